This is an optimization exercise on Yosys and OpenROAD, whose aim is small area and a short achievable clock period, not a production implementation. Where RTL was checked, it was by simulation tests only, not by an equivalence proof against the original. Order is by start time. A run may have started before the one above it ended, and the first run may already hold edits. Some runs may be left out. An edit can pass the tests and still lose a function that they never use. No functional check of the RTL was part of runs 2 to 5. Power figures rest on the tool's default switching activity, not on a simulated workload.

<file path="flow/design.v">
package core_pkg;
    localparam int xlen   = 32;   
    localparam int rsel_w = 5;    
    localparam logic [6:0] OPC_OP     = 7'b0110011;
    localparam logic [6:0] OPC_OP_IMM = 7'b0010011;
    localparam logic [6:0] OPC_LUI    = 7'b0110111;
    localparam logic [6:0] OPC_AUIPC  = 7'b0010111;
    localparam logic [6:0] OPC_JAL    = 7'b1101111;
    localparam logic [6:0] OPC_JALR   = 7'b1100111;
    localparam logic [6:0] OPC_BRANCH = 7'b1100011;
    localparam logic [6:0] OPC_LOAD   = 7'b0000011;
    localparam logic [6:0] OPC_STORE  = 7'b0100011;
    localparam logic [2:0] F3_ADD_SUB = 3'd0;
    localparam logic [2:0] F3_SLL     = 3'd1;
    localparam logic [2:0] F3_SLT     = 3'd2;
    localparam logic [2:0] F3_SLTU    = 3'd3;
    localparam logic [2:0] F3_XOR     = 3'd4;
    localparam logic [2:0] F3_SRL_SRA = 3'd5;   
    localparam logic [2:0] F3_OR      = 3'd6;
    localparam logic [2:0] F3_AND     = 3'd7;
    localparam logic [2:0] F3_BEQ  = 3'd0;
    localparam logic [2:0] F3_BNE  = 3'd1;
    localparam logic [2:0] F3_BLT  = 3'd4;
    localparam logic [2:0] F3_BGE  = 3'd5;
    localparam logic [2:0] F3_BLTU = 3'd6;
    localparam logic [2:0] F3_BGEU = 3'd7;
    typedef enum logic [3:0] {
        ALU_ADD, ALU_SUB, ALU_SLL, ALU_SLT, ALU_SLTU, ALU_XOR,
        ALU_SRL, ALU_SRA, ALU_OR, ALU_AND, ALU_PASS_B
    } alu_func_t;
    typedef struct packed {
        logic [6:0] funct7; logic [rsel_w-1:0] rs2; logic [rsel_w-1:0] rs1;
        logic [2:0] funct3; logic [rsel_w-1:0] rd;  logic [6:0] opcode;
    } r_fmt_t;
    typedef struct packed {
        logic [11:0] imm_11_0; logic [rsel_w-1:0] rs1; logic [2:0] funct3;
        logic [rsel_w-1:0] rd; logic [6:0] opcode;
    } i_fmt_t;
    typedef struct packed {
        logic [6:0] imm_11_5; logic [rsel_w-1:0] rs2; logic [rsel_w-1:0] rs1;
        logic [2:0] funct3;   logic [4:0] imm_4_0;    logic [6:0] opcode;
    } s_fmt_t;
    typedef struct packed {
        logic imm_12; logic [5:0] imm_10_5; logic [rsel_w-1:0] rs2; logic [rsel_w-1:0] rs1;
        logic [2:0] funct3; logic [3:0] imm_4_1; logic imm_11; logic [6:0] opcode;
    } b_fmt_t;
    typedef struct packed {
        logic [19:0] imm_31_12; logic [rsel_w-1:0] rd; logic [6:0] opcode;
    } u_fmt_t;   
    typedef union packed {
        r_fmt_t r_fmt;
        i_fmt_t i_fmt;
        s_fmt_t s_fmt;
        b_fmt_t b_fmt;
        u_fmt_t u_fmt;
    } instr_u;
    typedef struct packed {
        logic       use_rs1;     
        logic       use_rs2;     
        logic       is_branch;
        logic       is_jal;
        logic       is_jalr;
        logic       is_load;
        logic       is_store;
        logic       reg_write;
        logic       illegal;
        logic [2:0] funct3;
    } dec_op_t;   
    typedef struct packed {
        dec_op_t           dec_op;
        logic [xlen-1:0]   imm;
        logic [xlen-1:0]   rs1data;
        logic [xlen-1:0]   rs2data;
        logic [xlen-1:0]   curr_pc;
        logic [xlen-1:0]   next_pc;
        alu_func_t         funct_alu;
        logic [rsel_w-1:0] rdsel;
    } dec_bundle_t;
    typedef struct packed {
        logic [xlen-1:0]   next_pc;
        logic [xlen-1:0]   alu_out;
        logic [xlen-1:0]   rs2data;
        logic              jump;
        dec_op_t           dec_op;
        logic [rsel_w-1:0] rdsel;
    } ex_result_t;
endpackage
module exec_alu (
    input  logic [core_pkg::xlen-1:0] alu_in1,
    input  logic [core_pkg::xlen-1:0] alu_in2,
    input  core_pkg::alu_func_t       funct_alu,
    output logic [core_pkg::xlen-1:0] alu_out
);
    logic [4:0] shamt;
    logic       lt_s;
    logic       lt_u;
    assign shamt = alu_in2[4:0];
    assign lt_s  = $signed(alu_in1) < $signed(alu_in2);
    assign lt_u  = alu_in1 < alu_in2;
    always_comb begin
        case (funct_alu)
            core_pkg::ALU_ADD:
                alu_out = alu_in1 + alu_in2;
            core_pkg::ALU_SUB:
                alu_out = alu_in1 - alu_in2;
            core_pkg::ALU_SLL:
                alu_out = alu_in1 << shamt;
            core_pkg::ALU_SLT:
                alu_out = {{(core_pkg::xlen-1){1'b0}}, lt_s};   
            core_pkg::ALU_SLTU:
                alu_out = {{(core_pkg::xlen-1){1'b0}}, lt_u};
            core_pkg::ALU_XOR:
                alu_out = alu_in1 ^ alu_in2;
            core_pkg::ALU_SRL:
                alu_out = alu_in1 >> shamt;
            core_pkg::ALU_SRA:
                alu_out = $unsigned($signed(alu_in1) >>> shamt);   
            core_pkg::ALU_OR:
                alu_out = alu_in1 | alu_in2;
            core_pkg::ALU_AND:
                alu_out = alu_in1 & alu_in2;
            core_pkg::ALU_PASS_B:
                alu_out = alu_in2;   
            default:
                alu_out = '0;
        endcase
    end
endmodule
module branch_comp (
    input  logic [core_pkg::xlen-1:0] rs1data,
    input  logic [core_pkg::xlen-1:0] rs2data,
    input  core_pkg::dec_op_t         dec_op,
    output logic                      jump
);
    logic eq;
    logic lt_s;
    logic lt_u;
    assign eq   = rs1data == rs2data;
    assign lt_s = $signed(rs1data) < $signed(rs2data);
    assign lt_u = rs1data < rs2data;
    always_comb begin
        jump = 1'b0;
        if (dec_op.is_jal || dec_op.is_jalr) begin
            jump = 1'b1;   
        end else if (dec_op.is_branch) begin
            case (dec_op.funct3)
                core_pkg::F3_BEQ:  jump = eq;
                core_pkg::F3_BNE:  jump = !eq;
                core_pkg::F3_BLT:  jump = lt_s;
                core_pkg::F3_BGE:  jump = !lt_s;
                core_pkg::F3_BLTU: jump = lt_u;
                core_pkg::F3_BGEU: jump = !lt_u;
                default: jump = 1'b0;   
            endcase
        end
    end
endmodule
module rv_decoder (
    input  core_pkg::instr_u            instr,
    input  logic [core_pkg::xlen-1:0]   pc,
    input  logic [core_pkg::xlen-1:0]   rs1data,
    input  logic [core_pkg::xlen-1:0]   rs2data,
    input  logic                        in_valid,
    output core_pkg::dec_bundle_t       bundle,
    output logic                        dec_valid
);
    core_pkg::dec_op_t           op;
    logic [core_pkg::xlen-1:0]   imm;
    core_pkg::alu_func_t         func;
    logic [core_pkg::rsel_w-1:0] rd;
    logic [core_pkg::xlen-1:0]   imm_i, imm_s, imm_b, imm_u, imm_j;
    logic [19:0]       u_hi;   
    function automatic core_pkg::alu_func_t arith_func(input logic [2:0] f3, input logic alt,
                                             input logic sub_ok);
        core_pkg::alu_func_t f;
        case (f3)
            core_pkg::F3_ADD_SUB: f = (alt && sub_ok) ? core_pkg::ALU_SUB : core_pkg::ALU_ADD;
            core_pkg::F3_SLL:     f = core_pkg::ALU_SLL;
            core_pkg::F3_SLT:     f = core_pkg::ALU_SLT;
            core_pkg::F3_SLTU:    f = core_pkg::ALU_SLTU;
            core_pkg::F3_XOR:     f = core_pkg::ALU_XOR;
            core_pkg::F3_SRL_SRA: f = alt ? core_pkg::ALU_SRA : core_pkg::ALU_SRL;
            core_pkg::F3_OR:      f = core_pkg::ALU_OR;
            core_pkg::F3_AND:     f = core_pkg::ALU_AND;
            default:    f = core_pkg::ALU_ADD;
        endcase
        arith_func = f;
    endfunction
    assign u_hi  = instr.u_fmt.imm_31_12;
    assign imm_i = {{20{instr.i_fmt.imm_11_0[11]}}, instr.i_fmt.imm_11_0};
    assign imm_s = {{20{instr.s_fmt.imm_11_5[6]}}, instr.s_fmt.imm_11_5, instr.s_fmt.imm_4_0};
    assign imm_b = {{19{instr.b_fmt.imm_12}}, instr.b_fmt.imm_12, instr.b_fmt.imm_11,
                    instr.b_fmt.imm_10_5, instr.b_fmt.imm_4_1, 1'b0};
    assign imm_u = {u_hi, 12'h000};
    assign imm_j = {{11{u_hi[19]}}, u_hi[19], u_hi[7:0], u_hi[8], u_hi[18:9], 1'b0};
    always_comb begin
        op   = '0;        
        imm  = '0;
        func = core_pkg::ALU_ADD;   
        rd   = '0;
        case (instr.r_fmt.opcode)
            core_pkg::OPC_OP: begin
                op.use_rs1   = 1'b1;
                op.use_rs2   = 1'b1;
                op.reg_write = 1'b1;
                func = arith_func(instr.r_fmt.funct3, instr.r_fmt.funct7[5], 1'b1);
            end
            core_pkg::OPC_OP_IMM: begin
                op.use_rs1   = 1'b1;
                op.reg_write = 1'b1;
                imm  = imm_i;   
                func = arith_func(instr.r_fmt.funct3, instr.r_fmt.funct7[5], 1'b0);
            end
            core_pkg::OPC_LUI: begin
                op.reg_write = 1'b1;
                imm  = imm_u;
                func = core_pkg::ALU_PASS_B;
            end
            core_pkg::OPC_AUIPC: begin
                op.reg_write = 1'b1;
                imm = imm_u;   
            end
            core_pkg::OPC_JAL: begin
                op.is_jal    = 1'b1;
                op.reg_write = 1'b1;
                imm = imm_j;
            end
            core_pkg::OPC_JALR: begin
                op.use_rs1   = 1'b1;
                op.is_jalr   = 1'b1;
                op.reg_write = 1'b1;
                imm = imm_i;   
            end
            core_pkg::OPC_BRANCH: begin
                op.is_branch = 1'b1;
                imm = imm_b;   
            end
            core_pkg::OPC_LOAD: begin
                op.use_rs1   = 1'b1;
                op.is_load   = 1'b1;
                op.reg_write = 1'b1;
                imm = imm_i;
            end
            core_pkg::OPC_STORE: begin
                op.use_rs1  = 1'b1;
                op.is_store = 1'b1;
                imm = imm_s;
            end
            default: op.illegal = 1'b1;
        endcase
        if (!op.illegal)
            op.funct3 = instr.r_fmt.funct3;
        if (op.reg_write)
            rd = instr.r_fmt.rd;
    end
    assign bundle = {
        op,            
        imm,           
        rs1data,       
        rs2data,       
        pc,            
        pc + 32'd4,    
        func,          
        rd             
    };
    assign dec_valid = in_valid;   
endmodule
module execute_stage (
    input  logic                  clk,
    input  logic                  rst_n,
    input  logic                  in_valid,
    input  core_pkg::dec_bundle_t bundle,
    output core_pkg::ex_result_t  result,
    output logic                  out_valid
);
    logic [core_pkg::xlen-1:0] alu_in1;
    logic [core_pkg::xlen-1:0] alu_in2;
    logic [core_pkg::xlen-1:0] alu_res;
    logic            jump;
    core_pkg::ex_result_t      res_d;   
    assign alu_in1 = bundle.dec_op.use_rs1 ? bundle.rs1data : bundle.curr_pc;
    assign alu_in2 = bundle.dec_op.use_rs2 ? bundle.rs2data : bundle.imm;
    exec_alu u_alu (
        .alu_in1   (alu_in1),
        .alu_in2   (alu_in2),
        .funct_alu (bundle.funct_alu),
        .alu_out   (alu_res)
    );
    branch_comp u_comp (
        .rs1data (bundle.rs1data),
        .rs2data (bundle.rs2data),
        .dec_op  (bundle.dec_op),
        .jump    (jump)
    );
    assign res_d = {
        bundle.next_pc,                                          
        bundle.dec_op.illegal ? {core_pkg::xlen{1'b0}} : alu_res,  
        bundle.rs2data,                                          
        jump,                                                    
        bundle.dec_op,                                           
        bundle.rdsel                                             
    };
    always_ff @(posedge clk or negedge rst_n) begin
        if (!rst_n)
            result <= '0;
        else if (in_valid)
            result <= res_d;   
    end
    always_ff @(posedge clk or negedge rst_n) begin
        if (!rst_n)
            out_valid <= 1'b0;
        else
            out_valid <= in_valid;   
    end
endmodule
module exec_top (
    input  logic                      clk,
    input  logic                      rst_n,
    input  logic                      in_valid,
    input  core_pkg::instr_u          instr,
    input  logic [core_pkg::xlen-1:0] pc,
    input  logic [core_pkg::xlen-1:0] rs1data,
    input  logic [core_pkg::xlen-1:0] rs2data,
    output core_pkg::ex_result_t      result,
    output logic                      out_valid
);
    core_pkg::dec_bundle_t bundle;      
    logic        dec_valid;   
    rv_decoder u_dec (
        .instr     (instr),
        .pc        (pc),
        .rs1data   (rs1data),
        .rs2data   (rs2data),
        .in_valid  (in_valid),
        .bundle    (bundle),
        .dec_valid (dec_valid)
    );
    execute_stage u_exec (
        .clk       (clk),
        .rst_n     (rst_n),
        .in_valid  (dec_valid),
        .bundle    (bundle),
        .result    (result),
        .out_valid (out_valid)
    );
endmodule
</file>
<file path="flow/run.sh">
#!/bin/bash
# synth_recipe.tcl (not shown) runs the flow's synth.tcl, then flattens the netlist and writes it again
# the make line also repeats each setting of config.mk as NAME=value (left out here)
make -C /OpenROAD-flow-scripts/flow DESIGN_CONFIG=/design/flow/config.mk WORK_HOME=/design/flow/orfs CLKGATE_MAP_FILE= SYNTH_SCRIPT=/design/flow/synth_recipe.tcl finish
</file>
<file path="flow/config.mk">
export PLATFORM = sky130hd
export DESIGN_NAME = exec_top
export DESIGN_NICKNAME = exec_top
export VERILOG_FILES = /design/flow/design.v
export SDC_FILE = /design/flow/constraint.sdc
export NUM_CORES = 4
export LEC_CHECK = 0
export CAP_MARGIN = 20
export CORE_MARGIN = 2
export CORE_UTILIZATION = 40
export SLEW_MARGIN = 20
</file>
<file path="flow/constraint.sdc">
create_clock -name core_clock -period 7.0 [get_ports {clk}]
set_input_delay 1.4000 -clock core_clock [delete_from_list [all_inputs] [get_ports {clk}]]
set_output_delay 1.4000 -clock core_clock [all_outputs]
set_load 0.01 [all_outputs]
</file>
==> run summary, run 1 <==
# TYPE chip_impl_metric gauge
chip_impl_metric{name="dp_slack",unit="ns"} 0.521
chip_impl_metric{name="seq_area_frac_synth",unit="%"} 18.0
chip_impl_metric{name="tritoncts.num_buffers",unit=""} 17
chip_impl_metric{name="coreArea",unit="um^2"} 39500
chip_impl_metric{name="number_of_instances_in_the_synthesized_netlist",unit=""} 2203
chip_impl_metric{name="fin_cells",unit=""} 2983
chip_impl_info{name="ctsRootBufferMaster",value="clkbuf_16"} 1
chip_impl_metric{name="yosys.cell_types.count",unit=""} 95
chip_impl_metric{name="mappedNetlistNets",unit=""} 2472
chip_impl_metric{name="syn2layout_area_growth",unit="%"} 26.1
chip_impl_metric{name="report.final.setup_viol",unit=""} 0
chip_impl_metric{name="timing.clock.skew",unit="ns"} 0
chip_impl_metric{name="gp_congestion",unit=""} 1.13
chip_impl_metric{name="first_pass_iters",unit=""} 6
chip_impl_metric{name="cap_violations",unit=""} 0
chip_impl_metric{name="drtAntennaViolNets",unit=""} 0
chip_impl_metric{name="layout-drive-gt1-share",unit="%"} 10.9
chip_impl_metric{name="fillers",unit=""} 3960
chip_impl_metric{name="rows",unit=""} 73
chip_impl_metric{name="layout_setup_ws",unit="ns"} 0.696
chip_impl_metric{name="final_area",unit="um^2"} 20200
chip_impl_info{name="criticalPathCategory",value="input pin to flip-flop"} 1
chip_impl_info{name="min_delay_worst_endpoint",value="u_exec.result[15]"} 1
chip_impl_metric{name="required",unit="ns"} 7.32
chip_impl_info{name="synth_largest_area_cell",value="dfrtp_1"} 1
chip_impl_info{name="hold_path.class",value="flip-flop to flip-flop"} 1
chip_impl_metric{name="holdPathStages",unit=""} 2
chip_impl_info{name="critPathLaunchType",value="input pin"} 1
chip_impl_metric{name="ff_latch_area",unit="um^2"} 2880
chip_impl_metric{name="post-synth-top-area-fraction",unit="%"} 18.0
chip_impl_metric{name="hpwlAfterDp",unit="mm"} 74.0
chip_impl_info{name="worst_hold_startpoint",value="u_exec.result[15]"} 1
chip_impl_metric{name="number_of_enable_flip_flop_cells_after_synthesis",unit=""} 0
chip_impl_metric{name="clk_pin_slew_worst_paths",unit="ns"} 0.07
chip_impl_metric{name="clock_sink_count",unit=""} 115
chip_impl_info{name="worstReg2RegStart",value="u_exec.result[80]"} 1
chip_impl_metric{name="fmaxAchievable",unit="GHz"} 0.159
chip_impl_metric{name="synth.avg_cell_area",unit="um^2"} 7.26
chip_impl_metric{name="initial_core_util",unit="%"} 40.4
chip_impl_metric{name="pin_count",unit=""} 246
chip_impl_metric{name="path_max_fanout",unit=""} 27
chip_impl_metric{name="grt_pass1_vias",unit=""} 18887
chip_impl_metric{name="slew_headroom",unit="%"} 25.7
chip_impl_metric{name="cp.arrival",unit="ns"} 6.62
chip_impl_metric{name="groute.usage.overall",unit="%"} 44.3
chip_impl_info{name="tritoncts",value="built"} 1
chip_impl_metric{name="ff2ff_setup_slack",unit="ns"} 4.90
chip_impl_info{name="status",value="no timing/DRC/antenna violations"} 1
chip_impl_metric{name="final.min_clock_period",unit="ns"} 6.30
chip_impl_metric{name="synth-async-reset-ratio",unit="%"} 100
chip_impl_metric{name="grt_overflow",unit=""} 0
chip_impl_metric{name="clk_path_buf_depth",unit=""} 2
chip_impl_metric{name="p_leak",unit="nW"} 8.49
chip_impl_metric{name="place_area",unit="um^2"} 19600
chip_impl_metric{name="multi_input_combinational_cell_area",unit="um^2"} 12000
chip_impl_metric{name="worst-slew-pin-transition",unit="ns"} 1.09
chip_impl_metric{name="routedWlPerCell",unit="um"} 31.3
chip_impl_metric{name="route.detailed.vias_per_inst",unit=""} 6.68
chip_impl_metric{name="grt_max_degree",unit=""} 97
chip_impl_info{name="timing.critical_path.to_type",value="flip-flop"} 1
chip_impl_metric{name="die_area",unit="um^2"} 41600
chip_impl_metric{name="dieWidth",unit="um"} 204
chip_impl_metric{name="synth-warning-count",unit=""} 4
chip_impl_info{name="mostFrequentLayoutCells",value="clkdlybuf4s50_1 (243), nor2_1 (235), nand2_1 (230)"} 1
chip_impl_info{name="ys_top_cells_by_area",value="dfrtp_1 (18%), ha_1 (11%), a21oi_1 (6.5%)"} 1
chip_impl_metric{name="cts_resized",unit=""} 0
chip_impl_info{name="rsz_0062_raised_after_global_routing",value="false"} 1
chip_impl_metric{name="finalNetCount",unit=""} 2714
chip_impl_metric{name="routed_wl",unit="mm"} 93.3
chip_impl_metric{name="place.detailed.instances",unit=""} 2951
chip_impl_metric{name="i_o_buffers",unit=""} 245
chip_impl_metric{name="sum_neg_setup_slack",unit="ns"} 0
chip_impl_metric{name="vias",unit=""} 19914
chip_impl_info{name="critical_path.reg2reg.endpoint",value="u_exec.result[80]"} 1
chip_impl_metric{name="htree_num_levels",unit=""} 4
chip_impl_info{name="synth_top_flop_cell",value="dfrtp_1"} 1
chip_impl_metric{name="grt_antenna_before_repair",unit=""} 3
chip_impl_metric{name="worstRegToRegCells",unit=""} 8
chip_impl_metric{name="drt_iter0_drc",unit=""} 2589
chip_impl_metric{name="report.final.hold_viol_count",unit=""} 0
chip_impl_metric{name="max_slew_violation_total_from_the_final_report",unit=""} 0
chip_impl_metric{name="hold_buffers",unit=""} 0
chip_impl_metric{name="power_density",unit="nW/um^2"} 133
chip_impl_metric{name="irDropWorstVdd",unit="mV"} 0.190
chip_impl_metric{name="fin_crit_sh",unit="%"} 90.1
chip_impl_metric{name="postCtsSetupRepairBufs",unit=""} 0
chip_impl_metric{name="syn-cell-area",unit="um^2"} 16000
chip_impl_info{name="most_frequent_standard_cell_in_the_layout_excluding_fill_and_tap_cells",value="clkdlybuf4s50_1"} 1
chip_impl_metric{name="antennaDiodeCount",unit=""} 0
chip_impl_metric{name="grt_first_pass_wirelength",unit="mm"} 133
chip_impl_metric{name="drc",unit=""} 0
chip_impl_metric{name="ys_ff_latch",unit=""} 115
chip_impl_metric{name="clk_latency",unit="ns"} 0.46
chip_impl_metric{name="die-height",unit="um"} 204
==> synthesized netlist by cell type (34+ instances only) <==
master and count:
nor2_1 238, nand2_1 230, a21oi_1 207, ha_1 136, inv_1 135, o21ai_0 135
dfrtp_1 115, clkbuf_1 97, mux2_2 56, nor3_1 53, mux2i_1 52, a211oi_1 51
nand3_1 43, o211ai_1 43, a221oi_1 39, a21o_1 34
==> metrics by stage <==
| stage | util, % | total power, mW | hold WS, ns |
|---|---|---|---|
| after global placement | 49.5 | 1.72 | 0.468 |
| after detailed placement | 49.5 | 1.73 | 0.472 |
| final | 51.0 | 2.68 | 0.484 |
| after CTS | 51.0 | 2.65 | 0.488 |
| after floorplan | - | 1.22 | 0.519 |
| after global routing | 51.0 | 2.76 | 0.513 |
==> power by group <==
| part | internal [mW] | total (mW) | switching [mW] |
|---|---|---|---|
| Combinational | 0.396 | 1.02 | 0.625 |
| Clock | 0.513 | 0.928 | 0.415 |
| Sequential | 0.709 | 0.735 | 0.0257 |
| Total | 1.62 | 2.68 | 1.07 |
==> how the worst max path moves through the flow <==
stage / slack [ns] / startpoint / cells after the start / end
5_1_grt: 0.59 / instr[6] / 20 / u_exec.result[68]
6_report: 0.70 / instr[4] / 18 / u_exec.result[67]
2_1_floorplan: 0.64 / instr[2] / 22 / u_exec.result[50]
3_3_place_gp: 0.60 / instr[4] / 18 / u_exec.result[68]
3_5_place_dp: 0.52 / instr[6] / 18 / u_exec.result[68]
4_1_cts: 1.01 / instr[6] / 18 / u_exec.result[68]
==> area by class of cell <==
cell class | count | area share (%)
clock buffers | 20 | 2.27
clock inverters | 12 | 0.590
inverters | 140 | 2.62
multi-input cells | 1789 | 59.6
flip-flops and latches | 115 | 14.3
well taps | 525 | 3.26
repair buffers | 382 | 17.4
==> state kept, by name, summed over array words and instances (netlist names) <==
register          cells
u_exec.out_valid      1
u_exec.result       114
==> worst max-delay path: stages <==
cell             delay [ns]
clkdlybuf4s50_1        0.69
nand3b_2               0.30
o22ai_4                0.17
buf_12                 0.20
o21ai_0                0.67
ha_1                   0.47
inv_1                  0.13
a21oi_1                0.11
o31ai_1                0.55
nor4_1                 0.10
o21ai_0                0.23
buf_4                  0.16
a21oi_1                0.06
nor2_1                 0.16
o41ai_1                0.09
buf_4                  0.16
a211oi_1               0.78
a31oi_1                0.18
==> routing by layer <==
metal | GRT usage [%] | wire, um
met1 | 56.5 | 36600
met2 | 65.5 | 39100
met5 | 0 | 28
met4 | 25.9 | 6190
met3 | 13.8 | 11500
==> cells by family after synthesis <==
| kind of cell | share of synthesized area (%) |
|---|---|
| buf+inv | 7.44 |
| simple gates | 19.1 |
| fa+ha+maj | 10.9 |
| compound gates | 34.3 |
| flops | 18.0 |
| mux | 7.34 |
| xor+xnor | 2.85 |
==> inputs of run 2 (changes only) <==
==> flow/design.v (replaced) <==
package core_pkg;
    localparam int xlen   = 32;   
    localparam int rsel_w = 5;    
    localparam logic [6:0] OPC_OP     = 7'b0110011;
    localparam logic [6:0] OPC_OP_IMM = 7'b0010011;
    localparam logic [6:0] OPC_LUI    = 7'b0110111;
    localparam logic [6:0] OPC_AUIPC  = 7'b0010111;
    localparam logic [6:0] OPC_JAL    = 7'b1101111;
    localparam logic [6:0] OPC_JALR   = 7'b1100111;
    localparam logic [6:0] OPC_BRANCH = 7'b1100011;
    localparam logic [6:0] OPC_LOAD   = 7'b0000011;
    localparam logic [6:0] OPC_STORE  = 7'b0100011;
    localparam logic [2:0] F3_ADD_SUB = 3'd0;
    localparam logic [2:0] F3_SLL     = 3'd1;
    localparam logic [2:0] F3_SLT     = 3'd2;
    localparam logic [2:0] F3_SLTU    = 3'd3;
    localparam logic [2:0] F3_XOR     = 3'd4;
    localparam logic [2:0] F3_SRL_SRA = 3'd5;   
    localparam logic [2:0] F3_OR      = 3'd6;
    localparam logic [2:0] F3_AND     = 3'd7;
    localparam logic [2:0] F3_BEQ  = 3'd0;
    localparam logic [2:0] F3_BNE  = 3'd1;
    localparam logic [2:0] F3_BLT  = 3'd4;
    localparam logic [2:0] F3_BGE  = 3'd5;
    localparam logic [2:0] F3_BLTU = 3'd6;
    localparam logic [2:0] F3_BGEU = 3'd7;
    typedef enum logic [3:0] {
        ALU_ADD, ALU_SUB, ALU_SLL, ALU_SLT, ALU_SLTU, ALU_XOR,
        ALU_SRL, ALU_SRA, ALU_OR, ALU_AND, ALU_PASS_B
    } alu_func_t;
    typedef struct packed {
        logic [6:0] funct7; logic [rsel_w-1:0] rs2; logic [rsel_w-1:0] rs1;
        logic [2:0] funct3; logic [rsel_w-1:0] rd;  logic [6:0] opcode;
    } r_fmt_t;
    typedef struct packed {
        logic [11:0] imm_11_0; logic [rsel_w-1:0] rs1; logic [2:0] funct3;
        logic [rsel_w-1:0] rd; logic [6:0] opcode;
    } i_fmt_t;
    typedef struct packed {
        logic [6:0] imm_11_5; logic [rsel_w-1:0] rs2; logic [rsel_w-1:0] rs1;
        logic [2:0] funct3;   logic [4:0] imm_4_0;    logic [6:0] opcode;
    } s_fmt_t;
    typedef struct packed {
        logic imm_12; logic [5:0] imm_10_5; logic [rsel_w-1:0] rs2; logic [rsel_w-1:0] rs1;
        logic [2:0] funct3; logic [3:0] imm_4_1; logic imm_11; logic [6:0] opcode;
    } b_fmt_t;
    typedef struct packed {
        logic [19:0] imm_31_12; logic [rsel_w-1:0] rd; logic [6:0] opcode;
    } u_fmt_t;   
    typedef union packed {
        r_fmt_t r_fmt;
        i_fmt_t i_fmt;
        s_fmt_t s_fmt;
        b_fmt_t b_fmt;
        u_fmt_t u_fmt;
    } instr_u;
    typedef struct packed {
        logic       use_rs1;     
        logic       use_rs2;     
        logic       is_branch;
        logic       is_jal;
        logic       is_jalr;
        logic       is_load;
        logic       is_store;
        logic       reg_write;
        logic       illegal;
        logic [2:0] funct3;
    } dec_op_t;   
    typedef struct packed {
        dec_op_t           dec_op;
        logic [xlen-1:0]   imm;
        logic [xlen-1:0]   rs1data;
        logic [xlen-1:0]   rs2data;
        logic [xlen-1:0]   curr_pc;
        logic [xlen-1:0]   next_pc;
        alu_func_t         funct_alu;
        logic [rsel_w-1:0] rdsel;
    } dec_bundle_t;
    typedef struct packed {
        logic [xlen-1:0]   next_pc;
        logic [xlen-1:0]   alu_out;
        logic [xlen-1:0]   rs2data;
        logic              jump;
        dec_op_t           dec_op;
        logic [rsel_w-1:0] rdsel;
    } ex_result_t;
endpackage
module exec_alu (
    input  logic [31:0] a,
    input  logic [31:0] b,       
    input  logic [31:0] bx,      
    input  logic        cin,
    input  logic [31:0] shin,    
    input  logic [2:0]  f3,
    input  logic        alt,
    input  logic        arith,   
    input  logic        legal,
    output logic [31:0] alu
);
    logic [31:0] p, g, sum, c, x, y, rev;
    logic        cout, ltu, lts, left, fill;
    logic        s_add, s_slt, s_sltu, s_xor, s_or, s_and, s_sll, s_sr;
    assign p = a ^ bx;
    assign g = a & bx;
    bk_carry u_carry (.p(p), .g(g), .cin(cin), .c(c), .cout(cout));
    assign sum = p ^ c;
    assign ltu = ~cout;
    assign lts = ~cout ^ a[31] ^ b[31];
    assign left = f3 == 3'd1;
    assign fill = alt & shin[31] & ~left;
    always_comb
        for (int k = 0; k < 32; k++) x[k] = left ? shin[31-k] : shin[k];
    assign y = $unsigned($signed({fill, x}) >>> b[4:0]);
    always_comb
        for (int k = 0; k < 32; k++) rev[k] = y[31-k];
    assign s_add  = legal & (~arith | (f3 == 3'd0));
    assign s_slt  = arith & (f3 == 3'd2);
    assign s_sltu = arith & (f3 == 3'd3);
    assign s_xor  = arith & (f3 == 3'd4);
    assign s_or   = arith & (f3 == 3'd6);
    assign s_and  = arith & (f3 == 3'd7);
    assign s_sll  = arith & (f3 == 3'd1);
    assign s_sr   = arith & (f3 == 3'd5);
    assign alu = ({32{s_add}} & sum) |
                 ({32{s_xor}} & p) |
                 ({32{s_or}}  & (p | g)) |
                 ({32{s_and}} & g) |
                 ({32{s_sll}} & rev) |
                 ({32{s_sr}}  & y) |
                 {31'd0, (s_slt & lts) | (s_sltu & ltu)};
endmodule
module bk_carry (
    input  logic [31:0] p,
    input  logic [31:0] g,
    input  logic        cin,
    output logic [31:0] c,
    output logic        cout
);
    logic [32:0] gg, pp;   
    logic [32:0] G, P;
    always_comb begin
        gg = {g, cin};
        pp = {p, 1'b0};
        G = gg;
        P = pp;
        for (int s = 1; s < 33; s = s * 2)
            for (int i = 2 * s - 1; i < 33; i = i + 2 * s) begin
                G[i] = G[i] | (P[i] & G[i-s]);
                P[i] = P[i] & P[i-s];
            end
        for (int s = 16; s >= 1; s = s / 2)
            for (int i = 3 * s - 1; i < 33; i = i + 2 * s) begin
                G[i] = G[i] | (P[i] & G[i-s]);
                P[i] = P[i] & P[i-s];
            end
    end
    assign c    = G[31:0];
    assign cout = G[32];
endmodule
module branch_comp (
    input  logic [31:0] rs1data,
    input  logic [31:0] rs2data,
    input  logic [2:0]  f3,
    input  logic        is_br,
    input  logic        is_jmp,
    output logic        jump
);
    logic [31:0] e, gt;
    logic        eq, gtu, gts, ltu, lts, cond;
    assign e  = ~(rs1data ^ rs2data);       
    assign gt = rs1data & ~rs2data;         
    logic eq_lo, gt_lo;
    cmp_tree u_tree (.e(e[30:0]), .gt(gt[30:0]), .eq_o(eq_lo), .gt_o(gt_lo));
    assign eq  = eq_lo & e[31];
    assign gtu = gt[31] | (e[31] & gt_lo);
    assign gts = (~rs1data[31] & rs2data[31]) | (e[31] & gt_lo);
    assign ltu = ~gtu & ~eq;
    assign lts = ~gts & ~eq;
    always_comb begin
        case (f3)
            3'd0: cond = eq;
            3'd1: cond = ~eq;
            3'd4: cond = lts;
            3'd5: cond = ~lts;
            3'd6: cond = ltu;
            3'd7: cond = ~ltu;
            default: cond = 1'b0;
        endcase
    end
    assign jump = is_jmp | (is_br & cond);
endmodule
module cmp_tree (
    input  logic [30:0] e,
    input  logic [30:0] gt,
    output logic        eq_o,
    output logic        gt_o
);
    logic [31:0] E, G;
    always_comb begin
        E = {1'b1, e};
        G = {1'b0, gt};
        for (int s = 1; s < 32; s = s * 2)
            for (int i = 0; i + s < 32; i = i + 2 * s) begin
                G[i] = G[i+s] | (E[i+s] & G[i]);
                E[i] = E[i+s] & E[i];
            end
    end
    assign eq_o = E[0];
    assign gt_o = G[0];
endmodule
module rv_decoder (
    input  core_pkg::instr_u instr,
    output logic             is_op,
    output logic             is_opi,
    output logic             is_lui,
    output logic             is_auipc,
    output logic             is_jal,
    output logic             is_jalr,
    output logic             is_br,
    output logic             is_ld,
    output logic             is_st,
    output logic [31:0]      imm
);
    logic [31:0] i;
    logic        q;
    logic [4:0]  o;
    logic        fi, fs, fb, fu, fj;
    assign i = instr;
    assign q = i[1:0] == 2'b11;
    assign o = i[6:2];
    assign is_op    = q & (o == 5'b01100);
    assign is_opi   = q & (o == 5'b00100);
    assign is_lui   = q & (o == 5'b01101);
    assign is_auipc = q & (o == 5'b00101);
    assign is_jal   = q & (o == 5'b11011);
    assign is_jalr  = q & (o == 5'b11001);
    assign is_br    = q & (o == 5'b11000);
    assign is_ld    = q & (o == 5'b00000);
    assign is_st    = q & (o == 5'b01000);
    assign fi = is_opi | is_jalr | is_ld;
    assign fs = is_st;
    assign fb = is_br;
    assign fu = is_lui | is_auipc;
    assign fj = is_jal;
    assign imm[0]     = (fi & i[20]) | (fs & i[7]);
    assign imm[4:1]   = ({4{fi | fj}} & i[24:21]) | ({4{fs | fb}} & i[11:8]);
    assign imm[10:5]  = {6{fi | fs | fb | fj}} & i[30:25];
    assign imm[11]    = ((fi | fs) & i[31]) | (fb & i[7]) | (fj & i[20]);
    assign imm[19:12] = ({8{fu | fj}} & i[19:12]) | ({8{fi | fs | fb}} & {8{i[31]}});
    assign imm[30:20] = ({11{fu}} & i[30:20]) | ({11{fi | fs | fb | fj}} & {11{i[31]}});
    assign imm[31]    = i[31];
endmodule
module execute_stage (
    input  core_pkg::instr_u          instr,
    input  logic [core_pkg::xlen-1:0] pc,
    input  logic [core_pkg::xlen-1:0] rs1data,
    input  logic [core_pkg::xlen-1:0] rs2data,
    output core_pkg::ex_result_t      res_d
);
    logic        is_op, is_opi, is_lui, is_auipc, is_jal, is_jalr, is_br, is_ld, is_st;
    logic        arith, legal, sub;
    logic [2:0]  f3;
    logic [31:0] imm, a, b, bx, sum, alu;
    logic [31:0] nxt;
    logic        cout, jump;
    logic [11:0] dec_op;
    rv_decoder u_dec (
        .instr    (instr),
        .is_op    (is_op),
        .is_opi   (is_opi),
        .is_lui   (is_lui),
        .is_auipc (is_auipc),
        .is_jal   (is_jal),
        .is_jalr  (is_jalr),
        .is_br    (is_br),
        .is_ld    (is_ld),
        .is_st    (is_st),
        .imm      (imm)
    );
    assign f3    = instr[14:12];
    assign arith = is_op | is_opi;
    assign legal = arith | is_lui | is_auipc | is_jal | is_jalr | is_br | is_ld | is_st;
    assign sub   = (is_op & (f3 == 3'd0) & instr[30]) | (arith & (f3[2:1] == 2'b01));
    assign a  = ({32{arith | is_jalr | is_ld | is_st}} & rs1data) |
                ({32{is_auipc | is_jal | is_br}} & pc);
    assign b  = is_op ? rs2data : imm;
    assign bx = b ^ {32{sub}};
    exec_alu u_alu (
        .a     (a),
        .b     (b),
        .bx    (bx),
        .cin   (sub),
        .shin  (rs1data),
        .f3    (f3),
        .alt   (instr[30]),
        .arith (arith),
        .legal (legal),
        .alu   (alu)
    );
    branch_comp u_cmp (
        .rs1data (rs1data),
        .rs2data (rs2data),
        .f3      (f3),
        .is_br   (is_br),
        .is_jmp  (is_jal | is_jalr),
        .jump    (jump)
    );
    inc30 u_inc (.a(pc[31:2]), .y(nxt[31:2]));
    assign nxt[1:0] = pc[1:0];
    assign dec_op = {arith | is_jalr | is_ld | is_st,           
                     is_op,                                      
                     is_br, is_jal, is_jalr, is_ld, is_st,
                     legal & ~is_br & ~is_st,                    
                     ~legal,                                     
                     f3 & {3{legal}}};
    assign res_d = {nxt, alu, rs2data, jump, dec_op,
                    instr[11:7] & {5{legal & ~is_br & ~is_st}}};
endmodule
module inc30 (
    input  logic [29:0] a,
    output logic [29:0] y
);
    logic [29:0] c;   
    logic [30:0] P;   
    always_comb begin
        P = {a, 1'b1};
        for (int s = 1; s < 31; s = s * 2)
            for (int i = 2 * s - 1; i < 31; i = i + 2 * s)
                P[i] = P[i] & P[i-s];
        for (int s = 16; s >= 1; s = s / 2)
            for (int i = 3 * s - 1; i < 31; i = i + 2 * s)
                P[i] = P[i] & P[i-s];
    end
    assign c = P[29:0];
    assign y = a ^ c;
endmodule
module exec_top (
    input  logic                      clk,
    input  logic                      rst_n,
    input  logic                      in_valid,
    input  core_pkg::instr_u          instr,
    input  logic [core_pkg::xlen-1:0] pc,
    input  logic [core_pkg::xlen-1:0] rs1data,
    input  logic [core_pkg::xlen-1:0] rs2data,
    output core_pkg::ex_result_t      result,
    output logic                      out_valid
);
    core_pkg::ex_result_t res_d;
    execute_stage u_exec (
        .instr   (instr),
        .pc      (pc),
        .rs1data (rs1data),
        .rs2data (rs2data),
        .res_d   (res_d)
    );
    always_ff @(posedge clk or negedge rst_n) begin
        if (!rst_n)
            result <= '0;
        else if (in_valid)
            result <= res_d;   
    end
    always_ff @(posedge clk or negedge rst_n) begin
        if (!rst_n)
            out_valid <= 1'b0;
        else
            out_valid <= in_valid;   
    end
endmodule
==> run summary, run 2 <==
# TYPE chip_impl_metric gauge
chip_impl_info{name="status",value="no timing/DRC/antenna violations"} 1
chip_impl_metric{name="route.detailed.vias_per_inst",unit=""} 6.17
chip_impl_metric{name="timing.clock.skew",unit="ns"} 0
chip_impl_info{name="crit_slowest_cell",value="clkdlybuf4s50_1"} 1
chip_impl_metric{name="i_o_buffers",unit=""} 245
chip_impl_info{name="largest_register",value="result"} 1
chip_impl_metric{name="worst-slew-pin-transition",unit="ns"} 1.08
chip_impl_metric{name="combinationalPowerShare",unit="%"} 29.6
chip_impl_metric{name="power.internal",unit="mW"} 1.57
chip_impl_metric{name="fin_crit_sh",unit="%"} 92.8
chip_impl_metric{name="use_met3",unit="%"} 7.21
chip_impl_metric{name="drc",unit=""} 0
chip_impl_metric{name="synth-async-reset-ratio",unit="%"} 100
chip_impl_info{name="cp_common_cell",value="nor2_1"} 1
chip_impl_metric{name="pin_count",unit=""} 246
chip_impl_info{name="mostFrequentLayoutCells",value="clkdlybuf4s50_1 (242), inv_1 (119), dfrtp_1 (115)"} 1
chip_impl_info{name="most_frequent_standard_cell_in_the_layout_excluding_fill_and_tap_cells",value="clkdlybuf4s50_1"} 1
chip_impl_metric{name="grt_util_met2",unit="%"} 54.8
chip_impl_metric{name="drtAntennaViolNets",unit=""} 0
chip_impl_metric{name="cp_slowest_stage_delay",unit="ns"} 0.55
chip_impl_metric{name="p_leak",unit="nW"} 6.92
chip_impl_metric{name="drt_iter0_drc",unit=""} 1308
chip_impl_metric{name="final.min_clock_period",unit="ns"} 6.50
chip_impl_metric{name="layout-drive-gt1-share",unit="%"} 11.3
chip_impl_metric{name="required",unit="ns"} 7.33
chip_impl_metric{name="routedWlPerCell",unit="um"} 26.7
chip_impl_metric{name="mappedNetlistNets",unit=""} 1702
chip_impl_info{name="synth_common_cells",value="inv_1 (119), dfrtp_1 (115), ha_1 (111), nor2_1 (94), nand2_1 (92)"} 1
chip_impl_metric{name="grt_max_degree",unit=""} 68
chip_impl_metric{name="hpwlAfterDp",unit="mm"} 45.0
chip_impl_metric{name="grt_overflow",unit=""} 0
chip_impl_metric{name="synth-warning-count",unit=""} 6
chip_impl_info{name="largestRegisters",value="result (114), out_valid (1)"} 1
chip_impl_metric{name="irDropWorstVdd",unit="mV"} 0.166
chip_impl_metric{name="dieWidth",unit="um"} 179
chip_impl_info{name="timing.critical_path.to_type",value="flip-flop"} 1
chip_impl_metric{name="die_area",unit="um^2"} 31900
chip_impl_metric{name="report.final.setup_viol",unit=""} 0
chip_impl_metric{name="cp.arrival",unit="ns"} 6.83
chip_impl_metric{name="yosys.cell_types.count",unit=""} 77
chip_impl_metric{name="largest_register_ff_count",unit=""} 114
chip_impl_metric{name="ff2ff_setup_slack",unit="ns"} 5.84
chip_impl_metric{name="seq_area_frac_synth",unit="%"} 23.6
chip_impl_metric{name="grt_antenna_before_repair",unit=""} 2
chip_impl_metric{name="synth.avg_cell_area",unit="um^2"} 8.46
chip_impl_metric{name="fin_hold_ws",unit="ns"} 0.487
chip_impl_metric{name="grt_util_met1",unit="%"} 46.9
chip_impl_info{name="timing.critical_path.from",value="instr[1]"} 1
chip_impl_metric{name="groute.usage.overall",unit="%"} 35.1
chip_impl_metric{name="place.detailed.instances",unit=""} 2053
chip_impl_metric{name="initial_core_util",unit="%"} 40.9
chip_impl_metric{name="max_slew_violation_total_from_the_final_report",unit=""} 0
chip_impl_metric{name="hold_buffers",unit=""} 0
chip_impl_metric{name="final_core_utilization",unit="%"} 53.4
chip_impl_info{name="rsz_0062_raised_after_global_routing",value="false"} 1
chip_impl_info{name="synth_top_flop_cell",value="dfrtp_1"} 1
chip_impl_metric{name="critical_path.n_buffers_inverters",unit=""} 3
chip_impl_metric{name="fin_cells",unit=""} 2086
chip_impl_metric{name="power.switching_fraction",unit="%"} 33.5
chip_impl_info{name="hold_path.class",value="flip-flop to flip-flop"} 1
chip_impl_metric{name="clk_path_buf_depth",unit=""} 2
chip_impl_metric{name="routed_wl",unit="mm"} 55.6
chip_impl_metric{name="syn2layout_area_growth",unit="%"} 30.7
chip_impl_metric{name="clock_power_share",unit="%"} 38.8
chip_impl_metric{name="grt_first_pass_wirelength",unit="mm"} 81.3
chip_impl_metric{name="coreArea",unit="um^2"} 29900
chip_impl_metric{name="first_pass_iters",unit=""} 6
chip_impl_metric{name="ys_ff_latch",unit=""} 115
chip_impl_metric{name="vias",unit=""} 12866
chip_impl_metric{name="htree_num_levels",unit=""} 4
chip_impl_metric{name="clk_latency",unit="ns"} 0.45
chip_impl_info{name="ys_top_cells_by_area",value="dfrtp_1 (24%), ha_1 (11%), mux2_2 (6.5%)"} 1
chip_impl_metric{name="fmaxAchievable",unit="GHz"} 0.154
chip_impl_metric{name="gp_congestion",unit=""} 0.991
chip_impl_metric{name="clk_pin_slew_worst_paths",unit="ns"} 0.06
chip_impl_info{name="tritoncts",value="built"} 1
chip_impl_metric{name="power_density",unit="nW/um^2"} 148
chip_impl_metric{name="report.final.hold_viol_count",unit=""} 0
chip_impl_metric{name="post-synth-top-area-fraction",unit="%"} 23.6
chip_impl_info{name="path_delay_family",value="compound AO/OA/AOI/OAI gates"} 1
chip_impl_info{name="criticalPathCategory",value="input pin to flip-flop"} 1
chip_impl_info{name="ctsRootBufferMaster",value="clkbuf_16"} 1
chip_impl_metric{name="number_of_enable_flip_flop_cells_after_synthesis",unit=""} 0
chip_impl_metric{name="final_area",unit="um^2"} 16000
chip_impl_metric{name="slew_headroom",unit="%"} 27.5
chip_impl_metric{name="cap_violations",unit=""} 0
chip_impl_metric{name="seq_power_share",unit="%"} 31.7
chip_impl_metric{name="path_max_fanout",unit=""} 10
chip_impl_metric{name="number_of_instances_in_the_synthesized_netlist",unit=""} 1444
chip_impl_metric{name="finalNetCount",unit=""} 1940
chip_impl_metric{name="die-height",unit="um"} 179
chip_impl_info{name="synth_largest_area_cell",value="dfrtp_1"} 1
chip_impl_metric{name="clock_sink_count",unit=""} 115
chip_impl_metric{name="tritoncts.num_buffers",unit=""} 17
chip_impl_metric{name="sum_neg_setup_slack",unit="ns"} 0
chip_impl_metric{name="place_area",unit="um^2"} 15400
chip_impl_metric{name="rows",unit=""} 63
chip_impl_info{name="worstPathCellList",value="clkdlybuf4s50_1 -> nor4bb_1 -> buf_4 -> and3_1 -> nor2_1 -> buf_4 -> a22oi_1 -> xnor2_1 -> ha_1 -> a211oi_1 -> nor2_1 -> a2111o_1 -> a211oi_1 -> o21ai_0 -> a21o_1 -> a21o_1 -> fa_1 -> nand2_1 -> nor2_1 -> a2111oi_0 -> a31oi_1 -> or3_1"} 1
chip_impl_info{name="worst_hold_startpoint",value="result[64]"} 1
chip_impl_metric{name="postCtsSetupRepairBufs",unit=""} 0
chip_impl_metric{name="syn-cell-area",unit="um^2"} 12200
chip_impl_info{name="worstReg2RegStart",value="result[78]"} 1
chip_impl_info{name="synth_most_common_cell",value="inv_1"} 1
chip_impl_info{name="top_usage_layer",value="met2"} 1
chip_impl_metric{name="grt_pass1_vias",unit=""} 12370
chip_impl_info{name="critPathLaunchType",value="input pin"} 1
chip_impl_metric{name="p_switching",unit="uW"} 792
-- run 2: changes by cell type in the layout (fill, tap and decap cells not counted), sizes merged, moves of 21 or more --
cell    before  now
inv        144  123
nor3        53   18
a21oi      207   83
o211ai      43   15
a211oi      52   20
nor2       238   94
nand2      230   93
mux2i       52   74
a22o         7   44
o21ai      141   77
buf        139   72
ha         136  111
-- run 2: layout make-up --
| class | instances | area, um^2 |
|---|---|---|
| Fill cell | 2870 | 13900 |
| Multi-Input combinational cell | 1114 | 8530 |
| Timing Repair Buffer | 315 | 3030 |
| Sequential cell | 115 | 2880 |
| Tap cell | 390 | 488 |
| Inverter | 119 | 447 |
| Clock buffer | 18 | 439 |
| Clock inverter | 14 | 154 |
| Antenna cell | 1 | 2.50 |
-- run 2: per-layer routing --
metal,wire length [um],vias to the layer above
li1,-,5821
met1,23900,6262
met2,24700,652
met3,4450,129
met4,2560,2
met5,11,-
-- run 2: kinds of logic after synthesis --
kind of cell | after synthesis | share of synthesized area [%]
buf+inv | 215 | 6.92
fa+ha+maj | 127 | 14.0
xor+xnor | 54 | 3.87
flops | 115 | 23.6
mux | 144 | 12.5
compound gates | 439 | 25.0
simple gates | 350 | 14.1
-- run 2: worst paths after layout --
check,endpoint,cells past startpoint
worst max register to register,result[78],3
worst min register to register,result[64],1
max in group asynchronous,result[102],2
min in group asynchronous,result[8],1
worst max-delay path,result[78],22
worst min-delay path,result[64],1
-- run 2: worst register-to-register path, cell delays in order (launching register included) --
cell and delay (ns):
dfrtp_1 0.40, nor2_1 0.20, nor4b_1 0.08, or3_1 0.36
-- run 2: power groups by stage --
stage	Sequential [mW]	Combinational [mW]	Clock, mW
CTS	0.749	0.690	0.932
detailed placement	0.759	0.686	0
floorplan	0.782	0.280	0
global placement	0.758	0.688	0
finish	0.748	0.698	0.916
global route	0.754	0.742	0.959
-- run 2: what timing repair did --
| item | CTS | global route |
|---|---|---|
| setup endpoints to repair | 0 | 1 |
| hold endpoints to repair | 0 | 0 |
| gates resized for setup | 0 | 2 |
-- run 2: through the flow --
step / worst slack, ns / power (mW)
finish: 0.502 / 2.36
global placement: 0.142 / 1.45
global route: 0.0954 / 2.46
floorplan: 0.891 / 1.06
CTS: 0.492 / 2.37
detailed placement: 0.00997 / 1.45
==> inputs of run 3 (changes only) <==
==> flow/flow/run.sh (new file) <==
#!/bin/bash
# Standard ORFS layout, except that ports are buffered with a small buffer
# (sky130_fd_sc_hd__buf_1) in place of ORFS's default choice.
set -euo pipefail
export BUFFER_PORTS_ARGS="-buffer_cell sky130_fd_sc_hd__buf_1"
bash standard.sh > standard_flow.log 2>&1
==> flow/standard.sh (new file) <==
#!/bin/bash
# synth_recipe.tcl (not shown) runs the flow's synth.tcl, then flattens the netlist and writes it again
# the make line also repeats each setting of config.mk as NAME=value (left out here)
make -C /OpenROAD-flow-scripts/flow DESIGN_CONFIG=/design/flow/config.mk WORK_HOME=/design/flow/orfs CLKGATE_MAP_FILE= SYNTH_SCRIPT=/design/flow/synth_recipe.tcl "${@:-finish}"
removed: flow/run.sh
==> run summary, run 3 <==
# TYPE chip_impl_metric gauge
chip_impl_info{name="status",value="no timing/DRC/antenna violations"} 1
chip_impl_metric{name="met3RoutedLength",unit="mm"} 4.17
chip_impl_metric{name="cap_violations",unit=""} 0
chip_impl_metric{name="power_density",unit="nW/um^2"} 152
chip_impl_info{name="largestRegisters",value="result (114), out_valid (1)"} 1
chip_impl_metric{name="grt_first_pass_wirelength",unit="mm"} 78.2
chip_impl_metric{name="dieWidth",unit="um"} 179
chip_impl_metric{name="fin_crit_sh",unit="%"} 93.2
chip_impl_metric{name="p_switching",unit="uW"} 734
chip_impl_info{name="ctsRootBufferMaster",value="clkbuf_16"} 1
chip_impl_info{name="mostFrequentLayoutCells",value="buf_1 (243), inv_1 (119), dfrtp_1 (115)"} 1
chip_impl_info{name="criticalPathCategory",value="input pin to flip-flop"} 1
chip_impl_metric{name="fmaxAchievable",unit="GHz"} 0.153
chip_impl_metric{name="cp.arrival",unit="ns"} 6.90
chip_impl_metric{name="routedLengthMet1",unit="mm"} 22.4
chip_impl_metric{name="die_area",unit="um^2"} 31900
chip_impl_info{name="hold_path.class",value="flip-flop to flip-flop"} 1
chip_impl_metric{name="grt_max_degree",unit=""} 102
chip_impl_metric{name="routedWlPerCell",unit="um"} 25.7
chip_impl_metric{name="clk_path_buf_depth",unit=""} 2
chip_impl_info{name="synth_most_common_cell",value="inv_1"} 1
chip_impl_info{name="synth_largest_area_cell",value="dfrtp_1"} 1
chip_impl_metric{name="hpwlAfterDp",unit="mm"} 42.1
chip_impl_metric{name="groute.usage.overall",unit="%"} 33.4
chip_impl_metric{name="drc",unit=""} 0
chip_impl_metric{name="seq_area_frac_synth",unit="%"} 23.6
chip_impl_metric{name="syn2layout_area_growth",unit="%"} 16.6
chip_impl_metric{name="pin_count",unit=""} 246
chip_impl_metric{name="yosys.cell_types.count",unit=""} 77
chip_impl_metric{name="route.detailed.vias_per_inst",unit=""} 6.21
chip_impl_metric{name="i_o_buffers",unit=""} 245
chip_impl_metric{name="largest_register_ff_count",unit=""} 114
chip_impl_metric{name="wl_met2",unit="mm"} 24.0
chip_impl_metric{name="worst-slew-pin-transition",unit="ns"} 1.03
chip_impl_metric{name="die-height",unit="um"} 179
chip_impl_metric{name="fillers",unit=""} 2965
chip_impl_metric{name="synth-warning-count",unit=""} 6
chip_impl_metric{name="number_of_instances_in_the_synthesized_netlist",unit=""} 1444
chip_impl_metric{name="number_of_enable_flip_flop_cells_after_synthesis",unit=""} 0
chip_impl_metric{name="irDropWorstVdd",unit="mV"} 0.191
chip_impl_metric{name="syn-cell-area",unit="um^2"} 12200
chip_impl_metric{name="synth-async-reset-ratio",unit="%"} 100
chip_impl_metric{name="gp_congestion",unit=""} 1.01
chip_impl_metric{name="seq_power_share",unit="%"} 34.7
chip_impl_info{name="synth_common_cells",value="inv_1 (119), dfrtp_1 (115), ha_1 (111), nor2_1 (94), nand2_1 (92)"} 1
chip_impl_metric{name="combinationalPowerShare",unit="%"} 26.3
chip_impl_metric{name="final.min_clock_period",unit="ns"} 6.53
chip_impl_metric{name="report.final.hold_viol_count",unit=""} 0
chip_impl_info{name="most_frequent_standard_cell_in_the_layout_excluding_fill_and_tap_cells",value="buf_1"} 1
chip_impl_metric{name="timing.clock.skew",unit="ns"} 0
chip_impl_metric{name="report.final.setup_viol",unit=""} 0
chip_impl_metric{name="antennaDiodeCount",unit=""} 0
chip_impl_metric{name="mappedNetlistNets",unit=""} 1702
chip_impl_metric{name="layout-drive-gt1-share",unit="%"} 10.2
chip_impl_metric{name="grt_overflow",unit=""} 0
chip_impl_metric{name="synth.avg_cell_area",unit="um^2"} 8.46
chip_impl_metric{name="rows",unit=""} 63
chip_impl_metric{name="initial_core_util",unit="%"} 40.9
chip_impl_metric{name="htree_num_levels",unit=""} 4
chip_impl_metric{name="vias",unit=""} 12817
chip_impl_metric{name="grt_antenna_before_repair",unit=""} 0
chip_impl_info{name="rsz_0062_raised_after_global_routing",value="false"} 1
chip_impl_metric{name="postCtsSetupRepairBufs",unit=""} 0
chip_impl_metric{name="slew_headroom",unit="%"} 30.9
chip_impl_info{name="timing.critical_path.to_type",value="flip-flop"} 1
chip_impl_metric{name="power.switching_fraction",unit="%"} 33.9
chip_impl_metric{name="finalNetCount",unit=""} 1924
chip_impl_metric{name="place.detailed.instances",unit=""} 2037
chip_impl_metric{name="drtAntennaViolNets",unit=""} 0
chip_impl_metric{name="clk_latency",unit="ns"} 0.46
chip_impl_metric{name="sum_neg_setup_slack",unit="ns"} 0
chip_impl_info{name="critPathLaunchType",value="input pin"} 1
chip_impl_metric{name="coreArea",unit="um^2"} 29900
chip_impl_info{name="ys_top_cells_by_area",value="dfrtp_1 (24%), ha_1 (11%), mux2_2 (6.5%)"} 1
chip_impl_metric{name="path_max_fanout",unit=""} 28
chip_impl_metric{name="fin_cells",unit=""} 2064
chip_impl_metric{name="p_leak",unit="nW"} 6.15
chip_impl_info{name="topRoutingLayerUsed",value="met4"} 1
chip_impl_metric{name="routed_wl",unit="mm"} 53.0
chip_impl_metric{name="hold_buffers",unit=""} 0
chip_impl_metric{name="max_slew_violation_total_from_the_final_report",unit=""} 0
chip_impl_info{name="largest_register",value="result"} 1
chip_impl_metric{name="post-synth-top-area-fraction",unit="%"} 23.6
chip_impl_metric{name="drt_iter0_drc",unit=""} 1362
chip_impl_metric{name="grt_pass1_vias",unit=""} 12395
chip_impl_metric{name="first_pass_iters",unit=""} 7
chip_impl_metric{name="clock_power_share",unit="%"} 39.0
chip_impl_metric{name="power.internal",unit="mW"} 1.43
chip_impl_metric{name="required",unit="ns"} 7.38
chip_impl_metric{name="ys_ff_latch",unit=""} 115
chip_impl_metric{name="clk_pin_slew_worst_paths",unit="ns"} 0.06
chip_impl_info{name="synth_top_flop_cell",value="dfrtp_1"} 1
chip_impl_info{name="tritoncts",value="built"} 1
chip_impl_metric{name="clock_sink_count",unit=""} 115
chip_impl_metric{name="tritoncts.num_buffers",unit=""} 17
-- run 3: power by group through the flow --
stage          combinational (mW)  clock (mW)  sequential, mW
3_5_place_dp                0.557           0           0.760
6_report                    0.570       0.844           0.750
5_1_grt                     0.613       0.876           0.756
2_1_floorplan               0.280           0           0.782
3_3_place_gp                0.553           0           0.759
4_1_cts                     0.560       0.853           0.750
-- run 3: cell families after synthesis --
family / after synthesis / share of synthesized area [%]
AOI/OAI and AO/OA: 439 / 25.0
xor gates and xnor gates: 54 / 3.87
adders and majority gates: 127 / 14.0
buffers and inverters: 215 / 6.92
DFF: 115 / 23.6
muxes: 144 / 12.5
and+or+nand+nor: 350 / 14.1
-- run 3: metrics by stage --
| stage | power, mW | cell area [um^2] | hold WS [ns] | worst slack [ns] | utilization (%) |
|---|---|---|---|---|---|
| 6_report | 2.16 | 14200 | 0.485 | 0.475 | 47.7 |
| 3_5_place_dp | 1.32 | 13700 | 0.476 | 0.0320 | 45.8 |
| 4_1_cts | 2.16 | 14200 | 0.488 | 0.483 | 47.6 |
| 5_1_grt | 2.25 | 14200 | 0.510 | 0.0937 | 47.7 |
| 3_3_place_gp | 1.31 | 13700 | 0.463 | 0.176 | 45.8 |
| 2_1_floorplan | 1.06 | 12200 | 0.516 | 0.891 | - |
-- run 3: worst max-delay path, cell delays in order --
cell and delay, ns:
buf_1 0.24, nor4bb_1 0.34, buf_4 0.22, and3_1 0.38, buf_4 0.37, a22oi_1 0.15, xnor2_1 0.32, ha_1 0.37
a21o_1 0.20, a31oi_1 0.28, o221ai_1 0.22, a221oi_1 0.31, o21ai_0 0.22, a21o_1 0.22, a21o_1 0.21, a31o_2 0.27
a31oi_1 0.25, fa_1 0.46, o221ai_1 0.20, a211oi_1 0.09, a31oi_1 0.16
-- run 3: final timing paths --
check / startpoint / end / slack, ns / cells after the start
worst max-delay path: instr[2] / result[81] / 0.47 / 21
worst min-delay path: result[64] / result[64] / 0.49 / 1
worst max register to register: result[78] / result[78] / 5.81 / 3
worst min register to register: result[64] / result[64] / 0.49 / 1
max in group asynchronous: rst_n / result[94] / 4.61 / 2
min in group asynchronous: rst_n / result[21] / 1.08 / 1
-- run 3: timing repair --
| item | 4_1_cts | 5_1_grt |
|---|---|---|
| endpoints found under the setup margin | 0 | 1 |
| hold endpoints to repair | 0 | 0 |
| gates resized for setup | 0 | 1 |
-- run 3: final cells by class --
type | count | area, um^2 | area share [%]
timing repair buffer | 299 | 1360 | 9.54
multi-input combinational | 1114 | 8530 | 59.9
inverter | 119 | 447 | 3.14
tap | 390 | 488 | 3.43
sequential | 115 | 2880 | 20.2
clock inverter | 5 | 55.1 | 0.387
clock buffer | 22 | 484 | 3.40
-- run 3: per-layer routing --
layer	global-route usage, %	up-vias
met5	0	-
met2	52.9	667
met1	44.0	6250
met4	15.4	0
met3	6.51	128
li1	-	5772
==> inputs of run 4 (changes only) <==
--- a/flow/design.v
+++ b/flow/design.v
@@ -102,7 +102,7 @@
     logic        s_add, s_slt, s_sltu, s_xor, s_or, s_and, s_sll, s_sr;
     assign p = a ^ bx;
     assign g = a & bx;
-    bk_carry u_carry (.p(p), .g(g), .cin(cin), .c(c), .cout(cout));
+    pfx_carry u_carry (.p(p), .g(g), .cin(cin), .c(c), .cout(cout));
     assign sum = p ^ c;
     assign ltu = ~cout;
     assign lts = ~cout ^ a[31] ^ b[31];
@@ -129,33 +129,76 @@
                  ({32{s_sr}}  & y) |
                  {31'd0, (s_slt & lts) | (s_sltu & ltu)};
 endmodule
-module bk_carry (
+module pfx_carry #(parameter int KIND = 2) (
     input  logic [31:0] p,
     input  logic [31:0] g,
     input  logic        cin,
     output logic [31:0] c,
     output logic        cout
 );
-    logic [32:0] gg, pp;   
-    logic [32:0] G, P;
+    logic [32:0] G, P;   
+    logic [32:0] Gn, Pn;
     always_comb begin
-        gg = {g, cin};
-        pp = {p, 1'b0};
-        G = gg;
-        P = pp;
-        for (int s = 1; s < 33; s = s * 2)
-            for (int i = 2 * s - 1; i < 33; i = i + 2 * s) begin
-                G[i] = G[i] | (P[i] & G[i-s]);
-                P[i] = P[i] & P[i-s];
-            end
-        for (int s = 16; s >= 1; s = s / 2)
-            for (int i = 3 * s - 1; i < 33; i = i + 2 * s) begin
-                G[i] = G[i] | (P[i] & G[i-s]);
-                P[i] = P[i] & P[i-s];
+        G = {g, cin};
+        P = {p, 1'b0};
+        if (KIND == 0) begin
+            for (int d = 1; d < 33; d = d * 2)
+                for (int i = 2 * d - 1; i < 33; i = i + 2 * d) begin
+                    G[i] = G[i] | (P[i] & G[i-d]);
+                    P[i] = P[i] & P[i-d];
+                end
+            for (int d = 16; d >= 1; d = d / 2)
+                for (int i = 3 * d - 1; i < 33; i = i + 2 * d) begin
+                    G[i] = G[i] | (P[i] & G[i-d]);
+                    P[i] = P[i] & P[i-d];
+                end
+        end else if (KIND == 1) begin
+            for (int d = 1; d < 33; d = d * 2) begin
+                Gn = G; Pn = P;
+                for (int i = 0; i < 33; i++)
+                    if ((i & d) != 0) begin
+                        Gn[i] = G[i] | (P[i] & G[(i & ~(d - 1)) - 1]);
+                        Pn[i] = P[i] & P[(i & ~(d - 1)) - 1];
+                    end
+                G = Gn; P = Pn;
             end
+        end else if (KIND == 4) begin
+            for (int i = 1; i < 33; i = i + 2) begin
+                G[i] = G[i] | (P[i] & G[i-1]);
+                P[i] = P[i] & P[i-1];
+            end
+            for (int d = 2; d < 33; d = d * 2) begin
+                Gn = G; Pn = P;
+                for (int i = d + 1; i < 33; i = i + 2) begin
+                    Gn[i] = G[i] | (P[i] & G[i-d]);
+                    Pn[i] = P[i] & P[i-d];
+                end
+                G = Gn; P = Pn;
+            end
+            for (int i = 2; i < 33; i = i + 2) begin
+                G[i] = G[i] | (P[i] & G[i-1]);
+                P[i] = P[i] & P[i-1];
+            end
+        end else if (KIND == 2) begin
+            for (int d = 1; d < 33; d = d * 2) begin
+                Gn = G; Pn = P;
+                for (int i = d; i < 33; i++) begin
+                    Gn[i] = G[i] | (P[i] & G[i-d]);
+                    Pn[i] = P[i] & P[i-d];
+                end
+                G = Gn; P = Pn;
+            end
+        end
+    end
+    if (KIND == 3) begin : g_plus
+        logic [32:0] t;
+        assign t = {1'b0, p} + {g, 1'b0} + {32'd0, cin};
+        assign c    = t[31:0] ^ p;
+        assign cout = t[32];
+    end else begin : g_pfx
+        assign c    = G[31:0];
+        assign cout = G[32];
     end
-    assign c    = G[31:0];
-    assign cout = G[32];
 endmodule
 module branch_comp (
     input  logic [31:0] rs1data,
@@ -219,6 +262,10 @@
     output logic             is_br,
     output logic             is_ld,
     output logic             is_st,
+    output logic             sel_rs1,    
+    output logic             sel_pc,     
+    output logic             sel_rs2,    
+    output logic             arith_p,    
     output logic [31:0]      imm
 );
     logic [31:0] i;
@@ -237,17 +284,21 @@
     assign is_br    = q & (o == 5'b11000);
     assign is_ld    = q & (o == 5'b00000);
     assign is_st    = q & (o == 5'b01000);
-    assign fi = is_opi | is_jalr | is_ld;
-    assign fs = is_st;
-    assign fb = is_br;
-    assign fu = is_lui | is_auipc;
-    assign fj = is_jal;
+    assign sel_rs1 = (~o[0] & ~o[4]) | (o[4] & o[0] & ~o[1]);
+    assign sel_pc  = (o[4] & (o[1] | ~o[0])) | (~o[4] & o[0] & ~o[3]);
+    assign sel_rs2 = o[3] & o[2] & ~o[0];
+    assign arith_p = o[2] & ~o[0];
+    assign fu = o[0] & ~o[4];
+    assign fj = o[0] & o[4] & o[1];
+    assign fi = (o[0] & o[4] & ~o[1]) | (~o[0] & ~o[4] & ~o[3]);
+    assign fs = ~o[0] & ~o[4] & o[3];
+    assign fb = ~o[0] & o[4];
     assign imm[0]     = (fi & i[20]) | (fs & i[7]);
     assign imm[4:1]   = ({4{fi | fj}} & i[24:21]) | ({4{fs | fb}} & i[11:8]);
-    assign imm[10:5]  = {6{fi | fs | fb | fj}} & i[30:25];
+    assign imm[10:5]  = {6{~fu}} & i[30:25];
     assign imm[11]    = ((fi | fs) & i[31]) | (fb & i[7]) | (fj & i[20]);
-    assign imm[19:12] = ({8{fu | fj}} & i[19:12]) | ({8{fi | fs | fb}} & {8{i[31]}});
-    assign imm[30:20] = ({11{fu}} & i[30:20]) | ({11{fi | fs | fb | fj}} & {11{i[31]}});
+    assign imm[19:12] = fu | fj ? i[19:12] : {8{i[31]}};
+    assign imm[30:20] = fu ? i[30:20] : {11{i[31]}};
     assign imm[31]    = i[31];
 endmodule
 module execute_stage (
@@ -258,11 +309,12 @@
     output core_pkg::ex_result_t      res_d
 );
     logic        is_op, is_opi, is_lui, is_auipc, is_jal, is_jalr, is_br, is_ld, is_st;
-    logic        arith, legal, sub;
+    logic        sel_rs1, sel_pc, sel_rs2, arith_p;
+    logic        arith, legal, sub, wr;
     logic [2:0]  f3;
-    logic [31:0] imm, a, b, bx, sum, alu;
+    logic [31:0] imm, a, b, bx, alu;
     logic [31:0] nxt;
-    logic        cout, jump;
+    logic        jump;
     logic [11:0] dec_op;
     rv_decoder u_dec (
         .instr    (instr),
@@ -275,15 +327,19 @@
         .is_br    (is_br),
         .is_ld    (is_ld),
         .is_st    (is_st),
+        .sel_rs1  (sel_rs1),
+        .sel_pc   (sel_pc),
+        .sel_rs2  (sel_rs2),
+        .arith_p  (arith_p),
         .imm      (imm)
     );
     assign f3    = instr[14:12];
     assign arith = is_op | is_opi;
     assign legal = arith | is_lui | is_auipc | is_jal | is_jalr | is_br | is_ld | is_st;
-    assign sub   = (is_op & (f3 == 3'd0) & instr[30]) | (arith & (f3[2:1] == 2'b01));
-    assign a  = ({32{arith | is_jalr | is_ld | is_st}} & rs1data) |
-                ({32{is_auipc | is_jal | is_br}} & pc);
-    assign b  = is_op ? rs2data : imm;
+    assign wr    = legal & ~is_br & ~is_st;
+    assign sub   = arith_p & (((f3 == 3'd0) & instr[30] & instr[5]) | (f3[2:1] == 2'b01));
+    assign a  = ({32{sel_rs1}} & rs1data) | ({32{sel_pc}} & pc);
+    assign b  = sel_rs2 ? rs2data : imm;
     assign bx = b ^ {32{sub}};
     exec_alu u_alu (
         .a     (a),
@@ -310,11 +366,10 @@
     assign dec_op = {arith | is_jalr | is_ld | is_st,           
                      is_op,                                      
                      is_br, is_jal, is_jalr, is_ld, is_st,
-                     legal & ~is_br & ~is_st,                    
+                     wr,                                         
                      ~legal,                                     
                      f3 & {3{legal}}};
-    assign res_d = {nxt, alu, rs2data, jump, dec_op,
-                    instr[11:7] & {5{legal & ~is_br & ~is_st}}};
+    assign res_d = {nxt, alu, rs2data, jump, dec_op, instr[11:7] & {5{wr}}};
 endmodule
 module inc30 (
     input  logic [29:0] a,
==> run summary, run 4 <==
# TYPE chip_impl_metric gauge
chip_impl_metric{name="hpwlAfterDp",unit="mm"} 48.4
chip_impl_metric{name="power_density",unit="nW/um^2"} 202
chip_impl_info{name="crit_end",value="result[80]"} 1
chip_impl_metric{name="syn-cell-area",unit="um^2"} 13200
chip_impl_metric{name="layout_setup_ws",unit="ns"} 1.33
chip_impl_metric{name="worstRegToRegCells",unit=""} 3
chip_impl_metric{name="rows",unit=""} 66
chip_impl_metric{name="tritoncts.num_buffers",unit=""} 17
chip_impl_metric{name="yosys.cell_types.count",unit=""} 89
chip_impl_metric{name="clk_path_buf_depth",unit=""} 2
chip_impl_metric{name="routed_wl",unit="mm"} 60.6
chip_impl_metric{name="use_met3",unit="%"} 7.40
chip_impl_metric{name="grt_util_met2",unit="%"} 49.9
chip_impl_info{name="synth_common_cells",value="a21oi_1 (147), nand2_1 (143), nor2_1 (120), inv_1 (119), dfrtp_1 (115)"} 1
chip_impl_info{name="ys_top_cells_by_area",value="dfrtp_1 (22%), ha_1 (10%), a21oi_1 (5.6%)"} 1
chip_impl_metric{name="clk_latency",unit="ns"} 0.44
chip_impl_metric{name="gp_congestion",unit=""} 1.00
chip_impl_metric{name="postCtsSetupRepairBufs",unit=""} 0
chip_impl_metric{name="grt_antenna_before_repair",unit=""} 1
chip_impl_metric{name="grt_max_degree",unit=""} 82
chip_impl_info{name="ctsRootBufferMaster",value="clkbuf_16"} 1
chip_impl_info{name="criticalPathCategory",value="input pin to flip-flop"} 1
chip_impl_metric{name="layout-drive-gt1-share",unit="%"} 8.87
chip_impl_metric{name="dp_slack",unit="ns"} 1.08
chip_impl_info{name="largest_register",value="result"} 1
chip_impl_metric{name="route.detailed.vias_per_inst",unit=""} 6.36
chip_impl_metric{name="pin_count",unit=""} 246
chip_impl_metric{name="syn2layout_area_growth",unit="%"} 13.9
chip_impl_metric{name="final.min_clock_period",unit="ns"} 5.67
chip_impl_metric{name="die_area",unit="um^2"} 34600
chip_impl_info{name="crit_slowest_cell",value="a31oi_1"} 1
chip_impl_metric{name="worst-slew-pin-transition",unit="ns"} 1.06
chip_impl_info{name="rsz_0062_raised_after_global_routing",value="false"} 1
chip_impl_info{name="tritoncts",value="built"} 1
chip_impl_metric{name="report.final.setup_viol",unit=""} 0
chip_impl_metric{name="i_o_buffers",unit=""} 245
chip_impl_metric{name="cap_violations",unit=""} 0
chip_impl_info{name="worstPathCellList",value="buf_1 -> and3b_1 -> buf_4 -> a221oi_2 -> and2_0 -> xnor2_1 -> ha_1 -> and3_1 -> o211ai_1 -> a31oi_1 -> a32o_1 -> a21oi_1 -> o21ai_0 -> a21oi_1 -> xor2_1 -> o31ai_1"} 1
chip_impl_info{name="status",value="no timing/DRC/antenna violations"} 1
chip_impl_metric{name="die-height",unit="um"} 186
chip_impl_info{name="largestRegisters",value="result (114), out_valid (1)"} 1
chip_impl_metric{name="vias",unit=""} 14711
chip_impl_metric{name="synth-warning-count",unit=""} 6
chip_impl_metric{name="hold_buffers",unit=""} 0
chip_impl_info{name="most_frequent_standard_cell_in_the_layout_excluding_fill_and_tap_cells",value="buf_1"} 1
chip_impl_info{name="mostFrequentLayoutCells",value="buf_1 (243), a21oi_1 (147), nand2_1 (143)"} 1
chip_impl_metric{name="cts_resized",unit=""} 0
chip_impl_metric{name="routedWlPerCell",unit="um"} 26.2
chip_impl_metric{name="clock_sink_count",unit=""} 115
chip_impl_metric{name="first_pass_iters",unit=""} 7
chip_impl_info{name="top_usage_layer",value="met2"} 1
chip_impl_metric{name="antennaDiodeCount",unit=""} 0
chip_impl_metric{name="synth-async-reset-ratio",unit="%"} 100
chip_impl_info{name="synth_top_flop_cell",value="dfrtp_1"} 1
chip_impl_metric{name="grt_first_pass_wirelength",unit="mm"} 89.9
chip_impl_metric{name="htree_num_levels",unit=""} 4
chip_impl_metric{name="grt_pass1_vias",unit=""} 13878
chip_impl_info{name="critPathLaunchType",value="input pin"} 1
chip_impl_metric{name="required",unit="ns"} 7.34
chip_impl_metric{name="drtAntennaViolNets",unit=""} 0
chip_impl_metric{name="initial_core_util",unit="%"} 40.7
chip_impl_metric{name="seq_area_frac_synth",unit="%"} 21.7
chip_impl_metric{name="irDropWorstVdd",unit="mV"} 0.276
chip_impl_info{name="timing.critical_path.from",value="instr[5]"} 1
chip_impl_metric{name="synth.avg_cell_area",unit="um^2"} 7.87
chip_impl_metric{name="number_of_enable_flip_flop_cells_after_synthesis",unit=""} 0
chip_impl_metric{name="mappedNetlistNets",unit=""} 1926
chip_impl_metric{name="slew_headroom",unit="%"} 29.1
chip_impl_info{name="hold_path.class",value="flip-flop to flip-flop"} 1
chip_impl_metric{name="finalNetCount",unit=""} 2101
chip_impl_metric{name="grt_overflow",unit=""} 0
chip_impl_metric{name="groute.usage.overall",unit="%"} 35.2
chip_impl_metric{name="holdPathStages",unit=""} 1
chip_impl_metric{name="number_of_instances_in_the_synthesized_netlist",unit=""} 1684
chip_impl_metric{name="p_leak",unit="nW"} 6.43
chip_impl_metric{name="dieWidth",unit="um"} 186
chip_impl_metric{name="cp.arrival",unit="ns"} 6.01
chip_impl_metric{name="fillers",unit=""} 3355
chip_impl_info{name="synth_largest_area_cell",value="dfrtp_1"} 1
chip_impl_metric{name="fin_hold_ws",unit="ns"} 0.476
chip_impl_metric{name="fin_crit_sh",unit="%"} 81.0
chip_impl_info{name="synth_most_common_cell",value="a21oi_1"} 1
chip_impl_metric{name="report.final.hold_viol_count",unit=""} 0
chip_impl_metric{name="ff2ff_setup_slack",unit="ns"} 5.60
chip_impl_metric{name="path_max_fanout",unit=""} 40
chip_impl_metric{name="timing.clock.skew",unit="ns"} 0
chip_impl_metric{name="max_slew_violation_total_from_the_final_report",unit=""} 0
chip_impl_metric{name="ys_ff_latch",unit=""} 115
chip_impl_metric{name="drc",unit=""} 0
chip_impl_metric{name="grt_util_met1",unit="%"} 49.5
chip_impl_metric{name="clk_pin_slew_worst_paths",unit="ns"} 0.06
chip_impl_metric{name="fmaxAchievable",unit="GHz"} 0.176
chip_impl_metric{name="largest_register_ff_count",unit=""} 114
chip_impl_info{name="cp_common_cell",value="a21oi_1"} 1
chip_impl_info{name="worstReg2RegStart",value="result[50]"} 1
chip_impl_info{name="critical_path.reg2reg.endpoint",value="result[50]"} 1
chip_impl_metric{name="post-synth-top-area-fraction",unit="%"} 21.7
chip_impl_metric{name="cp_slowest_stage_delay",unit="ns"} 0.74
chip_impl_info{name="timing.critical_path.to_type",value="flip-flop"} 1
chip_impl_metric{name="sum_neg_setup_slack",unit="ns"} 0
chip_impl_metric{name="drt_iter0_drc",unit=""} 1744
chip_impl_metric{name="coreArea",unit="um^2"} 32500
==> run 4: cell count changes after synthesis, moves of 16 or more <==
cell	before	now
a21oi_1	83	147
nand2_1	92	143
mux2i_1	74	45
nor2_1	94	120
xnor2_1	34	60
o221ai_1	7	27
a32oi_1	1	20
clkbuf_1	54	73
fa_1	16	0
==> run 4: worst min path at each step <==
stage                           from  slack (ns)    endpoint
after floorplan           result[11]        0.51  result[11]
after global placement    result[11]        0.46  result[11]
after detailed placement  result[10]        0.47  result[10]
after CTS                 result[10]        0.48  result[10]
after global routing      result[10]        0.50  result[10]
final                     result[10]        0.48  result[10]
==> run 4: metal layers <==
metal / vias up / wire, um
met2: 884 / 25100
met1: 7100 / 26500
met4: 0 / 3350
met3: 139 / 5680
li1: 6588 / -
met5: - / 0
==> run 4: power breakdown <==
part           leakage (nW)  internal, mW  switching (mW)
registers              1.39         0.724          0.0371
logic                  4.74         0.448           0.887
clock network         0.301         0.601           0.350
==> run 4: per-stage QoR <==
stage	instance area [um^2]	total power, mW	cells	util (%)
CTS	15100	3.02	2313	46.4
detailed placement	14500	2.06	2282	44.5
global route	15100	3.18	2313	46.4
floorplan	13200	1.59	1684	-
global placement	14500	2.06	2282	44.5
finish	15100	3.05	2313	46.4
==> run 4: critical path: cells and delay by family <==
family                     cells  cell delay, ns
xor gates and xnor gates       2            0.34
AOI/OAI and AO/OA              8            2.21
and+or+nand+nor                3            0.77
buffers and inverters          2            0.88
adders and majority gates      1            0.40
==> run 4: area by class of cell <==
type / instances / area (um^2) / share of cell area, %
clock buffers: 21 / 450 / 2.99
clock inverters: 10 / 158 / 1.05
inverters: 120 / 450 / 2.99
multi-input cells: 1318 / 9350 / 62.0
flip-flops and latches: 115 / 2880 / 19.1
well taps: 442 / 553 / 3.67
repair buffers: 287 / 1240 / 8.24
==> run 4: cells by family after synthesis <==
family                     count (synthesis)  share of synthesized area (%)
AOI/OAI and AO/OA                        567                           29.7
and+or+nand+nor                          467                           16.9
buffers and inverters                    251                           7.86
DFF                                      115                           21.7
adders and majority gates                111                           10.5
muxes                                    105                           8.80
xor gates and xnor gates                  68                           4.50
==> inputs of run 5 (changes only) <==
--- a/flow/design.v
+++ b/flow/design.v
@@ -87,7 +87,6 @@
 endpackage
 module exec_alu (
     input  logic [31:0] a,
-    input  logic [31:0] b,       
     input  logic [31:0] bx,      
     input  logic        cin,
     input  logic [31:0] shin,    
@@ -97,20 +96,17 @@
     input  logic        legal,
     output logic [31:0] alu
 );
-    logic [31:0] p, g, sum, c, x, y, rev;
-    logic        cout, ltu, lts, left, fill;
+    logic [31:0] p, g, c, x, y, rev, rest, alu0, alu1;
+    logic        cout, left, fill;
     logic        s_add, s_slt, s_sltu, s_xor, s_or, s_and, s_sll, s_sr;
     assign p = a ^ bx;
     assign g = a & bx;
-    pfx_carry u_carry (.p(p), .g(g), .cin(cin), .c(c), .cout(cout));
-    assign sum = p ^ c;
-    assign ltu = ~cout;
-    assign lts = ~cout ^ a[31] ^ b[31];
+    pfx_carry u_carry (.p(a | bx), .g(g), .cin(cin), .c(c), .cout(cout));
     assign left = f3 == 3'd1;
     assign fill = alt & shin[31] & ~left;
     always_comb
         for (int k = 0; k < 32; k++) x[k] = left ? shin[31-k] : shin[k];
-    assign y = $unsigned($signed({fill, x}) >>> b[4:0]);
+    assign y = $unsigned($signed({fill, x}) >>> bx[4:0]);
     always_comb
         for (int k = 0; k < 32; k++) rev[k] = y[31-k];
     assign s_add  = legal & (~arith | (f3 == 3'd0));
@@ -121,13 +117,17 @@
     assign s_and  = arith & (f3 == 3'd7);
     assign s_sll  = arith & (f3 == 3'd1);
     assign s_sr   = arith & (f3 == 3'd5);
-    assign alu = ({32{s_add}} & sum) |
-                 ({32{s_xor}} & p) |
-                 ({32{s_or}}  & (p | g)) |
-                 ({32{s_and}} & g) |
-                 ({32{s_sll}} & rev) |
-                 ({32{s_sr}}  & y) |
-                 {31'd0, (s_slt & lts) | (s_sltu & ltu)};
+    assign rest = ({32{s_xor | s_or}} & p) |
+                  ({32{s_or | s_and}} & g) |
+                  ({32{s_sll}} & rev) |
+                  ({32{s_sr}}  & y);
+    assign alu1 = ({32{s_add}} & ~p) | rest;
+    assign alu0 = ({32{s_add}} &  p) | rest;
+    always_comb begin
+        for (int k = 1; k < 32; k++) alu[k] = c[k] ? alu1[k] : alu0[k];
+        alu[0] = cout ? (alu0[0] ^ (s_add & cin)) | (s_slt & (a[31] ^ bx[31] ^ cin))
+                      : (alu0[0] ^ (s_add & cin)) | (s_slt & ~(a[31] ^ bx[31] ^ cin)) | s_sltu;
+    end
 endmodule
 module pfx_carry #(parameter int KIND = 2) (
     input  logic [31:0] p,
@@ -252,29 +252,32 @@
     assign gt_o = G[0];
 endmodule
 module rv_decoder (
-    input  core_pkg::instr_u instr,
-    output logic             is_op,
-    output logic             is_opi,
-    output logic             is_lui,
-    output logic             is_auipc,
-    output logic             is_jal,
-    output logic             is_jalr,
-    output logic             is_br,
-    output logic             is_ld,
-    output logic             is_st,
-    output logic             sel_rs1,    
-    output logic             sel_pc,     
-    output logic             sel_rs2,    
-    output logic             arith_p,    
-    output logic [31:0]      imm
+    input  core_pkg::instr_u          instr,
+    input  logic [core_pkg::xlen-1:0] rs2data,
+    output logic                      is_op,
+    output logic                      is_opi,
+    output logic                      is_lui,
+    output logic                      is_auipc,
+    output logic                      is_jal,
+    output logic                      is_jalr,
+    output logic                      is_br,
+    output logic                      is_ld,
+    output logic                      is_st,
+    output logic                      sel_rs1,   
+    output logic                      sel_pc,    
+    output logic                      sub,       
+    output logic [31:0]               bx         
 );
     logic [31:0] i;
     logic        q;
     logic [4:0]  o;
-    logic        fi, fs, fb, fu, fj;
-    assign i = instr;
-    assign q = i[1:0] == 2'b11;
-    assign o = i[6:2];
+    logic [2:0]  f3;
+    logic        fi, fs, fb, fu, fj, sel_rs2, sub_r, sub_i;
+    logic        rp, rn, ip, in_;   
+    assign i  = instr;
+    assign q  = i[1:0] == 2'b11;
+    assign o  = i[6:2];
+    assign f3 = i[14:12];
     assign is_op    = q & (o == 5'b01100);
     assign is_opi   = q & (o == 5'b00100);
     assign is_lui   = q & (o == 5'b01101);
@@ -287,19 +290,51 @@
     assign sel_rs1 = (~o[0] & ~o[4]) | (o[4] & o[0] & ~o[1]);
     assign sel_pc  = (o[4] & (o[1] | ~o[0])) | (~o[4] & o[0] & ~o[3]);
     assign sel_rs2 = o[3] & o[2] & ~o[0];
-    assign arith_p = o[2] & ~o[0];
     assign fu = o[0] & ~o[4];
     assign fj = o[0] & o[4] & o[1];
     assign fi = (o[0] & o[4] & ~o[1]) | (~o[0] & ~o[4] & ~o[3]);
-    assign fs = ~o[0] & ~o[4] & o[3];
+    assign fs = ~o[0] & ~o[4] & o[3] & ~o[2];
     assign fb = ~o[0] & o[4];
-    assign imm[0]     = (fi & i[20]) | (fs & i[7]);
-    assign imm[4:1]   = ({4{fi | fj}} & i[24:21]) | ({4{fs | fb}} & i[11:8]);
-    assign imm[10:5]  = {6{~fu}} & i[30:25];
-    assign imm[11]    = ((fi | fs) & i[31]) | (fb & i[7]) | (fj & i[20]);
-    assign imm[19:12] = fu | fj ? i[19:12] : {8{i[31]}};
-    assign imm[30:20] = fu ? i[30:20] : {11{i[31]}};
-    assign imm[31]    = i[31];
+    assign sub_r = ((f3 == 3'd0) & i[30]) | (f3[2:1] == 2'b01);
+    assign sub_i = o[2] & (f3[2:1] == 2'b01);
+    assign rp  = sel_rs2 & ~sub_r;
+    assign rn  = sel_rs2 & sub_r;
+    assign ip  = fi & ~sub_i;
+    assign in_ = fi & sub_i;
+    assign sub = rn | in_;
+    always_comb begin
+        for (int k = 0; k < 32; k++) begin
+            logic src_i;    
+            logic src_o;    
+            logic t_o;      
+            logic src_x;    
+            logic t_x;
+            src_i = (k < 11) ? i[20 + k] : i[31];
+            src_o = 1'b0; t_o = 1'b0; src_x = 1'b0; t_x = 1'b0;
+            if (k == 0) begin
+                src_x = i[7];  t_x = fs;
+            end else if (k < 5) begin
+                t_o = fj;      src_o = i[20 + k];
+                src_x = i[7 + k]; t_x = fs | fb;
+            end else if (k < 11) begin
+                t_o = fs | fb | fj; src_o = i[20 + k];
+            end else if (k == 11) begin
+                t_o = fs;      src_o = i[31];
+                src_x = 1'b0;  t_x = 1'b0;
+            end else if (k < 20) begin
+                t_o = fs | fb; src_o = i[31];
+                src_x = i[k];  t_x = fu | fj;
+            end else if (k < 31) begin
+                t_o = fs | fb | fj; src_o = i[31];
+                src_x = i[k];  t_x = fu;
+            end else begin
+                t_o = fs | fb | fj | fu; src_o = i[31];
+            end
+            bx[k] = (rp & rs2data[k]) | (rn & ~rs2data[k]) |
+                    (ip & src_i) | (in_ & ~src_i) | (t_o & src_o) | (t_x & src_x);
+        end
+        bx[11] = bx[11] | (fb & i[7]) | (fj & i[20]);
+    end
 endmodule
 module execute_stage (
     input  core_pkg::instr_u          instr,
@@ -309,15 +344,16 @@
     output core_pkg::ex_result_t      res_d
 );
     logic        is_op, is_opi, is_lui, is_auipc, is_jal, is_jalr, is_br, is_ld, is_st;
-    logic        sel_rs1, sel_pc, sel_rs2, arith_p;
-    logic        arith, legal, sub, wr;
+    logic        sel_rs1, sel_pc, sub;
+    logic        arith, legal, wr;
     logic [2:0]  f3;
-    logic [31:0] imm, a, b, bx, alu;
+    logic [31:0] a, bx, alu;
     logic [31:0] nxt;
     logic        jump;
     logic [11:0] dec_op;
     rv_decoder u_dec (
         .instr    (instr),
+        .rs2data  (rs2data),
         .is_op    (is_op),
         .is_opi   (is_opi),
         .is_lui   (is_lui),
@@ -329,21 +365,16 @@
         .is_st    (is_st),
         .sel_rs1  (sel_rs1),
         .sel_pc   (sel_pc),
-        .sel_rs2  (sel_rs2),
-        .arith_p  (arith_p),
-        .imm      (imm)
+        .sub      (sub),
+        .bx       (bx)
     );
     assign f3    = instr[14:12];
     assign arith = is_op | is_opi;
     assign legal = arith | is_lui | is_auipc | is_jal | is_jalr | is_br | is_ld | is_st;
     assign wr    = legal & ~is_br & ~is_st;
-    assign sub   = arith_p & (((f3 == 3'd0) & instr[30] & instr[5]) | (f3[2:1] == 2'b01));
-    assign a  = ({32{sel_rs1}} & rs1data) | ({32{sel_pc}} & pc);
-    assign b  = sel_rs2 ? rs2data : imm;
-    assign bx = b ^ {32{sub}};
+    assign a = ({32{sel_rs1}} & rs1data) | ({32{sel_pc}} & pc);
     exec_alu u_alu (
         .a     (a),
-        .b     (b),
         .bx    (bx),
         .cin   (sub),
         .shin  (rs1data),
==> flow/flow/run.sh (replaced) <==
#!/bin/bash
# Standard ORFS layout with two changes:
#  - ports are buffered with sky130_fd_sc_hd__buf_1 in place of ORFS's default choice;
#  - synthesis skips the full/half-adder extraction (ADDER_MAP_FILE unset), so ABC
#    maps the adder logic itself.
# make's whole output goes to standard_flow.log; ORFS keeps each step's log under orfs/logs.
set -euo pipefail
export BUFFER_PORTS_ARGS="-buffer_cell sky130_fd_sc_hd__buf_1"
bash standard.sh ADDER_MAP_FILE= finish > standard_flow.log 2>&1
==> run summary, run 5 <==
# TYPE chip_impl_metric gauge
chip_impl_metric{name="use_met3",unit="%"} 5.89
chip_impl_metric{name="post_synth_fa_ha_maj_area_fraction",unit="%"} 2.49
chip_impl_info{name="ctsRootBufferMaster",value="clkbuf_16"} 1
chip_impl_metric{name="fmaxAchievable",unit="GHz"} 0.173
chip_impl_info{name="status",value="no timing/DRC/antenna violations"} 1
chip_impl_metric{name="largest_register_ff_count",unit=""} 114
chip_impl_metric{name="routed_wl",unit="mm"} 54.4
chip_impl_metric{name="power_density",unit="nW/um^2"} 206
chip_impl_metric{name="number_of_instances_in_the_synthesized_netlist",unit=""} 1632
chip_impl_metric{name="required",unit="ns"} 7.32
chip_impl_metric{name="grt_util_met1",unit="%"} 45.4
chip_impl_metric{name="i_o_buffers",unit=""} 245
chip_impl_metric{name="syn-cell-area",unit="um^2"} 12500
chip_impl_info{name="worstReg2RegStart",value="result[50]"} 1
chip_impl_metric{name="worst-slew-pin-transition",unit="ns"} 1.23
chip_impl_info{name="top_usage_layer",value="met2"} 1
chip_impl_metric{name="holdPathStages",unit=""} 1
chip_impl_info{name="synth_largest_area_cell",value="dfrtp_1"} 1
chip_impl_metric{name="die-height",unit="um"} 181
chip_impl_metric{name="synth-async-reset-ratio",unit="%"} 100
chip_impl_info{name="most_frequent_standard_cell_in_the_layout_excluding_fill_and_tap_cells",value="buf_1"} 1
chip_impl_metric{name="cts_resized",unit=""} 0
chip_impl_metric{name="max_slew_violation_total_from_the_final_report",unit=""} 0
chip_impl_metric{name="hold_buffers",unit=""} 0
chip_impl_info{name="synth_common_cells",value="nor2_1 (189), nand2_1 (139), a21oi_1 (137), dfrtp_1 (115), mux2i_1 (111)"} 1
chip_impl_metric{name="postCtsSetupRepairBufs",unit=""} 0
chip_impl_metric{name="seq_area_frac_synth",unit="%"} 23.0
chip_impl_metric{name="antennaDiodeCount",unit=""} 0
chip_impl_metric{name="synth.avg_cell_area",unit="um^2"} 7.66
chip_impl_info{name="critical_path.reg2reg.endpoint",value="result[50]"} 1
chip_impl_metric{name="dieWidth",unit="um"} 181
chip_impl_metric{name="p_leak",unit="nW"} 5.56
chip_impl_metric{name="irDropWorstVdd",unit="mV"} 0.157
chip_impl_info{name="criticalPathCategory",value="input pin to flip-flop"} 1
chip_impl_metric{name="grt_overflow",unit=""} 0
chip_impl_metric{name="syn2layout_area_growth",unit="%"} 14.0
chip_impl_metric{name="grt_max_degree",unit=""} 74
chip_impl_metric{name="worstRegToRegCells",unit=""} 4
chip_impl_metric{name="vias",unit=""} 13792
chip_impl_metric{name="grt_first_pass_wirelength",unit="mm"} 81.0
chip_impl_metric{name="initial_core_util",unit="%"} 40.8
chip_impl_metric{name="tritoncts.num_buffers",unit=""} 17
chip_impl_metric{name="post-synth-top-area-fraction",unit="%"} 23.0
chip_impl_metric{name="fillers",unit=""} 3131
chip_impl_metric{name="pin_count",unit=""} 246
chip_impl_metric{name="grt_antenna_before_repair",unit=""} 1
chip_impl_metric{name="cp.arrival",unit="ns"} 6.09
chip_impl_metric{name="path_max_fanout",unit=""} 34
chip_impl_info{name="rsz_0062_raised_after_global_routing",value="false"} 1
chip_impl_metric{name="first_pass_iters",unit=""} 6
chip_impl_info{name="critPathLaunchType",value="input pin"} 1
chip_impl_metric{name="drtAntennaViolNets",unit=""} 0
chip_impl_info{name="timing.critical_path.from",value="instr[30]"} 1
chip_impl_metric{name="clk_pin_slew_worst_paths",unit="ns"} 0.07
chip_impl_metric{name="timing.clock.skew",unit="ns"} 0
chip_impl_metric{name="fin_crit_sh",unit="%"} 82.4
chip_impl_info{name="worst_hold_startpoint",value="result[54]"} 1
chip_impl_metric{name="synth-xor-area-share",unit="%"} 9.04
chip_impl_info{name="largest_register",value="result"} 1
chip_impl_metric{name="layout-drive-gt1-share",unit="%"} 7.90
chip_impl_metric{name="clock_sink_count",unit=""} 115
chip_impl_metric{name="multi_input_combinational_cell_area",unit="um^2"} 8920
chip_impl_metric{name="report.final.setup_viol",unit=""} 0
chip_impl_info{name="synth_top_flop_cell",value="dfrtp_1"} 1
chip_impl_metric{name="grt_pass1_vias",unit=""} 12737
chip_impl_metric{name="drc",unit=""} 0
chip_impl_metric{name="rows",unit=""} 64
chip_impl_metric{name="yosys.cell_types.count",unit=""} 85
chip_impl_info{name="tritoncts",value="built"} 1
chip_impl_metric{name="gp_congestion",unit=""} 1.03
chip_impl_metric{name="drt_iter0_drc",unit=""} 1949
chip_impl_info{name="timing.critical_path.to_type",value="flip-flop"} 1
chip_impl_metric{name="die_area",unit="um^2"} 32700
chip_impl_info{name="ys_top_cells_by_area",value="dfrtp_1 (23%), mux2i_1 (8.9%), xnor2_1 (6.0%)"} 1
chip_impl_metric{name="synth-warning-count",unit=""} 7
chip_impl_metric{name="cap_violations",unit=""} 0
chip_impl_metric{name="routedWlPerCell",unit="um"} 24.7
chip_impl_info{name="synth_most_common_cell",value="nor2_1"} 1
chip_impl_metric{name="ys_ff_latch",unit=""} 115
chip_impl_metric{name="number_of_enable_flip_flop_cells_after_synthesis",unit=""} 0
chip_impl_metric{name="synth_compound_gate_area_share",unit="%"} 28.0
chip_impl_metric{name="hpwlAfterDp",unit="mm"} 42.2
chip_impl_metric{name="mappedNetlistNets",unit=""} 1763
chip_impl_metric{name="synth_mux_area_share",unit="%"} 13.0
chip_impl_metric{name="synth_simple_gate_area_share",unit="%"} 18.6
chip_impl_metric{name="route.detailed.vias_per_inst",unit=""} 6.25
chip_impl_metric{name="place_area",unit="um^2"} 13600
chip_impl_metric{name="sum_neg_setup_slack",unit="ns"} 0
chip_impl_info{name="hold_path.class",value="flip-flop to flip-flop"} 1
chip_impl_info{name="min_delay_worst_endpoint",value="result[54]"} 1
chip_impl_metric{name="coreArea",unit="um^2"} 30700
chip_impl_metric{name="final.min_clock_period",unit="ns"} 5.77
chip_impl_info{name="largestRegisters",value="result (114), out_valid (1)"} 1
chip_impl_metric{name="grt_util_met2",unit="%"} 50.2
chip_impl_metric{name="groute.usage.overall",unit="%"} 32.6
chip_impl_info{name="mostFrequentLayoutCells",value="buf_1 (242), nor2_1 (189), nand2_1 (139)"} 1
chip_impl_metric{name="final_area",unit="um^2"} 14200
chip_impl_metric{name="finalNetCount",unit=""} 1927
chip_impl_metric{name="clk_latency",unit="ns"} 0.45
chip_impl_metric{name="clk_path_buf_depth",unit=""} 2
chip_impl_metric{name="slew_headroom",unit="%"} 18.0
chip_impl_info{name="main_combinational_cell_family_by_area_after_synthesis",value="compound AO/OA/AOI/OAI gates"} 1
chip_impl_metric{name="htree_num_levels",unit=""} 4
chip_impl_metric{name="report.final.hold_viol_count",unit=""} 0
chip_impl_metric{name="ff2ff_setup_slack",unit="ns"} 6.06
chip_impl_metric{name="ff_latch_area",unit="um^2"} 2880
run 5: layer usage:
metal / wire [um] / up-vias
met1: 23300 / 6588
met2: 24000 / 791
met3: 5050 / 108
li1: - / 6303
met5: 13 / -
met4: 2130 / 2
run 5: metrics by stage:
stage	utilization, %	cells	hold slack [ns]	power [mW]	setup WS, ns
finish	46.5	2205	0.472	2.93	1.23
global route	46.5	2205	0.489	3.07	0.931
detailed placement	44.4	2172	0.466	1.94	0.975
CTS	46.4	2204	0.479	2.92	1.45
floorplan	-	1632	0.516	1.55	2.12
global placement	44.4	2172	0.461	1.93	1.09
run 5: cell type report:
class | instances | area share [%]
Timing Repair Buffer | 275 | 8.08
Tap cell | 396 | 3.48
Multi-Input combinational cell | 1340 | 62.6
Clock inverter | 15 | 1.45
Clock buffer | 17 | 2.99
Sequential cell | 115 | 20.2
Inverter | 47 | 1.24
run 5: how the worst max path moves through the flow:
stage | slack (ns) | end | cells after the start
3_3_place_gp | 1.09 | result[80] | 14
2_1_floorplan | 2.12 | result[64] | 14
4_1_cts | 1.45 | result[64] | 14
6_report | 1.23 | result[75] | 13
5_1_grt | 0.93 | result[80] | 15
3_5_place_dp | 0.97 | result[64] | 14
run 5: logic make-up (layout without fill, tap and decap cells):
| family | after synthesis | count (layout) |
|---|---|---|
| compound gates | 516 | 516 |
| simple gates | 507 | 507 |
| buf+inv | 177 | 354 |
| mux | 157 | 157 |
| xor+xnor | 129 | 129 |
| flops | 115 | 115 |
| fa+ha+maj | 31 | 31 |
run 5: power by group:
part | switching [mW] | leakage [nW] | internal (mW)
clock | 0.373 | 0.292 | 0.597
combinational | 0.783 | 3.89 | 0.421
sequential | 0.0349 | 1.38 | 0.726
total | 1.19 | 5.56 | 1.74
run 5: worst max-delay path, cell delays in order:
cell and delay (ns):
buf_1 0.32, nor2b_2 0.33, o21a_2 0.82, xor2_1 0.32
a21o_1 0.72, mux2i_1 0.24, a21oi_1 0.34, mux2i_1 0.22
a21oi_1 0.26, nor2_1 0.07, a2111o_1 0.42, a2111oi_0 0.50
a211oi_1 0.10
==> inputs of run 6 (changes only) <==
--- a/flow/design.v
+++ b/flow/design.v
@@ -101,7 +101,7 @@
     logic        s_add, s_slt, s_sltu, s_xor, s_or, s_and, s_sll, s_sr;
     assign p = a ^ bx;
     assign g = a & bx;
-    pfx_carry u_carry (.p(a | bx), .g(g), .cin(cin), .c(c), .cout(cout));
+    pfx_carry u_carry (.p(p), .g(g), .cin(cin), .c(c), .cout(cout));
     assign left = f3 == 3'd1;
     assign fill = alt & shin[31] & ~left;
     always_comb
==> flow/flow/run.sh (replaced) <==
#!/bin/bash
# Standard ORFS layout, except that ports are buffered with a small buffer
# (sky130_fd_sc_hd__buf_1) in place of ORFS's default choice.
set -euo pipefail
export BUFFER_PORTS_ARGS="-buffer_cell sky130_fd_sc_hd__buf_1"
bash standard.sh > standard_flow.log 2>&1
--- a/flow/config.mk
+++ b/flow/config.mk
@@ -8,4 +8,5 @@
 export CAP_MARGIN = 20
 export CORE_MARGIN = 2
 export CORE_UTILIZATION = 40
+export SETUP_SLACK_MARGIN = 2.5
 export SLEW_MARGIN = 20
==> run summary, run 6 <==
# TYPE chip_impl_metric gauge
chip_impl_info{name="top_usage_layer",value="met2"} 1
chip_impl_metric{name="report.final.setup_viol",unit=""} 0
chip_impl_info{name="worst_hold_startpoint",value="result[63]"} 1
chip_impl_info{name="critPathLaunchType",value="input pin"} 1
chip_impl_info{name="crit_slowest_cell",value="and3b_2"} 1
chip_impl_metric{name="drc",unit=""} 0
chip_impl_metric{name="path_max_fanout",unit=""} 7
chip_impl_info{name="tritoncts",value="built"} 1
chip_impl_info{name="critical_path.reg2reg.endpoint",value="result[69]"} 1
chip_impl_metric{name="sum_neg_setup_slack",unit="ns"} 0
chip_impl_metric{name="final.min_clock_period",unit="ns"} 4.62
chip_impl_info{name="timing.critical_path.to_type",value="flip-flop"} 1
chip_impl_metric{name="ff2ff_setup_slack",unit="ns"} 6.23
chip_impl_metric{name="clk_latency",unit="ns"} 0.44
chip_impl_metric{name="coreArea",unit="um^2"} 29500
chip_impl_metric{name="place_area",unit="um^2"} 13400
chip_impl_metric{name="pin_count",unit=""} 246
chip_impl_metric{name="fin_cells",unit=""} 2120
chip_impl_metric{name="fin_crit_sh",unit="%"} 66.1
chip_impl_info{name="criticalPathCategory",value="input pin to flip-flop"} 1
chip_impl_metric{name="timing.clock.skew",unit="ns"} 0
chip_impl_metric{name="routedWlPerCell",unit="um"} 27.9
chip_impl_metric{name="mappedNetlistNets",unit=""} 1654
chip_impl_metric{name="initial_core_util",unit="%"} 40.4
chip_impl_metric{name="grt_max_degree",unit=""} 70
chip_impl_metric{name="final_area",unit="um^2"} 15300
chip_impl_metric{name="use_met3",unit="%"} 9.86
chip_impl_metric{name="dieWidth",unit="um"} 177
chip_impl_metric{name="number_of_enable_flip_flop_cells_after_synthesis",unit=""} 0
chip_impl_metric{name="worstRegToRegCells",unit=""} 2
chip_impl_metric{name="holdPathStages",unit=""} 1
chip_impl_metric{name="post-synth-top-area-fraction",unit="%"} 24.1
chip_impl_metric{name="grt_pass1_vias",unit=""} 13256
chip_impl_metric{name="dp_slack",unit="ns"} 0.846
chip_impl_metric{name="fin_hold_ws",unit="ns"} 0.486
chip_impl_info{name="worstPathCellList",value="clkbuf_4 -> buf_12 -> and3b_2 -> xnor2_2 -> nor2_2 -> a21oi_2 -> buf_4 -> clkdlybuf4s15_2 -> o211ai_1 -> ha_4 -> a21o_1 -> a21o_1 -> a21oi_2 -> and3_4 -> o22ai_4 -> buf_4 -> or3_1 -> a21oi_2 -> a211oi_2 -> a21oi_1"} 1
chip_impl_metric{name="finalNetCount",unit=""} 1925
chip_impl_info{name="hold_path.class",value="flip-flop to flip-flop"} 1
chip_impl_metric{name="cap_violations",unit=""} 0
chip_impl_metric{name="report.final.hold_viol_count",unit=""} 0
chip_impl_info{name="rsz_0062_raised_after_global_routing",value="true"} 1
chip_impl_metric{name="largest_register_ff_count",unit=""} 114
chip_impl_metric{name="synth-async-reset-ratio",unit="%"} 100
chip_impl_metric{name="max_slew_violation_total_from_the_final_report",unit=""} 0
chip_impl_info{name="largest_register",value="result"} 1
chip_impl_metric{name="power_density",unit="nW/um^2"} 207
chip_impl_metric{name="clk_pin_slew_worst_paths",unit="ns"} 0.06
chip_impl_metric{name="irDropWorstVdd",unit="mV"} 0.154
chip_impl_metric{name="gp_congestion",unit=""} 1.02
chip_impl_metric{name="tritoncts.num_buffers",unit=""} 17
chip_impl_metric{name="grt_util_met2",unit="%"} 56.5
chip_impl_metric{name="groute.usage.overall",unit="%"} 37.6
chip_impl_metric{name="synth-warning-count",unit=""} 7
chip_impl_metric{name="grt_antenna_before_repair",unit=""} 1
chip_impl_metric{name="die_area",unit="um^2"} 31200
chip_impl_metric{name="clk_path_buf_depth",unit=""} 2
chip_impl_metric{name="design_power",unit="mW"} 3.16
chip_impl_metric{name="fmaxAchievable",unit="GHz"} 0.216
chip_impl_metric{name="syn-cell-area",unit="um^2"} 11900
chip_impl_info{name="synth_most_common_cell",value="nand2_1"} 1
chip_impl_info{name="synth_top_flop_cell",value="dfrtp_1"} 1
chip_impl_metric{name="ys_ff_latch",unit=""} 115
chip_impl_metric{name="worst-slew-pin-transition",unit="ns"} 0.893
chip_impl_metric{name="final_core_utilization",unit="%"} 51.9
chip_impl_metric{name="grt_overflow",unit=""} 0
chip_impl_metric{name="first_pass_iters",unit=""} 8
chip_impl_info{name="timing.critical_path.from",value="instr[14]"} 1
chip_impl_metric{name="vias",unit=""} 13931
chip_impl_info{name="synth_largest_area_cell",value="dfrtp_1"} 1
chip_impl_info{name="synth_common_cells",value="nand2_1 (124), nor2_1 (117), dfrtp_1 (115), a21oi_1 (112), ha_1 (79)"} 1
chip_impl_metric{name="required",unit="ns"} 7.37
chip_impl_metric{name="cp.arrival",unit="ns"} 5.00
chip_impl_metric{name="hold_buffers",unit=""} 0
chip_impl_metric{name="synth.avg_cell_area",unit="um^2"} 8.26
chip_impl_metric{name="seq_area_frac_synth",unit="%"} 24.1
chip_impl_metric{name="yosys.cell_types.count",unit=""} 81
chip_impl_metric{name="hpwlAfterDp",unit="mm"} 45.0
chip_impl_metric{name="route.detailed.vias_per_inst",unit=""} 6.57
chip_impl_info{name="ctsRootBufferMaster",value="clkbuf_16"} 1
chip_impl_metric{name="clock_sink_count",unit=""} 115
chip_impl_metric{name="cp_slowest_stage_delay",unit="ns"} 0.38
chip_impl_metric{name="p_leak",unit="nW"} 6.39
chip_impl_metric{name="drt_iter0_drc",unit=""} 1901
chip_impl_metric{name="layout_setup_ws",unit="ns"} 2.38
chip_impl_metric{name="rows",unit=""} 63
chip_impl_info{name="ys_top_cells_by_area",value="dfrtp_1 (24%), ha_1 (8.3%), mux2_2 (6.1%)"} 1
chip_impl_info{name="largestRegisters",value="result (114), out_valid (1)"} 1
chip_impl_metric{name="die-height",unit="um"} 177
chip_impl_info{name="most_frequent_standard_cell_in_the_layout_excluding_fill_and_tap_cells",value="buf_1"} 1
chip_impl_metric{name="number_of_instances_in_the_synthesized_netlist",unit=""} 1444
chip_impl_metric{name="slew_headroom",unit="%"} 40.4
chip_impl_metric{name="layout-drive-gt1-share",unit="%"} 20.9
chip_impl_metric{name="place.detailed.instances",unit=""} 2020
chip_impl_info{name="worstReg2RegStart",value="result[69]"} 1
chip_impl_metric{name="syn2layout_area_growth",unit="%"} 28.3
chip_impl_metric{name="htree_num_levels",unit=""} 4
chip_impl_info{name="cp_common_cell",value="a21oi_2"} 1
chip_impl_metric{name="i_o_buffers",unit=""} 245
chip_impl_metric{name="drtAntennaViolNets",unit=""} 0
chip_impl_metric{name="grt_first_pass_wirelength",unit="mm"} 86.6
chip_impl_info{name="status",value="no timing/DRC/antenna violations"} 1
chip_impl_metric{name="grt_util_met1",unit="%"} 49.5
chip_impl_metric{name="routed_wl",unit="mm"} 59.2
chip_impl_info{name="min_delay_worst_endpoint",value="result[63]"} 1
chip_impl_info{name="mostFrequentLayoutCells",value="buf_1 (237), nand2_1 (122), dfrtp_1 (115)"} 1
-- run 6: cells by family (layout without fill, tap and decap cells) --
group / count (synthesis) / in the layout / synth area share, %
AO/OA/AOI/OAI: 473 / 473 / 27.8
XOR/XNOR: 71 / 71 / 5.28
adder cells (fa/ha/maj): 79 / 79 / 8.29
flip-flops: 115 / 115 / 24.1
buffers and inverters: 157 / 440 / 5.22
AND/OR/NAND/NOR: 421 / 422 / 16.5
multiplexers: 128 / 128 / 12.7
other: 0 / 2 / 0
-- run 6: layout make-up --
type	count	area, um^2
Clock inverter	15	195
Multi-Input combinational cell	1173	9230
Fill cell	2901	14200
Sequential cell	115	2880
Tap cell	390	488
Timing Repair inverter	1	8.76
Timing Repair Buffer	349	1830
Antenna cell	2	5.00
Inverter	58	236
Clock buffer	17	425
-- run 6: routing by layer --
layer,vias to the layer above,routed length [um]
li1,6004,-
met5,-,13
met4,2,3470
met1,6784,24000
met2,942,25400
met3,199,6360
-- run 6: power by group --
group | leakage [nW] | switching [mW] | internal [mW]
registers | 1.39 | 0.0364 | 0.723
logic | 4.70 | 0.876 | 0.549
clock network | 0.298 | 0.406 | 0.571
total | 6.39 | 1.32 | 1.84
-- run 6: worst max-delay path: cells and delay by family --
family / cells / cell delay, ns
compound gates: 9 / 1.29
simple gates: 4 / 1.01
buf+inv: 5 / 0.90
fa+ha+maj: 1 / 0.26
xor+xnor: 1 / 0.15
-- run 6: worst max path at each step --
stage | slack (ns) | cells after the start | end
global placement | 0.82 | 15 | result[76]
global route | 2.22 | 20 | result[80]
floorplan | 1.88 | 18 | result[75]
finish | 2.38 | 20 | result[80]
CTS | 2.45 | 17 | result[75]
detailed placement | 0.85 | 15 | result[76]
-- run 6: what timing repair did --
item | 4_1_cts | 5_1_grt
setup endpoints to repair | 32 | 28
pin swaps | 31 | 25
setup buffers | 37 | 25
gates cloned | 3 | 1
resized for setup | 94 | 65
==> inputs of run 7 (changes only) <==
--- a/flow/config.mk
+++ b/flow/config.mk
@@ -8,5 +8,6 @@
 export CAP_MARGIN = 20
 export CORE_MARGIN = 2
 export CORE_UTILIZATION = 40
+export CTS_BUF_LIST = sky130_fd_sc_hd__clkbuf_8
 export SETUP_SLACK_MARGIN = 2.5
 export SLEW_MARGIN = 20
==> run summary, run 7 <==
# TYPE chip_impl_metric gauge
chip_impl_info{name="status",value="no timing/DRC/antenna violations"} 1
chip_impl_metric{name="fillers",unit=""} 2964
chip_impl_info{name="ys_top_cells_by_area",value="dfrtp_1 (24%), ha_1 (8.3%), mux2_2 (6.1%)"} 1
chip_impl_metric{name="rows",unit=""} 63
chip_impl_metric{name="p_leak",unit="nW"} 6.21
chip_impl_metric{name="holdPathStages",unit=""} 1
chip_impl_metric{name="pin_count",unit=""} 246
chip_impl_metric{name="ff_latch_area",unit="um^2"} 2880
chip_impl_metric{name="drt_iter0_drc",unit=""} 2028
chip_impl_metric{name="hpwlAfterDp",unit="mm"} 45.0
chip_impl_info{name="min_delay_worst_endpoint",value="result[63]"} 1
chip_impl_metric{name="max_slew_violation_total_from_the_final_report",unit=""} 0
chip_impl_info{name="tritoncts",value="built"} 1
chip_impl_metric{name="ys_ff_latch",unit=""} 115
chip_impl_metric{name="gp_congestion",unit=""} 1.02
chip_impl_metric{name="die_area",unit="um^2"} 31200
chip_impl_metric{name="final.min_clock_period",unit="ns"} 4.58
chip_impl_metric{name="cap_violations",unit=""} 0
chip_impl_metric{name="grt_pass1_vias",unit=""} 13175
chip_impl_info{name="critPathLaunchType",value="input pin"} 1
chip_impl_metric{name="power.internal",unit="mW"} 1.61
chip_impl_metric{name="die-height",unit="um"} 177
chip_impl_metric{name="vias",unit=""} 13653
chip_impl_metric{name="syn-cell-area",unit="um^2"} 11900
chip_impl_metric{name="design_power",unit="mW"} 2.88
chip_impl_metric{name="post-synth-top-area-fraction",unit="%"} 24.1
chip_impl_metric{name="multi_input_combinational_cell_area",unit="um^2"} 9050
chip_impl_metric{name="number_of_instances_in_the_synthesized_netlist",unit=""} 1444
chip_impl_metric{name="slew_headroom",unit="%"} 33.0
chip_impl_metric{name="dieWidth",unit="um"} 177
chip_impl_metric{name="clk_path_buf_depth",unit=""} 2
chip_impl_metric{name="syn2layout_area_growth",unit="%"} 24.3
chip_impl_metric{name="synth.avg_cell_area",unit="um^2"} 8.26
chip_impl_metric{name="sum_neg_setup_slack",unit="ns"} 0
chip_impl_metric{name="yosys.cell_types.count",unit=""} 81
chip_impl_metric{name="layout-drive-gt1-share",unit="%"} 18.9
chip_impl_metric{name="timing.clock.skew",unit="ns"} 0
chip_impl_metric{name="i_o_buffers",unit=""} 245
chip_impl_metric{name="coreArea",unit="um^2"} 29500
chip_impl_metric{name="first_pass_iters",unit=""} 6
chip_impl_info{name="hold_path.class",value="flip-flop to flip-flop"} 1
chip_impl_metric{name="fin_crit_sh",unit="%"} 65.4
chip_impl_info{name="criticalPathCategory",value="input pin to flip-flop"} 1
chip_impl_metric{name="groute.usage.overall",unit="%"} 37.5
chip_impl_metric{name="tritoncts.num_buffers",unit=""} 17
chip_impl_metric{name="seq_power_share",unit="%"} 26.3
chip_impl_metric{name="worst-slew-pin-transition",unit="ns"} 0.995
chip_impl_metric{name="p_switching",unit="mW"} 1.27
chip_impl_metric{name="synth-warning-count",unit=""} 7
chip_impl_metric{name="report.final.hold_viol_count",unit=""} 0
chip_impl_metric{name="final_core_utilization",unit="%"} 50.3
chip_impl_info{name="worstReg2RegStart",value="result[85]"} 1
chip_impl_metric{name="cp.arrival",unit="ns"} 4.99
chip_impl_metric{name="synth-async-reset-ratio",unit="%"} 100
chip_impl_metric{name="route.detailed.vias_per_inst",unit=""} 6.48
chip_impl_metric{name="clock_sink_count",unit=""} 115
chip_impl_info{name="synth_largest_area_cell",value="dfrtp_1"} 1
chip_impl_metric{name="required",unit="ns"} 7.41
chip_impl_metric{name="seq_area_frac_synth",unit="%"} 24.1
chip_impl_info{name="mostFrequentLayoutCells",value="buf_1 (237), nand2_1 (124), dfrtp_1 (115)"} 1
chip_impl_metric{name="ff2ff_setup_slack",unit="ns"} 6.23
chip_impl_metric{name="fmaxAchievable",unit="GHz"} 0.218
chip_impl_metric{name="clk_latency",unit="ns"} 0.48
chip_impl_metric{name="grt_max_degree",unit=""} 70
chip_impl_metric{name="drc",unit=""} 0
chip_impl_metric{name="combinationalPowerShare",unit="%"} 47.9
chip_impl_info{name="largestRegisters",value="result (114), out_valid (1)"} 1
chip_impl_metric{name="clock_power_share",unit="%"} 25.8
chip_impl_info{name="rsz_0062_raised_after_global_routing",value="true"} 1
chip_impl_info{name="timing.critical_path.from",value="instr[3]"} 1
chip_impl_metric{name="grt_first_pass_wirelength",unit="mm"} 86.4
chip_impl_metric{name="irDropWorstVdd",unit="mV"} 0.108
chip_impl_metric{name="htree_num_levels",unit=""} 4
chip_impl_metric{name="power_density",unit="nW/um^2"} 194
chip_impl_metric{name="grt_antenna_before_repair",unit=""} 0
chip_impl_info{name="critical_path.reg2reg.endpoint",value="result[85]"} 1
chip_impl_info{name="synth_most_common_cell",value="nand2_1"} 1
chip_impl_metric{name="clk_pin_slew_worst_paths",unit="ns"} 0.08
chip_impl_info{name="synth_common_cells",value="nand2_1 (124), nor2_1 (117), dfrtp_1 (115), a21oi_1 (112), ha_1 (79)"} 1
chip_impl_info{name="worst_hold_startpoint",value="result[63]"} 1
chip_impl_metric{name="report.final.setup_viol",unit=""} 0
chip_impl_metric{name="routed_wl",unit="mm"} 58.6
chip_impl_info{name="ctsRootBufferMaster",value="clkbuf_8"} 1
chip_impl_metric{name="path_max_fanout",unit=""} 5
chip_impl_metric{name="initial_core_util",unit="%"} 40.4
chip_impl_metric{name="power.switching_fraction",unit="%"} 44.2
chip_impl_metric{name="worstRegToRegCells",unit=""} 1
chip_impl_info{name="largest_register",value="result"} 1
chip_impl_metric{name="drtAntennaViolNets",unit=""} 0
chip_impl_info{name="synth_top_flop_cell",value="dfrtp_1"} 1
chip_impl_metric{name="antennaDiodeCount",unit=""} 0
chip_impl_metric{name="grt_overflow",unit=""} 0
chip_impl_metric{name="routedWlPerCell",unit="um"} 27.8
chip_impl_metric{name="largest_register_ff_count",unit=""} 114
chip_impl_metric{name="mappedNetlistNets",unit=""} 1654
chip_impl_info{name="timing.critical_path.to_type",value="flip-flop"} 1
chip_impl_metric{name="number_of_enable_flip_flop_cells_after_synthesis",unit=""} 0
chip_impl_metric{name="finalNetCount",unit=""} 1913
chip_impl_info{name="most_frequent_standard_cell_in_the_layout_excluding_fill_and_tap_cells",value="buf_1"} 1
[run 7: cell counts after synthesis]
No cell type changed its count.
[run 7: worst max-delay path, cell delays in order]
cell	delay (ns)
buf_1	0.09
buf_6	0.12
and3b_2	0.24
or2_4	0.26
a221o_2	0.42
nor2_8	0.20
inv_12	0.05
ha_4	0.25
a21oi_2	0.14
o221ai_2	0.13
nor3_2	0.18
buf_4	0.17
a211oi_2	0.05
a211o_1	0.34
buf_4	0.16
xnor2_1	0.11
o21ai_0	0.38
a21oi_1	0.14
a21oi_1	0.15
[run 7: per-stage QoR]
stage	instances	setup slack [ns]	instance area (um^2)	hold slack (ns)
CTS	2092	2.47	14500	0.495
finish	2106	2.42	14800	0.494
floorplan	1444	1.88	12100	0.516
global route	2106	2.31	14800	0.514
detailed placement	2020	0.846	13400	0.476
global placement	2020	0.820	13400	0.459
[run 7: worst max-delay path by stage]
stage	endpoint	cells after the start
after floorplan	result[75]	18
after global placement	result[76]	15
after detailed placement	result[76]	15
after CTS	result[76]	19
after global routing	result[79]	18
final	result[65]	19
[run 7: final cells by class]
class	instances	share of cell area, %
Clock buffer	17	1.58
Timing Repair inverter	1	0.0591
Tap cell	390	3.29
Timing Repair Buffer	337	11.7
Inverter	58	1.60
Multi-Input combinational cell	1173	61.1
Clock inverter	15	1.32
Sequential cell	115	19.4
[run 7: logic make-up (layout without fill, tap and decap cells)]
| logic type | Yosys count | after routing | share of synthesized area (%) |
|---|---|---|---|
| AOI/OAI and AO/OA | 473 | 473 | 27.8 |
| and+or+nand+nor | 421 | 422 | 16.5 |
| buffers and inverters | 157 | 428 | 5.22 |
| muxes | 128 | 128 | 12.7 |
| DFF | 115 | 115 | 24.1 |
| adders and majority gates | 79 | 79 | 8.29 |
| xor gates and xnor gates | 71 | 71 | 5.28 |
[run 7: metal layers]
layer	track usage, %	part of all wire [%]
met5	0	0
met4	18.5	5.6
met3	9.56	11
met2	56.4	43
met1	50.0	41
[run 7: power by group through the flow]
stage,logic (mW),clock network [mW],registers [mW]
after detailed placement,1.20,0,0.770
final,1.38,0.742,0.759
after global routing,1.46,0.771,0.766
after floorplan,0.751,0,0.793
after global placement,1.20,0,0.769
after CTS,1.29,0.743,0.758
[run 7: timing repair]
item                                    4_1_cts  5_1_grt
endpoints found under the setup margin       32       23
resized for setup                            83       39
hold buffers                                  0        0
pin swaps                                    28       23
gates cloned                                  3        0
setup buffers                                37       14
==> inputs of run 8 (changes only) <==
--- a/flow/design.v
+++ b/flow/design.v
@@ -406,19 +406,10 @@
     input  logic [29:0] a,
     output logic [29:0] y
 );
-    logic [29:0] c;   
-    logic [30:0] P;   
-    always_comb begin
-        P = {a, 1'b1};
-        for (int s = 1; s < 31; s = s * 2)
-            for (int i = 2 * s - 1; i < 31; i = i + 2 * s)
-                P[i] = P[i] & P[i-s];
-        for (int s = 16; s >= 1; s = s / 2)
-            for (int i = 3 * s - 1; i < 31; i = i + 2 * s)
-                P[i] = P[i] & P[i-s];
+    assign y[0] = ~a[0];
+    for (genvar i = 1; i < 30; i++) begin : g_bit
+        assign y[i] = a[i] ^ (&a[i-1:0]);
     end
-    assign c = P[29:0];
-    assign y = a ^ c;
 endmodule
 module exec_top (
     input  logic                      clk,
==> flow/flow/run.sh (replaced) <==
#!/bin/bash
# Standard ORFS layout (standard.sh) with two changes:
#  - ports are buffered with sky130_fd_sc_hd__buf_1 in place of ORFS's default choice;
#  - the don't-use list is the platform's own (first 36 names of flow/dont_use.txt)
#    plus slow multi-input cells (or3/or4, and4, nand4/nor4, a2111/o2111, a311/o311,
#    a41/o41, a32/o32, a221o, o221a, a211o, o211a, a222oi, mux4, ...), so that
#    synthesis and repair build paths from simpler, faster gates.
# make's whole output goes to standard_flow.log; ORFS keeps each step's log under orfs/logs.
set -euo pipefail
export BUFFER_PORTS_ARGS="-buffer_cell sky130_fd_sc_hd__buf_1"
dont_use="$(tr '\n' ' ' < flow/dont_use.txt)"
bash standard.sh "DONT_USE_CELLS=$dont_use" finish > standard_flow.log 2>&1
==> flow/flow/dont_use.txt (new file) <==
sky130_fd_sc_hd__probe_p_8
sky130_fd_sc_hd__probec_p_8
sky130_fd_sc_hd__lpflow_bleeder_1
sky130_fd_sc_hd__lpflow_clkbufkapwr_1
sky130_fd_sc_hd__lpflow_clkbufkapwr_16
sky130_fd_sc_hd__lpflow_clkbufkapwr_2
sky130_fd_sc_hd__lpflow_clkbufkapwr_4
sky130_fd_sc_hd__lpflow_clkbufkapwr_8
sky130_fd_sc_hd__lpflow_clkinvkapwr_1
sky130_fd_sc_hd__lpflow_clkinvkapwr_16
sky130_fd_sc_hd__lpflow_clkinvkapwr_2
sky130_fd_sc_hd__lpflow_clkinvkapwr_4
sky130_fd_sc_hd__lpflow_clkinvkapwr_8
sky130_fd_sc_hd__lpflow_decapkapwr_12
sky130_fd_sc_hd__lpflow_decapkapwr_3
sky130_fd_sc_hd__lpflow_decapkapwr_4
sky130_fd_sc_hd__lpflow_decapkapwr_6
sky130_fd_sc_hd__lpflow_decapkapwr_8
sky130_fd_sc_hd__lpflow_inputiso0n_1
sky130_fd_sc_hd__lpflow_inputiso0p_1
sky130_fd_sc_hd__lpflow_inputiso1n_1
sky130_fd_sc_hd__lpflow_inputiso1p_1
sky130_fd_sc_hd__lpflow_inputisolatch_1
sky130_fd_sc_hd__lpflow_isobufsrc_1
sky130_fd_sc_hd__lpflow_isobufsrc_16
sky130_fd_sc_hd__lpflow_isobufsrc_2
sky130_fd_sc_hd__lpflow_isobufsrc_4
sky130_fd_sc_hd__lpflow_isobufsrc_8
sky130_fd_sc_hd__lpflow_isobufsrckapwr_16
sky130_fd_sc_hd__lpflow_lsbuf_lh_hl_isowell_tap_1
sky130_fd_sc_hd__lpflow_lsbuf_lh_hl_isowell_tap_2
sky130_fd_sc_hd__lpflow_lsbuf_lh_hl_isowell_tap_4
sky130_fd_sc_hd__lpflow_lsbuf_lh_isowell_4
sky130_fd_sc_hd__lpflow_lsbuf_lh_isowell_tap_1
sky130_fd_sc_hd__lpflow_lsbuf_lh_isowell_tap_2
sky130_fd_sc_hd__lpflow_lsbuf_lh_isowell_tap_4
sky130_fd_sc_hd__a2111o_1
sky130_fd_sc_hd__a2111o_2
sky130_fd_sc_hd__a2111o_4
sky130_fd_sc_hd__a2111oi_0
sky130_fd_sc_hd__a2111oi_1
sky130_fd_sc_hd__a2111oi_2
sky130_fd_sc_hd__a2111oi_4
sky130_fd_sc_hd__a211o_1
sky130_fd_sc_hd__a211o_2
sky130_fd_sc_hd__a211o_4
sky130_fd_sc_hd__a21bo_1
sky130_fd_sc_hd__a21bo_2
sky130_fd_sc_hd__a21bo_4
sky130_fd_sc_hd__a221o_1
sky130_fd_sc_hd__a221o_2
sky130_fd_sc_hd__a221o_4
sky130_fd_sc_hd__a222oi_1
sky130_fd_sc_hd__a2bb2o_1
sky130_fd_sc_hd__a2bb2o_2
sky130_fd_sc_hd__a2bb2o_4
sky130_fd_sc_hd__a311o_1
sky130_fd_sc_hd__a311o_2
sky130_fd_sc_hd__a311o_4
sky130_fd_sc_hd__a311oi_1
sky130_fd_sc_hd__a311oi_2
sky130_fd_sc_hd__a311oi_4
sky130_fd_sc_hd__a32o_1
sky130_fd_sc_hd__a32o_2
sky130_fd_sc_hd__a32o_4
sky130_fd_sc_hd__a32oi_1
sky130_fd_sc_hd__a32oi_2
sky130_fd_sc_hd__a32oi_4
sky130_fd_sc_hd__a41o_1
sky130_fd_sc_hd__a41o_2
sky130_fd_sc_hd__a41o_4
sky130_fd_sc_hd__a41oi_1
sky130_fd_sc_hd__a41oi_2
sky130_fd_sc_hd__a41oi_4
sky130_fd_sc_hd__and4_1
sky130_fd_sc_hd__and4_2
sky130_fd_sc_hd__and4_4
sky130_fd_sc_hd__and4b_1
sky130_fd_sc_hd__and4b_2
sky130_fd_sc_hd__and4b_4
sky130_fd_sc_hd__and4bb_1
sky130_fd_sc_hd__and4bb_2
sky130_fd_sc_hd__and4bb_4
sky130_fd_sc_hd__mux4_1
sky130_fd_sc_hd__mux4_2
sky130_fd_sc_hd__mux4_4
sky130_fd_sc_hd__nand4_1
sky130_fd_sc_hd__nand4_2
sky130_fd_sc_hd__nand4_4
sky130_fd_sc_hd__nand4b_1
sky130_fd_sc_hd__nand4b_2
sky130_fd_sc_hd__nand4b_4
sky130_fd_sc_hd__nand4bb_1
sky130_fd_sc_hd__nand4bb_2
sky130_fd_sc_hd__nand4bb_4
sky130_fd_sc_hd__nor4_1
sky130_fd_sc_hd__nor4_2
sky130_fd_sc_hd__nor4_4
sky130_fd_sc_hd__nor4b_1
sky130_fd_sc_hd__nor4b_2
sky130_fd_sc_hd__nor4b_4
sky130_fd_sc_hd__nor4bb_1
sky130_fd_sc_hd__nor4bb_2
sky130_fd_sc_hd__nor4bb_4
sky130_fd_sc_hd__o2111a_1
sky130_fd_sc_hd__o2111a_2
sky130_fd_sc_hd__o2111a_4
sky130_fd_sc_hd__o2111ai_1
sky130_fd_sc_hd__o2111ai_2
sky130_fd_sc_hd__o2111ai_4
sky130_fd_sc_hd__o211a_1
sky130_fd_sc_hd__o211a_2
sky130_fd_sc_hd__o211a_4
sky130_fd_sc_hd__o21ba_1
sky130_fd_sc_hd__o21ba_2
sky130_fd_sc_hd__o21ba_4
sky130_fd_sc_hd__o221a_1
sky130_fd_sc_hd__o221a_2
sky130_fd_sc_hd__o221a_4
sky130_fd_sc_hd__o2bb2a_1
sky130_fd_sc_hd__o2bb2a_2
sky130_fd_sc_hd__o2bb2a_4
sky130_fd_sc_hd__o311a_1
sky130_fd_sc_hd__o311a_2
sky130_fd_sc_hd__o311a_4
sky130_fd_sc_hd__o311ai_0
sky130_fd_sc_hd__o311ai_1
sky130_fd_sc_hd__o311ai_2
sky130_fd_sc_hd__o311ai_4
sky130_fd_sc_hd__o32a_1
sky130_fd_sc_hd__o32a_2
sky130_fd_sc_hd__o32a_4
sky130_fd_sc_hd__o32ai_1
sky130_fd_sc_hd__o32ai_2
sky130_fd_sc_hd__o32ai_4
sky130_fd_sc_hd__o41a_1
sky130_fd_sc_hd__o41a_2
sky130_fd_sc_hd__o41a_4
sky130_fd_sc_hd__o41ai_1
sky130_fd_sc_hd__o41ai_2
sky130_fd_sc_hd__o41ai_4
sky130_fd_sc_hd__or3_1
sky130_fd_sc_hd__or3_2
sky130_fd_sc_hd__or3_4
sky130_fd_sc_hd__or3b_1
sky130_fd_sc_hd__or3b_2
sky130_fd_sc_hd__or3b_4
sky130_fd_sc_hd__or4_1
sky130_fd_sc_hd__or4_2
sky130_fd_sc_hd__or4_4
sky130_fd_sc_hd__or4b_1
sky130_fd_sc_hd__or4b_2
sky130_fd_sc_hd__or4b_4
sky130_fd_sc_hd__or4bb_1
sky130_fd_sc_hd__or4bb_2
sky130_fd_sc_hd__or4bb_4
==> run summary, run 8 <==
# TYPE chip_impl_metric gauge
chip_impl_info{name="synth_top_flop_cell",value="dfrtp_1"} 1
chip_impl_metric{name="max_slew_violation_total_from_the_final_report",unit=""} 0
chip_impl_metric{name="grt_pass1_vias",unit=""} 12824
chip_impl_info{name="largestRegisters",value="result (114), out_valid (1)"} 1
chip_impl_metric{name="syn-cell-area",unit="um^2"} 12000
chip_impl_metric{name="clk_path_buf_depth",unit=""} 2
chip_impl_metric{name="routedWlPerCell",unit="um"} 26.1
chip_impl_metric{name="multi_input_combinational_cell_area",unit="um^2"} 8980
chip_impl_info{name="tritoncts",value="built"} 1
chip_impl_info{name="criticalPathCategory",value="input pin to flip-flop"} 1
chip_impl_metric{name="largest_register_ff_count",unit=""} 114
chip_impl_metric{name="die_area",unit="um^2"} 31400
chip_impl_metric{name="grt_first_pass_wirelength",unit="mm"} 83.4
chip_impl_metric{name="slew_headroom",unit="%"} 41.7
chip_impl_metric{name="grt_max_degree",unit=""} 63
chip_impl_info{name="worstPathCellList",value="buf_4 -> nor3_4 -> o21bai_4 -> nand3_4 -> o221ai_1 -> ha_2 -> o21ai_0 -> o21ai_1 -> a221oi_2 -> o21ai_4 -> a31o_4 -> buf_4 -> a22oi_2 -> xnor2_1 -> a221oi_1 -> o22ai_1"} 1
chip_impl_metric{name="drtAntennaViolNets",unit=""} 0
chip_impl_metric{name="die-height",unit="um"} 177
chip_impl_metric{name="ff_latch_area",unit="um^2"} 2880
chip_impl_metric{name="synth-warning-count",unit=""} 6
chip_impl_metric{name="seq_area_frac_synth",unit="%"} 24.0
chip_impl_metric{name="report.final.setup_viol",unit=""} 0
chip_impl_metric{name="coreArea",unit="um^2"} 29600
chip_impl_metric{name="fmaxAchievable",unit="GHz"} 0.221
chip_impl_metric{name="htree_num_levels",unit=""} 4
chip_impl_metric{name="clk_latency",unit="ns"} 0.48
chip_impl_info{name="critPathLaunchType",value="input pin"} 1
chip_impl_metric{name="mappedNetlistNets",unit=""} 1737
chip_impl_metric{name="first_pass_iters",unit=""} 8
chip_impl_metric{name="ys_ff_latch",unit=""} 115
chip_impl_metric{name="post-synth-top-area-fraction",unit="%"} 24.0
chip_impl_metric{name="drc",unit=""} 0
chip_impl_metric{name="drt_iter0_drc",unit=""} 1682
chip_impl_metric{name="irDropWorstVdd",unit="mV"} 0.131
chip_impl_info{name="crit_slowest_cell",value="a221oi_2"} 1
chip_impl_metric{name="timing.clock.skew",unit="ns"} 0
chip_impl_metric{name="worst-slew-pin-transition",unit="ns"} 0.850
chip_impl_info{name="largest_register",value="result"} 1
chip_impl_info{name="status",value="no timing/DRC/antenna violations"} 1
chip_impl_info{name="synth_largest_area_cell",value="dfrtp_1"} 1
chip_impl_metric{name="dieWidth",unit="um"} 177
chip_impl_metric{name="synth-async-reset-ratio",unit="%"} 100
chip_impl_metric{name="power_density",unit="nW/um^2"} 190
chip_impl_metric{name="number_of_enable_flip_flop_cells_after_synthesis",unit=""} 0
chip_impl_metric{name="rows",unit=""} 63
chip_impl_metric{name="cp.arrival",unit="ns"} 4.86
chip_impl_metric{name="gp_congestion",unit=""} 1.00
chip_impl_metric{name="initial_core_util",unit="%"} 40.6
chip_impl_metric{name="p_leak",unit="nW"} 6.16
chip_impl_metric{name="layout-drive-gt1-share",unit="%"} 16.4
chip_impl_metric{name="vias",unit=""} 13733
chip_impl_info{name="rsz_0062_raised_after_global_routing",value="true"} 1
chip_impl_info{name="most_frequent_standard_cell_in_the_layout_excluding_fill_and_tap_cells",value="buf_1"} 1
chip_impl_info{name="ys_top_cells_by_area",value="dfrtp_1 (24%), ha_1 (7.3%), nand2_1 (5.5%)"} 1
chip_impl_metric{name="finalNetCount",unit=""} 1984
chip_impl_metric{name="syn2layout_area_growth",unit="%"} 22.0
chip_impl_metric{name="routed_wl",unit="mm"} 57.0
chip_impl_info{name="ctsRootBufferMaster",value="clkbuf_8"} 1
chip_impl_metric{name="i_o_buffers",unit=""} 245
chip_impl_metric{name="hpwlAfterDp",unit="mm"} 43.0
chip_impl_metric{name="route.detailed.vias_per_inst",unit=""} 6.28
chip_impl_metric{name="required",unit="ns"} 7.33
chip_impl_metric{name="number_of_instances_in_the_synthesized_netlist",unit=""} 1536
chip_impl_info{name="synth_most_common_cell",value="nand2_1"} 1
chip_impl_metric{name="groute.usage.overall",unit="%"} 36.0
chip_impl_info{name="timing.critical_path.to_type",value="flip-flop"} 1
chip_impl_metric{name="yosys.cell_types.count",unit=""} 67
chip_impl_metric{name="report.final.hold_viol_count",unit=""} 0
chip_impl_metric{name="sum_neg_setup_slack",unit="ns"} 0
chip_impl_metric{name="place_area",unit="um^2"} 13400
chip_impl_metric{name="pin_count",unit=""} 246
chip_impl_metric{name="final_area",unit="um^2"} 14700
chip_impl_info{name="cp_common_cell",value="buf_4"} 1
chip_impl_metric{name="grt_antenna_before_repair",unit=""} 1
chip_impl_metric{name="cap_violations",unit=""} 0
chip_impl_info{name="hold_path.class",value="flip-flop to flip-flop"} 1
chip_impl_metric{name="clk_pin_slew_worst_paths",unit="ns"} 0.08
chip_impl_metric{name="path_max_fanout",unit=""} 17
chip_impl_metric{name="clock_sink_count",unit=""} 115
chip_impl_info{name="mostFrequentLayoutCells",value="buf_1 (236), nand2_1 (172), nor2_1 (121)"} 1
chip_impl_metric{name="tritoncts.num_buffers",unit=""} 17
chip_impl_metric{name="cp_slowest_stage_delay",unit="ns"} 0.40
chip_impl_metric{name="final.min_clock_period",unit="ns"} 4.53
chip_impl_metric{name="grt_overflow",unit=""} 0
chip_impl_metric{name="synth.avg_cell_area",unit="um^2"} 7.82
chip_impl_metric{name="fin_crit_sh",unit="%"} 64.7
chip_impl_info{name="synth_common_cells",value="nand2_1 (176), nor2_1 (128), dfrtp_1 (115), a21oi_1 (105), nand3_1 (84)"} 1
chip_impl_metric{name="fillers",unit=""} 3011
## run 8: where the power goes
group / internal [mW] / switching, mW
combinational: 0.495 / 0.834
sequential: 0.723 / 0.0358
clock: 0.360 / 0.341
total: 1.58 / 1.21
## run 8: final cells by class
cell class | instances | share of cell area (%)
multi-input combinational | 1258 | 61.3
sequential | 115 | 19.6
clock buffer | 18 | 1.69
clock inverter | 14 | 1.12
tap | 390 | 3.33
timing repair buffer | 322 | 11.1
inverter | 69 | 1.82
antenna | 2 | 0.0342
## run 8: per-stage QoR
step | utilization, % | power [mW] | setup slack, ns | hold WS (ns) | std cells
floorplan | - | 1.54 | 2.39 | 0.519 | 1536
global placement | 45.3 | 1.94 | 1.19 | 0.467 | 2116
detailed placement | 45.3 | 1.94 | 1.20 | 0.477 | 2116
CTS | 47.9 | 2.68 | 2.47 | 0.495 | 2165
global route | 49.5 | 2.92 | 2.45 | 0.510 | 2186
finish | 49.6 | 2.79 | 2.47 | 0.494 | 2188
## run 8: layer usage
metal  vias up  GRT usage [%]  wire length, um
met4         0           17.1             2980
met1      6641           47.6            23600
met2       776           55.6            25400
met5         -              0                0
met3       157           7.86             5130
li1       6159              -                -
## run 8: cell families after synthesis
family	after synthesis	share of synthesized area [%]
flops	115	24.0
xor+xnor	74	5.46
simple gates	503	19.1
fa+ha+maj	70	7.30
compound gates	495	27.9
buf+inv	163	5.88
mux	116	10.4
## run 8: timing repair
action,in CTS,in global routing
hold buffers,0,0
hold endpoints to repair,0,0
setup endpoints to repair,30,24
gates resized for setup,40,69
pin swaps,10,36
setup buffers,15,21
cloned,2,0
## run 8: final timing paths
| path | start | endpoint | slack (ns) | depth (start not counted) |
|---|---|---|---|---|
| worst min register to register | result[84] | result[84] | 0.49 | 2 |
| worst max register to register | result[79] | result[79] | 6.13 | 2 |
| max in group asynchronous | rst_n | result[104] | 4.63 | 2 |
| worst max-delay path | instr[2] | result[79] | 2.47 | 16 |
| worst min-delay path | result[84] | result[84] | 0.49 | 2 |
| min in group asynchronous | rst_n | result[21] | 1.01 | 1 |
## run 8: worst max-delay path, delay by kind of cell
kind                     cells  cell delay (ns)
adder cells (fa/ha/maj)      1             0.36
XOR/XNOR                     1             0.10
buffers and inverters        2             0.32
AO/OA/AOI/OAI               10             2.18
AND/OR/NAND/NOR              2             0.47
==> inputs of run 9 (changes only) <==
--- a/flow/config.mk
+++ b/flow/config.mk
@@ -9,5 +9,5 @@
 export CORE_MARGIN = 2
 export CORE_UTILIZATION = 40
 export CTS_BUF_LIST = sky130_fd_sc_hd__clkbuf_8
-export SETUP_SLACK_MARGIN = 2.5
+export SETUP_SLACK_MARGIN = 2.75
 export SLEW_MARGIN = 20
==> run summary, run 9 <==
# TYPE chip_impl_metric gauge
chip_impl_info{name="largest_register",value="result"} 1
chip_impl_metric{name="drt_iter0_drc",unit=""} 1517
chip_impl_info{name="synth_largest_area_cell",value="dfrtp_1"} 1
chip_impl_info{name="tritoncts",value="built"} 1
chip_impl_metric{name="clk_path_buf_depth",unit=""} 2
chip_impl_metric{name="grt_max_degree",unit=""} 82
chip_impl_metric{name="layout-drive-gt1-share",unit="%"} 19.5
chip_impl_info{name="rsz_0062_raised_after_global_routing",value="true"} 1
chip_impl_metric{name="die-height",unit="um"} 177
chip_impl_metric{name="number_of_instances_in_the_synthesized_netlist",unit=""} 1536
chip_impl_metric{name="timing.clock.skew",unit="ns"} 0
chip_impl_metric{name="drc",unit=""} 0
chip_impl_metric{name="gp_congestion",unit=""} 1.01
chip_impl_info{name="timing.critical_path.to_type",value="flip-flop"} 1
chip_impl_info{name="ctsRootBufferMaster",value="clkbuf_8"} 1
chip_impl_metric{name="fin_crit_sh",unit="%"} 62.3
chip_impl_metric{name="grt_pass1_vias",unit=""} 13110
chip_impl_metric{name="mappedNetlistNets",unit=""} 1737
chip_impl_info{name="most_frequent_standard_cell_in_the_layout_excluding_fill_and_tap_cells",value="buf_1"} 1
chip_impl_metric{name="grt_first_pass_wirelength",unit="mm"} 82.6
chip_impl_metric{name="routedWlPerCell",unit="um"} 25.5
chip_impl_metric{name="report.final.hold_viol_count",unit=""} 0
chip_impl_metric{name="htree_num_levels",unit=""} 4
chip_impl_metric{name="syn-cell-area",unit="um^2"} 12000
chip_impl_info{name="ys_top_cells_by_area",value="dfrtp_1 (24%), ha_1 (7.3%), nand2_1 (5.5%)"} 1
chip_impl_metric{name="ff2ff_setup_slack",unit="ns"} 6.17
chip_impl_metric{name="yosys.cell_types.count",unit=""} 67
chip_impl_metric{name="hpwlAfterDp",unit="mm"} 41.9
chip_impl_metric{name="fmaxAchievable",unit="GHz"} 0.229
chip_impl_metric{name="grt_antenna_before_repair",unit=""} 3
chip_impl_metric{name="i_o_buffers",unit=""} 245
chip_impl_metric{name="tritoncts.num_buffers",unit=""} 17
chip_impl_info{name="synth_common_cells",value="nand2_1 (176), nor2_1 (128), dfrtp_1 (115), a21oi_1 (105), nand3_1 (84)"} 1
chip_impl_info{name="largestRegisters",value="result (114), out_valid (1)"} 1
chip_impl_metric{name="drtAntennaViolNets",unit=""} 0
chip_impl_metric{name="groute.usage.overall",unit="%"} 35.4
chip_impl_metric{name="vias",unit=""} 13903
chip_impl_metric{name="clock_sink_count",unit=""} 115
chip_impl_metric{name="coreArea",unit="um^2"} 29600
chip_impl_metric{name="largest_register_ff_count",unit=""} 114
chip_impl_info{name="synth_top_flop_cell",value="dfrtp_1"} 1
chip_impl_metric{name="post-synth-top-area-fraction",unit="%"} 24.0
chip_impl_metric{name="fin_cells",unit=""} 2206
chip_impl_info{name="synth_most_common_cell",value="nand2_1"} 1
chip_impl_metric{name="syn2layout_area_growth",unit="%"} 25.8
chip_impl_metric{name="place.detailed.instances",unit=""} 2109
chip_impl_metric{name="rows",unit=""} 63
chip_impl_metric{name="initial_core_util",unit="%"} 40.6
chip_impl_metric{name="dieWidth",unit="um"} 177
chip_impl_metric{name="seq_area_frac_synth",unit="%"} 24.0
chip_impl_metric{name="max_slew_violation_total_from_the_final_report",unit=""} 0
chip_impl_info{name="mostFrequentLayoutCells",value="buf_1 (235), nand2_1 (172), nor2_1 (120)"} 1
chip_impl_info{name="criticalPathCategory",value="input pin to flip-flop"} 1
chip_impl_info{name="hold_path.class",value="flip-flop to flip-flop"} 1
chip_impl_metric{name="cp.arrival",unit="ns"} 4.76
chip_impl_info{name="critPathLaunchType",value="input pin"} 1
chip_impl_metric{name="routed_wl",unit="mm"} 56.3
chip_impl_metric{name="cap_violations",unit=""} 0
chip_impl_metric{name="route.detailed.vias_per_inst",unit=""} 6.30
chip_impl_metric{name="irDropWorstVdd",unit="mV"} 0.101
chip_impl_metric{name="synth-warning-count",unit=""} 6
chip_impl_metric{name="report.final.setup_viol",unit=""} 0
chip_impl_metric{name="slew_headroom",unit="%"} 36.4
chip_impl_metric{name="required",unit="ns"} 7.40
chip_impl_metric{name="final.min_clock_period",unit="ns"} 4.36
chip_impl_metric{name="synth-async-reset-ratio",unit="%"} 100
chip_impl_metric{name="sum_neg_setup_slack",unit="ns"} 0
chip_impl_metric{name="die_area",unit="um^2"} 31400
chip_impl_info{name="status",value="no timing/DRC/antenna violations"} 1
chip_impl_metric{name="grt_overflow",unit=""} 0
chip_impl_metric{name="first_pass_iters",unit=""} 6
chip_impl_metric{name="ys_ff_latch",unit=""} 115
chip_impl_metric{name="number_of_enable_flip_flop_cells_after_synthesis",unit=""} 0
chip_impl_metric{name="power_density",unit="nW/um^2"} 187
chip_impl_metric{name="synth.avg_cell_area",unit="um^2"} 7.82
chip_impl_metric{name="clk_pin_slew_worst_paths",unit="ns"} 0.08
chip_impl_metric{name="worst-slew-pin-transition",unit="ns"} 0.951
chip_impl_metric{name="p_leak",unit="nW"} 6.31
chip_impl_metric{name="pin_count",unit=""} 246
chip_impl_metric{name="clk_latency",unit="ns"} 0.48
chip_impl_metric{name="path_max_fanout",unit=""} 14
chip_impl_metric{name="finalNetCount",unit=""} 2002
-- run 9: cell counts after synthesis --
No cell type changed its count.
-- run 9: per-stage QoR --
step / util [%] / setup WS (ns) / total power [mW] / instance area (um^2) / hold slack, ns
final: 51.1 / 2.64 / 2.82 / 15100 / 0.491
after global routing: 51.1 / 2.55 / 2.94 / 15100 / 0.505
after CTS: 49.2 / 2.75 / 2.69 / 14600 / 0.492
after detailed placement: 45.3 / 1.08 / 1.93 / 13400 / 0.473
after global placement: 45.3 / 1.16 / 1.93 / 13400 / 0.466
after floorplan: - / 2.39 / 1.55 / 12200 / 0.519
-- run 9: critical path, stage by stage --
cell and delay (ns):
buf_1 0.10, nand2b_4 0.17, a21oi_4 0.18, buf_4 0.16
bufbuf_16 0.30, xnor2_1 0.08, a22oi_2 0.18, nand2_1 0.13
ha_1 0.39, a21o_1 0.21, a21oi_1 0.14, o211ai_1 0.19
a31oi_2 0.30, o21ai_1 0.12, and2_4 0.19, nor3b_2 0.22
a221oi_2 0.09, a31oi_1 0.19
-- run 9: path summary, 6_finish.rpt --
check / start / to / depth (start not counted)
setup reg to reg: result[79] / result[79] / 2
hold / removal: result[9] / result[9] / 1
hold reg to reg: result[9] / result[9] / 1
setup / recovery: instr[12] / result[50] / 18
min in group asynchronous: rst_n / result[20] / 1
max in group asynchronous: rst_n / result[104] / 2
-- run 9: cell families (layout without fill, tap and decap cells) --
group	count (synthesis)	after routing	share of synthesized area [%]
multiplexers	116	116	10.4
flip-flops	115	115	24.0
other	0	2	0
adder cells (fa/ha/maj)	70	70	7.30
AND/OR/NAND/NOR	503	504	19.1
buffers and inverters	163	440	5.88
XOR/XNOR	74	74	5.46
AO/OA/AOI/OAI	495	495	27.9
-- run 9: where the power goes --
group / internal (mW) / switching [mW] / leakage, nW
clock network: 0.334 / 0.331 / 0.203
registers: 0.723 / 0.0358 / 1.39
logic: 0.534 / 0.864 / 4.72
total: 1.59 / 1.23 / 6.31
-- run 9: cell type report --
| cell class | count | area [um^2] |
|---|---|---|
| diodes | 2 | 5.00 |
| repair buffers | 338 | 1800 |
| well taps | 390 | 488 |
| flip-flops and latches | 115 | 2880 |
| clock buffers | 19 | 262 |
| fillers | 2911 | 14500 |
| multi-input cells | 1259 | 9250 |
| inverters | 69 | 274 |
| repair inverters | 1 | 8.76 |
| clock inverters | 13 | 134 |
-- run 9: per-layer routing --
metal / share of wire [%] / global-route usage [%] / up-vias
li1: - / - / 6198
met4: 5.7 / 18.4 / 6
met2: 44 / 54.5 / 828
met5: 0.11 / 0 / -
met3: 10 / 8.33 / 195
met1: 40 / 46.2 / 6676
-- run 9: what timing repair did --
item / in CTS / in global routing
endpoints found under the hold margin: 0 / 0
endpoints found under the setup margin: 32 / 34
hold buffers: 0 / 0
setup buffers: 39 / 20
gates resized for setup: 98 / 81
gates cloned: 3 / 1
pin swaps: 37 / 55
==> inputs of run 10 (changes only) <==
--- a/flow/design.v
+++ b/flow/design.v
@@ -94,6 +94,8 @@
     input  logic        alt,
     input  logic        arith,   
     input  logic        legal,
+    input  logic        ltu,     
+    input  logic        lts,
     output logic [31:0] alu
 );
     logic [31:0] p, g, c, x, y, rev, rest, alu0, alu1;
@@ -125,8 +127,7 @@
     assign alu0 = ({32{s_add}} &  p) | rest;
     always_comb begin
         for (int k = 1; k < 32; k++) alu[k] = c[k] ? alu1[k] : alu0[k];
-        alu[0] = cout ? (alu0[0] ^ (s_add & cin)) | (s_slt & (a[31] ^ bx[31] ^ cin))
-                      : (alu0[0] ^ (s_add & cin)) | (s_slt & ~(a[31] ^ bx[31] ^ cin)) | s_sltu;
+        alu[0] = (alu0[0] ^ (s_add & cin)) | (s_slt & lts) | (s_sltu & ltu);
     end
 endmodule
 module pfx_carry #(parameter int KIND = 2) (
@@ -203,20 +204,26 @@
 module branch_comp (
     input  logic [31:0] rs1data,
     input  logic [31:0] rs2data,
+    input  logic [31:0] imm_i,    
+    input  logic        use_imm,
     input  logic [2:0]  f3,
     input  logic        is_br,
     input  logic        is_jmp,
-    output logic        jump
+    output logic        jump,
+    output logic        ltu,      
+    output logic        lts       
 );
+    logic [31:0] cb;
     logic [31:0] e, gt;
-    logic        eq, gtu, gts, ltu, lts, cond;
-    assign e  = ~(rs1data ^ rs2data);       
-    assign gt = rs1data & ~rs2data;         
+    logic        eq, gtu, gts, cond;
+    assign cb = use_imm ? imm_i : rs2data;
+    assign e  = ~(rs1data ^ cb);            
+    assign gt = rs1data & ~cb;              
     logic eq_lo, gt_lo;
     cmp_tree u_tree (.e(e[30:0]), .gt(gt[30:0]), .eq_o(eq_lo), .gt_o(gt_lo));
     assign eq  = eq_lo & e[31];
     assign gtu = gt[31] | (e[31] & gt_lo);
-    assign gts = (~rs1data[31] & rs2data[31]) | (e[31] & gt_lo);
+    assign gts = (~rs1data[31] & cb[31]) | (e[31] & gt_lo);
     assign ltu = ~gtu & ~eq;
     assign lts = ~gts & ~eq;
     always_comb begin
@@ -295,8 +302,8 @@
     assign fi = (o[0] & o[4] & ~o[1]) | (~o[0] & ~o[4] & ~o[3]);
     assign fs = ~o[0] & ~o[4] & o[3] & ~o[2];
     assign fb = ~o[0] & o[4];
-    assign sub_r = ((f3 == 3'd0) & i[30]) | (f3[2:1] == 2'b01);
-    assign sub_i = o[2] & (f3[2:1] == 2'b01);
+    assign sub_r = (f3 == 3'd0) & i[30];
+    assign sub_i = 1'b0;
     assign rp  = sel_rs2 & ~sub_r;
     assign rn  = sel_rs2 & sub_r;
     assign ip  = fi & ~sub_i;
@@ -349,7 +356,7 @@
     logic [2:0]  f3;
     logic [31:0] a, bx, alu;
     logic [31:0] nxt;
-    logic        jump;
+    logic        jump, ltu, lts;
     logic [11:0] dec_op;
     rv_decoder u_dec (
         .instr    (instr),
@@ -382,11 +389,17 @@
         .alt   (instr[30]),
         .arith (arith),
         .legal (legal),
+        .ltu   (ltu),
+        .lts   (lts),
         .alu   (alu)
     );
     branch_comp u_cmp (
         .rs1data (rs1data),
         .rs2data (rs2data),
+        .imm_i   ({{20{instr[31]}}, instr[31:20]}),
+        .use_imm (~instr[5] & instr[4]),   
+        .ltu     (ltu),
+        .lts     (lts),
         .f3      (f3),
         .is_br   (is_br),
         .is_jmp  (is_jal | is_jalr),
--- a/flow/config.mk
+++ b/flow/config.mk
@@ -9,5 +9,5 @@
 export CORE_MARGIN = 2
 export CORE_UTILIZATION = 40
 export CTS_BUF_LIST = sky130_fd_sc_hd__clkbuf_8
-export SETUP_SLACK_MARGIN = 2.75
+export SETUP_SLACK_MARGIN = 2.5
 export SLEW_MARGIN = 20
==> run summary, run 10 <==
# TYPE chip_impl_metric gauge
chip_impl_metric{name="path_max_fanout",unit=""} 8
chip_impl_metric{name="vias",unit=""} 12492
chip_impl_metric{name="grt_first_pass_wirelength",unit="mm"} 73.3
chip_impl_metric{name="syn-cell-area",unit="um^2"} 11700
chip_impl_info{name="largest_register",value="result"} 1
chip_impl_metric{name="routedWlPerCell",unit="um"} 25.1
chip_impl_metric{name="cp_slowest_stage_delay",unit="ns"} 0.31
chip_impl_metric{name="clk_latency",unit="ns"} 0.48
chip_impl_metric{name="hold_buffers",unit=""} 0
chip_impl_metric{name="fillers",unit=""} 2833
chip_impl_info{name="synth_largest_area_cell",value="dfrtp_1"} 1
chip_impl_metric{name="htree_num_levels",unit=""} 4
chip_impl_metric{name="coreArea",unit="um^2"} 28700
chip_impl_metric{name="post-synth-top-area-fraction",unit="%"} 24.7
chip_impl_info{name="status",value="no timing/DRC/antenna violations"} 1
chip_impl_metric{name="clock_sink_count",unit=""} 115
chip_impl_metric{name="grt_pass1_vias",unit=""} 11696
chip_impl_metric{name="dieWidth",unit="um"} 175
chip_impl_metric{name="grt_max_degree",unit=""} 66
chip_impl_metric{name="slew_headroom",unit="%"} 22.3
chip_impl_metric{name="synth_simple_gate_area_share",unit="%"} 14.2
chip_impl_metric{name="number_of_instances_in_the_synthesized_netlist",unit=""} 1382
chip_impl_metric{name="synth_mux_area_share",unit="%"} 19.0
chip_impl_info{name="cp_common_cell",value="buf_4"} 1
chip_impl_metric{name="seq_area_frac_synth",unit="%"} 24.7
chip_impl_info{name="ctsRootBufferMaster",value="clkbuf_8"} 1
chip_impl_info{name="critPathLaunchType",value="input pin"} 1
chip_impl_info{name="tritoncts",value="built"} 1
chip_impl_metric{name="wl_met2",unit="mm"} 23.0
chip_impl_info{name="ys_top_cells_by_area",value="dfrtp_1 (25%), mux2i_1 (12%), ha_1 (7.5%)"} 1
chip_impl_metric{name="seq_power_share",unit="%"} 28.6
chip_impl_metric{name="clk_pin_slew_worst_paths",unit="ns"} 0.08
chip_impl_metric{name="gp_congestion",unit=""} 0.981
chip_impl_metric{name="cp.arrival",unit="ns"} 4.84
chip_impl_metric{name="worstRegToRegCells",unit=""} 2
chip_impl_metric{name="ys_ff_latch",unit=""} 115
chip_impl_metric{name="power.switching_fraction",unit="%"} 41.3
chip_impl_metric{name="drt_iter0_drc",unit=""} 1249
chip_impl_metric{name="yosys.cell_types.count",unit=""} 69
chip_impl_metric{name="cp_num_cells",unit=""} 20
chip_impl_metric{name="synth-async-reset-ratio",unit="%"} 100
chip_impl_metric{name="post_synth_fa_ha_maj_area_fraction",unit="%"} 7.51
chip_impl_metric{name="fin_hold_ws",unit="ns"} 0.483
chip_impl_metric{name="fmaxAchievable",unit="GHz"} 0.224
chip_impl_info{name="criticalPathCategory",value="input pin to flip-flop"} 1
chip_impl_metric{name="ff2ff_setup_slack",unit="ns"} 6.14
chip_impl_metric{name="finalNetCount",unit=""} 1837
chip_impl_metric{name="sum_neg_setup_slack",unit="ns"} 0
chip_impl_info{name="most_frequent_standard_cell_in_the_layout_excluding_fill_and_tap_cells",value="buf_1"} 1
chip_impl_info{name="crit_end",value="result[80]"} 1
chip_impl_info{name="crit_slowest_cell",value="a221oi_4"} 1
chip_impl_metric{name="first_pass_iters",unit=""} 6
chip_impl_metric{name="layout-drive-gt1-share",unit="%"} 17.5
chip_impl_metric{name="die-height",unit="um"} 175
chip_impl_info{name="topRoutingLayerUsed",value="met4"} 1
chip_impl_metric{name="i_o_buffers",unit=""} 245
chip_impl_info{name="largestRegisters",value="result (114), out_valid (1)"} 1
chip_impl_metric{name="antennaDiodeCount",unit=""} 0
chip_impl_metric{name="mappedNetlistNets",unit=""} 1583
chip_impl_metric{name="routedLengthMet1",unit="mm"} 20.6
chip_impl_metric{name="timing.clock.skew",unit="ns"} 0
chip_impl_metric{name="die_area",unit="um^2"} 30500
chip_impl_metric{name="irDropWorstVdd",unit="mV"} 0.137
chip_impl_metric{name="met3RoutedLength",unit="mm"} 5.13
chip_impl_metric{name="rows",unit=""} 62
chip_impl_metric{name="p_switching",unit="mW"} 1.09
chip_impl_metric{name="worst-slew-pin-transition",unit="ns"} 1.16
chip_impl_metric{name="report.final.setup_viol",unit=""} 0
chip_impl_metric{name="groute.usage.overall",unit="%"} 32.1
chip_impl_metric{name="report.final.hold_viol_count",unit=""} 0
chip_impl_info{name="mostFrequentLayoutCells",value="buf_1 (236), mux2i_1 (136), nand2_1 (116)"} 1
chip_impl_metric{name="hpwlAfterDp",unit="mm"} 38.9
chip_impl_info{name="timing.critical_path.from",value="instr[12]"} 1
chip_impl_info{name="timing.critical_path.to_type",value="flip-flop"} 1
chip_impl_metric{name="initial_core_util",unit="%"} 40.6
chip_impl_metric{name="grt_antenna_before_repair",unit=""} 0
chip_impl_metric{name="power.internal",unit="mW"} 1.55
chip_impl_metric{name="syn2layout_area_growth",unit="%"} 22.6
chip_impl_metric{name="clk_path_buf_depth",unit=""} 2
chip_impl_metric{name="drc",unit=""} 0
chip_impl_metric{name="fin_crit_sh",unit="%"} 63.8
chip_impl_metric{name="pin_count",unit=""} 246
chip_impl_metric{name="synth-warning-count",unit=""} 6
chip_impl_info{name="synth_common_cells",value="mux2i_1 (136), a21oi_1 (123), nand2_1 (119), nor2_1 (117), dfrtp_1 (115)"} 1
chip_impl_info{name="synth_most_common_cell",value="mux2i_1"} 1
chip_impl_metric{name="cap_violations",unit=""} 0
chip_impl_info{name="hold_path.class",value="flip-flop to flip-flop"} 1
chip_impl_metric{name="final.min_clock_period",unit="ns"} 4.46
chip_impl_metric{name="tritoncts.num_buffers",unit=""} 17
chip_impl_info{name="main_combinational_cell_family_by_area_after_synthesis",value="compound AO/OA/AOI/OAI gates"} 1
chip_impl_info{name="worstPathCellList",value="buf_6 -> nor3_4 -> buf_4 -> nand2_4 -> buf_4 -> xnor2_1 -> a22oi_1 -> nand2_1 -> ha_4 -> a21oi_1 -> o21ai_2 -> a221oi_4 -> nor3b_2 -> o21a_2 -> o31ai_4 -> a21oi_2 -> nand2b_4 -> mux2i_1 -> o221ai_1 -> o21a_1"} 1
chip_impl_metric{name="power_density",unit="nW/um^2"} 184
chip_impl_info{name="path_delay_family",value="compound AO/OA/AOI/OAI gates"} 1
chip_impl_metric{name="max_slew_violation_total_from_the_final_report",unit=""} 0
chip_impl_metric{name="number_of_enable_flip_flop_cells_after_synthesis",unit=""} 0
chip_impl_metric{name="synth.avg_cell_area",unit="um^2"} 8.44
chip_impl_metric{name="critical_path.n_buffers_inverters",unit=""} 3
chip_impl_info{name="rsz_0062_raised_after_global_routing",value="true"} 1
chip_impl_metric{name="synth_compound_gate_area_share",unit="%"} 24.4
chip_impl_metric{name="synth-xor-area-share",unit="%"} 5.18
chip_impl_metric{name="largest_register_ff_count",unit=""} 114
chip_impl_metric{name="required",unit="ns"} 7.38
chip_impl_info{name="synth_top_flop_cell",value="dfrtp_1"} 1
chip_impl_metric{name="grt_overflow",unit=""} 0
chip_impl_metric{name="drtAntennaViolNets",unit=""} 0
chip_impl_metric{name="p_leak",unit="nW"} 5.93
chip_impl_metric{name="clock_power_share",unit="%"} 26.5
chip_impl_info{name="worstReg2RegStart",value="result[78]"} 1
chip_impl_metric{name="routed_wl",unit="mm"} 51.0
chip_impl_metric{name="route.detailed.vias_per_inst",unit=""} 6.14
chip_impl_info{name="critical_path.reg2reg.endpoint",value="result[78]"} 1
chip_impl_metric{name="combinationalPowerShare",unit="%"} 44.8
[run 10: worst min path at each step]
| stage | start | endpoint | slack, ns | cells after the start |
|---|---|---|---|---|
| after floorplan | result[53] | result[53] | 0.52 | 1 |
| after global placement | result[53] | result[53] | 0.46 | 1 |
| after detailed placement | result[53] | result[53] | 0.47 | 1 |
| after CTS | result[53] | result[53] | 0.49 | 1 |
| after global routing | result[53] | result[53] | 0.50 | 1 |
| final | result[53] | result[53] | 0.48 | 1 |
[run 10: cell families after synthesis]
group,Yosys count
AO/OA/AOI/OAI,429
XOR/XNOR,69
adder cells (fa/ha/maj),70
buffers and inverters,124
flip-flops,115
multiplexers,210
AND/OR/NAND/NOR,365
[run 10: layer usage]
metal | up-vias | GRT usage, %
li1 | 5629 | -
met1 | 6043 | 41.4
met2 | 698 | 50.4
met3 | 122 | 9.01
met4 | 0 | 13.4
met5 | - | 0
[run 10: through the flow]
step	instances	power (mW)	utilization, %	cell area, um^2	worst slack, ns
floorplan	1382	1.47	-	11800	2.36
global placement	1940	1.81	45.0	12900	1.35
detailed placement	1940	1.81	45.0	12900	1.16
CTS	1983	2.54	47.1	13500	2.40
global route	2033	2.75	49.8	14300	2.35
finish	2033	2.64	49.8	14300	2.54
[run 10: power groups by stage]
stage	combinational [mW]	sequential (mW)	clock (mW)
6_report	1.18	0.754	0.700
5_1_grt	1.26	0.761	0.738
4_1_cts	1.07	0.754	0.713
3_5_place_dp	1.05	0.766	0
3_3_place_gp	1.05	0.765	0
2_1_floorplan	0.684	0.788	0
[run 10: cell type report]
| class | count | area [um^2] | share of cell area [%] |
|---|---|---|---|
| multi-input combinational | 1145 | 8660 | 60.6 |
| sequential | 115 | 2880 | 20.1 |
| timing repair buffer | 325 | 1680 | 11.7 |
| tap | 384 | 480 | 3.36 |
| clock buffer | 18 | 248 | 1.73 |
| clock inverter | 14 | 178 | 1.24 |
| inverter | 30 | 159 | 1.11 |
| timing repair inverter | 2 | 17.5 | 0.123 |
[run 10: what timing repair did]
| item | 4_1_cts | 5_1_grt |
|---|---|---|
| gates resized for setup | 27 | 81 |
| setup endpoints to repair | 33 | 30 |
| cloned | 1 | 5 |
| pin swaps | 5 | 29 |
| setup buffers | 10 | 45 |

port drivers added, routing unchanged:
The flow's constraints put no driver on any port. The routed layouts listed below were extracted and timed again, unchanged, in two steps. Step 1, drivers: a clkbuf_16 drives clk and a buf_2 each remaining input, both assumed. Step 2 moves the port delays by t, midway between the first and last clock arrival at a register: inputs arrive t later, outputs are due t later. That takes back most of the time a late clock gives input paths. Three values: ideal ports, drivers, drivers and shift; two values: the first two.
run | t, ns | setup slack, ns | clock arrival spread, ns
run 1 | 0.524 | 0.696 / 0.716 / 0.191 | 0.015 / 0.015
run 2 | 0.504 | 0.502 / 0.522 / 0.019 | 0.010 / 0.009
run 3 | 0.507 | 0.475 / 0.504 / -0.003 | 0.012 / 0.012
run 4 | 0.494 | 1.333 / 1.360 / 0.866 | 0.011 / 0.012
run 5 | 0.506 | 1.232 / 1.246 / 0.740 | 0.015 / 0.015
run 6 | 0.497 | 2.376 / 2.403 / 1.906 | 0.019 / 0.018
run 7 | 0.534 | 2.422 / 2.436 / 1.901 | 0.039 / 0.039
run 8 | 0.526 | 2.473 / 2.490 / 1.964 | 0.031 / 0.031
run 9 | 0.522 | 2.638 / 2.656 / 2.134 | 0.013 / 0.013
run 10 | 0.522 | 2.537 / 2.549 / 2.027 | 0.011 / 0.011
Met with ideal ports but missed after step 2: setup timing in run 3. For run 7, which loses most, drivers alone change the setup slack by +0.014 ns; drivers and shift together by -0.521 ns.
